Context: an optimization exercise on an open-source flow, tuned for small area and a short achievable clock period. The choices shown serve that exercise and are no tape-out recipe.
RTL that was checked went through simulation tests only; none was proved equivalent to the original.
Runs are listed by start time; runs that overlapped did not see each other's results, and the first one shown may already differ from the original design.
Some runs may be left out. An edit can pass the tests and still lose a function that they never use.
Function not checked in runs 1 to 6, 9 to 13, 15 to 18, 22 and 26: the RTL went through the layout flow alone.
Power figures rest on the tool's default switching activity, not on a simulated workload.

===== config.mk =====
export PLATFORM = sky130hd
export DESIGN_NAME = ahb_timer
export DESIGN_NICKNAME = ahb_timer
export VERILOG_FILES = /design/flow/design.v
export SDC_FILE = /design/flow/constraint.sdc
export NUM_CORES = 4
export LEC_CHECK = 0
export ABC_CLOCK_PERIOD_IN_PS = 2500
export CAP_MARGIN = 20
export CORE_MARGIN = 2
export CORE_UTILIZATION = 40
export SETUP_SLACK_MARGIN = 5
export SLEW_MARGIN = 20

===== constraint.sdc =====
create_clock -name core_clock -period 8.0 [get_ports {HCLK}]
set_input_delay 1.6000 -clock core_clock [delete_from_list [all_inputs] [get_ports {HCLK}]]
set_output_delay 1.6000 -clock core_clock [all_outputs]
set_load 0.01 [all_outputs]

===== design.v =====
`timescale 1ns/1ns
package ahb_pkg;
  localparam int HADDR_W = 32;
  localparam int HDATA_W = 32;
  localparam int BE_W    = HDATA_W / 8;
  typedef enum logic [1:0] {
    HTRANS_IDLE   = 2'b00,
    HTRANS_BUSY   = 2'b01,
    HTRANS_NONSEQ = 2'b10,
    HTRANS_SEQ    = 2'b11
  } htrans_t;
  typedef enum logic [2:0] {
    HSIZE_BYTE  = 3'b000,
    HSIZE_HWORD = 3'b001,
    HSIZE_WORD  = 3'b010
  } hsize_t;
  localparam logic HRESP_OKAY = 1'b0;
endpackage
`timescale 1ns/1ns
package timer_pkg;
  localparam logic [31:0] PRESCALE_OFS = 32'h0000_0000;
  localparam logic [31:0] IPENDING_OFS = 32'h0000_0008;
  localparam logic [31:0] IENABLE_OFS  = 32'h0000_000C;
  localparam logic [31:0] TIME_OFS     = 32'h0000_0010;
  localparam logic [31:0] TIME_MSB_OFS = 32'h0000_0014;
  localparam logic [31:0] TIMECMP_OFS  = 32'h0000_0018;
  localparam int TIMECMP_STRIDE = 8;
  localparam int TIME_W     = 64;
  localparam int PRESCALE_W = 32;
  typedef enum logic [2:0] {
    RD_PRESCALE = 3'd0,
    RD_IPENDING = 3'd1,
    RD_IENABLE  = 3'd2,
    RD_TIME_LO  = 3'd3,
    RD_TIME_HI  = 3'd4,
    RD_CMP_LO   = 3'd5,
    RD_CMP_HI   = 3'd6,
    RD_ZERO     = 3'd7
  } rd_sel_t;
endpackage
`timescale 1ns/1ns
module ahb_timer #(
  parameter  int TIMERS      = 3,
  localparam int TIMER_IDX_W = (TIMERS > 1) ? $clog2(TIMERS) : 1
)
(
  input  logic                        HCLK,
  input  logic                        HRESETn,
  input  logic                        HSEL,
  input  logic [ahb_pkg::HADDR_W-1:0] HADDR,
  input  logic [ahb_pkg::HDATA_W-1:0] HWDATA,
  output logic [ahb_pkg::HDATA_W-1:0] HRDATA,
  input  logic                        HWRITE,
  input  logic [2:0]                  HSIZE,
  input  logic [2:0]                  HBURST,
  input  logic [3:0]                  HPROT,
  input  logic [1:0]                  HTRANS,
  output logic                        HREADYOUT,
  input  logic                        HREADY,
  output logic                        HRESP,
  output logic                        tint
);
  localparam int NW = 12;
  assign HREADYOUT = 1'b1;
  assign HRESP     = ahb_pkg::HRESP_OKAY;
  logic          hi_zero;
  logic [3:0]    word;
  logic [NW-1:0] asel;
  logic          wr_xfer;
  logic [3:0]    be;
  assign hi_zero = ~|HADDR[31:6];
  assign word    = HADDR[5:2];
  always_comb
  begin
    for (int k = 0; k < NW; k++)
      asel[k] = (word == 4'(k));
  end
  assign wr_xfer = HSEL && HREADY && HWRITE && HTRANS[1];
  always_comb
  begin
    case (HSIZE)
      3'd0:    be = 4'b0001 << HADDR[1:0];
      3'd1:    be = 4'b0011 << HADDR[1:0];
      default: be = 4'b1111 << HADDR[1:0];
    endcase
  end
  logic          wr_ok;
  logic [3:0]    wr_word;
  logic [3:0]    wr_be;
  logic [NW-1:0] ws;
  always_ff @(posedge HCLK or negedge HRESETn)
  begin
    if (!HRESETn)
      wr_ok <= 1'b0;
    else
      wr_ok <= wr_xfer && hi_zero;
  end
  always_ff @(posedge HCLK)
  begin
    wr_word <= word;
    wr_be   <= be;
  end
  always_comb
  begin
    for (int k = 0; k < NW; k++)
      ws[k] = wr_ok && (wr_word == 4'(k));
  end
  function automatic logic [31:0] merge_be(
    input logic [31:0] old_val,
    input logic [31:0] new_val,
    input logic [3:0]  lanes
  );
    logic [31:0] res;
    for (int n = 0; n < 4; n++)
      res[n*8 +: 8] = lanes[n] ? new_val[n*8 +: 8] : old_val[n*8 +: 8];
    merge_be = res;
  endfunction
  logic [31:0]      prescale;
  logic             prescale_wr;
  logic             enabled;
  logic [2:0]       ienable;
  logic [63:0]      time_val;
  logic [2:0][63:0] cmp_vals;
  logic [31:0]      cnt;
  logic             count_en;
  logic [2:0]       ipending;
  always_ff @(posedge HCLK or negedge HRESETn)
  begin
    if (!HRESETn)
    begin
      prescale    <= '0;
      prescale_wr <= 1'b0;
      enabled     <= 1'b0;
      ienable     <= '0;
    end
    else
    begin
      prescale_wr <= ws[0];
      if (ws[0])
      begin
        prescale <= merge_be(prescale, HWDATA, wr_be);
        enabled  <= 1'b1;
      end
      if (ws[3] && wr_be[0])
        ienable <= HWDATA[2:0];
    end
  end
  always_ff @(posedge HCLK or negedge HRESETn)
  begin
    if (!HRESETn)
      time_val <= '0;
    else if (ws[4] || ws[5])
    begin
      if (ws[4])
        time_val[31:0]  <= merge_be(time_val[31:0], HWDATA, wr_be);
      if (ws[5])
        time_val[63:32] <= merge_be(time_val[63:32], HWDATA, wr_be);
    end
    else if (count_en)
      time_val <= time_val + 1'b1;
  end
  always_ff @(posedge HCLK or negedge HRESETn)
  begin
    if (!HRESETn)
      cmp_vals <= '0;
    else
    begin
      for (int n = 0; n < 3; n++)
      begin
        if (ws[6 + 2*n])
          cmp_vals[n][31:0]  <= merge_be(cmp_vals[n][31:0], HWDATA, wr_be);
        if (ws[7 + 2*n])
          cmp_vals[n][63:32] <= merge_be(cmp_vals[n][63:32], HWDATA, wr_be);
      end
    end
  end
  logic cnt_zero;
  assign cnt_zero = (cnt == '0);
  always_ff @(posedge HCLK or negedge HRESETn)
  begin
    if (!HRESETn)
    begin
      cnt      <= '0;
      count_en <= 1'b0;
    end
    else
    begin
      if (prescale_wr || cnt_zero)
        cnt <= prescale;
      else
        cnt <= cnt - 1'b1;
      count_en <= enabled && cnt_zero;
    end
  end
  logic [2:0] hit;
  always_comb
  begin
    for (int n = 0; n < 3; n++)
      hit[n] = (time_val == cmp_vals[n]) && !ws[6 + 2*n] && !ws[7 + 2*n];
  end
  always_ff @(posedge HCLK or negedge HRESETn)
  begin
    if (!HRESETn)
    begin
      ipending <= '0;
      tint     <= 1'b0;
    end
    else
    begin
      ipending <= enabled ? hit : 3'b000;
      tint     <= |(ipending & ienable);
    end
  end
  logic [NW-1:0][31:0] rwords;
  logic [31:0]         rmux;
  always_comb
  begin
    rwords     = '0;
    rwords[0]  = prescale;
    rwords[2]  = {29'b0, ipending};
    rwords[3]  = {29'b0, ienable};
    rwords[4]  = time_val[31:0];
    rwords[5]  = time_val[63:32];
    rwords[6]  = cmp_vals[0][31:0];
    rwords[7]  = cmp_vals[0][63:32];
    rwords[8]  = cmp_vals[1][31:0];
    rwords[9]  = cmp_vals[1][63:32];
    rwords[10] = cmp_vals[2][31:0];
    rwords[11] = cmp_vals[2][63:32];
    rmux = '0;
    for (int k = 0; k < NW; k++)
      rmux = rmux | (rwords[k] & {32{asel[k]}});
  end
  always_ff @(posedge HCLK)
  begin
    HRDATA <= rmux & {32{hi_zero}};
  end
endmodule

===== run.sh =====
#!/bin/bash
# synth_recipe.tcl (not shown) runs the flow's synth.tcl, then flattens the netlist and writes it again
# the make line also repeats each setting of config.mk as NAME=value (left out here)
make -C /OpenROAD-flow-scripts/flow DESIGN_CONFIG=/design/flow/config.mk WORK_HOME=/design/flow/orfs CLKGATE_MAP_FILE= SYNTH_SCRIPT=/design/flow/synth_recipe.tcl finish

==> results of run 1 <==
## layout make-up
cell class	instances	area (µm²)	area share
multi-input cells	1332	10200	0.433
repair buffers	172	1730	0.0736
flip-flops and latches	371	9110	0.388
well taps	664	831	0.0354
diodes	1	2.50	0.000107
inverters	56	210	0.00895
clock buffers	60	1180	0.0502
clock inverters	20	248	0.0106
## synthesized netlist by cell type (5+ instances only)
cell / number
o22ai_1: 31
inv_1: 56
a31oi_1: 43
o22a_1: 20
a2bb2oi_1: 8
or3_1: 16
and3_1: 15
a41oi_1: 5
and2_1: 6
a21oi_1: 78
a22o_1: 32
clkbuf_1: 117
a222oi_1: 33
mux2_2: 226
nor2_1: 90
o211ai_1: 5
nand2b_1: 6
or4_1: 10
nor3_1: 26
o221ai_1: 5
a22oi_1: 41
or2_2: 6
xor2_1: 53
dfrtp_1: 331
dfxtp_1: 40
xnor2_1: 109
o2bb2ai_1: 12
nand4_1: 50
o21ai_0: 63
a221oi_1: 45
buf_2: 16
nand2_1: 130
and4_1: 12
nand3_1: 45
buf_1: 21
nor4_1: 44
## where the power goes
part / internal (mW) / switching, mW
combinational: 0.163 / 0.214
clock: 1.20 / 0.845
sequential: 1.96 / 0.118
## flip-flops by register name, summed over array words and instances, names as in the netlist, 3 cells and up
register,flops
HRDATA,32
cmp_vals,192
cnt,32
ienable,3
ipending,3
prescale,32
time_val,64
wr_be,4
wr_word,4
## layer usage
metal,vias to the layer above,part of all wire,wire length [µm]
met5,-,0,0
met2,1117,0.45,41600
li1,7295,-,-
met3,249,0.11,10200
met1,9050,0.38,35300
met4,0,0.061,5650
## critical path, delay by kind of cell (launching register included)
kind	cells	cell delay [ns]
buf+inv	1	0.17
flops	1	0.47
simple gates	4	1.57
xor+xnor	1	0.68
## cells by family (layout without fill, tap and decap cells)
family	count (synthesis)	in the layout
flip-flops	371	371
XOR/XNOR	162	162
adder cells (fa/ha/maj)	2	2
AND/OR/NAND/NOR	476	477
AO/OA/AOI/OAI	460	460
buffers and inverters	216	308
other	2	3
multiplexers	229	229
## per-stage QoR
step | hold WS [ns] | worst slack (ns) | total power, mW | cell area (µm²) | std cells
after global placement | 0.497 | 3.86 | 2.45 | 21200 | 2552
after detailed placement | 0.506 | 3.85 | 2.46 | 21200 | 2552
after global routing | 0.551 | 4.96 | 4.63 | 23500 | 2675
final | 0.518 | 4.96 | 4.50 | 23500 | 2676
after CTS | 0.510 | 4.75 | 4.50 | 23000 | 2642
after floorplan | 0.452 | 5.00 | 2.25 | 19700 | 1918
## worst min-delay path by stage
stage,end,slack (ns),cells after the start
after floorplan,tint,0.45,2
after global placement,cnt[0],0.50,2
after CTS,cnt[20],0.51,2
after detailed placement,tint,0.51,2
after global routing,cmp_vals[7],0.55,1
final,cnt[20],0.52,2
## timing repair
| item | 4_1_cts | 5_1_grt |
|---|---|---|
| resized for setup | 103 | 60 |
| gates cloned | 1 | 6 |
| endpoints found under the setup margin | 142 | 116 |
| hold buffers | 0 | 0 |
| pin swaps | 5 | 11 |
| setup buffers | 9 | 27 |
==> results.toml, run 1 <==
[status]
outcome = "complete, no violations"

[global_routing]
grt_max_degree = 121
grt_pass1_wl_mm = 128
globalRouteMet3Util = 0.0878
use_met2 = 0.561
grtUsageMet1 = 0.457
gr-max-usage-layer = "met2"
antenna_found_initial = 3
grt_usage = 0.356
grt_pass1_vias = 16800
overflow = 0

[floorplan]
die-height_um = 226
fp-row-count = 81
coreArea_um2 = 48700
die_w_um = 226
die_area_um2 = 51100
io_pins = 116
start_util = 0.404

[worst_setup_path]
reg2reg_from = "time_val[2]"
crit_arrival_ns = 3.47
worstSetupPathType = "register to register"
crit_path_end_kind = "register"
max_stage_delay_ns = 0.68
slowest_stage = "xnor2_1"
cp-endpoint = "ipending[1]"
critPathMaxFanout = 6
crit_path_start_kind = "register"
r2r-end = "ipending[1]"
r2r_cells = 6
crit_required_ns = 8.43
r2r_slack_ns = 4.96
crit_start = "time_val[2]"
crit_chain = "buf_4, xnor2_1, nand4_1, nor4_2, nand4_1, nor4_2"

[synthesis]
synth_compound_area_frac = 0.168
yosys.area.top_type = "dfrtp_1"
synth_adder_area_share = 0.00127
synth_xor_area_frac = 0.0720
synthMuxAreaShare = 0.131
synth-main-ff-cell = "dfrtp_1"
ys_ff_latch = 371
syn-cell-area_um2 = 19700
synth.avg_cell_area_um2 = 10.3
ys.warnings.count = 1
synth_edf_count = 0
ys_types = 73
synth_cells = 1918
synth_area_leaders = "dfrtp_1 (42%), mux2_2 (13%), xnor2_1 (4.8%), dfxtp_1 (4.1%), nand2_1 (2.5%)"
synth_top_area_share = 0.420
synth_comb_area_leader = "compound AO/OA/AOI/OAI gates"
async_flop_share = 0.892
synth-simple-area-share = 0.124
synth_seq_area_share = 0.461

[drt]
num_vias = 17700
routedWlPerCell_um = 34.7
finalWirelength_mm = 92.8
viasPerCell = 6.62
ant_nets = 0
drtIter0Drc = 2598
drt_pass1_iterations = 7
drc = 0

[sta]
setup_viol = 0
period_needed_ns = 3.04
finalClockSkew_ns = 0.0245
grt_setup_unrepaired = "yes"
slew_headroom = 0.182
fin_setup_tns_ns = 0
final.period_utilization = 0.380
finalHoldViolations = 0
worst_pin_slew_ns = 1.22
finalMaxSlewViolations = 0
fmax_mhz = 329

[flow_run]
cap_violations = 0

[power]
p_per_area_nw_per_um2 = 192
leakagePower_nw = 8.99
vdd_drop_max_uv = 161

[layout]
layout_common_cells = "dfrtp_1 (311), mux2_2 (226), nand2_1 (128), xnor2_1 (108), nor2_1 (81)"
final_util = 0.482
syn2layout_area_growth_pct = 19.2
mostFrequentLayoutCell = "dfrtp_1"
nNetsFinal = 2059
drive_above_1_share = 0.228
fill_cells = 4521

[worst_hold_path]
worstHoldStart = "prescale[20]"
hp-class = "register to register"

[clock_tree]
path_clk_slew_ns = 0.06
cts-buffers-inserted = 43
clock_path_buffers = 3
cts_root_buffer = "clkbuf_16"
cts.htree.levels = 2
clkSinkCount = 371
worstSkewPairLatency_ns = 0.59
cts_tree = "done"

[placed_design]
gp_congestion = 1.03
io_buffers = 105
post-dp-hpwl_mm = 65.4
==> run 2, diff against run 1 <==
--- a/config.mk
+++ b/config.mk
@@ -7,3 +7,2 @@
 export LEC_CHECK = 0
-export ABC_CLOCK_PERIOD_IN_PS = 2500
 export CAP_MARGIN = 20
@@ -11,3 +10,2 @@
 export CORE_UTILIZATION = 40
-export SETUP_SLACK_MARGIN = 5
 export SLEW_MARGIN = 20
==> run 2 against run 1 <==
Against the previous run: cell count decreased by 1.8%; first-iteration DRC count down 16%; combinational power decreased by 6.6%; routed wire length down 3.3%.
==> results.toml, run 2 <==
[synthesis]
synth_edf_count = 0
synth_common_cells = "dfrtp_1 (331), mux2_2 (226), nand2_1 (130)"
syn-cell-area_um2 = 19700
synth_cells = 1918
synth.most_common_cell = "dfrtp_1"
ys.warnings.count = 1
ys_types = 73
synth_seq_area_share = 0.461
synth_top_area_share = 0.420
async_flop_share = 0.892
synth.avg_cell_area_um2 = 10.3
ys_ff_latch = 371
yosys.area.top_type = "dfrtp_1"
synth-main-ff-cell = "dfrtp_1"
synth_area_leaders = "dfrtp_1 (42%), mux2_2 (13%), xnor2_1 (4.8%), dfxtp_1 (4.1%), nand2_1 (2.5%)"

[worst_hold_path]
worstHoldStart = "prescale[15]"
worstHoldEndpoint = "cnt[15]"
hp-class = "register to register"
hold_depth = 2

[sta]
slew_headroom = 0.212
finalClockSkew_ns = 0.0275
final.period_utilization = 0.536
period_needed_ns = 4.29
fin_setup_tns_ns = 0
fmax_mhz = 233
finalHoldViolations = 0
hold_ws_ns = 0.513
worst_pin_slew_ns = 1.18
setup_viol = 0
grt_setup_unrepaired = "no"
finalMaxSlewViolations = 0

[clock_tree]
cts_tree = "done"
ctsHoldBuffers = 0
cts-buffers-inserted = 43
path_clk_slew_ns = 0.06
ctsResizeCount = 0
cts.htree.levels = 2
cts_root_buffer = "clkbuf_16"
postCtsSetupRepairBufs = 0
clkSinkCount = 371
clock_path_buffers = 3
worstSkewPairLatency_ns = 0.59

[drt]
routedWlPerCell_um = 34.1
finalWirelength_mm = 89.7
drt_pass1_iterations = 8
drtIter0Drc = 2184
drc = 0
num_vias = 17200
viasPerCell = 6.56
ant_nets = 0

[global_routing]
grt_max_degree = 135
antenna_found_initial = 5
grt_usage = 0.354
overflow = 0
grt_pass1_wl_mm = 126
grt_pass1_vias = 16600

[worst_setup_path]
reg2reg_from = "cnt[0]"
crit_path_end_kind = "register"
crit_required_ns = 8.43
r2r-end = "cnt[17]"
crit_path_start_kind = "register"
worstSetupPathType = "register to register"
critPathMaxFanout = 36
crit_chain = "inv_1, ha_1, nor3b_1, nand3_1, or4_1, o31ai_4, buf_4, o21ai_0"
max_stage_delay_ns = 0.90
crit_arrival_ns = 4.72
slowest_stage = "or4_1"
r2r_cells = 8
r2r_slack_ns = 3.71

[floorplan]
die-height_um = 226
die_w_um = 226
die_area_um2 = 51100
io_pins = 116
fp-row-count = 81
coreArea_um2 = 48700
start_util = 0.404

[layout]
diodes = 0
mostFrequentLayoutCell = "dfrtp_1"
top_regs = "cmp_vals (192), time_val (64)"
largest_register_ffs = 192
largest-register = "cmp_vals"
nNetsFinal = 2015
drive_above_1_share = 0.177
layout_common_cells = "dfrtp_1 (331), mux2_2 (226), nand2_1 (130), xnor2_1 (109), clkdlybuf4s50_1 (104)"
final_util = 0.465
syn2layout_area_growth_pct = 15.0

[power]
leakagePower_nw = 8.44
power_frac_clock = 0.458
vdd_drop_max_uv = 192
switching_share = 0.252
power.switching_mw = 1.13
p_int_mw = 3.36
seqPwrFrac = 0.463
p_per_area_nw_per_um2 = 198
combPwrFrac = 0.079

[placed_design]
gp_congestion = 1.03
io_buffers = 105
post-dp-hpwl_mm = 65.2

[status]
outcome = "complete, no violations"

[flow_run]
cap_violations = 0
run 2: cell types whose count changed in the layout (fill, tap and decap cells not counted), moves of 11 or more:
cell             before  now
dlygate4sd2_1        33    0
buf_6                15    0
dfrtp_1             311  331
a31oi_1              30   43
buf_4                41   23
dfrtp_2              19    0
dlymetal6s2s_1       11    0
clkdlybuf4s50_1      56  104
run 2: stage by stage:
step	cell area [µm²]	setup WS, ns	instances	total power, mW
final	22700	3.71	2629	4.49
after global routing	22700	3.40	2629	4.63
after CTS	22700	3.76	2629	4.51
after detailed placement	21200	3.78	2551	2.46
after global placement	21200	3.77	2551	2.45
after floorplan	19700	4.89	1918	2.25
run 2: metal layers:
layer	GRT usage	up-vias	wire length (µm)
li1	-	7198	-
met1	0.460	8705	35400
met2	0.546	1055	39900
met3	0.0839	270	8750
met4	0.189	8	5710
met5	0	-	57
run 2: kinds of logic (layout without fill, tap and decap cells):
group	count (synthesis)	after routing	share of synthesized area
AOI/OAI and AO/OA	460	460	0.168
xor gates and xnor gates	162	162	0.0720
adders and majority gates	2	2	0.00127
buffers and inverters	216	263	0.0434
DFF	371	371	0.461
muxes	229	229	0.131
other	2	2	0.000381
and+or+nand+nor	476	476	0.124
run 2: final cells by class:
| cell class | instances | area, µm² |
|---|---|---|
| well taps | 664 | 831 |
| clock buffers | 65 | 1290 |
| multi-input cells | 1331 | 9820 |
| clock inverters | 13 | 169 |
| flip-flops and latches | 371 | 9080 |
| inverters | 56 | 210 |
| fillers | 4631 | 26100 |
| repair buffers | 129 | 1250 |
run 2: power groups by stage:
stage / Clock, mW / Combinational [mW] / Sequential, mW
final: 2.06 / 0.353 / 2.08
after CTS: 2.08 / 0.350 / 2.08
after global routing: 2.16 / 0.379 / 2.09
after floorplan: 0 / 0.190 / 2.06
after detailed placement: 0 / 0.347 / 2.11
after global placement: 0 / 0.343 / 2.10
run 2: critical path, delay by kind of cell (launching register included):
family,cells,cell delay (ns)
compound gates,2,0.99
buf+inv,2,0.53
simple gates,3,2.00
fa+ha+maj,1,0.18
flops,1,0.40
run 2: worst max-delay path by stage:
stage                         from    endpoint  slack, ns
after global placement    HADDR[5]  HRDATA[25]       3.77
after global routing        cnt[0]     cnt[22]       3.40
after floorplan           HADDR[5]  HRDATA[25]       4.89
after detailed placement  HADDR[3]  HRDATA[25]       3.78
after CTS                   cnt[0]     cnt[13]       3.76
final                       cnt[0]     cnt[17]       3.71
==> run 3, diff against run 2 <==
--- a/config.mk
+++ b/config.mk
@@ -9,3 +9,6 @@
 export CORE_MARGIN = 2
-export CORE_UTILIZATION = 40
+export CORE_UTILIZATION = 50
+export CTS_BUF_LIST = sky130_fd_sc_hd__clkbuf_4
+export CTS_CLUSTER_SIZE = 30
+export SETUP_SLACK_MARGIN = 5
 export SLEW_MARGIN = 20
==> run 3 against run 2 <==
Against the previous run: critical endpoint is now ipending[1]; via count up 4.5%; synthesized area unchanged; routed wire length down 3.9%; total power down 3.9%; die area down 20%; sequential power about the same.
==> results.toml, run 3 <==
[sta]
grt_setup_unrepaired = "yes"
slew_headroom = 0.243
hold_ws_ns = 0.537
worst_pin_slew_ns = 1.13
fmax_mhz = 333
finalHoldViolations = 0
fin_setup_tns_ns = 0
period_needed_ns = 3.01
final.period_utilization = 0.376
finalMaxSlewViolations = 0
finalClockSkew_ns = 0.0582
setup_viol = 0

[layout]
layout_common_cells = "dfrtp_1 (313), mux2_2 (226), clkbuf_4 (164), nand2_1 (128), xnor2_1 (107)"
instances_no_fill = 2629
largest-register = "cmp_vals"
drive_above_1_share = 0.264
syn2layout_area_growth_pct = 15.6
nNetsFinal = 2105
mostFrequentLayoutCell = "dfrtp_1"
stdcell_area_um2 = 22800
top_regs = "cmp_vals (192), time_val (64)"
largest_register_ffs = 192

[synthesis]
async_flop_share = 0.892
ys_ff_latch = 371
synth_edf_count = 0
synth_area_leaders = "dfrtp_1 (42%), mux2_2 (13%), xnor2_1 (4.8%), dfxtp_1 (4.1%), nand2_1 (2.5%)"
synth.most_common_cell = "dfrtp_1"
synth.avg_cell_area_um2 = 10.3
ys_types = 73
synth_common_cells = "dfrtp_1 (331), mux2_2 (226), nand2_1 (130)"
synth_cells = 1918
synth-main-ff-cell = "dfrtp_1"
yosys.area.top_type = "dfrtp_1"
syn-cell-area_um2 = 19700
synth_top_area_share = 0.420
ys.warnings.count = 1
synth_seq_area_share = 0.461

[worst_setup_path]
critPathMaxFanout = 10
crit_required_ns = 8.66
crit_path_start_kind = "register"
crit_path_end_kind = "register"
crit_arrival_ns = 3.67
worstSetupPathType = "register to register"

[power]
switching_share = 0.273
p_per_area_nw_per_um2 = 190
vdd_drop_max_uv = 139
total_power_mw = 4.32
power.switching_mw = 1.18
combPwrFrac = 0.084
seqPwrFrac = 0.482
leakagePower_nw = 8.85
p_int_mw = 3.14
power_frac_clock = 0.434

[drt]
num_vias = 18000
routedWlPerCell_um = 32.8
finalWirelength_mm = 86.3
wl_met2_mm = 37.2
drc = 0
wl_met3_mm = 10.7
drt_pass1_iterations = 9
routed.top_layer = "met5"
drtIter0Drc = 2503
viasPerCell = 6.85
met1_length_mm = 32.6
ant_nets = 0

[floorplan]
die_w_um = 203
start_util = 0.509
fp-row-count = 72
coreArea_um2 = 38700
io_pins = 116
die_area_um2 = 41000
die-height_um = 203

[global_routing]
grt_max_degree = 139
grt_pass1_vias = 17000
grt_pass1_wl_mm = 122
overflow = 0
grt_usage = 0.416
antenna_found_initial = 7

[placed_design]
post-dp-hpwl_mm = 61.7
gp_congestion = 1.05
place_area_um2 = 21000
placed_cells = 2406
io_buffers = 105

[clock_tree]
clkSinkCount = 371
worstSkewPairLatency_ns = 0.88
cts_root_buffer = "clkbuf_4"
path_clk_slew_ns = 0.08
clock_path_buffers = 3
cts_tree = "done"
cts-buffers-inserted = 99
cts.htree.levels = 3

[status]
outcome = "complete, no violations"

[worst_hold_path]
hp-class = "register to register"

[flow_run]
cap_violations = 0
-- run 3: worst paths after layout --
path / startpoint / end / slack (ns) / cells after the start
max in group asynchronous: HRESETn / time_val[22] / 5.86 / 2
setup reg to reg: time_val[39] / ipending[1] / 4.99 / 5
min in group asynchronous: HRESETn / prescale[0] / 0.69 / 1
hold / removal: cnt[0] / cnt[0] / 0.54 / 1
hold reg to reg: cnt[0] / cnt[0] / 0.54 / 1
setup / recovery: time_val[39] / ipending[1] / 4.99 / 5
-- run 3: kinds of logic after synthesis --
kind of cell	Yosys count	synth area share
multiplexers	229	0.131
XOR/XNOR	162	0.0720
flip-flops	371	0.461
AO/OA/AOI/OAI	460	0.168
adder cells (fa/ha/maj)	2	0.00127
buffers and inverters	216	0.0434
AND/OR/NAND/NOR	476	0.124
other	2	0.000381
-- run 3: area by class of cell --
type                            instances  area, µm²
Fill cell                            3425      16000
Multi-Input combinational cell       1331       9920
Sequential cell                       371       9110
Timing Repair Buffer                  163       1470
Clock buffer                          163       1220
Tap cell                              518        648
Inverter                               56        210
Clock inverter                         22        166
Antenna cell                            5       12.5
-- run 3: timing repair --
item	CTS	global route
resized for setup	161	30
gates cloned	1	2
hold buffers	0	0
pin swaps	1	6
setup buffers	1	29
setup endpoints to repair	112	76
-- run 3: metrics by stage --
stage                util  worst slack [ns]
floorplan               -              5.00
global placement    0.542              4.02
detailed placement  0.542              4.01
CTS                 0.580              4.93
global route        0.588              4.97
finish              0.588              4.99
-- run 3: metal layers --
metal | global-route usage | up-vias
met5 | 0 | -
met4 | 0.208 | 2
met3 | 0.120 | 316
met2 | 0.639 | 1322
met1 | 0.541 | 8918
li1 | - | 7461
-- run 3: power by group through the flow --
stage               registers [mW]  clock network, mW  logic [mW]
floorplan                     2.06                  0       0.191
global placement              2.11                  0       0.336
detailed placement            2.11                  0       0.343
CTS                           2.08               1.89       0.347
global route                  2.09               1.98       0.388
finish                        2.08               1.87       0.364
-- run 3: worst max-delay path, cell delays in order, from the launching register on --
cell,delay [ns]
dfrtp_1,0.60
xnor2_1,0.64
nand4_1,0.16
nor4_1,0.61
nand4_1,0.23
nor4_2,0.53
==> run 4, diff against run 3 <==
--- a/config.mk
+++ b/config.mk
@@ -9,5 +9,4 @@
 export CORE_MARGIN = 2
-export CORE_UTILIZATION = 50
-export CTS_BUF_LIST = sky130_fd_sc_hd__clkbuf_4
-export CTS_CLUSTER_SIZE = 30
+export CORE_UTILIZATION = 60
+export CTS_BUF_LIST = sky130_fd_sc_hd__clkbuf_8
 export SETUP_SLACK_MARGIN = 5
==> run 4 against run 3 <==
Against the previous run: still clean on timing, DRC and antenna; combinational power hardly changed; register-to-register slack worse by 0.05 ns; clock skew is 0.014 ns lower; routed wire length is 2.8% lower; die area is 16% lower; clock power is 5% lower; synthesized area stayed put; critical path type unchanged; critical endpoint is now time_val[16].
==> results.toml, run 4 <==
[sta]
setup_viol = 0
fin_setup_tns_ns = 0
finalMaxSlewViolations = 0
slew_headroom = 0.269
fmax_mhz = 327
worst_pin_slew_ns = 1.09
period_needed_ns = 3.05
grt_setup_unrepaired = "yes"
finalHoldViolations = 0
finalClockSkew_ns = 0.0437
final.period_utilization = 0.382
hold_ws_ns = 0.531

[layout]
top_regs = "cmp_vals (192), time_val (64)"
fill_cells = 2415
layout_common_cells = "dfrtp_1 (315), mux2_2 (226), nand2_1 (124), xnor2_1 (109), nor2_1 (83)"
multi_input_area_um2 = 10100
largest_register_ffs = 192
drive_above_1_share = 0.230
instances_no_fill = 2479
stdcell_area_um2 = 22800
syn2layout_area_growth_pct = 15.9
mostFrequentLayoutCell = "dfrtp_1"
nNetsFinal = 2065
seqCellArea_um2 = 9100
largest-register = "cmp_vals"

[placed_design]
post-dp-hpwl_mm = 59.0
gp_congestion = 1.11
io_buffers = 105
place_area_um2 = 20900
placed_cells = 2328

[power]
vdd_drop_max_uv = 212
p_per_area_nw_per_um2 = 185
leakagePower_nw = 8.89

[synthesis]
synth_edf_count = 0
synth_cells = 1918
synth-main-ff-cell = "dfrtp_1"
synth.most_common_cell = "dfrtp_1"
synth_top_area_share = 0.420
synth_common_cells = "dfrtp_1 (331), mux2_2 (226), nand2_1 (130)"
synth_comb_area_leader = "compound AO/OA/AOI/OAI gates"
ys_ff_latch = 371
synth_area_leaders = "dfrtp_1 (42%), mux2_2 (13%), xnor2_1 (4.8%), dfxtp_1 (4.1%), nand2_1 (2.5%)"
synth_xor_area_frac = 0.0720
synth.avg_cell_area_um2 = 10.3
ys.warnings.count = 1
synth_seq_area_share = 0.461
yosys.area.top_type = "dfrtp_1"
async_flop_share = 0.892
syn-cell-area_um2 = 19700
synth_adder_area_share = 0.00127
synth-simple-area-share = 0.124
synth_compound_area_frac = 0.168
synthMuxAreaShare = 0.131
ys_types = 73

[clock_tree]
path_clk_slew_ns = 0.06
cts_tree = "done"
clkSinkCount = 371
cts-buffers-inserted = 60
cts_root_buffer = "clkbuf_8"
cts.htree.levels = 2
worstSkewPairLatency_ns = 0.67
clock_path_buffers = 3
ctsHoldBuffers = 0

[global_routing]
overflow = 0
use_met2 = 0.698
antenna_found_initial = 3
grt_max_degree = 147
gr-max-usage-layer = "met2"
grt_pass1_wl_mm = 118
grt_usage = 0.487
globalRouteMet3Util = 0.179
grt_pass1_vias = 17100
grtUsageMet1 = 0.605

[worst_setup_path]
cp-endpoint = "time_val[16]"
crit_start = "wr_word[1]"
r2r_cells = 6
worstSetupPathType = "register to register"
slowest_stage = "buf_4"
reg2reg_from = "wr_word[1]"
crit_arrival_ns = 3.58
crit_required_ns = 8.52
crit_path_start_kind = "register"
crit_path_end_kind = "register"
r2r-end = "time_val[16]"
crit_chain = "nand4bb_4, buf_4, buf_4, nand2_1, o22ai_1, o2bb2a_1"
r2r_slack_ns = 4.95
critPathMaxFanout = 89
max_stage_delay_ns = 0.79
cp_common_cell = "buf_4"

[drt]
num_vias = 18300
drtIter0Drc = 2999
drt_pass1_iterations = 10
drc = 0
routedWlPerCell_um = 33.8
finalWirelength_mm = 83.8
viasPerCell = 7.37
ant_nets = 0

[floorplan]
die_w_um = 185
die-height_um = 185
coreArea_um2 = 32500
die_area_um2 = 34300
start_util = 0.607
io_pins = 116
fp-row-count = 66

[status]
outcome = "complete, no violations"

[worst_hold_path]
hp-class = "register to register"

[flow_run]
cap_violations = 0
[run 4: timing repair]
| item | 4_1_cts | 5_1_grt |
|---|---|---|
| endpoints found under the hold margin | 0 | 0 |
| setup endpoints to repair | 118 | 64 |
| setup buffers | 10 | 19 |
| gates resized for setup | 84 | 56 |
| gates cloned | 1 | 3 |
| pin swaps | 5 | 4 |
[run 4: layout make-up]
type,count,area share
Inverter,56,0.00921
Timing Repair Buffer,161,0.0690
Tap cell,442,0.0242
Multi-Input combinational cell,1332,0.442
Clock buffer,76,0.0458
Antenna cell,3,0.000329
Clock inverter,38,0.0107
Sequential cell,371,0.399
[run 4: cells by family (layout without fill, tap and decap cells)]
group	after synthesis	after routing
xor+xnor	162	162
compound gates	460	461
buf+inv	216	331
other cells	2	5
fa+ha+maj	2	2
simple gates	476	476
flops	371	371
mux	229	229
[run 4: where the power goes]
group / internal, mW / leakage (nW) / total [mW] / switching [mW]
Sequential: 1.96 / 4.22 / 2.09 / 0.123
Combinational: 0.160 / 3.91 / 0.361 / 0.201
Clock: 0.953 / 0.754 / 1.77 / 0.818
[run 4: metrics by stage]
step / util / setup slack, ns / power, mW
floorplan: - / 5.00 / 2.25
global placement: 0.644 / 3.51 / 2.43
detailed placement: 0.644 / 3.53 / 2.45
CTS: 0.691 / 5.00 / 4.18
global route: 0.703 / 4.92 / 4.33
finish: 0.704 / 4.95 / 4.22
[run 4: worst min-delay path by stage]
stage / startpoint / end / slack [ns] / depth (start not counted)
6_report: prescale[17] / cnt[17] / 0.53 / 2
5_1_grt: cnt[0] / cnt[0] / 0.55 / 1
4_1_cts: prescale[1] / cnt[1] / 0.54 / 2
3_5_place_dp: prescale[1] / cnt[1] / 0.53 / 2
3_3_place_gp: cnt[0] / cnt[0] / 0.50 / 1
2_1_floorplan: ipending[0] / tint / 0.45 / 2
[run 4: critical path, delay by kind of cell, from the launching register on]
kind | cells | cell delay, ns
buf+inv | 2 | 1.18
flops | 1 | 0.71
simple gates | 2 | 0.51
compound gates | 2 | 0.44
[run 4: layer usage]
metal	wire, µm	share of wire
met1	29200	0.35
met2	34100	0.41
met3	12300	0.15
met4	8160	0.097
met5	34	0.00041
==> run 5, diff against run 4 <==
--- a/design.v
+++ b/design.v
@@ -178,17 +178,15 @@
   assign cnt_zero = (cnt == '0);
-  always_ff @(posedge HCLK or negedge HRESETn)
-  begin
-    if (!HRESETn)
-    begin
-      cnt      <= '0;
+  always_ff @(posedge HCLK)
+  begin
+    if (prescale_wr || cnt_zero || !enabled)
+      cnt <= prescale;
+    else
+      cnt <= cnt - 1'b1;
+  end
+  always_ff @(posedge HCLK or negedge HRESETn)
+  begin
+    if (!HRESETn)
       count_en <= 1'b0;
-    end
-    else
-    begin
-      if (prescale_wr || cnt_zero)
-        cnt <= prescale;
-      else
-        cnt <= cnt - 1'b1;
+    else
       count_en <= enabled && cnt_zero;
-    end
   end
==> flow/run.sh (new file) <==
#!/bin/bash
# Standard layout, but with a plain buffer on every port instead of the
# delay cell that buffer_ports picks on its own
set -euo pipefail
export BUFFER_PORTS_ARGS="-buffer_cell sky130_fd_sc_hd__buf_2"
bash standard.sh > standard.log 2>&1
==> standard.sh (new file) <==
#!/bin/bash
# synth_recipe.tcl (not shown) runs the flow's synth.tcl, then flattens the netlist and writes it again
# the make line also repeats each setting of config.mk as NAME=value (left out here)
make -C /OpenROAD-flow-scripts/flow DESIGN_CONFIG=/design/flow/config.mk WORK_HOME=/design/flow/orfs CLKGATE_MAP_FILE= SYNTH_SCRIPT=/design/flow/synth_recipe.tcl "${@:-finish}"
--- a/config.mk
+++ b/config.mk
@@ -9,4 +9,5 @@
 export CORE_MARGIN = 2
-export CORE_UTILIZATION = 60
-export CTS_BUF_LIST = sky130_fd_sc_hd__clkbuf_8
+export CORE_UTILIZATION = 50
+export CTS_BUF_LIST = sky130_fd_sc_hd__clkbuf_4
+export CTS_CLUSTER_SIZE = 30
 export SETUP_SLACK_MARGIN = 5
removed: run.sh
==> run 5 against run 4 <==
Against the previous run: count of clock-buffer cells in the layout grew 81; first-iteration DRC count shrank 19%; worst hold slack lost 0.022 ns; via count grew 1.2%; non-clock buffer count shrank 19.
==> results.toml, run 5 <==
[worst_setup_path]
cp_top_family = "flip-flops"
reg2reg_from = "time_val[39]"
crit_path_start_kind = "register"
r2r_cells = 5
crit_arrival_ns = 1.38
max_stage_delay_ns = 0.35
crit_buf_inv = 1
crit_required_ns = 6.40
crit_chain = "buf_2"
crit_path_end_kind = "output port"
critPathMaxFanout = 1
slowest_stage = "dfrtp_1"
worstSetupPathType = "register to output port"
r2r_slack_ns = 5.02
r2r-end = "time_val[59]"

[floorplan]
coreArea_um2 = 39600
die_area_um2 = 41700
die-height_um = 204
start_util = 0.506
die_w_um = 204
io_pins = 116
fp-row-count = 73

[synthesis]
synth_top_area_share = 0.373
synth-main-ff-cell = "dfrtp_1"
synth.avg_cell_area_um2 = 10.1
ys_types = 82
synth_edf_count = 0
async_flop_share = 0.806
ys.warnings.count = 1
synth_cells = 1976
ys_ff_latch = 371
synth_area_leaders = "dfrtp_1 (37%), mux2_2 (13%), dfxtp_1 (7.2%), xor2_1 (3.9%), xnor2_1 (3.5%)"
yosys.area.top_type = "dfrtp_1"
synth.most_common_cell = "dfrtp_1"
synth_common_cells = "dfrtp_1 (299), mux2_2 (223), nor2_1 (118)"
synth_seq_area_share = 0.445
syn-cell-area_um2 = 20000

[drt]
viasPerCell = 6.90
wl_met3_mm = 9.66
drt_pass1_iterations = 6
drc = 0
ant_nets = 0
routed.top_layer = "met5"
routedWlPerCell_um = 34.4
finalWirelength_mm = 92.1
met1_length_mm = 36.0
num_vias = 18500
wl_met2_mm = 39.9
drtIter0Drc = 2424

[global_routing]
grt_max_degree = 136
grt_pass1_vias = 17600
overflow = 0
antenna_found_initial = 6
grt_usage = 0.443
grt_pass1_wl_mm = 130

[sta]
fmax_mhz = 335
finalClockSkew_ns = 0.0511
finalHoldViolations = 0
worst_pin_slew_ns = 1.09
slew_headroom = 0.269
hold_ws_ns = 0.508
finalMaxSlewViolations = 0
setup_viol = 0
fin_setup_tns_ns = 0
period_needed_ns = 2.98
grt_setup_unrepaired = "yes"
final.period_utilization = 0.373

[power]
total_power_mw = 4.09
leakagePower_nw = 8.96
p_per_area_nw_per_um2 = 182
vdd_drop_max_uv = 159

[layout]
top_regs = "cmp_vals (192), time_val (64)"
fill_cells = 3593
multi_input_area_um2 = 10400
largest_register_ffs = 192
seqCellArea_um2 = 8940
final_util = 0.565
nNetsFinal = 2143
syn2layout_area_growth_pct = 11.8
layout_common_cells = "dfrtp_1 (292), mux2_2 (223), clkbuf_4 (157), nor2_1 (115), buf_2 (103)"
drive_above_1_share = 0.276
largest-register = "cmp_vals"
mostFrequentLayoutCell = "dfrtp_1"

[clock_tree]
path_clk_slew_ns = 0.06
worstSkewPairLatency_ns = 0.91
ctsHoldBuffers = 0
cts-buffers-inserted = 101
cts.htree.levels = 3
clock_path_buffers = 3
cts_tree = "done"
clkSinkCount = 371
cts_root_buffer = "clkbuf_4"

[placed_design]
gp_congestion = 1.02
io_buffers = 105
post-dp-hpwl_mm = 66.7

[status]
outcome = "complete, no violations"

[worst_hold_path]
hp-class = "register to register"
worstHoldEndpoint = "cnt[11]"
hold_depth = 2
worstHoldStart = "cnt[11]"

[flow_run]
cap_violations = 0
run 5: changes by cell type after synthesis, sizes merged, moves of 14 or more:
cell	delta
buf	+28
clkbuf	-26
nand2	-30
nor2	+28
xor2	+36
nor4	+21
xnor2	-29
dfrtp	-32
dfxtp	+32
o21ai	-33
a221oi	-14
nor3	+30
run 5: power by group:
group | internal [mW] | total (mW) | switching (mW)
Clock | 0.895 | 1.76 | 0.865
Sequential | 1.94 | 2.03 | 0.0948
Combinational | 0.113 | 0.298 | 0.185
Total | 2.94 | 4.09 | 1.14
run 5: worst max path at each step:
stage	depth (start not counted)	endpoint	start	slack, ns
CTS	5	cmp_vals[108]	wr_word[0]	4.99
floorplan	6	HRDATA[24]	HADDR[4]	5.00
global placement	6	HRDATA[9]	HADDR[3]	4.24
finish	1	tint	tint	5.02
global route	5	time_val[36]	wr_word[1]	4.99
detailed placement	6	HRDATA[9]	HADDR[3]	4.19
run 5: final cells by class:
cell class | instances | share of cell area
diodes | 7 | 0.000782
clock buffers | 157 | 0.0526
clock inverters | 34 | 0.00648
inverters | 60 | 0.0101
multi-input cells | 1383 | 0.465
flip-flops and latches | 371 | 0.399
well taps | 525 | 0.0293
repair buffers | 142 | 0.0373
run 5: worst min-delay path: cells and delay by family (launching register included):
family,cells,cell delay (ns)
AOI/OAI and AO/OA,1,0.07
and+or+nand+nor,1,0.06
DFF,1,0.32
run 5: layer usage:
layer | track usage | up-vias
li1 | - | 7643
met1 | 0.582 | 9307
met2 | 0.657 | 1249
met3 | 0.112 | 295
met4 | 0.274 | 4
met5 | 0 | -
run 5: per-stage QoR:
step                      instance area [µm²]  instances  setup WS (ns)
after floorplan                         20100       1976           5.00
after global placement                  20800       2470           4.24
after detailed placement                20800       2471           4.19
after CTS                               22300       2669           4.99
after global routing                    22400       2675           4.99
final                                   22400       2679           5.02
run 5: kinds of logic (layout without fill, tap and decap cells):
kind of cell | after synthesis | count (layout) | share of synthesized area
buffers and inverters | 222 | 393 | 0.0464
other | 2 | 9 | 0.000375
xor gates and xnor gates | 169 | 169 | 0.0738
AOI/OAI and AO/OA | 433 | 433 | 0.157
muxes | 229 | 229 | 0.128
and+or+nand+nor | 547 | 547 | 0.147
adders and majority gates | 3 | 3 | 0.00187
DFF | 371 | 371 | 0.445
run 5: what timing repair did:
item,CTS,global route
hold endpoints to repair,0,0
setup endpoints to repair,47,42
gates resized for setup,18,16
pin swaps,2,1
setup buffers,7,3
==> run 6, diff against run 5 <==
==> run.sh (new file) <==
#!/bin/bash
# synth_recipe.tcl (not shown) runs the flow's synth.tcl, then flattens the netlist and writes it again
# the make line also repeats each setting of config.mk as NAME=value (left out here)
make -C /OpenROAD-flow-scripts/flow DESIGN_CONFIG=/design/flow/config.mk WORK_HOME=/design/flow/orfs CLKGATE_MAP_FILE= SYNTH_SCRIPT=/design/flow/synth_recipe.tcl finish
removed: flow/run.sh
removed: standard.sh
==> run 6 against run 5 <==
Against the previous run: total power up 0.46%; routed wire length shrank 0.83%; die area stayed put; still clean on timing, DRC and antenna; highest routed layer unchanged; sequential power is essentially flat; largest power group unchanged; cell count about the same; synthesized area is the same; clock skew is 0.0030 ns higher; flip-flop and latch count is the same; fmax shrank 7.3%; sequential share of layout area decreased by 0.75 points.
==> results.toml, run 6 <==
[global_routing]
grt_max_degree = 120
grt_pass1_wl_mm = 130
grt_pass1_vias = 17700
antenna_found_initial = 6
overflow = 0
grt_usage = 0.442

[layout]
final_util = 0.576
fill_cells = 3568
drive_above_1_share = 0.249
multi_input_area_um2 = 10400
mostFrequentLayoutCell = "dfrtp_1"
largest_register_ffs = 192
seqCellArea_um2 = 8940
largest-register = "cmp_vals"
syn2layout_area_growth_pct = 13.9
top_regs = "cmp_vals (192), time_val (64)"
layout_common_cells = "dfrtp_1 (293), mux2_2 (223), clkbuf_4 (161), nor2_1 (114), nand2_1 (99)"
nNetsFinal = 2148
instances_no_fill = 2680

[floorplan]
start_util = 0.506
die-height_um = 204
die_area_um2 = 41700
die_w_um = 204
io_pins = 116
fp-row-count = 73
coreArea_um2 = 39600

[synthesis]
synth_top_area_share = 0.373
async_flop_share = 0.806
synth_common_cells = "dfrtp_1 (299), mux2_2 (223), nor2_1 (118)"
yosys.area.top_type = "dfrtp_1"
synth_area_leaders = "dfrtp_1 (37%), mux2_2 (13%), dfxtp_1 (7.2%), xor2_1 (3.9%), xnor2_1 (3.5%)"
synth_seq_area_share = 0.445
syn-cell-area_um2 = 20000
ys_types = 82
synth_cells = 1976
synth-main-ff-cell = "dfrtp_1"
ys.warnings.count = 1
ys_ff_latch = 371
synth.avg_cell_area_um2 = 10.1
synth.most_common_cell = "dfrtp_1"
synth_edf_count = 0

[sta]
setup_viol = 0
finalClockSkew_ns = 0.0541
worst_pin_slew_ns = 1.38
grt_setup_unrepaired = "yes"
finalMaxSlewViolations = 0
fmax_mhz = 311
period_needed_ns = 3.22
final.period_utilization = 0.402
finalHoldViolations = 0
fin_setup_tns_ns = 0
slew_headroom = 0.0706

[clock_tree]
clock_path_buffers = 3
worstSkewPairLatency_ns = 0.92
path_clk_slew_ns = 0.07
clkSinkCount = 371
cts_tree = "done"
cts.htree.levels = 3
cts-buffers-inserted = 99
cts_root_buffer = "clkbuf_4"

[worst_setup_path]
crit_path_start_kind = "register"
slowest_stage = "nor4_1"
crit_required_ns = 8.73
crit_path_end_kind = "register"
crit_buf_inv = 0
worstSetupPathType = "register to register"
crit_chain = "xnor2_1, nand4_1, nor4_1, nand4_1, nor4_1"
crit_arrival_ns = 3.94
cp_top_family = "simple AND/OR/NAND/NOR gates"
critPathMaxFanout = 13
max_stage_delay_ns = 0.72

[power]
p_per_area_nw_per_um2 = 180
power_frac_clock = 0.428
p_int_mw = 2.98
combPwrFrac = 0.077
leakagePower_nw = 9.01
switching_share = 0.276
vdd_drop_max_uv = 150
power.switching_mw = 1.13
seqPwrFrac = 0.495

[status]
outcome = "complete, no violations"

[worst_hold_path]
hp-class = "register to register"

[drt]
ant_nets = 0
num_vias = 18600
finalWirelength_mm = 91.4
viasPerCell = 6.93
drtIter0Drc = 2853
drt_pass1_iterations = 9
drc = 0
routedWlPerCell_um = 34.1

[flow_run]
cap_violations = 0

[placed_design]
io_buffers = 105
placed_cells = 2468
post-dp-hpwl_mm = 66.6
gp_congestion = 1.07
[run 6: final timing paths]
path                              start           end  slack (ns)  cells after the start
max                        time_val[30]   ipending[1]        4.78                      5
min                             cnt[11]       cnt[11]        0.51                      2
max reg2reg                time_val[30]   ipending[1]        4.78                      5
min reg2reg                     cnt[11]       cnt[11]        0.51                      2
max in group asynchronous       HRESETn  cmp_vals[87]        5.57                      2
min in group asynchronous       HRESETn  cmp_vals[66]        0.73                      1
[run 6: cells by family after synthesis]
logic type | share of synthesized area
compound gates | 0.157
fa+ha+maj | 0.00187
buf+inv | 0.0464
simple gates | 0.147
flops | 0.445
other cells | 0.000375
xor+xnor | 0.0738
mux | 0.128
[run 6: timing repair]
item / CTS / global route
resized for setup: 170 / 13
setup buffers: 20 / 0
pin swaps: 9 / 0
setup endpoints to repair: 104 / 43
hold buffers: 0 / 0
[run 6: per-stage QoR]
step | power (mW) | instance area [µm²] | setup WS [ns] | hold slack [ns]
floorplan | 2.17 | 20100 | 5.00 | 0.451
global placement | 2.36 | 21300 | 3.11 | 0.482
detailed placement | 2.37 | 21300 | 3.07 | 0.485
CTS | 4.11 | 22800 | 5.00 | 0.496
global route | 4.26 | 22800 | 4.85 | 0.557
finish | 4.11 | 22800 | 4.78 | 0.513
[run 6: power groups by stage]
stage | clock (mW) | sequential [mW] | combinational, mW
floorplan | 0 | 2.02 | 0.157
global placement | 0 | 2.06 | 0.301
detailed placement | 0 | 2.06 | 0.304
CTS | 1.77 | 2.03 | 0.309
global route | 1.89 | 2.03 | 0.333
finish | 1.76 | 2.03 | 0.317
[run 6: layout make-up]
type,count,area share
multi-input combinational,1383,0.456
tap,525,0.0288
clock inverter,25,0.00444
inverter,60,0.00986
clock buffer,161,0.0529
sequential,371,0.391
antenna,6,0.000657
timing repair buffer,149,0.0557
[run 6: worst min-delay path: stages (launching register included)]
cell and delay, ns:
dfxtp_1 0.32, nand2_1 0.07, a31oi_1 0.08
[run 6: per-layer routing]
metal  global-route usage  wire [µm]  vias to the layer above  part of all wire
li1                     -          -                     7649                 -
met3                0.141      11000                      304              0.12
met5              0.00119         21                        -           0.00023
met2                0.651      39200                     1345              0.43
met4                0.266       6360                        4             0.070
met1                0.566      34800                     9280              0.38
==> run 7, diff against run 6 <==
--- a/design.v
+++ b/design.v
@@ -90,8 +90,15 @@
   logic [NW-1:0] ws;
-  always_ff @(posedge HCLK or negedge HRESETn)
-  begin
-    if (!HRESETn)
-      wr_ok <= 1'b0;
-    else
-      wr_ok <= wr_xfer && hi_zero;
+  logic          wr_nok;
+  always_ff @(posedge HCLK or negedge HRESETn)
+  begin
+    if (!HRESETn)
+    begin
+      wr_ok  <= 1'b0;
+      wr_nok <= 1'b1;
+    end
+    else
+    begin
+      wr_ok  <= wr_xfer && hi_zero;
+      wr_nok <= !(wr_xfer && hi_zero);
+    end
   end
@@ -102,2 +109,4 @@
   end
+  logic [NW-1:0][3:0] lane_wr;
+  logic [NW-1:0][3:0] lane_keep;
   always_comb
@@ -105,4 +114,22 @@
     for (int k = 0; k < NW; k++)
+    begin
       ws[k] = wr_ok && (wr_word == 4'(k));
-  end
+      for (int b = 0; b < 4; b++)
+      begin
+        lane_wr[k][b]   = ws[k] && wr_be[b];
+        lane_keep[k][b] = wr_nok || (wr_word != 4'(k)) || !wr_be[b];
+      end
+    end
+  end
+  function automatic logic [31:0] lane_merge(
+    input logic [31:0] old_val,
+    input logic [31:0] new_val,
+    input logic [3:0]  wr,
+    input logic [3:0]  keep
+  );
+    logic [31:0] res;
+    for (int n = 0; n < 4; n++)
+      res[n*8 +: 8] = (new_val[n*8 +: 8] & {8{wr[n]}}) | (old_val[n*8 +: 8] & {8{keep[n]}});
+    lane_merge = res;
+  endfunction
   function automatic logic [31:0] merge_be(
@@ -138,7 +165,5 @@
       prescale_wr <= ws[0];
+      prescale <= lane_merge(prescale, HWDATA, lane_wr[0], lane_keep[0]);
       if (ws[0])
-      begin
-        prescale <= merge_be(prescale, HWDATA, wr_be);
-        enabled  <= 1'b1;
-      end
+        enabled <= 1'b1;
       if (ws[3] && wr_be[0])
@@ -169,6 +194,4 @@
       begin
-        if (ws[6 + 2*n])
-          cmp_vals[n][31:0]  <= merge_be(cmp_vals[n][31:0], HWDATA, wr_be);
-        if (ws[7 + 2*n])
-          cmp_vals[n][63:32] <= merge_be(cmp_vals[n][63:32], HWDATA, wr_be);
+        cmp_vals[n][31:0]  <= lane_merge(cmp_vals[n][31:0], HWDATA, lane_wr[6 + 2*n], lane_keep[6 + 2*n]);
+        cmp_vals[n][63:32] <= lane_merge(cmp_vals[n][63:32], HWDATA, lane_wr[7 + 2*n], lane_keep[7 + 2*n]);
       end
==> flow/run.sh (new file) <==
#!/bin/bash
# Standard layout, but with a plain buffer on every port instead of the
# delay cell that buffer_ports picks on its own
set -euo pipefail
export BUFFER_PORTS_ARGS="-buffer_cell sky130_fd_sc_hd__buf_2"
# Timing repair aims past the 8 ns constraint
export SETUP_SLACK_MARGIN=5.5
bash standard.sh > standard.log 2>&1
==> standard.sh (new file) <==
#!/bin/bash
# synth_recipe.tcl (not shown) runs the flow's synth.tcl, then flattens the netlist and writes it again
# the make line also repeats each setting of config.mk as NAME=value (left out here)
make -C /OpenROAD-flow-scripts/flow DESIGN_CONFIG=/design/flow/config.mk WORK_HOME=/design/flow/orfs CLKGATE_MAP_FILE= SYNTH_SCRIPT=/design/flow/synth_recipe.tcl "${@:-finish}"
--- a/config.mk
+++ b/config.mk
@@ -10,5 +10,5 @@
 export CORE_UTILIZATION = 50
-export CTS_BUF_LIST = sky130_fd_sc_hd__clkbuf_4
-export CTS_CLUSTER_SIZE = 30
-export SETUP_SLACK_MARGIN = 5
+export CTS_BUF_LIST = sky130_fd_sc_hd__clkbuf_8
+export CTS_CLUSTER_DIAMETER = 40
+export CTS_CLUSTER_SIZE = 16
 export SLEW_MARGIN = 20
removed: run.sh
==> run 7 against run 6 <==
Against the previous run: sequential share of layout area shrank 0.46 points; worst hold slack gained 0.029 ns; synthesized cell count grew 1.5%; clock power increased by 9.7%; clock skew decreased by 0.019 ns; count of clock-buffer cells in the layout decreased by 95; utilization grew 3.3 points; worst setup slack improved by 0.42 ns; via count up 3.8%; flip-flop and latch count up 1; die area shrank 3.4%; routed wire length rose by 3.2%.
==> results.toml, run 7 <==
[status]
outcome = "complete, no violations"

[sta]
finalMaxSlewViolations = 0
grt_setup_unrepaired = "yes"
final.period_utilization = 0.349
fin_setup_tns_ns = 0
fmax_mhz = 358
slew_headroom = 0.106
timing.final.ws_setup_ns = 5.21
finalClockSkew_ns = 0.0354
period_needed_ns = 2.79
worst_pin_slew_ns = 1.33
finalHoldViolations = 0
setup_viol = 0

[worst_setup_path]
max_stage_delay_ns = 0.38
critPathMaxFanout = 1
crit_chain = "buf_6"
crit_path_end_kind = "output port"
r2r_cells = 4
crit_start = "tint"
crit_arrival_ns = 1.19
reg2reg_from = "wr_word[1]"
cp_top_family = "flip-flops"
worstSetupPathType = "register to output port"
crit_buf_inv = 1
cp.depth = 1
crit_path_start_kind = "register"
crit_required_ns = 6.40
slowest_stage = "dfrtp_1"

[worst_hold_path]
worstHoldStart = "cmp_vals[77]"
hold_depth = 1
hp-class = "register to register"

[layout]
final_util = 0.609
largest-register = "cmp_vals"
top_regs = "cmp_vals (192), time_val (64)"
syn2layout_area_growth_pct = 20.8
multi_input_area_um2 = 10600
seqCellArea_um2 = 9040
layout_common_cells = "dfrtp_1 (261), a22o_1 (248), nand2_1 (109), xnor2_1 (97)"
nNetsFinal = 2137
fill_cells = 3350
largest_register_ffs = 192
mostFrequentLayoutCell = "dfrtp_1"
drive_above_1_share = 0.243

[global_routing]
grt_pass1_wl_mm = 133
grt_pass1_vias = 17700
antenna_found_initial = 7
grt_usage = 0.463
overflow = 0
grt_max_degree = 142

[clock_tree]
cts.htree.levels = 2
cts-buffers-inserted = 59
clkSinkCount = 372
cts_root_buffer = "clkbuf_8"
worstSkewPairLatency_ns = 0.70
ctsHoldBuffers = 0
path_clk_slew_ns = 0.08
cts_tree = "done"
clock_path_buffers = 3

[synthesis]
ys_ff_latch = 372
synth_area_leaders = "dfrtp_1 (39%), a22o_1 (11%), dfxtp_1 (7.5%), xnor2_1 (4.4%), xor2_1 (3.2%)"
async_flop_share = 0.806
synth.most_common_cell = "dfrtp_1"
synth.avg_cell_area_um2 = 9.65
synth_edf_count = 0
synth-main-ff-cell = "dfrtp_1"
synth_top_area_share = 0.387
syn-cell-area_um2 = 19300
ys.warnings.count = 1
yosys.area.top_type = "dfrtp_1"
ys_types = 74
synth_common_cells = "dfrtp_1 (299), a22o_1 (248), clkbuf_1 (144)"
synth_cells = 2005
synth_seq_area_share = 0.463

[drt]
ant_nets = 0
viasPerCell = 7.34
routedWlPerCell_um = 35.9
drtIter0Drc = 3481
num_vias = 19300
drc = 0
finalWirelength_mm = 94.3
drt_pass1_iterations = 7

[power]
p_per_area_nw_per_um2 = 171
vdd_drop_max_uv = 153
leakagePower_nw = 9.69

[floorplan]
start_util = 0.504
die_area_um2 = 40300
io_pins = 116
coreArea_um2 = 38400
fp-row-count = 72
die-height_um = 201
die_w_um = 201

[placed_design]
pre_cts_ws_ns = 4.06
io_buffers = 105
post-dp-hpwl_mm = 65.6
gp_congestion = 1.06

[flow_run]
cap_violations = 0
run 7: where the power goes:
| group | internal [mW] | switching, mW | total (mW) | leakage [nW] |
|---|---|---|---|---|
| registers | 1.88 | 0.0191 | 1.90 | 4.55 |
| logic | 0.0372 | 0.122 | 0.159 | 4.44 |
| clock network | 1.00 | 0.929 | 1.93 | 0.702 |
| total | 2.92 | 1.07 | 3.99 | 9.69 |
run 7: worst paths after layout:
path,slack [ns],to
setup / recovery,5.21,tint
hold / removal,0.54,cmp_vals[77]
setup reg to reg,5.43,cmp_vals[31]
hold reg to reg,0.54,cmp_vals[77]
max in group asynchronous,5.72,time_val[28]
min in group asynchronous,0.90,cmp_vals[4]
run 7: through the flow:
step                instances  power, mW  instance area [µm²]  hold slack (ns)
global route             2621       4.09                23400            0.561
CTS                      2606       3.98                22900            0.542
global placement         2451       2.07                20000            0.465
detailed placement       2451       2.07                20000            0.477
floorplan                2005       1.98                19400            0.447
finish                   2626       3.99                23400            0.542
run 7: layout make-up:
cell class / count / share of cell area
multi-input cells: 1380 / 0.453
inverters: 62 / 0.0102
diodes: 7 / 0.000749
well taps: 518 / 0.0277
repair buffers: 178 / 0.0624
clock inverters: 43 / 0.0206
flip-flops and latches: 372 / 0.387
clock buffers: 66 / 0.0389
run 7: kinds of logic (layout without fill, tap and decap cells):
group,after synthesis,count (layout),share of synthesized area
AO/OA/AOI/OAI,693,693,0.267
AND/OR/NAND/NOR,499,507,0.135
flip-flops,372,372,0.463
buffers and inverters,261,349,0.0529
XOR/XNOR,168,168,0.0761
multiplexers,7,7,0.00382
adder cells (fa/ha/maj),3,3,0.00194
other,2,9,0.000388
run 7: per-layer routing:
metal  global-route usage  share of wire  wire [µm]
met1                0.641           0.39      36700
met2                0.637           0.40      38000
met4                0.278          0.073       6870
met5               0.0190         0.0016        152
met3                0.138           0.13      12600
run 7: what timing repair did:
item	4_1_cts	5_1_grt
gates cloned	12	0
endpoints found under the setup margin	295	244
setup buffers	34	13
resized for setup	193	104
pin swaps	21	11
==> run 8, diff against run 7 <==
--- a/config.mk
+++ b/config.mk
@@ -10,5 +10,5 @@
 export CORE_UTILIZATION = 50
-export CTS_BUF_LIST = sky130_fd_sc_hd__clkbuf_8
-export CTS_CLUSTER_DIAMETER = 40
-export CTS_CLUSTER_SIZE = 16
+export CTS_BUF_LIST = sky130_fd_sc_hd__clkbuf_16
+export CTS_CLUSTER_DIAMETER = 60
+export CTS_CLUSTER_SIZE = 30
 export SLEW_MARGIN = 20
==> run 8 against run 7 <==
Against the previous run: non-clock buffer count shrank 3; design area shrank 2.0%; utilization shrank 1.2 points; register-to-register slack lost 0.05 ns; critical path type is now input port to register; largest power group is now registers; highest routed layer unchanged.
==> results.toml, run 8 <==
[synthesis]
synth_top_area_share = 0.387
synth_area_leaders = "dfrtp_1 (39%), a22o_1 (11%), dfxtp_1 (7.5%), xnor2_1 (4.4%), xor2_1 (3.2%)"
ys_types = 74
synth.avg_cell_area_um2 = 9.65
synth_cells = 2005
yosys.area.top_type = "dfrtp_1"
synth_seq_area_share = 0.463
synth-simple-area-share = 0.135
synth_edf_count = 0
synth_common_cells = "dfrtp_1 (299), a22o_1 (248), clkbuf_1 (144)"
syn-cell-area_um2 = 19300
synth_comb_area_leader = "compound AO/OA/AOI/OAI gates"
ys.warnings.count = 1
synth-main-ff-cell = "dfrtp_1"
synth.most_common_cell = "dfrtp_1"
synth_compound_area_frac = 0.267
synthMuxAreaShare = 0.00382
async_flop_share = 0.806
synth_xor_area_frac = 0.0761
synth_adder_area_share = 0.00194
ys_ff_latch = 372

[clock_tree]
cts.htree.levels = 2
cts_tree = "done"
ctsHoldBuffers = 0
cts-buffers-inserted = 35
worstSkewPairLatency_ns = 0.58
clkSinkCount = 372
path_clk_slew_ns = 0.08
clock_path_buffers = 3
cts_root_buffer = "clkbuf_16"

[sta]
grt_setup_unrepaired = "yes"
worst_pin_slew_ns = 1.26
period_needed_ns = 2.78
finalHoldViolations = 0
fmax_mhz = 360
finalMaxSlewViolations = 0
setup_viol = 0
slew_headroom = 0.155
fin_setup_tns_ns = 0
final.period_utilization = 0.347
finalClockSkew_ns = 0.0216

[power]
vdd_drop_max_uv = 152
leakagePower_nw = 9.63
p_per_area_nw_per_um2 = 168

[global_routing]
overflow = 0
grt_max_degree = 142
antenna_found_initial = 7
grt_pass1_wl_mm = 130
grt_usage = 0.449
grt_pass1_vias = 17200

[drt]
finalWirelength_mm = 93.2
drt_pass1_iterations = 6
routedWlPerCell_um = 36.2
ant_nets = 0
num_vias = 19100
drc = 0
viasPerCell = 7.41
drtIter0Drc = 3285

[placed_design]
post-dp-hpwl_mm = 65.6
io_buffers = 105
gp_congestion = 1.06
place_area_um2 = 20000

[floorplan]
start_util = 0.504
fp-row-count = 72
coreArea_um2 = 38400
die-height_um = 201
io_pins = 116
die_area_um2 = 40300
die_w_um = 201

[layout]
largest-register = "cmp_vals"
largest_register_ffs = 192
layout_common_cells = "dfrtp_1 (263), a22o_1 (248), nand2_1 (109), xnor2_1 (97), buf_2 (82)"
mostFrequentLayoutCell = "dfrtp_1"
nNetsFinal = 2110
top_regs = "cmp_vals (192), time_val (64)"
stdcell_area_um2 = 22900
syn2layout_area_growth_pct = 18.4
drive_above_1_share = 0.210

[worst_setup_path]
crit_path_end_kind = "register"
crit_arrival_ns = 3.27
worstSetupPathType = "input port to register"
crit_required_ns = 8.49
crit_path_start_kind = "input port"
critPathMaxFanout = 8

[status]
outcome = "complete, no violations"

[flow_run]
cap_violations = 0

[worst_hold_path]
hp-class = "register to register"
## run 8: cells by family after synthesis
group,count (synthesis)
buffers and inverters,261
AO/OA/AOI/OAI,693
multiplexers,7
flip-flops,372
other,2
AND/OR/NAND/NOR,499
adder cells (fa/ha/maj),3
XOR/XNOR,168
## run 8: final timing paths
kind	endpoint	slack, ns	cells past startpoint	start
min in group asynchronous	cmp_vals[4]	1.02	1	HRESETn
min reg2reg	time_val[0]	0.49	1	time_val[0]
max reg2reg	ipending[0]	5.38	6	time_val[46]
max in group asynchronous	time_val[24]	5.72	2	HRESETn
min	time_val[0]	0.49	1	time_val[0]
max	HRDATA[23]	5.22	7	HADDR[13]
## run 8: where the power goes
part           internal (mW)  switching [mW]  total (mW)  leakage (nW)
clock                  0.902           0.896        1.80         0.607
combinational         0.0386           0.121       0.160          4.46
sequential              1.88          0.0193        1.90          4.55
total                   2.82            1.04        3.85          9.63
## run 8: critical path: stages
cell and delay (ns):
buf_6 0.09, or4_4 0.54, nor4_4 0.23, nand4_1 0.21, buf_6 0.22, clkbuf_16 0.21
a31oi_4 0.17
## run 8: repair_timing
item,4_1_cts,5_1_grt
resized for setup,135,118
setup buffers,31,14
gates cloned,5,6
pin swaps,22,9
setup endpoints to repair,364,215
## run 8: through the flow
stage / power [mW] / instances / hold slack (ns) / setup slack (ns) / utilization
after floorplan: 1.98 / 2005 / 0.447 / 5.06 / -
after global placement: 2.07 / 2451 / 0.465 / 4.14 / 0.522
final: 3.85 / 2575 / 0.491 / 5.22 / 0.597
after CTS: 3.85 / 2551 / 0.534 / 5.30 / 0.577
after global routing: 3.95 / 2573 / 0.504 / 5.16 / 0.597
after detailed placement: 2.07 / 2451 / 0.477 / 4.06 / 0.522
## run 8: layout make-up
class / count / area (µm²)
clock inverter: 29 / 359
clock buffer: 35 / 876
tap: 518 / 648
multi-input combinational: 1380 / 10400
timing repair buffer: 175 / 1370
antenna: 4 / 10.0
sequential: 372 / 9030
inverter: 62 / 236
fill: 3351 / 15500
## run 8: metal layers
layer | GRT usage | routed length [µm] | vias up
met5 | 0 | 36 | -
met4 | 0.238 | 6220 | 6
met3 | 0.131 | 12900 | 309
met2 | 0.630 | 38400 | 1550
met1 | 0.627 | 35700 | 9542
li1 | - | - | 7668
==> run 9, diff against run 8 <==
--- a/design.v
+++ b/design.v
@@ -40,2 +40,10 @@
 endpackage
+`timescale 1ns/1ns
+module timer_bus_decode
+(
+  input  logic [31:6] addr_hi,
+  output logic        hi_zero
+);
+  assign hi_zero = ~|addr_hi;
+endmodule
 `timescale 1ns/1ns
@@ -70,3 +78,3 @@
   logic [3:0]    be;
-  assign hi_zero = ~|HADDR[31:6];
+  timer_bus_decode u_hi (.addr_hi(HADDR[31:6]), .hi_zero);
   assign word    = HADDR[5:2];
--- a/config.mk
+++ b/config.mk
@@ -14 +14,2 @@
 export SLEW_MARGIN = 20
+export SYNTH_HIERARCHICAL = 1
==> run 9 against run 8 <==
Against the previous run: still clean on timing, DRC and antenna; via count up 0.28%; sequential share of layout area down 0.19 points; count of clock-buffer cells in the layout up 2; combinational power down 3%; die area up 3.4%; utilization down 1.7 points; worst setup slack better by 0.11 ns; sequential power about the same; synthesized area up 3.5%; critical path depth down 6; non-clock buffer count down 16; global-route usage down 1.8 points; critical path type is now register to output port; highest routed layer is now met4.
==> results.toml, run 9 <==
[sta]
setup_viol = 0
timing.final.ws_setup_ns = 5.33
finalMaxSlewViolations = 0
period_needed_ns = 2.67
worst_pin_slew_ns = 1.04
final.period_utilization = 0.334
grt_setup_unrepaired = "yes"
finalHoldViolations = 0
slew_headroom = 0.304
finalClockSkew_ns = 0.0350
fmax_mhz = 374
fin_setup_tns_ns = 0

[synthesis]
syn-cell-area_um2 = 20000
ys_ff_latch = 372
synth_common_cells = "dfrtp_1 (299), a22o_1 (263), nand2_1 (134)"
ys.warnings.count = 7
synth_comb_area_leader = "compound AO/OA/AOI/OAI gates"
synth.most_common_cell = "dfrtp_1"
synth_area_leaders = "dfrtp_1 (37%), a22o_1 (12%), dfxtp_1 (7.2%), xor2_1 (3.9%), xnor2_1 (3.5%)"
synth_cells = 2071
synth_top_area_share = 0.374
synth.avg_cell_area_um2 = 9.66
synth_compound_area_frac = 0.255
synth_adder_area_share = 0.00188
synth_seq_area_share = 0.447
ys_types = 85
synthMuxAreaShare = 0.00950
synth_xor_area_frac = 0.0748
synth-simple-area-share = 0.156
synth_edf_count = 0
yosys.area.top_type = "dfrtp_1"
synth-main-ff-cell = "dfrtp_1"
async_flop_share = 0.806

[placed_design]
placed_cells = 2526
pre_cts_ws_ns = 4.57
io_buffers = 105
gp_congestion = 1.01
post-dp-hpwl_mm = 63.6

[drt]
drt_pass1_iterations = 6
viasPerCell = 7.30
finalWirelength_mm = 90.2
ant_nets = 0
routedWlPerCell_um = 34.4
drc = 0
drtIter0Drc = 2736
num_vias = 19100

[layout]
fill_cells = 3457
mostFrequentLayoutCell = "a22o_1"
instances_no_fill = 2622
drive_above_1_share = 0.188
syn2layout_area_growth_pct = 14.9
largest-register = "cmp_vals"
nNetsFinal = 2153
final_util = 0.580
top_regs = "cmp_vals (192), time_val (64)"
diodes = 0
layout_common_cells = "a22o_1 (263), dfrtp_1 (259), nand2_1 (131), xor2_1 (90), buf_2 (89)"
largest_register_ffs = 192

[power]
vdd_drop_max_uv = 209
p_per_area_nw_per_um2 = 172
leakagePower_nw = 9.49
total_power_mw = 3.95

[worst_setup_path]
crit_chain = "buf_2"
crit_path_start_kind = "register"
r2r_cells = 5
crit_required_ns = 6.40
worstSetupPathType = "register to output port"
cp.depth = 1
reg2reg_from = "time_val[61]"
crit_buf_inv = 1
r2r_slack_ns = 5.50
slowest_stage = "dfrtp_1"
crit_arrival_ns = 1.07
cp_top_family = "flip-flops"
critPathMaxFanout = 1
crit_path_end_kind = "output port"
max_stage_delay_ns = 0.36
r2r-end = "ipending[2]"

[global_routing]
grt_pass1_wl_mm = 128
grt_usage = 0.431
grt_pass1_vias = 18000
grt_max_degree = 142
antenna_found_initial = 1
overflow = 0

[floorplan]
coreArea_um2 = 39600
io_pins = 116
die_area_um2 = 41600
start_util = 0.505
fp-row-count = 73
die_w_um = 204
die-height_um = 204

[flow_run]
cap_violations = 0

[clock_tree]
path_clk_slew_ns = 0.09
cts_tree = "done"
worstSkewPairLatency_ns = 0.59
cts_root_buffer = "clkbuf_16"
clock_path_buffers = 3
cts-buffers-inserted = 36
cts.htree.levels = 2
clkSinkCount = 372

[status]
outcome = "complete, no violations"

[worst_hold_path]
worstHoldEndpoint = "cnt[0]"
hp-class = "register to register"
hold_depth = 1
worstHoldStart = "cnt[0]"
[run 9: cell count changes in the layout (fill, tap and decap cells not counted), moves of 12 or more]
cell | previous run | this run
a21oi_1 | 78 | 58
a222oi_1 | 32 | 20
a22o_1 | 248 | 263
buf_4 | 49 | 37
buf_6 | 34 | 18
dfxtp_2 | 24 | 12
nand2_1 | 109 | 131
nand3_1 | 39 | 61
nand4_1 | 41 | 61
nor4_1 | 37 | 59
o21ai_1 | 19 | 0
xnor2_1 | 97 | 79
xor2_1 | 70 | 90
[run 9: per-stage QoR]
stage | cell area [µm²] | hold slack [ns]
2_1_floorplan | 20300 | 0.456
3_3_place_gp | 20700 | 0.485
3_5_place_dp | 20700 | 0.498
4_1_cts | 22600 | 0.523
5_1_grt | 23000 | 0.567
6_report | 23000 | 0.517
[run 9: cell families (layout without fill, tap and decap cells)]
kind of cell               Yosys count  in the layout
AOI/OAI and AO/OA                  658            658
and+or+nand+nor                    592            594
DFF                                372            372
buffers and inverters              255            279
xor gates and xnor gates           171            171
muxes                               18             18
adders and majority gates            3              3
other                                2              2
[run 9: timing repair]
| item | CTS | global route |
|---|---|---|
| setup endpoints to repair | 196 | 376 |
| resized for setup | 93 | 89 |
| hold buffers | 0 | 0 |
| gates cloned | 4 | 0 |
| setup buffers | 20 | 6 |
| pin swaps | 18 | 9 |
| endpoints found under the hold margin | 0 | 0 |
[run 9: routing by layer]
| metal | vias up | GRT usage | part of all wire |
|---|---|---|---|
| li1 | 7874 | - | - |
| met1 | 9518 | 0.578 | 0.38 |
| met2 | 1424 | 0.628 | 0.42 |
| met3 | 312 | 0.120 | 0.13 |
| met4 | 0 | 0.244 | 0.067 |
| met5 | - | 0 | 0 |
[run 9: area by class of cell]
| type | instances | area, µm² | area share |
|---|---|---|---|
| sequential | 372 | 9020 | 0.392 |
| timing repair buffer | 159 | 1230 | 0.0533 |
| clock inverter | 29 | 387 | 0.0168 |
| clock buffer | 37 | 926 | 0.0403 |
| tap | 525 | 657 | 0.0286 |
| multi-input combinational | 1446 | 10600 | 0.460 |
| inverter | 54 | 204 | 0.00887 |
[run 9: how the worst max path moves through the flow]
stage	start	end	slack [ns]
2_1_floorplan	HADDR[5]	HRDATA[14]	5.25
3_3_place_gp	HADDR[3]	HRDATA[14]	4.56
3_5_place_dp	HADDR[4]	HRDATA[1]	4.57
4_1_cts	tint	tint	5.31
5_1_grt	tint	tint	5.30
6_report	tint	tint	5.33
[run 9: modules after synthesis, one instance, submodules excluded]
module / cells / flip-flops and latches / cell area, µm²
ahb_timer: 2061 / 372 / 20000
timer_bus_decode: 10 / 0 / 56.3
[run 9: report_power, final]
group	switching (mW)	total, mW	internal [mW]
registers	0.0176	1.89	1.88
logic	0.119	0.155	0.0362
clock network	0.967	1.91	0.939
==> run 10, diff against run 9 <==
--- a/flow/run.sh
+++ b/flow/run.sh
@@ -6,3 +6,3 @@
 # Timing repair aims past the 8 ns constraint
-export SETUP_SLACK_MARGIN=5.5
+export SETUP_SLACK_MARGIN=5.3
 bash standard.sh > standard.log 2>&1
==> run 10 against run 9 <==
Against the previous run: critical path depth increased by 4; synthesized area is the same; register-to-register slack worse by 0.23 ns; synthesized cell count stayed put; critical endpoint is now time_val[63]; worst hold slack improved by 0.0011 ns; cell count fell by 0.65%; design area down 3.0%; total power is 1.7% lower; first-iteration DRC count is 9.3% higher; utilization decreased by 1.7 points; fmax fell by 2.1%; die area unchanged.
==> results.toml, run 10 <==
[synthesis]
synth.most_common_cell = "dfrtp_1"
synth_top_area_share = 0.374
ys_ff_latch = 372
synth_cells = 2071
synth_edf_count = 0
ys.warnings.count = 7
synth_compound_area_frac = 0.255
yosys.area.top_type = "dfrtp_1"
synth_area_leaders = "dfrtp_1 (37%), a22o_1 (12%), dfxtp_1 (7.2%), xor2_1 (3.9%), xnor2_1 (3.5%)"
synth_comb_area_leader = "compound AO/OA/AOI/OAI gates"
synth_seq_area_share = 0.447
synth.avg_cell_area_um2 = 9.66
async_flop_share = 0.806
synth_common_cells = "dfrtp_1 (299), a22o_1 (263), nand2_1 (134)"
synthMuxAreaShare = 0.00950
syn-cell-area_um2 = 20000
synth_xor_area_frac = 0.0748
synth-simple-area-share = 0.156
synth-main-ff-cell = "dfrtp_1"
ys_types = 85
synth_adder_area_share = 0.00188

[worst_setup_path]
crit_path_end_kind = "register"
crit_start = "time_val[48]"
crit_arrival_ns = 3.21
worstSetupPathType = "register to register"
crit_required_ns = 8.48
critPathMaxFanout = 9
reg2reg_from = "time_val[48]"
crit_path_start_kind = "register"

[floorplan]
coreArea_um2 = 39600
die-height_um = 204
die_w_um = 204
io_pins = 116
start_util = 0.505
fp-row-count = 73
die_area_um2 = 41600

[layout]
layout_common_cells = "dfrtp_1 (288), a22o_1 (263), nand2_1 (133), buf_2 (100), xor2_1 (90)"
mostFrequentLayoutCell = "dfrtp_1"
seqCellArea_um2 = 8970
drive_above_1_share = 0.142
largest-register = "cmp_vals"
syn2layout_area_growth_pct = 11.4
nNetsFinal = 2137
multi_input_area_um2 = 10300
top_regs = "cmp_vals (192), time_val (64)"
fill_cells = 3517
largest_register_ffs = 192

[global_routing]
grt_pass1_wl_mm = 126
grt_max_degree = 158
grt_usage = 0.421
grt_pass1_vias = 17700
overflow = 0
antenna_found_initial = 2

[power]
seqPwrFrac = 0.487
leakagePower_nw = 9.32
combPwrFrac = 0.037
switching_share = 0.271
p_per_area_nw_per_um2 = 174
power_frac_clock = 0.476
vdd_drop_max_uv = 132
power.switching_mw = 1.05
p_int_mw = 2.83

[clock_tree]
cts-buffers-inserted = 36
clock_path_buffers = 3
cts_tree = "done"
path_clk_slew_ns = 0.08
clkSinkCount = 372
worstSkewPairLatency_ns = 0.58
cts_root_buffer = "clkbuf_16"
cts.htree.levels = 2

[drt]
routedWlPerCell_um = 33.9
drtIter0Drc = 2990
routed.top_layer = "met4"
drc = 0
num_vias = 18800
ant_nets = 0
viasPerCell = 7.21
met1_length_mm = 34.1
wl_met3_mm = 11.3
finalWirelength_mm = 88.3
drt_pass1_iterations = 9
wl_met2_mm = 37.3

[sta]
timing.final.ws_setup_ns = 5.27
fmax_mhz = 366
setup_viol = 0
finalHoldViolations = 0
period_needed_ns = 2.73
fin_setup_tns_ns = 0
slew_headroom = 0.246
finalMaxSlewViolations = 0
grt_setup_unrepaired = "yes"
finalClockSkew_ns = 0.0221
final.period_utilization = 0.341
worst_pin_slew_ns = 1.13

[worst_hold_path]
hp-class = "register to register"
worstHoldStart = "cnt[0]"

[placed_design]
gp_congestion = 1.08
post-dp-hpwl_mm = 63.6
pre_cts_ws_ns = 4.33
io_buffers = 105

[status]
outcome = "complete, no violations"

[flow_run]
cap_violations = 0
## run 10: cell counts after synthesis
No cell type changed its count.
## run 10: through the flow
step                power [mW]  std cells   util  hold slack, ns  instance area, µm²
floorplan                 1.98       2071      -           0.456               20300
global placement          2.06       2525  0.521           0.484               20700
detailed placement        2.06       2525  0.521           0.501               20700
CTS                       3.89       2599  0.558           0.517               22100
global route              3.98       2604  0.563           0.534               22300
finish                    3.89       2605  0.563           0.518               22300
## run 10: area by class of cell
| class | instances | area share |
|---|---|---|
| Clock buffer | 37 | 0.0415 |
| Antenna cell | 1 | 0.000112 |
| Tap cell | 525 | 0.0294 |
| Timing Repair Buffer | 144 | 0.0411 |
| Clock inverter | 27 | 0.0149 |
| Sequential cell | 372 | 0.402 |
| Multi-Input combinational cell | 1445 | 0.462 |
| Inverter | 54 | 0.00926 |
## run 10: worst paths after layout
kind                           endpoint  slack, ns  depth (start not counted)
setup / recovery           time_val[63]       5.27                          5
hold reg to reg                  cnt[0]       0.52                          1
setup reg to reg           time_val[63]       5.27                          5
min in group asynchronous  time_val[24]       0.99                          1
hold / removal                   cnt[0]       0.52                          1
max in group asynchronous   time_val[7]       5.48                          2
## run 10: layer usage
metal	vias to the layer above	track usage
li1	7832	-
met1	9265	0.577
met2	1423	0.620
met3	270	0.104
met4	0	0.210
met5	-	0
## run 10: Yosys stat by module (local to each module, per instance)
module | flops+latches | cell area, µm²
ahb_timer | 372 | 20000
timer_bus_decode | 0 | 56.3
## run 10: cell families (layout without fill, tap and decap cells)
logic type      Yosys count  in the layout
other cells               2              3
buf+inv                 255            262
flops                   372            372
simple gates            592            593
xor+xnor                171            171
fa+ha+maj                 3              3
compound gates          658            658
mux                      18             18
## run 10: power by group through the flow
stage	Combinational, mW	Sequential, mW	Clock (mW)
finish	0.143	1.89	1.85
global route	0.151	1.89	1.94
CTS	0.137	1.89	1.86
detailed placement	0.136	1.93	0
global placement	0.135	1.93	0
floorplan	0.0629	1.92	0
## run 10: critical path, stage by stage, from the launching register on
cell and delay (ns):
dfrtp_1 0.74, nand4_1 0.40, nor2_1 0.42, nand4_1 0.43, o41ai_1 0.48, o21bai_1 0.17
## run 10: timing repair
item | CTS | global route
setup buffers | 10 | 4
endpoints found under the setup margin | 120 | 87
resized for setup | 25 | 42
hold buffers | 0 | 0
pin swaps | 4 | 8
cloned | 0 | 1
==> run 11, diff against run 10 <==
--- a/flow/run.sh
+++ b/flow/run.sh
@@ -6,3 +6,5 @@
 # Timing repair aims past the 8 ns constraint
-export SETUP_SLACK_MARGIN=5.3
+export SETUP_SLACK_MARGIN=5.5
+# Clock tree without the dummy loads CTS adds for balance
+export CTS_ARGS="-sink_clustering_enable -repair_clock_nets -sink_clustering_size 30 -sink_clustering_max_diameter 60 -buf_list sky130_fd_sc_hd__clkbuf_16 -dont_use_dummy_load"
 bash standard.sh > standard.log 2>&1
==> run 11 against run 10 <==
Against the previous run: still clean on timing, DRC and antenna; count of clock-buffer cells in the layout shrank 1; sequential power is essentially flat; clock power shrank 18%; combinational power grew 11%; die area is the same; non-clock buffer count grew 29; worst setup slack gained 0.087 ns; global-route usage grew 1.2 points; synthesized cell count is the same; register-to-register slack gained 0.18 ns; clock skew grew 0.048 ns; critical endpoint is now HRDATA[3]; highest routed layer unchanged.
==> results.toml, run 11 <==
[status]
outcome = "complete, no violations"

[clock_tree]
clkSinkCount = 372
cts.htree.levels = 2
cts_root_buffer = "clkbuf_16"
cts_tree = "done"
clock_path_buffers = 3
worstSkewPairLatency_ns = 0.60
cts-buffers-inserted = 36
path_clk_slew_ns = 0.09
ctsHoldBuffers = 0

[layout]
largest_register_ffs = 192
top_regs = "cmp_vals (192), time_val (64)"
drive_above_1_share = 0.176
diodes = 0
largest-register = "cmp_vals"
fill_cells = 3494
multi_input_area_um2 = 10600
layout_common_cells = "dfrtp_1 (276), a22o_1 (263), nand2_1 (130), xor2_1 (90), buf_2 (88)"
syn2layout_area_growth_pct = 13.5
mostFrequentLayoutCell = "dfrtp_1"
seqCellArea_um2 = 9000
nNetsFinal = 2167

[floorplan]
coreArea_um2 = 39600
die-height_um = 204
io_pins = 116
start_util = 0.505
die_w_um = 204
fp-row-count = 73
die_area_um2 = 41600

[worst_setup_path]
max_stage_delay_ns = 0.33
critPathMaxFanout = 1
crit_path_end_kind = "output port"
crit_chain = "buf_6"
crit_arrival_ns = 1.04
crit_buf_inv = 1
cp_top_family = "flip-flops"
crit_path_start_kind = "register"
worstSetupPathType = "register to output port"
crit_required_ns = 6.40
slowest_stage = "dfxtp_2"

[synthesis]
synth_area_leaders = "dfrtp_1 (37%), a22o_1 (12%), dfxtp_1 (7.2%), xor2_1 (3.9%), xnor2_1 (3.5%)"
async_flop_share = 0.806
synth_common_cells = "dfrtp_1 (299), a22o_1 (263), nand2_1 (134)"
synth_seq_area_share = 0.447
ys.warnings.count = 7
synth.avg_cell_area_um2 = 9.66
synth_cells = 2071
ys_ff_latch = 372
yosys.area.top_type = "dfrtp_1"
synth_edf_count = 0
synth-main-ff-cell = "dfrtp_1"
syn-cell-area_um2 = 20000
synth.most_common_cell = "dfrtp_1"
ys_types = 85
synth_top_area_share = 0.374

[sta]
period_needed_ns = 2.64
final.period_utilization = 0.330
fin_setup_tns_ns = 0
fmax_mhz = 379
grt_setup_unrepaired = "yes"
finalHoldViolations = 0
finalMaxSlewViolations = 0
setup_viol = 0
timing.final.ws_setup_ns = 5.36
slew_headroom = 0.292
hold_ws_ns = 0.517
finalClockSkew_ns = 0.0697
worst_pin_slew_ns = 1.06

[drt]
ant_nets = 0
routedWlPerCell_um = 34.8
finalWirelength_mm = 90.6
drc = 0
drtIter0Drc = 2811
viasPerCell = 7.33
drt_pass1_iterations = 9
num_vias = 19100

[power]
leakagePower_nw = 9.40
power.switching_mw = 0.859
seqPwrFrac = 0.531
total_power_mw = 3.57
power_frac_clock = 0.424
p_per_area_nw_per_um2 = 157
vdd_drop_max_uv = 165
switching_share = 0.241
p_int_mw = 2.71
combPwrFrac = 0.045

[placed_design]
post-dp-hpwl_mm = 63.6
gp_congestion = 1.01
io_buffers = 105
pre_cts_ws_ns = 4.57

[global_routing]
grt_max_degree = 142
overflow = 0
grt_pass1_wl_mm = 128
grt_pass1_vias = 17900
antenna_found_initial = 0
grt_usage = 0.433

[flow_run]
cap_violations = 0

[worst_hold_path]
hp-class = "register to register"
==> run 11: worst paths after layout <==
path	start	to	slack [ns]	cells after the start
max	HRDATA[3]	HRDATA[3]	5.36	1
min	cnt[0]	cnt[0]	0.52	1
max reg2reg	time_val[1]	time_val[58]	5.45	6
min reg2reg	cnt[0]	cnt[0]	0.52	1
max in group asynchronous	HRESETn	cmp_vals[138]	5.73	2
min in group asynchronous	HRESETn	cmp_vals[124]	1.02	1
==> run 11: per-layer routing <==
metal / vias up / track usage / part of all wire
met5: - / 0 / 0
met4: 0 / 0.230 / 0.064
met3: 304 / 0.124 / 0.13
met2: 1457 / 0.635 / 0.42
met1: 9500 / 0.581 / 0.38
li1: 7849 / - / -
==> run 11: power groups by stage <==
stage	clock, mW	combinational [mW]	sequential (mW)
6_report	1.51	0.159	1.90
5_1_grt	1.59	0.165	1.89
4_1_cts	1.52	0.151	1.89
3_5_place_dp	0	0.138	1.93
3_3_place_gp	0	0.137	1.93
2_1_floorplan	0	0.0630	1.92
==> run 11: modules after synthesis (local to each module, per instance) <==
module            cells inside  copies in the design
timer_bus_decode            10                     1
ahb_timer                 2061                     1
==> run 11: logic make-up after synthesis <==
| group | Yosys count | share of synthesized area |
|---|---|---|
| and+or+nand+nor | 592 | 0.156 |
| other | 2 | 0.000375 |
| adders and majority gates | 3 | 0.00188 |
| xor gates and xnor gates | 171 | 0.0748 |
| muxes | 18 | 0.00950 |
| DFF | 372 | 0.447 |
| AOI/OAI and AO/OA | 658 | 0.255 |
| buffers and inverters | 255 | 0.0549 |
==> run 11: cell type report <==
cell class / instances / area share
Tap cell: 525 / 0.0289
Sequential cell: 372 / 0.396
Clock buffer: 36 / 0.0396
Inverter: 54 / 0.00897
Timing Repair Buffer: 173 / 0.0606
Multi-Input combinational cell: 1446 / 0.466
==> run 11: stage by stage <==
stage                     utilization  area (µm²)  std cells
after floorplan                     -       20300       2071
final                           0.573       22700       2606
after detailed placement        0.522       20700       2526
after global placement          0.522       20700       2526
after CTS                       0.564       22400       2592
after global routing            0.573       22700       2606
==> run 11: timing repair <==
| item | CTS | global route |
|---|---|---|
| gates cloned | 5 | 0 |
| pin swaps | 15 | 11 |
| setup buffers | 25 | 14 |
| resized for setup | 104 | 72 |
| endpoints found under the setup margin | 215 | 386 |
==> run 12, diff against run 11 <==
--- a/design.v
+++ b/design.v
@@ -152,2 +152,38 @@
   endfunction
+  function automatic logic [63:0] inc_flips(input logic [63:0] v);
+    logic [15:0] grp;
+    logic [15:0] below;
+    logic [63:0] res;
+    for (int j = 0; j < 16; j++)
+      grp[j] = &v[4*j +: 4];
+    below[0] = 1'b1;
+    for (int j = 1; j < 16; j++)
+      below[j] = below[j-1] & grp[j-1];
+    for (int j = 0; j < 16; j++)
+    begin
+      res[4*j]     = below[j];
+      res[4*j + 1] = below[j] & v[4*j];
+      res[4*j + 2] = below[j] & v[4*j] & v[4*j + 1];
+      res[4*j + 3] = below[j] & v[4*j] & v[4*j + 1] & v[4*j + 2];
+    end
+    inc_flips = res;
+  endfunction
+  function automatic logic [31:0] dec_flips(input logic [31:0] v);
+    logic [7:0]  grp;
+    logic [7:0]  below;
+    logic [31:0] res;
+    for (int j = 0; j < 8; j++)
+      grp[j] = ~|v[4*j +: 4];
+    below[0] = 1'b1;
+    for (int j = 1; j < 8; j++)
+      below[j] = below[j-1] & grp[j-1];
+    for (int j = 0; j < 8; j++)
+    begin
+      res[4*j]     = below[j];
+      res[4*j + 1] = below[j] & ~v[4*j];
+      res[4*j + 2] = below[j] & ~v[4*j] & ~v[4*j + 1];
+      res[4*j + 3] = below[j] & ~v[4*j] & ~v[4*j + 1] & ~v[4*j + 2];
+    end
+    dec_flips = res;
+  endfunction
   logic [31:0]      prescale;
@@ -192,3 +228,3 @@
     else if (count_en)
-      time_val <= time_val + 1'b1;
+      time_val <= time_val ^ inc_flips(time_val);
   end
@@ -214,3 +250,3 @@
     else
-      cnt <= cnt - 1'b1;
+      cnt <= cnt ^ dec_flips(cnt);
   end
==> run 12 against run 11 <==
Against the previous run: first-iteration DRC count is 16% lower; via count shrank 12%; largest power group unchanged; utilization increased by 0.77 points; worst hold slack worse by 0.067 ns; combinational power decreased by 13%; routed wire length fell by 13%; design area shrank 3.5%; die area is 4.0% lower; sequential power hardly changed; flip-flop and latch count stayed put.
==> results.toml, run 12 <==
[flow_run]
cap_violations = 0

[layout]
largest_register_ffs = 192
layout_common_cells = "dfrtp_1 (269), a22o_1 (249), nand2_1 (125), xnor2_1 (115), buf_2 (91)"
drive_above_1_share = 0.196
largest-register = "cmp_vals"
top_regs = "cmp_vals (192), time_val (64)"
multi_input_area_um2 = 9900
diodes = 0
final_util = 0.581
fill_cells = 3338
nNetsFinal = 2069
instances_no_fill = 2427
mostFrequentLayoutCell = "dfrtp_1"
seqCellArea_um2 = 9000
syn2layout_area_growth_pct = 14.3

[clock_tree]
cts.htree.levels = 1
cts_tree = "done"
worstSkewPairLatency_ns = 0.61
clock_path_buffers = 3
cts_root_buffer = "clkbuf_16"
path_clk_slew_ns = 0.07
ctsHoldBuffers = 0
clkSinkCount = 372
cts-buffers-inserted = 31

[synthesis]
yosys.area.top_type = "dfrtp_1"
async_flop_share = 0.806
synth_seq_area_share = 0.466
ys_types = 64
synth_area_leaders = "dfrtp_1 (39%), a22o_1 (11%), dfxtp_1 (7.5%), xnor2_1 (5.3%), ha_1 (4.6%)"
synth.most_common_cell = "dfrtp_1"
synth_common_cells = "dfrtp_1 (299), a22o_1 (249), nand2_1 (130)"
syn-cell-area_um2 = 19200
synth_cells = 1897
synth_edf_count = 0
synth-main-ff-cell = "dfrtp_1"
synth_top_area_share = 0.390
ys.warnings.count = 7
ys_ff_latch = 372
synth.avg_cell_area_um2 = 10.1

[sta]
finalMaxSlewViolations = 0
grt_setup_unrepaired = "yes"
slew_headroom = 0.339
setup_viol = 0
fin_setup_tns_ns = 0
finalHoldViolations = 0
finalClockSkew_ns = 0.0380
fmax_mhz = 345
final.period_utilization = 0.363
worst_pin_slew_ns = 0.992
period_needed_ns = 2.90
hold_ws_ns = 0.450

[power]
power_frac_clock = 0.399
switching_share = 0.233
combPwrFrac = 0.041
total_power_mw = 3.38
vdd_drop_max_uv = 140
power.switching_mw = 0.789
leakagePower_nw = 9.13
p_int_mw = 2.59
seqPwrFrac = 0.560
p_per_area_nw_per_um2 = 154

[floorplan]
io_pins = 116
die_w_um = 200
die-height_um = 200
die_area_um2 = 40000
fp-row-count = 71
coreArea_um2 = 37800
start_util = 0.508

[drt]
viasPerCell = 6.92
ant_nets = 0
routedWlPerCell_um = 32.6
drt_pass1_iterations = 6
num_vias = 16800
drtIter0Drc = 2357
finalWirelength_mm = 79.2
drc = 0

[worst_setup_path]
max_stage_delay_ns = 0.62
critPathMaxFanout = 4
cp_common_cell = "nor4_1"
crit_path_start_kind = "register"
crit_path_end_kind = "register"
worstSetupPathType = "register to register"
crit_chain = "xnor2_1, nand4_1, nor4_1, nand3_1, nor4_1"
slowest_stage = "nor4_1"
crit_arrival_ns = 3.31
crit_required_ns = 8.41

[global_routing]
grtUsageMet1 = 0.534
use_met2 = 0.602
grt_usage = 0.392
grt_pass1_vias = 15900
grt_max_degree = 160
overflow = 0
gr-max-usage-layer = "met2"
globalRouteMet3Util = 0.0874
grt_pass1_wl_mm = 112
antenna_found_initial = 4

[placed_design]
placed_cells = 2343
io_buffers = 105
gp_congestion = 1.03
post-dp-hpwl_mm = 54.3

[status]
outcome = "complete, no violations"

[worst_hold_path]
hp-class = "register to register"
==> run 12: power groups by stage <==
stage | combinational, mW | sequential [mW] | clock (mW)
global placement | 0.123 | 1.93 | 0
CTS | 0.127 | 1.89 | 1.36
finish | 0.139 | 1.89 | 1.35
floorplan | 0.0587 | 1.92 | 0
detailed placement | 0.124 | 1.93 | 0
global route | 0.148 | 1.89 | 1.42
==> run 12: cell families (layout without fill, tap and decap cells) <==
group                    after synthesis  in the layout  synth area share
buffers and inverters                261            279            0.0589
AO/OA/AOI/OAI                        604            604             0.238
AND/OR/NAND/NOR                      419            420             0.113
flip-flops                           372            372             0.466
other                                  2              2          0.000391
XOR/XNOR                             161            161            0.0735
multiplexers                           8              8           0.00450
adder cells (fa/ha/maj)               70             70            0.0456
==> run 12: per-layer routing <==
metal / vias to the layer above / share of wire
met5: - / 0.00035
met4: 4 / 0.061
met3: 256 / 0.10
met2: 1080 / 0.44
met1: 8432 / 0.39
li1: 7018 / -
==> run 12: layout make-up <==
type / instances / area share
Timing Repair Buffer: 174 / 0.0610
Sequential cell: 372 / 0.410
Tap cell: 511 / 0.0292
Inverter: 74 / 0.0128
Multi-Input combinational cell: 1265 / 0.451
Clock buffer: 31 / 0.0354
==> run 12: worst paths after layout <==
path	from	end	slack (ns)	cells past startpoint
min in group asynchronous	HRESETn	prescale[20]	1.02	1
min	cnt[0]	cnt[0]	0.45	1
min reg2reg	cnt[0]	cnt[0]	0.45	1
max reg2reg	time_val[29]	ipending[1]	5.10	5
max	time_val[29]	ipending[1]	5.10	5
max in group asynchronous	HRESETn	time_val[12]	5.88	2
==> run 12: Yosys stat by module, one instance, submodules excluded <==
module | flip-flops and latches | area [µm²] | cells inside | copies in the design
ahb_timer | 372 | 19100 | 1887 | 1
timer_bus_decode | 0 | 56.3 | 10 | 1
==> run 12: critical path, delay by kind of cell, from the launching register on <==
kind | cells | cell delay (ns)
and+or+nand+nor | 4 | 1.67
xor gates and xnor gates | 1 | 0.60
DFF | 1 | 0.45
==> run 12: what timing repair did <==
| action | 4_1_cts | 5_1_grt |
|---|---|---|
| setup buffers | 38 | 10 |
| pin swaps | 20 | 18 |
| gates cloned | 1 | 4 |
| setup endpoints to repair | 258 | 250 |
| gates resized for setup | 113 | 93 |
==> run 12: stage by stage <==
stage / area, µm² / setup WS [ns]
5_1_grt: 21900 / 5.11
3_5_place_dp: 19900 / 4.29
2_1_floorplan: 19500 / 5.30
3_3_place_gp: 19900 / 4.31
4_1_cts: 21300 / 5.25
6_report: 21900 / 5.10
==> run 13, diff against run 12 <==
--- a/design.v
+++ b/design.v
@@ -44,5 +44,8 @@
   input  logic [31:6] addr_hi,
-  output logic        hi_zero
+  input  logic        live,
+  output logic        hi_zero,
+  output logic        rd_ok
 );
   assign hi_zero = ~|addr_hi;
+  assign rd_ok   = live && hi_zero;
 endmodule
@@ -73,3 +76,12 @@
   assign HRESP     = ahb_pkg::HRESP_OKAY;
+  logic live;
+  always_ff @(posedge HCLK or negedge HRESETn)
+  begin
+    if (!HRESETn)
+      live <= 1'b0;
+    else
+      live <= 1'b1;
+  end
   logic          hi_zero;
+  logic          rd_ok;
   logic [3:0]    word;
@@ -78,4 +90,4 @@
   logic [3:0]    be;
-  timer_bus_decode u_hi (.addr_hi(HADDR[31:6]), .hi_zero);
-  assign word    = HADDR[5:2];
+  timer_bus_decode u_hi (.addr_hi(HADDR[31:6]), .live, .hi_zero, .rd_ok);
+  assign word = HADDR[5:2];
   always_comb
@@ -95,2 +107,3 @@
   logic          wr_ok;
+  logic          wr_nok;
   logic [3:0]    wr_word;
@@ -98,3 +111,2 @@
   logic [NW-1:0] ws;
-  logic          wr_nok;
   always_ff @(posedge HCLK or negedge HRESETn)
@@ -127,3 +139,3 @@
         lane_wr[k][b]   = ws[k] && wr_be[b];
-        lane_keep[k][b] = wr_nok || (wr_word != 4'(k)) || !wr_be[b];
+        lane_keep[k][b] = live && (wr_nok || (wr_word != 4'(k)) || !wr_be[b]);
       end
@@ -142,12 +154,2 @@
   endfunction
-  function automatic logic [31:0] merge_be(
-    input logic [31:0] old_val,
-    input logic [31:0] new_val,
-    input logic [3:0]  lanes
-  );
-    logic [31:0] res;
-    for (int n = 0; n < 4; n++)
-      res[n*8 +: 8] = lanes[n] ? new_val[n*8 +: 8] : old_val[n*8 +: 8];
-    merge_be = res;
-  endfunction
   function automatic logic [63:0] inc_flips(input logic [63:0] v);
@@ -160,3 +162,3 @@
     for (int j = 1; j < 16; j++)
-      below[j] = below[j-1] & grp[j-1];
+      below[j] = &(grp | (16'hFFFF << j));
     for (int j = 0; j < 16; j++)
@@ -165,4 +167,4 @@
       res[4*j + 1] = below[j] & v[4*j];
-      res[4*j + 2] = below[j] & v[4*j] & v[4*j + 1];
-      res[4*j + 3] = below[j] & v[4*j] & v[4*j + 1] & v[4*j + 2];
+      res[4*j + 2] = below[j] & (v[4*j] & v[4*j + 1]);
+      res[4*j + 3] = below[j] & (v[4*j] & v[4*j + 1] & v[4*j + 2]);
     end
@@ -178,3 +180,3 @@
     for (int j = 1; j < 8; j++)
-      below[j] = below[j-1] & grp[j-1];
+      below[j] = &(grp | (8'hFF << j));
     for (int j = 0; j < 8; j++)
@@ -183,4 +185,4 @@
       res[4*j + 1] = below[j] & ~v[4*j];
-      res[4*j + 2] = below[j] & ~v[4*j] & ~v[4*j + 1];
-      res[4*j + 3] = below[j] & ~v[4*j] & ~v[4*j + 1] & ~v[4*j + 2];
+      res[4*j + 2] = below[j] & ~(v[4*j] | v[4*j + 1]);
+      res[4*j + 3] = below[j] & ~(v[4*j] | v[4*j + 1] | v[4*j + 2]);
     end
@@ -193,2 +195,3 @@
   logic [63:0]      time_val;
+  logic [63:0]      time_src;
   logic [2:0][63:0] cmp_vals;
@@ -201,6 +204,4 @@
     begin
-      prescale    <= '0;
       prescale_wr <= 1'b0;
       enabled     <= 1'b0;
-      ienable     <= '0;
     end
@@ -209,34 +210,17 @@
       prescale_wr <= ws[0];
-      prescale <= lane_merge(prescale, HWDATA, lane_wr[0], lane_keep[0]);
       if (ws[0])
         enabled <= 1'b1;
-      if (ws[3] && wr_be[0])
-        ienable <= HWDATA[2:0];
-    end
-  end
-  always_ff @(posedge HCLK or negedge HRESETn)
-  begin
-    if (!HRESETn)
-      time_val <= '0;
-    else if (ws[4] || ws[5])
-    begin
-      if (ws[4])
-        time_val[31:0]  <= merge_be(time_val[31:0], HWDATA, wr_be);
-      if (ws[5])
-        time_val[63:32] <= merge_be(time_val[63:32], HWDATA, wr_be);
-    end
-    else if (count_en)
-      time_val <= time_val ^ inc_flips(time_val);
-  end
-  always_ff @(posedge HCLK or negedge HRESETn)
-  begin
-    if (!HRESETn)
-      cmp_vals <= '0;
-    else
-    begin
-      for (int n = 0; n < 3; n++)
-      begin
-        cmp_vals[n][31:0]  <= lane_merge(cmp_vals[n][31:0], HWDATA, lane_wr[6 + 2*n], lane_keep[6 + 2*n]);
-        cmp_vals[n][63:32] <= lane_merge(cmp_vals[n][63:32], HWDATA, lane_wr[7 + 2*n], lane_keep[7 + 2*n]);
-      end
+    end
+  end
+  assign time_src = (count_en && !ws[4] && !ws[5]) ? (time_val ^ inc_flips(time_val)) : time_val;
+  always_ff @(posedge HCLK)
+  begin
+    prescale        <= lane_merge(prescale, HWDATA, lane_wr[0], lane_keep[0]);
+    ienable         <= lane_merge({29'b0, ienable}, HWDATA, lane_wr[3], lane_keep[3]) & 3'b111;
+    time_val[31:0]  <= lane_merge(time_src[31:0], HWDATA, lane_wr[4], lane_keep[4]);
+    time_val[63:32] <= lane_merge(time_src[63:32], HWDATA, lane_wr[5], lane_keep[5]);
+    for (int n = 0; n < 3; n++)
+    begin
+      cmp_vals[n][31:0]  <= lane_merge(cmp_vals[n][31:0], HWDATA, lane_wr[6 + 2*n], lane_keep[6 + 2*n]);
+      cmp_vals[n][63:32] <= lane_merge(cmp_vals[n][63:32], HWDATA, lane_wr[7 + 2*n], lane_keep[7 + 2*n]);
     end
@@ -300,3 +284,3 @@
   begin
-    HRDATA <= rmux & {32{hi_zero}};
+    HRDATA <= rmux & {32{rd_ok}};
   end
==> run 13 against run 12 <==
Against the previous run: sequential share of layout area fell by 4.5 points; routed wire length is 1.1% lower; global-route usage is 2.6 points higher; combinational power hardly changed; fmax up 6.9%; worst hold slack worse by 0.026 ns; synthesized cell count shrank 0.16%; flip-flop and latch count up 1; total power grew 1.8%; sequential power barely moved; first-iteration DRC count grew 8.8%.
==> results.toml, run 13 <==
[layout]
nNetsFinal = 2025
syn2layout_area_growth_pct = 16.9
drive_above_1_share = 0.189
top_regs = "cmp_vals (192), time_val (64)"
mostFrequentLayoutCell = "dfxtp_1"
layout_common_cells = "dfxtp_1 (331), a22o_1 (257), nand2_1 (119), xor2_1 (113), xnor2_1 (99)"
largest_register_ffs = 192
largest-register = "cmp_vals"

[drt]
finalWirelength_mm = 78.3
wl_met3_mm = 9.86
drtIter0Drc = 2565
drt_pass1_iterations = 8
drc = 0
routedWlPerCell_um = 32.9
num_vias = 16500
wl_met2_mm = 32.2
routed.top_layer = "met5"
viasPerCell = 6.92
ant_nets = 0
met1_length_mm = 31.0

[worst_hold_path]
worstHoldStart = "cnt[0]"
hold_depth = 1
hp-class = "register to register"

[power]
p_per_area_nw_per_um2 = 165
power.switching_mw = 0.797
power_frac_clock = 0.417
combPwrFrac = 0.041
seqPwrFrac = 0.543
vdd_drop_max_uv = 151
leakagePower_nw = 8.10
switching_share = 0.232
p_int_mw = 2.64
total_power_mw = 3.44

[clock_tree]
clock_path_buffers = 3
path_clk_slew_ns = 0.07
ctsHoldBuffers = 0
cts.htree.levels = 2
cts_root_buffer = "clkbuf_16"
worstSkewPairLatency_ns = 0.55
cts-buffers-inserted = 34
cts_tree = "done"
clkSinkCount = 373

[status]
outcome = "complete, no violations"

[global_routing]
antenna_found_initial = 3
grt_pass1_vias = 15400
grt_pass1_wl_mm = 110
overflow = 0
grt_max_degree = 57
grt_usage = 0.419

[synthesis]
synth_top_area_share = 0.409
synth_common_cells = "dfxtp_1 (363), a22o_1 (257), nand2_1 (123)"
ys_ff_latch = 373
syn-cell-area_um2 = 17800
yosys.area.top_type = "dfxtp_1"
ys_types = 73
ys.warnings.count = 7
synthMuxAreaShare = 0.00795
synth-simple-area-share = 0.137
synth_cells = 1894
synth_area_leaders = "dfxtp_1 (41%), a22o_1 (13%), xor2_1 (5.6%), xnor2_1 (5.0%), nand2_1 (2.6%)"
synth_adder_area_share = 0.0183
synth.avg_cell_area_um2 = 9.39
synth_compound_area_frac = 0.250
synth_comb_area_leader = "compound AO/OA/AOI/OAI gates"
synth_edf_count = 0
async_flop_share = 0.0268
synth-main-ff-cell = "dfxtp_1"
synth.most_common_cell = "dfxtp_1"
synth_seq_area_share = 0.423
synth_xor_area_frac = 0.106

[worst_setup_path]
crit_path_start_kind = "input port"
worstSetupPathType = "input port to register"
crit_chain = "buf_6, or4_4, nor4_4, buf_6, clkinv_16, a31oi_4"
crit_path_end_kind = "register"
cp_common_cell = "buf_6"
critPathMaxFanout = 8
max_stage_delay_ns = 0.54
crit_required_ns = 8.44
reg2reg_from = "time_val[0]"
r2r_cells = 12
crit_arrival_ns = 3.16
slowest_stage = "or4_4"
crit_start = "HADDR[24]"

[sta]
slew_headroom = 0.159
worst_pin_slew_ns = 1.26
period_needed_ns = 2.71
finalMaxSlewViolations = 0
finalClockSkew_ns = 0.0493
grt_setup_unrepaired = "yes"
fmax_mhz = 369
setup_viol = 0
fin_setup_tns_ns = 0
final.period_utilization = 0.339
finalHoldViolations = 0

[placed_design]
gp_congestion = 1.09
io_buffers = 105
post-dp-hpwl_mm = 54.3

[floorplan]
die-height_um = 193
io_pins = 116
start_util = 0.504
coreArea_um2 = 35300
die_w_um = 193
fp-row-count = 69
die_area_um2 = 37100

[flow_run]
cap_violations = 0
run 13: worst paths after layout:
kind / slack, ns / endpoint
min in group asynchronous: 0.94 / prescale_wr
hold / removal: 0.42 / cnt[0]
setup / recovery: 5.29 / HRDATA[13]
max in group asynchronous: 6.79 / wr_nok
hold reg to reg: 0.42 / cnt[0]
setup reg to reg: 5.41 / time_val[57]
run 13: area by class of cell:
class	instances	area, µm²
timing repair inverter	3	61.3
fill	3171	14500
inverter	60	241
antenna	2	5.00
clock buffer	34	851
multi-input combinational	1286	10200
tap	461	577
timing repair buffer	160	1270
sequential	373	7590
run 13: Yosys stat by module (local to each module, per instance):
module	cells inside	flops+latches
timer_bus_decode	12	0
ahb_timer	1882	373
run 13: through the flow:
| stage | hold slack [ns] | setup WS [ns] | utilization | instance area, µm² | instances |
|---|---|---|---|---|---|
| floorplan | 0.406 | 5.20 | - | 18000 | 1895 |
| global placement | 0.417 | 4.52 | 0.519 | 18300 | 2302 |
| detailed placement | 0.422 | 4.53 | 0.519 | 18300 | 2302 |
| CTS | 0.430 | 5.36 | 0.578 | 20400 | 2365 |
| global route | 0.463 | 5.28 | 0.588 | 20800 | 2377 |
| finish | 0.424 | 5.29 | 0.589 | 20800 | 2379 |
run 13: cell families (layout without fill, tap and decap cells):
logic type / count (synthesis) / after routing
compound gates: 573 / 573
simple gates: 455 / 455
flops: 373 / 373
buf+inv: 236 / 257
xor+xnor: 215 / 215
fa+ha+maj: 26 / 26
mux: 14 / 14
other cells: 2 / 5
run 13: power by group through the flow:
stage	sequential [mW]	clock, mW	combinational (mW)
floorplan	1.90	0	0.0718
global placement	1.91	0	0.120
detailed placement	1.91	0	0.120
CTS	1.87	1.44	0.133
global route	1.87	1.51	0.144
finish	1.87	1.43	0.140
run 13: worst max-delay path, delay by kind of cell:
kind,cells,cell delay (ns)
simple gates,2,0.89
buf+inv,3,0.47
compound gates,1,0.17
run 13: metal layers:
metal | up-vias | track usage
li1 | 7005 | -
met1 | 8035 | 0.563
met2 | 1177 | 0.604
met3 | 243 | 0.113
met4 | 8 | 0.235
met5 | - | 0
run 13: what timing repair did:
item | CTS | global route
resized for setup | 198 | 58
setup buffers | 25 | 11
endpoints found under the setup margin | 162 | 117
gates cloned | 4 | 1
pin swaps | 26 | 21
==> run 14, diff against run 13 <==
--- a/design.v
+++ b/design.v
@@ -162,3 +162,3 @@
     for (int j = 1; j < 16; j++)
-      below[j] = &(grp | (16'hFFFF << j));
+      below[j] = below[j-1] & grp[j-1];
     for (int j = 0; j < 16; j++)
@@ -167,4 +167,4 @@
       res[4*j + 1] = below[j] & v[4*j];
-      res[4*j + 2] = below[j] & (v[4*j] & v[4*j + 1]);
-      res[4*j + 3] = below[j] & (v[4*j] & v[4*j + 1] & v[4*j + 2]);
+      res[4*j + 2] = below[j] & v[4*j] & v[4*j + 1];
+      res[4*j + 3] = below[j] & v[4*j] & v[4*j + 1] & v[4*j + 2];
     end
@@ -180,3 +180,3 @@
     for (int j = 1; j < 8; j++)
-      below[j] = &(grp | (8'hFF << j));
+      below[j] = below[j-1] & grp[j-1];
     for (int j = 0; j < 8; j++)
@@ -185,4 +185,4 @@
       res[4*j + 1] = below[j] & ~v[4*j];
-      res[4*j + 2] = below[j] & ~(v[4*j] | v[4*j + 1]);
-      res[4*j + 3] = below[j] & ~(v[4*j] | v[4*j + 1] | v[4*j + 2]);
+      res[4*j + 2] = below[j] & ~v[4*j] & ~v[4*j + 1];
+      res[4*j + 3] = below[j] & ~v[4*j] & ~v[4*j + 1] & ~v[4*j + 2];
     end
==> run 14 against run 13 <==
Against the previous run: still clean on timing, DRC and antenna; critical path depth rose by 8; register-to-register slack got worse by 0.18 ns; via count down 1.7%; critical path type is now register to register; largest power group unchanged.
==> results.toml, run 14 <==
[status]
outcome = "complete, no violations"

[clock_tree]
cts_root_buffer = "clkbuf_16"
cts.htree.levels = 1
clock_path_buffers = 3
cts_tree = "done"
clkSinkCount = 373
cts-buffers-inserted = 31
worstSkewPairLatency_ns = 0.60
path_clk_slew_ns = 0.07
ctsHoldBuffers = 0

[drt]
num_vias = 16200
drt_pass1_iterations = 9
finalWirelength_mm = 75.5
drtIter0Drc = 2509
drc = 0
routedWlPerCell_um = 32.4
viasPerCell = 6.94
ant_nets = 0

[placed_design]
io_buffers = 105
gp_congestion = 1.14
post-dp-hpwl_mm = 51.4

[worst_setup_path]
worstSetupPathType = "register to register"
crit_required_ns = 8.44
crit_path_end_kind = "register"
crit_arrival_ns = 3.22
reg2reg_from = "time_val[1]"
r2r_slack_ns = 5.23
critPathMaxFanout = 3
r2r_cells = 14
r2r-end = "time_val[39]"
crit_path_start_kind = "register"

[power]
leakagePower_nw = 8.06
combPwrFrac = 0.047
p_per_area_nw_per_um2 = 159
switching_share = 0.239
p_int_mw = 2.57
power_frac_clock = 0.400
seqPwrFrac = 0.553
total_power_mw = 3.37
vdd_drop_max_uv = 184
power.switching_mw = 0.804

[sta]
final.period_utilization = 0.347
setup_viol = 0
finalClockSkew_ns = 0.0454
period_needed_ns = 2.77
finalMaxSlewViolations = 0
worst_pin_slew_ns = 1.11
finalHoldViolations = 0
fmax_mhz = 360
fin_setup_tns_ns = 0
slew_headroom = 0.260
grt_setup_unrepaired = "yes"
hold_ws_ns = 0.480

[flow_run]
cap_violations = 0

[layout]
largest-register = "cmp_vals"
fill_cells = 2930
drive_above_1_share = 0.225
seqCellArea_um2 = 7620
diodes = 0
largest_register_ffs = 192
top_regs = "cmp_vals (192), time_val (64)"
syn2layout_area_growth_pct = 20.1
nNetsFinal = 2030
multi_input_area_um2 = 10500
mostFrequentLayoutCell = "dfxtp_1"
layout_common_cells = "dfxtp_1 (314), a22o_1 (259), nand2_1 (129), xnor2_1 (87), xor2_1 (87)"

[synthesis]
ys_types = 61
synth_edf_count = 0
synth.avg_cell_area_um2 = 9.67
synth.most_common_cell = "dfxtp_1"
synth-main-ff-cell = "dfxtp_1"
syn-cell-area_um2 = 17600
async_flop_share = 0.0268
ys_ff_latch = 373
synth_common_cells = "dfxtp_1 (363), a22o_1 (259), nand2_1 (133)"
synth_area_leaders = "dfxtp_1 (41%), a22o_1 (13%), ha_1 (5.0%), xnor2_1 (4.4%), xor2_1 (4.3%)"
synth_seq_area_share = 0.427
ys.warnings.count = 7
synth_cells = 1821
yosys.area.top_type = "dfxtp_1"
synth_top_area_share = 0.413

[floorplan]
die-height_um = 192
fp-row-count = 68
coreArea_um2 = 34600
io_pins = 116
start_util = 0.508
die_w_um = 192
die_area_um2 = 36700

[worst_hold_path]
hold_depth = 2
hp-class = "register to register"
worstHoldStart = "prescale[14]"
worstHoldEndpoint = "cnt[14]"

[global_routing]
grt_max_degree = 67
grt_pass1_vias = 14600
antenna_found_initial = 0
grt_pass1_wl_mm = 105
overflow = 0
grt_usage = 0.397
## run 14: cell type report
class	count	area share
Tap cell	455	0.0269
Timing Repair Buffer	171	0.0646
Timing Repair inverter	2	0.00154
Multi-Input combinational cell	1222	0.495
Sequential cell	373	0.360
Inverter	78	0.0147
Clock buffer	31	0.0367
## run 14: routing by layer
metal | vias up | part of all wire | global-route usage
met3 | 217 | 0.12 | 0.0804
met1 | 7910 | 0.40 | 0.553
met4 | 0 | 0.057 | 0.180
li1 | 6912 | - | -
met5 | - | 0 | 0
met2 | 1147 | 0.42 | 0.590
## run 14: power by group through the flow
stage / clock [mW] / sequential [mW] / combinational (mW)
floorplan: 0 / 1.90 / 0.0736
global placement: 0 / 1.91 / 0.133
detailed placement: 0 / 1.91 / 0.134
CTS: 1.35 / 1.87 / 0.141
global route: 1.42 / 1.86 / 0.159
finish: 1.35 / 1.86 / 0.157
## run 14: critical path, cell delays in order (launching register included)
cell     delay, ns
dfxtp_4       0.36
ha_4          0.14
nand3_4       0.15
nor4_4        0.32
nand2_2       0.15
or4_4         0.46
buf_4         0.16
buf_6         0.12
inv_4         0.05
ha_4          0.12
ha_4          0.13
ha_4          0.12
nand2_2       0.05
xor2_1        0.21
o21ai_1       0.09
## run 14: through the flow
stage | setup slack [ns] | util | std cells | instance area (µm²)
floorplan | 5.25 | - | 1822 | 17900
global placement | 4.46 | 0.533 | 2260 | 18400
detailed placement | 4.46 | 0.534 | 2261 | 18500
CTS | 5.13 | 0.582 | 2314 | 20200
global route | 5.16 | 0.611 | 2332 | 21100
finish | 5.23 | 0.611 | 2332 | 21100
## run 14: worst max-delay path by stage
stage                     start           end  slack [ns]
detailed placement       cnt[5]       cnt[23]        4.46
CTS                 time_val[0]  time_val[63]        5.13
floorplan              HADDR[7]    HRDATA[24]        5.25
finish              time_val[1]  time_val[39]        5.23
global placement       HADDR[4]     HRDATA[5]        4.46
global route        time_val[1]  time_val[63]        5.16
## run 14: kinds of logic (layout without fill, tap and decap cells)
logic type	Yosys count	count (layout)	synth area share
compound gates	580	581	0.254
xor+xnor	176	176	0.0876
fa+ha+maj	70	70	0.0498
buf+inv	228	282	0.0549
flops	373	373	0.427
mux	41	41	0.0235
other cells	2	3	0.000427
simple gates	351	351	0.102
## run 14: timing repair
item,in CTS,in global routing
setup buffers,19,15
cloned,3,2
resized for setup,171,150
pin swaps,23,27
setup endpoints to repair,316,201
## run 14: modules after synthesis, one instance, submodules excluded
module,flip-flops and latches,times used
timer_bus_decode,0,1
ahb_timer,373,1
==> run 15, diff against run 14 <==
--- a/design.v
+++ b/design.v
@@ -162,3 +162,3 @@
     for (int j = 1; j < 16; j++)
-      below[j] = below[j-1] & grp[j-1];
+      below[j] = &(grp | (16'hFFFF << j));
     for (int j = 0; j < 16; j++)
@@ -167,4 +167,4 @@
       res[4*j + 1] = below[j] & v[4*j];
-      res[4*j + 2] = below[j] & v[4*j] & v[4*j + 1];
-      res[4*j + 3] = below[j] & v[4*j] & v[4*j + 1] & v[4*j + 2];
+      res[4*j + 2] = below[j] & (v[4*j] & v[4*j + 1]);
+      res[4*j + 3] = below[j] & (v[4*j] & v[4*j + 1] & v[4*j + 2]);
     end
@@ -180,3 +180,3 @@
     for (int j = 1; j < 8; j++)
-      below[j] = below[j-1] & grp[j-1];
+      below[j] = &(grp | (8'hFF << j));
     for (int j = 0; j < 8; j++)
@@ -185,4 +185,4 @@
       res[4*j + 1] = below[j] & ~v[4*j];
-      res[4*j + 2] = below[j] & ~v[4*j] & ~v[4*j + 1];
-      res[4*j + 3] = below[j] & ~v[4*j] & ~v[4*j + 1] & ~v[4*j + 2];
+      res[4*j + 2] = below[j] & ~(v[4*j] | v[4*j + 1]);
+      res[4*j + 3] = below[j] & ~(v[4*j] | v[4*j + 1] | v[4*j + 2]);
     end
--- a/flow/run.sh
+++ b/flow/run.sh
@@ -6,3 +6,3 @@
 # Timing repair aims past the 8 ns constraint
-export SETUP_SLACK_MARGIN=5.5
+export SETUP_SLACK_MARGIN=5.4
 # Clock tree without the dummy loads CTS adds for balance
==> run 15 against run 14 <==
Against the previous run: cell count up 1.3%; sequential power barely moved; highest routed layer is now met5; die area rose by 0.99%; largest cell class unchanged.
==> results.toml, run 15 <==
[drt]
ant_nets = 0
num_vias = 16400
routedWlPerCell_um = 32.0
routed.top_layer = "met5"
viasPerCell = 6.93
wl_met2_mm = 31.8
finalWirelength_mm = 75.6
met1_length_mm = 30.6
wl_met3_mm = 9.51
drtIter0Drc = 2405
drc = 0
drt_pass1_iterations = 8

[status]
outcome = "complete, no violations"

[sta]
grt_setup_unrepaired = "yes"
slew_headroom = 0.195
final.period_utilization = 0.348
finalMaxSlewViolations = 0
fin_setup_tns_ns = 0
finalHoldViolations = 0
finalClockSkew_ns = 0.0474
setup_viol = 0
period_needed_ns = 2.78
hold_ws_ns = 0.439
fmax_mhz = 359
worst_pin_slew_ns = 1.20

[global_routing]
grt_pass1_vias = 14800
grt_usage = 0.399
grt_pass1_wl_mm = 106
antenna_found_initial = 1
overflow = 0
grt_max_degree = 51

[synthesis]
yosys.area.top_type = "dfxtp_1"
synth_area_leaders = "dfxtp_1 (41%), a22o_1 (13%), xor2_1 (5.6%), xnor2_1 (5.0%), nand2_1 (2.6%)"
synth_top_area_share = 0.409
synth_seq_area_share = 0.423
ys_ff_latch = 373
synth_common_cells = "dfxtp_1 (363), a22o_1 (257), nand2_1 (123)"
synth.avg_cell_area_um2 = 9.39
synth.most_common_cell = "dfxtp_1"
synth_cells = 1894
ys_types = 73
synth-main-ff-cell = "dfxtp_1"
syn-cell-area_um2 = 17800
async_flop_share = 0.0268
ys.warnings.count = 7
synth_edf_count = 0

[layout]
mostFrequentLayoutCell = "dfxtp_1"
largest_register_ffs = 192
largest-register = "cmp_vals"
nNetsFinal = 2006
syn2layout_area_growth_pct = 11.7
top_regs = "cmp_vals (192), time_val (64)"
layout_common_cells = "dfxtp_1 (336), a22o_1 (257), nand2_1 (123), xor2_1 (113), xnor2_1 (102)"
drive_above_1_share = 0.151

[worst_hold_path]
hp-class = "register to register"
worstHoldStart = "cnt[0]"
hold_depth = 1
worstHoldEndpoint = "cnt[0]"

[worst_setup_path]
r2r-end = "ipending[2]"
critPathMaxFanout = 9
crit_chain = "xor2_1, nor4_1, nand4_1, nor4_1"
crit_required_ns = 8.41
cp_top_family = "simple AND/OR/NAND/NOR gates"
crit_arrival_ns = 3.19
reg2reg_from = "time_val[24]"
worstSetupPathType = "register to register"
crit_path_start_kind = "register"
crit_buf_inv = 0
r2r_cells = 4
cp.depth = 4
crit_path_end_kind = "register"
slowest_stage = "nor4_1"
max_stage_delay_ns = 1.02
cp_common_cell = "nor4_1"
r2r_slack_ns = 5.22

[floorplan]
io_pins = 116
die_w_um = 193
fp-row-count = 69
coreArea_um2 = 35300
die_area_um2 = 37100
start_util = 0.504
die-height_um = 193

[clock_tree]
worstSkewPairLatency_ns = 0.60
clkSinkCount = 373
cts_root_buffer = "clkbuf_16"
cts.htree.levels = 1
path_clk_slew_ns = 0.08
ctsHoldBuffers = 0
cts-buffers-inserted = 31
clock_path_buffers = 3
cts_tree = "done"

[power]
leakagePower_nw = 7.81
p_per_area_nw_per_um2 = 169
vdd_drop_max_uv = 159

[placed_design]
io_buffers = 105
post-dp-hpwl_mm = 53.5
gp_congestion = 1.03

[flow_run]
cap_violations = 0
## run 15: final cells by class
cell class / count / area (µm²)
Clock buffer: 31 / 776
Tap cell: 461 / 577
Timing Repair inverter: 1 / 11.3
Sequential cell: 373 / 7580
Inverter: 60 / 241
Antenna cell: 5 / 12.5
Multi-Input combinational cell: 1287 / 9650
Fill cell: 3204 / 15400
Timing Repair Buffer: 145 / 1030
## run 15: through the flow
step,instances,area (µm²),worst slack [ns],total power [mW],util
2_1_floorplan,1895,18000,5.20,1.98,-
3_3_place_gp,2299,18300,4.29,2.03,0.518
3_5_place_dp,2299,18300,4.29,2.03,0.518
4_1_cts,2353,19600,5.31,3.34,0.555
5_1_grt,2358,19900,5.25,3.42,0.562
6_report,2363,19900,5.22,3.35,0.563
## run 15: logic make-up after synthesis
kind of cell	Yosys count	synth area share
xor gates and xnor gates	215	0.106
adders and majority gates	26	0.0183
DFF	373	0.423
AOI/OAI and AO/OA	573	0.250
other	2	0.000422
buffers and inverters	236	0.0584
muxes	14	0.00795
and+or+nand+nor	455	0.137
## run 15: Yosys stat by module, one instance, submodules excluded
module / flip-flops and latches / area [µm²]
ahb_timer: 373 / 17700
timer_bus_decode: 0 / 77.6
## run 15: how the worst max path moves through the flow
stage / start / end
2_1_floorplan: HADDR[23] / HRDATA[27]
3_3_place_gp: HADDR[3] / HRDATA[4]
3_5_place_dp: HADDR[3] / HRDATA[4]
4_1_cts: tint / tint
5_1_grt: time_val[1] / time_val[41]
6_report: time_val[24] / ipending[2]
## run 15: layer usage
metal / vias up / global-route usage
met3: 198 / 0.0947
met2: 1206 / 0.592
met4: 2 / 0.153
met5: - / 0.0137
li1: 6971 / -
met1: 8008 / 0.559
## run 15: what timing repair did
item,in CTS,in global routing
endpoints found under the setup margin,142,86
setup buffers,22,4
resized for setup,78,56
hold endpoints to repair,0,0
gates cloned,1,1
pin swaps,11,8
## run 15: where the power goes
group          leakage [nW]  switching (mW)  internal, mW  total [mW]
Clock                 0.382           0.674         0.676        1.35
Combinational          4.36           0.104        0.0304       0.135
Sequential             3.07          0.0105          1.86        1.87
Total                  7.81           0.789          2.56        3.35
==> run 16, diff against run 15 <==
==> flow/run.sh (replaced) <==
#!/bin/bash
# Standard layout, but with a plain buffer on every port instead of the
# delay cell that buffer_ports picks on its own
set -euo pipefail
export BUFFER_PORTS_ARGS="-buffer_cell sky130_fd_sc_hd__buf_2"
# Timing repair aims past the 8 ns constraint
export SETUP_SLACK_MARGIN=5.5
# Clock tree without the dummy loads CTS adds for balance
export CTS_ARGS='-sink_clustering_enable -repair_clock_nets -sink_clustering_size 30 -sink_clustering_max_diameter 60 -buf_list {sky130_fd_sc_hd__clkbuf_8 sky130_fd_sc_hd__clkbuf_16} -dont_use_dummy_load'
bash standard.sh > standard.log 2>&1
==> run 16 against run 15 <==
Against the previous run: utilization rose by 2.6 points; via count is 0.51% higher; total power grew 2.6%; synthesized cell count stayed put; worst setup slack improved by 0.071 ns; clock skew up 0.0019 ns; first-iteration DRC count rose by 6.7%.
==> results.toml, run 16 <==
[status]
outcome = "complete, no violations"

[sta]
finalMaxSlewViolations = 0
finalHoldViolations = 0
slew_headroom = 0.159
period_needed_ns = 2.71
fin_setup_tns_ns = 0
finalClockSkew_ns = 0.0493
setup_viol = 0
final.period_utilization = 0.339
worst_pin_slew_ns = 1.26
fmax_mhz = 369
grt_setup_unrepaired = "yes"

[power]
seqPwrFrac = 0.543
combPwrFrac = 0.041
switching_share = 0.232
power_frac_clock = 0.417
p_per_area_nw_per_um2 = 165
leakagePower_nw = 8.10
power.switching_mw = 0.797
vdd_drop_max_uv = 151
total_power_mw = 3.44
p_int_mw = 2.64

[synthesis]
synth.avg_cell_area_um2 = 9.39
yosys.area.top_type = "dfxtp_1"
synth-simple-area-share = 0.137
synth_seq_area_share = 0.423
synth-main-ff-cell = "dfxtp_1"
syn-cell-area_um2 = 17800
ys.warnings.count = 7
synth_compound_area_frac = 0.250
synth_common_cells = "dfxtp_1 (363), a22o_1 (257), nand2_1 (123)"
synth_adder_area_share = 0.0183
async_flop_share = 0.0268
synth.most_common_cell = "dfxtp_1"
synth_cells = 1894
synth_comb_area_leader = "compound AO/OA/AOI/OAI gates"
synth_top_area_share = 0.409
synth_area_leaders = "dfxtp_1 (41%), a22o_1 (13%), xor2_1 (5.6%), xnor2_1 (5.0%), nand2_1 (2.6%)"
synth_xor_area_frac = 0.106
synth_edf_count = 0
synthMuxAreaShare = 0.00795
ys_ff_latch = 373
ys_types = 73

[clock_tree]
worstSkewPairLatency_ns = 0.55
cts_tree = "done"
cts_root_buffer = "clkbuf_16"
path_clk_slew_ns = 0.07
cts.htree.levels = 2
clkSinkCount = 373
cts-buffers-inserted = 34
clock_path_buffers = 3

[drt]
drc = 0
finalWirelength_mm = 78.3
drt_pass1_iterations = 8
ant_nets = 0
num_vias = 16500
drtIter0Drc = 2565
routedWlPerCell_um = 32.9
viasPerCell = 6.92

[floorplan]
fp-row-count = 69
die-height_um = 193
io_pins = 116
die_w_um = 193
coreArea_um2 = 35300
start_util = 0.504
die_area_um2 = 37100

[worst_setup_path]
crit_path_start_kind = "input port"
crit_required_ns = 8.44
r2r_cells = 12
crit_arrival_ns = 3.16
crit_path_end_kind = "register"
r2r_slack_ns = 5.41
worstSetupPathType = "input port to register"
critPathMaxFanout = 8
reg2reg_from = "time_val[0]"
r2r-end = "time_val[57]"

[layout]
mostFrequentLayoutCell = "dfxtp_1"
nNetsFinal = 2025
largest_register_ffs = 192
largest-register = "cmp_vals"
fill_cells = 3171
syn2layout_area_growth_pct = 16.9
layout_common_cells = "dfxtp_1 (331), a22o_1 (257), nand2_1 (119), xor2_1 (113), xnor2_1 (99)"
top_regs = "cmp_vals (192), time_val (64)"
drive_above_1_share = 0.189

[worst_hold_path]
worstHoldStart = "cnt[0]"
worstHoldEndpoint = "cnt[0]"
hp-class = "register to register"
hold_depth = 1

[placed_design]
io_buffers = 105
post-dp-hpwl_mm = 54.3
gp_congestion = 1.09

[global_routing]
grt_usage = 0.419
overflow = 0
grt_max_degree = 57
antenna_found_initial = 3
grt_pass1_wl_mm = 110
grt_pass1_vias = 15400

[flow_run]
cap_violations = 0
[run 16: layout make-up]
cell class,count,area (µm²),share of cell area
antenna,2,5.00,0.000241
clock buffer,34,851,0.0409
inverter,60,241,0.0116
multi-input combinational,1286,10200,0.490
sequential,373,7590,0.365
tap,461,577,0.0278
timing repair buffer,160,1270,0.0613
timing repair inverter,3,61.3,0.00295
[run 16: routing by layer]
metal	part of all wire	track usage
met5	0.0011	0
met1	0.40	0.563
met4	0.066	0.235
met2	0.41	0.604
met3	0.13	0.113
[run 16: worst max path at each step]
stage	startpoint	end	slack, ns	cells after the start
floorplan	HADDR[23]	HRDATA[27]	5.20	5
global placement	HADDR[23]	HRDATA[17]	4.52	5
detailed placement	HADDR[23]	HRDATA[17]	4.53	5
CTS	time_val[0]	time_val[61]	5.36	12
global route	HADDR[24]	HRDATA[13]	5.28	6
finish	HADDR[24]	HRDATA[13]	5.29	6
[run 16: through the flow]
step                area (µm²)  worst slack [ns]   util  hold WS, ns  instances
global route             20800              5.28  0.588        0.463       2377
global placement         18300              4.52  0.519        0.417       2302
floorplan                18000              5.20      -        0.406       1895
CTS                      20400              5.36  0.578        0.430       2365
finish                   20800              5.29  0.589        0.424       2379
detailed placement       18300              4.53  0.519        0.422       2302
[run 16: critical path: stages]
cell       delay [ns]
buf_6            0.09
or4_4            0.54
nor4_4           0.35
buf_6            0.25
clkinv_16        0.13
a31oi_4          0.17
[run 16: modules after synthesis, one instance, submodules excluded]
module	times used	area, µm²	cells
timer_bus_decode	1	77.6	12
ahb_timer	1	17700	1882
[run 16: logic make-up (layout without fill, tap and decap cells)]
logic type | count (synthesis) | after routing
flip-flops | 373 | 373
buffers and inverters | 236 | 257
adder cells (fa/ha/maj) | 26 | 26
other | 2 | 5
multiplexers | 14 | 14
AO/OA/AOI/OAI | 573 | 573
AND/OR/NAND/NOR | 455 | 455
XOR/XNOR | 215 | 215
[run 16: power groups by stage]
stage          combinational, mW  sequential, mW  clock (mW)
2_1_floorplan             0.0718            1.90           0
3_3_place_gp               0.120            1.91           0
3_5_place_dp               0.120            1.91           0
4_1_cts                    0.133            1.87        1.44
5_1_grt                    0.144            1.87        1.51
6_report                   0.140            1.87        1.43
[run 16: timing repair]
item / CTS / global route
setup endpoints to repair: 162 / 117
gates cloned: 4 / 1
resized for setup: 198 / 58
pin swaps: 26 / 21
setup buffers: 25 / 11
hold buffers: 0 / 0
==> run 17, diff against run 16 <==
--- a/design.v
+++ b/design.v
@@ -85,3 +85,3 @@
   logic          hi_zero;
-  logic          rd_ok;
+  logic [3:0]    rd_ok;
   logic [3:0]    word;
@@ -90,3 +90,6 @@
   logic [3:0]    be;
-  timer_bus_decode u_hi (.addr_hi(HADDR[31:6]), .live, .hi_zero, .rd_ok);
+  timer_bus_decode u_hi0 (.addr_hi(HADDR[31:6]), .live, .hi_zero,           .rd_ok(rd_ok[0]));
+  timer_bus_decode u_hi1 (.addr_hi(HADDR[31:6]), .live, .hi_zero(),         .rd_ok(rd_ok[1]));
+  timer_bus_decode u_hi2 (.addr_hi(HADDR[31:6]), .live, .hi_zero(),         .rd_ok(rd_ok[2]));
+  timer_bus_decode u_hi3 (.addr_hi(HADDR[31:6]), .live, .hi_zero(),         .rd_ok(rd_ok[3]));
   assign word = HADDR[5:2];
@@ -284,3 +287,4 @@
   begin
-    HRDATA <= rmux & {32{rd_ok}};
+    for (int b = 0; b < 4; b++)
+      HRDATA[b*8 +: 8] <= rmux[b*8 +: 8] & {8{rd_ok[b]}};
   end
--- a/flow/run.sh
+++ b/flow/run.sh
@@ -8,3 +8,3 @@
 # Clock tree without the dummy loads CTS adds for balance
-export CTS_ARGS='-sink_clustering_enable -repair_clock_nets -sink_clustering_size 30 -sink_clustering_max_diameter 60 -buf_list {sky130_fd_sc_hd__clkbuf_8 sky130_fd_sc_hd__clkbuf_16} -dont_use_dummy_load'
+export CTS_ARGS="-sink_clustering_enable -repair_clock_nets -sink_clustering_size 30 -sink_clustering_max_diameter 60 -buf_list sky130_fd_sc_hd__clkbuf_16 -dont_use_dummy_load"
 bash standard.sh > standard.log 2>&1
==> run 17 against run 16 <==
Against the previous run: design area up 3.5%; die area increased by 0.88%; via count is 6.7% higher; synthesized area up 0.90%; first-iteration DRC count down 0.51%; worst setup slack got worse by 0.10 ns; total power rose by 0.38%; critical path depth increased by 1; cell count rose by 2.1%; non-clock buffer count up 24; flip-flop and latch count stayed put; critical path type unchanged.
==> results.toml, run 17 <==
[clock_tree]
worstSkewPairLatency_ns = 0.61
cts_root_buffer = "clkbuf_16"
clkSinkCount = 373
cts.htree.levels = 1
cts-buffers-inserted = 29
path_clk_slew_ns = 0.07
clock_path_buffers = 3
cts_tree = "done"

[sta]
finalClockSkew_ns = 0.0508
finalHoldViolations = 0
fin_setup_tns_ns = 0
final.period_utilization = 0.352
period_needed_ns = 2.82
worst_pin_slew_ns = 1.08
finalMaxSlewViolations = 0
timing.final.ws_setup_ns = 5.18
fmax_mhz = 355
slew_headroom = 0.275
grt_setup_unrepaired = "yes"
setup_viol = 0

[status]
outcome = "complete, no violations"

[worst_setup_path]
cp_common_cell = "nor4_4"
crit_arrival_ns = 3.31
crit_path_end_kind = "register"
slowest_stage = "nor4_4"
worstSetupPathType = "input port to register"
crit_path_start_kind = "input port"
critPathMaxFanout = 8
crit_chain = "buf_8, nor4_4, nand4_1, nor4_4, inv_2, buf_12, a31oi_4"
crit_required_ns = 8.49
max_stage_delay_ns = 0.69

[placed_design]
placed_cells = 2351
post-dp-hpwl_mm = 60.6
io_buffers = 105
gp_congestion = 1.06
pre_cts_ws_ns = 4.15

[floorplan]
die_area_um2 = 37400
die_w_um = 193
start_util = 0.506
coreArea_um2 = 35500
io_pins = 116
fp-row-count = 69
die-height_um = 193

[layout]
layout_common_cells = "dfxtp_1 (311), a22o_1 (262), xnor2_1 (121), nand2_1 (94), inv_1 (78)"
diodes = 0
largest-register = "cmp_vals"
top_regs = "cmp_vals (192), time_val (64)"
instances_no_fill = 2428
largest_register_ffs = 192
nNetsFinal = 2076
drive_above_1_share = 0.233
syn2layout_area_growth_pct = 19.8
mostFrequentLayoutCell = "dfxtp_1"

[worst_hold_path]
hp-class = "register to register"

[global_routing]
grt_max_degree = 49
overflow = 0
grt_pass1_wl_mm = 119
antenna_found_initial = 4
grt_usage = 0.431
grt_pass1_vias = 16400

[drt]
drtIter0Drc = 2552
drt_pass1_iterations = 7
routedWlPerCell_um = 34.8
drc = 0
finalWirelength_mm = 84.5
ant_nets = 0
viasPerCell = 7.24
num_vias = 17600

[flow_run]
cap_violations = 0

[power]
leakagePower_nw = 7.81
vdd_drop_max_uv = 179
p_per_area_nw_per_um2 = 161

[synthesis]
syn-cell-area_um2 = 17900
synth_cells = 1893
ys.warnings.count = 7
synth.avg_cell_area_um2 = 9.48
[run 17: path summary, 6_finish.rpt]
path,cells past startpoint,slack (ns),startpoint,end
hold reg to reg,2,0.50,prescale[20],cnt[20]
hold / removal,2,0.50,prescale[20],cnt[20]
max in group asynchronous,1,6.81,HRESETn,wr_nok
min in group asynchronous,1,0.87,HRESETn,live
setup reg to reg,6,5.35,wr_word[0],cmp_vals[103]
setup / recovery,7,5.18,HADDR[16],HRDATA[12]
[run 17: critical path, delay by kind of cell]
family          cells  cell delay [ns]
buf+inv             3             0.39
compound gates      1             0.17
simple gates        3             1.14
[run 17: layout make-up]
cell class | count | area, µm²
well taps | 461 | 577
fillers | 3005 | 14000
multi-input cells | 1296 | 10700
flip-flops and latches | 373 | 7610
inverters | 85 | 339
clock buffers | 29 | 726
repair buffers | 184 | 1550
[run 17: what timing repair did]
item | CTS | global route
setup buffers | 24 | 18
setup endpoints to repair | 361 | 269
gates resized for setup | 174 | 130
hold buffers | 0 | 0
pin swaps | 27 | 26
cloned | 4 | 2
[run 17: power breakdown]
group	internal, mW	switching (mW)	total, mW
Clock	0.635	0.663	1.30
Sequential	1.86	0.0301	1.89
Combinational	0.0709	0.189	0.260
[run 17: routing by layer]
| metal | global-route usage | vias to the layer above | routed length (µm) |
|---|---|---|---|
| li1 | - | 7388 | - |
| met1 | 0.557 | 8499 | 31800 |
| met2 | 0.644 | 1317 | 35400 |
| met3 | 0.127 | 362 | 10800 |
| met4 | 0.247 | 8 | 6430 |
| met5 | 0 | - | 83 |
[run 17: through the flow]
step	instance area, µm²	hold WS [ns]	total power [mW]	util
finish	21500	0.505	3.45	0.606
global route	21500	0.516	3.52	0.606
CTS	20700	0.499	3.42	0.585
global placement	18900	0.472	2.15	0.534
floorplan	18300	0.442	2.05	-
detailed placement	19000	0.478	2.16	0.534
==> run 18, diff against run 17 <==
--- a/flow/run.sh
+++ b/flow/run.sh
@@ -6,3 +6,3 @@
 # Timing repair aims past the 8 ns constraint
-export SETUP_SLACK_MARGIN=5.5
+export SETUP_SLACK_MARGIN=5.4
 # Clock tree without the dummy loads CTS adds for balance
==> run 18 against run 17 <==
Against the previous run: sequential share of layout area up 1.1 points; critical path type is now register to register; routed wire length down 3.6%; largest cell class unchanged; via count down 1.9%; total power down 0.62%; still clean on timing, DRC and antenna; combinational power down 8%; first-iteration DRC count down 11%.
==> results.toml, run 18 <==
[floorplan]
io_pins = 116
die_w_um = 193
coreArea_um2 = 35500
start_util = 0.506
fp-row-count = 69
die-height_um = 193
die_area_um2 = 37400

[power]
seqPwrFrac = 0.552
power.switching_mw = 0.870
switching_share = 0.254
leakagePower_nw = 7.61
p_per_area_nw_per_um2 = 165
p_int_mw = 2.56
power_frac_clock = 0.378
total_power_mw = 3.43
vdd_drop_max_uv = 167
combPwrFrac = 0.070

[worst_setup_path]
reg2reg_from = "wr_word[3]"
cp.depth = 4
r2r_cells = 4
r2r_slack_ns = 5.30
crit_arrival_ns = 3.14
crit_chain = "or3b_2, nor2_1, a21oi_1, a22o_1"
cp-endpoint = "cmp_vals[177]"
cp_top_family = "simple AND/OR/NAND/NOR gates"
worstSetupPathType = "register to register"
crit_buf_inv = 0
r2r-end = "cmp_vals[177]"
crit_path_start_kind = "register"
crit_required_ns = 8.44
slowest_stage = "nor2_1"
crit_path_end_kind = "register"
max_stage_delay_ns = 0.72
crit_start = "wr_word[3]"
critPathMaxFanout = 8

[synthesis]
syn-cell-area_um2 = 17900
ys.warnings.count = 7
synth.avg_cell_area_um2 = 9.48
synth_cells = 1893

[sta]
finalHoldViolations = 0
slew_headroom = 0.223
grt_setup_unrepaired = "yes"
worst_pin_slew_ns = 1.16
setup_viol = 0
fmax_mhz = 371
period_needed_ns = 2.70
fin_setup_tns_ns = 0
finalMaxSlewViolations = 0
finalClockSkew_ns = 0.0833
final.period_utilization = 0.337

[clock_tree]
ctsHoldBuffers = 0
clkSinkCount = 373
cts-buffers-inserted = 29
cts_tree = "done"
path_clk_slew_ns = 0.06
clock_path_buffers = 3
cts_root_buffer = "clkbuf_16"
worstSkewPairLatency_ns = 0.62
cts.htree.levels = 1

[layout]
layout_common_cells = "dfxtp_1 (325), a22o_1 (263), xnor2_1 (123), nand2_1 (96), buf_2 (83)"
largest-register = "cmp_vals"
top_regs = "cmp_vals (192), time_val (64)"
nNetsFinal = 2049
largest_register_ffs = 192
fill_cells = 3110
syn2layout_area_growth_pct = 15.9
final_util = 0.586
instances_no_fill = 2403
mostFrequentLayoutCell = "dfxtp_1"
drive_above_1_share = 0.198

[global_routing]
grt_usage = 0.418
globalRouteMet3Util = 0.103
use_met2 = 0.630
grt_pass1_vias = 15900
grtUsageMet1 = 0.552
grt_max_degree = 41
overflow = 0
gr-max-usage-layer = "met2"
grt_pass1_wl_mm = 115
antenna_found_initial = 3

[flow_run]
cap_violations = 0

[status]
outcome = "complete, no violations"

[placed_design]
gp_congestion = 1.06
post-dp-hpwl_mm = 59.7
placed_cells = 2347
io_buffers = 105

[drt]
routedWlPerCell_um = 33.9
drc = 0
drt_pass1_iterations = 9
drtIter0Drc = 2266
ant_nets = 0
viasPerCell = 7.18
num_vias = 17200
finalWirelength_mm = 81.4

[worst_hold_path]
hp-class = "register to register"
hold_depth = 1
run 18: power groups by stage:
stage          combinational [mW]  sequential (mW)  clock [mW]
3_3_place_gp                0.217             1.94           0
4_1_cts                     0.223             1.89        1.30
6_report                    0.240             1.89        1.30
2_1_floorplan               0.138             1.91           0
3_5_place_dp                0.219             1.94           0
5_1_grt                     0.245             1.89        1.35
run 18: stage by stage:
stage,hold WS [ns],area [µm²],setup WS [ns]
6_report,0.508,20800,5.30
4_1_cts,0.505,20200,5.15
3_3_place_gp,0.467,18900,3.99
3_5_place_dp,0.472,18900,4.00
2_1_floorplan,0.442,18300,5.33
5_1_grt,0.522,20800,5.30
run 18: how the worst min path moves through the flow:
stage | slack, ns | end | from
final | 0.51 | cnt[31] | cnt[31]
after global placement | 0.47 | cnt[20] | prescale[20]
after global routing | 0.52 | cnt[31] | cnt[31]
after floorplan | 0.44 | cnt[1] | prescale[1]
after CTS | 0.50 | cnt[31] | cnt[31]
after detailed placement | 0.47 | cnt[20] | prescale[20]
run 18: final cells by class:
class | instances | area (µm²) | area share
repair buffers | 158 | 1100 | 0.0530
diodes | 2 | 5.00 | 0.000241
inverters | 85 | 347 | 0.0167
flip-flops and latches | 373 | 7580 | 0.365
well taps | 461 | 577 | 0.0277
multi-input cells | 1295 | 10500 | 0.503
clock buffers | 29 | 726 | 0.0349
run 18: timing repair:
item,4_1_cts,5_1_grt
pin swaps,11,14
resized for setup,97,108
gates cloned,2,0
setup buffers,14,8
setup endpoints to repair,259,211
run 18: per-layer routing:
metal  part of all wire  vias to the layer above
met5            0.00027                        -
met4              0.071                        4
met3               0.12                      327
met2               0.42                     1254
met1               0.39                     8349
li1                   -                     7310
==> run 19, diff against run 18 <==
--- a/design.v
+++ b/design.v
@@ -50,2 +50,11 @@
   assign rd_ok   = live && hi_zero;
+endmodule
+`timescale 1ns/1ns
+module timer_compare
+(
+  input  logic [63:0] time_val,
+  input  logic [63:0] cmp_val,
+  output logic        eq
+);
+  assign eq = (time_val == cmp_val);
 endmodule
@@ -246,3 +255,7 @@
   end
+  logic [2:0] eq;
   logic [2:0] hit;
+  timer_compare u_cmp0 (.time_val, .cmp_val(cmp_vals[0]), .eq(eq[0]));
+  timer_compare u_cmp1 (.time_val, .cmp_val(cmp_vals[1]), .eq(eq[1]));
+  timer_compare u_cmp2 (.time_val, .cmp_val(cmp_vals[2]), .eq(eq[2]));
   always_comb
@@ -250,3 +263,3 @@
     for (int n = 0; n < 3; n++)
-      hit[n] = (time_val == cmp_vals[n]) && !ws[6 + 2*n] && !ws[7 + 2*n];
+      hit[n] = eq[n] && !ws[6 + 2*n] && !ws[7 + 2*n];
   end
==> flow/run.sh (replaced) <==
#!/bin/bash
# Standard layout, but with a plain buffer on every port instead of the
# delay cell that buffer_ports picks on its own
set -euo pipefail
export BUFFER_PORTS_ARGS="-buffer_cell sky130_fd_sc_hd__buf_2"
# Timing repair aims past the 8 ns constraint
export SETUP_SLACK_MARGIN=5.5
# Clock tree without the dummy loads CTS adds for balance
export CTS_ARGS="-sink_clustering_enable -repair_clock_nets -sink_clustering_size 30 -sink_clustering_max_diameter 90 -buf_list sky130_fd_sc_hd__clkbuf_16 -dont_use_dummy_load"
bash standard.sh > standard.log 2>&1
==> run 19 against run 18 <==
Against the previous run: clock power is 26% lower; non-clock buffer count is 49 higher; via count is 6.9% lower; total power is 13% lower; critical endpoint is now HRDATA[14]; fmax is 0.56% lower; sequential power hardly changed; worst hold slack worse by 0.050 ns; critical path type is now input port to register; sequential share of layout area is 0.18 points higher; global-route usage is 4.2 points lower; first-iteration DRC count is 12% lower; routed wire length is 14% lower; critical path depth is 2 higher.
==> results.toml, run 19 <==
[layout]
top_regs = "cmp_vals (192), time_val (64)"
mostFrequentLayoutCell = "dfxtp_1"
drive_above_1_share = 0.231
stdcell_area_um2 = 20800
layout_common_cells = "dfxtp_1 (308), a22o_1 (256), xor2_1 (225), nand2_1 (144)"
multi_input_area_um2 = 10400
fill_cells = 3035
largest-register = "cmp_vals"
largest_register_ffs = 192
syn2layout_area_growth_pct = 19.8
seqCellArea_um2 = 7630
nNetsFinal = 2028

[floorplan]
die_w_um = 190
fp-row-count = 68
start_util = 0.506
io_pins = 116
die-height_um = 190
coreArea_um2 = 34400
die_area_um2 = 36300

[clock_tree]
path_clk_slew_ns = 0.11
cts-buffers-inserted = 16
cts.htree.levels = 1
clock_path_buffers = 3
worstSkewPairLatency_ns = 0.55
cts_root_buffer = "clkbuf_16"
cts_tree = "done"
clkSinkCount = 373

[drt]
drtIter0Drc = 1997
ant_nets = 0
viasPerCell = 6.76
routedWlPerCell_um = 29.5
drt_pass1_iterations = 9
num_vias = 16000
drc = 0
finalWirelength_mm = 70.0

[global_routing]
gr-max-usage-layer = "met2"
globalRouteMet3Util = 0.0900
use_met2 = 0.574
grt_usage = 0.376
grt_max_degree = 42
grt_pass1_wl_mm = 101
grtUsageMet1 = 0.513
overflow = 0
antenna_found_initial = 1
grt_pass1_vias = 14700

[placed_design]
pre_cts_ws_ns = 4.11
io_buffers = 105
gp_congestion = 1.03
place_area_um2 = 18700
post-dp-hpwl_mm = 47.3

[sta]
worst_pin_slew_ns = 1.16
period_needed_ns = 2.71
timing.final.ws_setup_ns = 5.29
finalHoldViolations = 0
fin_setup_tns_ns = 0
fmax_mhz = 369
grt_setup_unrepaired = "yes"
final.period_utilization = 0.339
slew_headroom = 0.224
finalClockSkew_ns = 0.0428
setup_viol = 0
finalMaxSlewViolations = 0

[worst_hold_path]
hold_depth = 1
worstHoldEndpoint = "cnt[0]"
worstHoldStart = "cnt[0]"
hp-class = "register to register"

[worst_setup_path]
critPathMaxFanout = 8
reg2reg_from = "wr_word[2]"
r2r_slack_ns = 5.40
crit_required_ns = 8.47
crit_arrival_ns = 3.18
r2r-end = "cmp_vals[63]"
r2r_cells = 5
crit_path_start_kind = "input port"
worstSetupPathType = "input port to register"
crit_path_end_kind = "register"

[power]
leakagePower_nw = 8.86
vdd_drop_max_uv = 195
total_power_mw = 3.00
p_per_area_nw_per_um2 = 144

[synthesis]
syn-cell-area_um2 = 17400
ys.warnings.count = 7
synth_cells = 1790
synth.avg_cell_area_um2 = 9.71

[status]
outcome = "complete, no violations"

[flow_run]
cap_violations = 0
## run 19: area by class of cell
cell class,count,area share
multi-input cells,1286,0.498
repair buffers,207,0.0805
flip-flops and latches,373,0.366
diodes,1,0.000120
clock buffers,16,0.0192
well taps,455,0.0273
inverters,37,0.00865
## run 19: how the worst max path moves through the flow
stage / from / to
finish: HADDR[13] / HRDATA[14]
global route: HADDR[13] / HRDATA[13]
CTS: HADDR[24] / HRDATA[9]
detailed placement: HADDR[4] / HRDATA[23]
global placement: HADDR[4] / HRDATA[11]
floorplan: HADDR[3] / HRDATA[20]
## run 19: routing by layer
metal  vias to the layer above  share of wire  wire (µm)
met2                       933           0.44      30800
met1                      7903           0.41      28500
li1                       7028              -          -
met4                         2          0.048       3340
met3                       181           0.11       7350
met5                         -        0.00020         14
## run 19: worst max-delay path, stage by stage
cell	delay (ns)
buf_2	0.13
nor4_2	0.24
nand4_1	0.21
nor4_4	0.52
bufinv_8	0.31
a31oi_1	0.16
## run 19: report_power, final
group | internal (mW) | switching (mW)
Sequential | 1.85 | 0.00592
Clock | 0.365 | 0.595
Combinational | 0.0459 | 0.132
## run 19: metrics by stage
step | cells | hold WS, ns | util
after floorplan | 1791 | 0.424 | -
after global placement | 2292 | 0.442 | 0.543
after detailed placement | 2292 | 0.466 | 0.543
after CTS | 2339 | 0.485 | 0.584
after global routing | 2374 | 0.470 | 0.606
final | 2375 | 0.457 | 0.606
## run 19: repair_timing
| action | in CTS | in global routing |
|---|---|---|
| pin swaps | 26 | 28 |
| hold buffers | 0 | 0 |
| resized for setup | 168 | 111 |
| cloned | 2 | 1 |
| setup buffers | 29 | 34 |
| endpoints found under the setup margin | 251 | 243 |
| endpoints found under the hold margin | 0 | 0 |
==> run 20, diff against run 19 <==
--- a/flow/run.sh
+++ b/flow/run.sh
@@ -8,3 +8,3 @@
 # Clock tree without the dummy loads CTS adds for balance
-export CTS_ARGS="-sink_clustering_enable -repair_clock_nets -sink_clustering_size 30 -sink_clustering_max_diameter 90 -buf_list sky130_fd_sc_hd__clkbuf_16 -dont_use_dummy_load"
+export CTS_ARGS="-sink_clustering_enable -repair_clock_nets -sink_clustering_size 25 -sink_clustering_max_diameter 100 -buf_list sky130_fd_sc_hd__clkbuf_16 -dont_use_dummy_load"
 bash standard.sh > standard.log 2>&1
==> run 20 against run 19 <==
Against the previous run: sequential power about the same; global-route usage increased by 0.35 points; worst hold slack gained 0.014 ns; total power grew 2.2%; fmax shrank 0.96%; critical path type unchanged; largest cell class unchanged; largest power group unchanged; highest routed layer unchanged.
==> results.toml, run 20 <==
[worst_setup_path]
max_stage_delay_ns = 0.53
critPathMaxFanout = 8
crit_required_ns = 8.47
crit_path_start_kind = "input port"
crit_start = "HADDR[13]"
r2r-end = "cmp_vals[170]"
slowest_stage = "nor4_4"
r2r_slack_ns = 5.34
crit_arrival_ns = 3.21
worstSetupPathType = "input port to register"
reg2reg_from = "wr_word[0]"
crit_chain = "buf_2, nor4_2, nand4_1, nor4_4, bufinv_8, a31oi_4"
crit_path_end_kind = "register"
cp-endpoint = "HRDATA[11]"
r2r_cells = 5

[drt]
drc = 0
drtIter0Drc = 1836
viasPerCell = 6.80
ant_nets = 0
routedWlPerCell_um = 29.8
num_vias = 16100
drt_pass1_iterations = 10
finalWirelength_mm = 70.7

[clock_tree]
clock_path_buffers = 3
ctsHoldBuffers = 0
worstSkewPairLatency_ns = 0.56
cts_tree = "done"
cts.htree.levels = 1
path_clk_slew_ns = 0.10
cts_root_buffer = "clkbuf_16"
clkSinkCount = 373
cts-buffers-inserted = 18

[synthesis]
syn-cell-area_um2 = 17400
synth_cells = 1790
ys.warnings.count = 7
synth.avg_cell_area_um2 = 9.71

[power]
vdd_drop_max_uv = 157
switching_share = 0.245
combPwrFrac = 0.059
seqPwrFrac = 0.608
p_per_area_nw_per_um2 = 147
power.switching_mw = 0.751
leakagePower_nw = 8.88
total_power_mw = 3.06
power_frac_clock = 0.333
p_int_mw = 2.31

[layout]
stdcell_area_um2 = 20900
final_util = 0.608
layout_common_cells = "dfxtp_1 (313), a22o_1 (256), xor2_1 (225), nand2_1 (144), buf_2 (83)"
top_regs = "cmp_vals (192), time_val (64)"
diodes = 0
seqCellArea_um2 = 7610
mostFrequentLayoutCell = "dfxtp_1"
multi_input_area_um2 = 10400
largest-register = "cmp_vals"
syn2layout_area_growth_pct = 20.2
nNetsFinal = 2025
drive_above_1_share = 0.227
largest_register_ffs = 192
fill_cells = 3010

[placed_design]
io_buffers = 105
place_area_um2 = 18700
gp_congestion = 1.03
post-dp-hpwl_mm = 47.3

[worst_hold_path]
hp-class = "register to register"

[global_routing]
grt_pass1_vias = 14800
grt_usage = 0.380
antenna_found_initial = 1
grt_pass1_wl_mm = 101
overflow = 0
grt_max_degree = 42

[floorplan]
start_util = 0.506
io_pins = 116
coreArea_um2 = 34400
die-height_um = 190
die_w_um = 190
die_area_um2 = 36300
fp-row-count = 68

[status]
outcome = "complete, no violations"

[sta]
hold_ws_ns = 0.471
finalClockSkew_ns = 0.0307
final.period_utilization = 0.342
setup_viol = 0
fin_setup_tns_ns = 0
slew_headroom = 0.216
finalHoldViolations = 0
worst_pin_slew_ns = 1.17
fmax_mhz = 365
period_needed_ns = 2.74
finalMaxSlewViolations = 0
grt_setup_unrepaired = "yes"

[flow_run]
cap_violations = 0
run 20: layout make-up:
cell class                 count  share of cell area
clock buffer                  18              0.0216
inverter                      37             0.00862
multi-input combinational   1286               0.498
sequential                   373               0.364
tap                          455              0.0273
timing repair buffer         202              0.0804
run 20: repair_timing:
action,CTS,global route
setup endpoints to repair,253,238
gates resized for setup,165,98
setup buffers,38,17
cloned,4,1
pin swaps,30,24
run 20: power by group through the flow:
stage,registers [mW],logic (mW),clock network (mW)
6_report,1.86,0.181,1.02
3_5_place_dp,1.91,0.144,0
3_3_place_gp,1.91,0.142,0
5_1_grt,1.86,0.186,1.09
2_1_floorplan,1.90,0.0797,0
4_1_cts,1.86,0.166,1.02
run 20: worst max-delay path, delay by kind of cell:
kind | cells | cell delay (ns)
and+or+nand+nor | 3 | 0.98
buffers and inverters | 2 | 0.45
AOI/OAI and AO/OA | 1 | 0.16
run 20: metrics by stage:
step / cells / setup WS (ns)
after floorplan: 1791 / 5.30
after global placement: 2292 / 4.13
after detailed placement: 2292 / 4.11
after CTS: 2352 / 5.31
after global routing: 2371 / 5.26
final: 2371 / 5.26
run 20: how the worst min path moves through the flow:
stage	end	slack, ns	cells after the start	start
after floorplan	cnt[0]	0.42	1	cnt[0]
after global placement	cnt[0]	0.44	1	cnt[0]
after detailed placement	cnt[0]	0.47	1	cnt[0]
after CTS	cnt[0]	0.48	1	cnt[0]
after global routing	cnt[0]	0.49	1	cnt[0]
final	cnt[0]	0.47	1	cnt[0]
run 20: routing by layer:
layer	vias to the layer above	global-route usage	wire length, µm
li1	7012	-	-
met1	8023	0.528	28900
met2	921	0.580	31300
met3	153	0.0771	7700
met4	2	0.145	2760
met5	-	0	13
==> run 21, diff against run 20 <==
--- a/flow/run.sh
+++ b/flow/run.sh
@@ -8,3 +8,3 @@
 # Clock tree without the dummy loads CTS adds for balance
-export CTS_ARGS="-sink_clustering_enable -repair_clock_nets -sink_clustering_size 25 -sink_clustering_max_diameter 100 -buf_list sky130_fd_sc_hd__clkbuf_16 -dont_use_dummy_load"
+export CTS_ARGS="-sink_clustering_enable -repair_clock_nets -sink_clustering_size 30 -sink_clustering_max_diameter 60 -buf_list sky130_fd_sc_hd__clkbuf_16 -dont_use_dummy_load"
 bash standard.sh > standard.log 2>&1
==> run 21 against run 20 <==
Against the previous run: cell count unchanged; combinational power decreased by 4%; via count shrank 0.70%; die area unchanged; clock skew grew 0.0090 ns; design area is 0.19% lower; synthesized cell count unchanged; first-iteration DRC count is 10% higher.
==> results.toml, run 21 <==
[sta]
final.period_utilization = 0.337
fin_setup_tns_ns = 0
setup_viol = 0
finalMaxSlewViolations = 0
hold_ws_ns = 0.462
finalHoldViolations = 0
fmax_mhz = 371
grt_setup_unrepaired = "yes"
finalClockSkew_ns = 0.0397
period_needed_ns = 2.70
timing.final.ws_setup_ns = 5.30
slew_headroom = 0.282
worst_pin_slew_ns = 1.07

[drt]
ant_nets = 0
num_vias = 16000
finalWirelength_mm = 69.9
viasPerCell = 6.75
drt_pass1_iterations = 6
drtIter0Drc = 2024
drc = 0
routedWlPerCell_um = 29.5

[worst_setup_path]
cp_common_cell = "nor4_4"
max_stage_delay_ns = 0.53
r2r_cells = 6
critPathMaxFanout = 8
worstSetupPathType = "input port to register"
crit_buf_inv = 2
slowest_stage = "nor4_4"
crit_required_ns = 8.50
reg2reg_from = "time_val[52]"
cp_top_family = "simple AND/OR/NAND/NOR gates"
crit_path_end_kind = "register"
r2r-end = "ipending[2]"
crit_arrival_ns = 3.19
r2r_slack_ns = 5.44
crit_path_start_kind = "input port"
crit_chain = "buf_4, nor4_4, nand4_1, nor4_4, bufinv_8, a31oi_1"

[floorplan]
coreArea_um2 = 34400
die-height_um = 190
die_w_um = 190
die_area_um2 = 36300
io_pins = 116
fp-row-count = 68
start_util = 0.506

[global_routing]
antenna_found_initial = 0
grt_pass1_wl_mm = 100
overflow = 0
grt_max_degree = 42
grt_pass1_vias = 14900
grt_usage = 0.375

[placed_design]
gp_congestion = 1.03
place_area_um2 = 18700
post-dp-hpwl_mm = 47.3
io_buffers = 105
pre_cts_ws_ns = 4.11

[layout]
stdcell_area_um2 = 20900
mostFrequentLayoutCell = "dfxtp_1"
drive_above_1_share = 0.218
largest_register_ffs = 192
nNetsFinal = 2025
layout_common_cells = "dfxtp_1 (316), a22o_1 (256), xor2_1 (225), nand2_1 (144), o21ai_0 (84)"
diodes = 0
largest-register = "cmp_vals"
fill_cells = 3018
syn2layout_area_growth_pct = 19.9
top_regs = "cmp_vals (192), time_val (64)"

[worst_hold_path]
hp-class = "register to register"
worstHoldStart = "cnt[0]"
worstHoldEndpoint = "cnt[0]"
hold_depth = 1

[power]
total_power_mw = 3.37
power_frac_clock = 0.396
power.switching_mw = 0.795
switching_share = 0.236
combPwrFrac = 0.052
p_int_mw = 2.58
leakagePower_nw = 8.87
p_per_area_nw_per_um2 = 162
seqPwrFrac = 0.553
vdd_drop_max_uv = 170

[synthesis]
synth.avg_cell_area_um2 = 9.71
ys.warnings.count = 7
syn-cell-area_um2 = 17400
synth_cells = 1790

[clock_tree]
worstSkewPairLatency_ns = 0.59
cts-buffers-inserted = 31
cts_tree = "done"
path_clk_slew_ns = 0.06
clock_path_buffers = 3
clkSinkCount = 373
cts_root_buffer = "clkbuf_16"
ctsHoldBuffers = 0
cts.htree.levels = 1

[status]
outcome = "complete, no violations"

[flow_run]
cap_violations = 0
run 21: changes by cell type in the layout (fill, tap and decap cells not counted), moves of 3 or more:
cell	before	now
dfxtp_1	313	316
dfxtp_4	11	5
buf_4	69	66
nor4_1	73	78
a31oi_1	12	18
clkbuf_16	19	32
dfxtp_2	39	42
buf_12	12	6
nor4_2	15	9
a31oi_4	14	9
run 21: metrics by stage:
stage,util,instances
floorplan,-,1791
global placement,0.543,2292
detailed placement,0.543,2292
CTS,0.589,2354
global route,0.607,2371
finish,0.607,2371
run 21: power groups by stage:
stage,sequential (mW),combinational (mW),clock (mW)
global route,1.86,0.178,1.41
CTS,1.86,0.157,1.34
global placement,1.91,0.142,0
detailed placement,1.91,0.144,0
floorplan,1.90,0.0797,0
finish,1.86,0.174,1.33
run 21: how the worst max path moves through the flow:
stage	start	to	slack (ns)	cells past startpoint
2_1_floorplan	HADDR[3]	HRDATA[20]	5.30	6
3_3_place_gp	HADDR[4]	HRDATA[11]	4.13	5
3_5_place_dp	HADDR[4]	HRDATA[23]	4.11	5
4_1_cts	tint	tint	5.33	1
5_1_grt	HADDR[8]	HRDATA[14]	5.26	6
6_report	HADDR[13]	HRDATA[14]	5.30	6
run 21: area by class of cell:
type                    count  area, µm²  share of cell area
clock buffers              31        776              0.0372
inverters                  37        171             0.00822
multi-input cells        1286      10300               0.493
flip-flops and latches    373       7590               0.364
well taps                 455        569              0.0273
repair buffers            189       1460              0.0698
run 21: timing repair:
item | 4_1_cts | 5_1_grt
gates cloned | 2 | 1
setup endpoints to repair | 239 | 259
gates resized for setup | 136 | 100
pin swaps | 23 | 20
setup buffers | 29 | 15
run 21: layer usage:
| layer | wire (µm) | GRT usage |
|---|---|---|
| met1 | 28500 | 0.511 |
| met3 | 7490 | 0.0854 |
| met2 | 31000 | 0.575 |
| met5 | 0 | 0 |
| met4 | 2910 | 0.154 |
==> run 22, diff against run 21 <==
--- a/design.v
+++ b/design.v
@@ -43,9 +43,6 @@
 (
-  input  logic [31:6] addr_hi,
-  input  logic        live,
-  output logic        hi_zero,
-  output logic        rd_ok
+  input  logic [12:0] bits,
+  output logic        zero
 );
-  assign hi_zero = ~|addr_hi;
-  assign rd_ok   = live && hi_zero;
+  assign zero = ~|bits;
 endmodule
@@ -99,6 +96,11 @@
   logic [3:0]    be;
-  timer_bus_decode u_hi0 (.addr_hi(HADDR[31:6]), .live, .hi_zero,           .rd_ok(rd_ok[0]));
-  timer_bus_decode u_hi1 (.addr_hi(HADDR[31:6]), .live, .hi_zero(),         .rd_ok(rd_ok[1]));
-  timer_bus_decode u_hi2 (.addr_hi(HADDR[31:6]), .live, .hi_zero(),         .rd_ok(rd_ok[2]));
-  timer_bus_decode u_hi3 (.addr_hi(HADDR[31:6]), .live, .hi_zero(),         .rd_ok(rd_ok[3]));
+  logic [3:0] zlo;
+  logic [3:0] zhi;
+  for (genvar b = 0; b < 4; b++)
+  begin : g_hi
+    timer_bus_decode u_lo (.bits(HADDR[18:6]),  .zero(zlo[b]));
+    timer_bus_decode u_hi (.bits(HADDR[31:19]), .zero(zhi[b]));
+    assign rd_ok[b] = live && zlo[b] && zhi[b];
+  end
+  assign hi_zero = zlo[0] && zhi[0];
   assign word = HADDR[5:2];
==> run 22 against run 21 <==
Against the previous run: still clean on timing, DRC and antenna; fmax increased by 1.2%; global-route usage increased by 1.7 points; clock power increased by 8%; routed wire length increased by 7.3%; count of clock-buffer cells in the layout increased by 3; synthesized cell count increased by 1.1%; worst hold slack improved by 0.020 ns; non-clock buffer count increased by 19; worst setup slack improved by 0.032 ns; sequential share of layout area decreased by 0.86 points; highest routed layer is now met5.
==> results.toml, run 22 <==
[layout]
layout_common_cells = "dfxtp_1 (308), a22o_1 (257), xor2_1 (221), nand2_1 (104), buf_2 (89)"
drive_above_1_share = 0.242
final_util = 0.619
nNetsFinal = 2061
mostFrequentLayoutCell = "dfxtp_1"
largest_register_ffs = 192
top_regs = "cmp_vals (192), time_val (64)"
largest-register = "cmp_vals"
syn2layout_area_growth_pct = 21.6

[global_routing]
overflow = 0
grt_pass1_vias = 15600
grt_pass1_wl_mm = 105
grt_max_degree = 47
grt_usage = 0.392
antenna_found_initial = 6

[drt]
wl_met3_mm = 9.88
ant_nets = 0
num_vias = 16800
routedWlPerCell_um = 31.1
wl_met2_mm = 31.5
drtIter0Drc = 2120
drt_pass1_iterations = 7
routed.top_layer = "met5"
viasPerCell = 6.98
finalWirelength_mm = 75.0
met1_length_mm = 29.2
drc = 0

[floorplan]
die-height_um = 192
fp-row-count = 68
io_pins = 116
die_w_um = 192
die_area_um2 = 36800
start_util = 0.509
coreArea_um2 = 34600

[sta]
finalHoldViolations = 0
timing.final.ws_setup_ns = 5.34
setup_viol = 0
final.period_utilization = 0.333
hold_ws_ns = 0.482
fmax_mhz = 375
fin_setup_tns_ns = 0
finalClockSkew_ns = 0.0339
slew_headroom = 0.262
period_needed_ns = 2.66
worst_pin_slew_ns = 1.11
finalMaxSlewViolations = 0
grt_setup_unrepaired = "yes"

[clock_tree]
clkSinkCount = 373
cts_root_buffer = "clkbuf_16"
path_clk_slew_ns = 0.07
cts.htree.levels = 2
worstSkewPairLatency_ns = 0.53
cts-buffers-inserted = 34
clock_path_buffers = 3
cts_tree = "done"

[power]
total_power_mw = 3.52
switching_share = 0.243
power_frac_clock = 0.405
vdd_drop_max_uv = 156
p_per_area_nw_per_um2 = 164
seqPwrFrac = 0.533
power.switching_mw = 0.854
p_int_mw = 2.67
leakagePower_nw = 9.12
combPwrFrac = 0.062

[flow_run]
cap_violations = 0

[synthesis]
synth_seq_area_share = 0.426
synth_common_cells = "dfxtp_1 (363), a22o_1 (257), xor2_1 (222)"
synth_top_area_share = 0.412
synth_cells = 1809
ys_ff_latch = 373
ys_types = 67
async_flop_share = 0.0268
synth-main-ff-cell = "dfxtp_1"
synth_area_leaders = "dfxtp_1 (41%), a22o_1 (13%), xor2_1 (11%), nor4_1 (3.2%), nand2_1 (2.3%)"
syn-cell-area_um2 = 17600
synth_edf_count = 0
yosys.area.top_type = "dfxtp_1"
ys.warnings.count = 7
synth.avg_cell_area_um2 = 9.75
synth.most_common_cell = "dfxtp_1"

[worst_setup_path]
worstSetupPathType = "input port to register"
reg2reg_from = "time_val[59]"
crit_path_start_kind = "input port"
crit_start = "HADDR[5]"
crit_path_end_kind = "register"
crit_arrival_ns = 3.03
crit_required_ns = 8.37
critPathMaxFanout = 8

[placed_design]
post-dp-hpwl_mm = 49.6
pre_cts_ws_ns = 4.42
gp_congestion = 0.986
io_buffers = 105

[worst_hold_path]
worstHoldStart = "prescale[2]"
hp-class = "register to register"

[status]
outcome = "complete, no violations"
run 22: per-stage QoR:
| stage | instance area, µm² | instances |
|---|---|---|
| 5_1_grt | 21400 | 2407 |
| 4_1_cts | 20600 | 2372 |
| 6_report | 21400 | 2409 |
| 3_5_place_dp | 18900 | 2303 |
| 3_3_place_gp | 18800 | 2303 |
| 2_1_floorplan | 18000 | 1810 |
run 22: logic make-up after synthesis:
| group | share of synthesized area |
|---|---|
| xor gates and xnor gates | 0.121 |
| and+or+nand+nor | 0.139 |
| AOI/OAI and AO/OA | 0.234 |
| adders and majority gates | 0.0184 |
| buffers and inverters | 0.0316 |
| muxes | 0.0298 |
| other | 0.000426 |
| DFF | 0.426 |
run 22: area by class of cell:
type	instances	area (µm²)
Inverter	42	161
Sequential cell	373	7620
Clock buffer	34	851
Timing Repair Buffer	208	1780
Fill cell	2929	13200
Multi-Input combinational cell	1295	10500
Tap cell	455	569
Antenna cell	2	5.00
run 22: modules after synthesis (local to each module, per instance):
module            cells  times used  flip-flops and latches  area [µm²]
timer_compare        85           3                       0         698
ahb_timer          1514           1                     373       15300
timer_bus_decode      5           8                       0        30.0
run 22: final timing paths:
check / to / slack, ns / cells after the start
worst min-delay path: prescale[2] / 0.48 / 1
max in group asynchronous: wr_nok / 6.78 / 1
worst max-delay path: HRDATA[7] / 5.34 / 8
worst max register to register: ipending[1] / 5.43 / 5
worst min register to register: prescale[2] / 0.48 / 1
min in group asynchronous: ipending[1] / 0.94 / 1
run 22: power groups by stage:
stage	registers (mW)	clock network (mW)	logic [mW]
4_1_cts	1.88	1.43	0.193
2_1_floorplan	1.91	0	0.102
5_1_grt	1.88	1.50	0.224
6_report	1.88	1.43	0.219
3_5_place_dp	1.92	0	0.177
3_3_place_gp	1.92	0	0.174
run 22: timing repair:
action                                  in CTS  in global routing
pin swaps                                   20                 51
endpoints found under the setup margin     318                270
cloned                                       3                  6
hold buffers                                 0                  0
resized for setup                          146                114
setup buffers                               32                 29
run 22: worst max-delay path: stages:
cell and delay [ns]:
buf_12 0.10, nand2b_4 0.18, buf_6 0.12, nor2_4 0.04
buf_6 0.14, clkbuf_16 0.19, a222oi_1 0.44, a31oi_2 0.21
run 22: metal layers:
layer,GRT usage,vias to the layer above
met3,0.107,265
met2,0.573,1148
met5,0,-
met1,0.528,8163
li1,-,7228
met4,0.199,8
==> run 23, diff against run 22 <==
--- a/design.v
+++ b/design.v
@@ -43,6 +43,9 @@
 (
-  input  logic [12:0] bits,
-  output logic        zero
+  input  logic [31:6] addr_hi,
+  input  logic        live,
+  output logic        hi_zero,
+  output logic        rd_ok
 );
-  assign zero = ~|bits;
+  assign hi_zero = ~|addr_hi;
+  assign rd_ok   = live && hi_zero;
 endmodule
@@ -96,11 +99,6 @@
   logic [3:0]    be;
-  logic [3:0] zlo;
-  logic [3:0] zhi;
-  for (genvar b = 0; b < 4; b++)
-  begin : g_hi
-    timer_bus_decode u_lo (.bits(HADDR[18:6]),  .zero(zlo[b]));
-    timer_bus_decode u_hi (.bits(HADDR[31:19]), .zero(zhi[b]));
-    assign rd_ok[b] = live && zlo[b] && zhi[b];
-  end
-  assign hi_zero = zlo[0] && zhi[0];
+  timer_bus_decode u_hi0 (.addr_hi(HADDR[31:6]), .live, .hi_zero,           .rd_ok(rd_ok[0]));
+  timer_bus_decode u_hi1 (.addr_hi(HADDR[31:6]), .live, .hi_zero(),         .rd_ok(rd_ok[1]));
+  timer_bus_decode u_hi2 (.addr_hi(HADDR[31:6]), .live, .hi_zero(),         .rd_ok(rd_ok[2]));
+  timer_bus_decode u_hi3 (.addr_hi(HADDR[31:6]), .live, .hi_zero(),         .rd_ok(rd_ok[3]));
   assign word = HADDR[5:2];
--- a/config.mk
+++ b/config.mk
@@ -15 +15,2 @@
 export SYNTH_HIERARCHICAL = 1
+export TNS_END_PERCENT = 20
==> run 23 against run 22 <==
Against the previous run: routed wire length is 5.8% lower; die area decreased by 1.4%; synthesized area fell by 1.4%; clock power barely moved; critical path depth is 1 lower; total power fell by 0.96%; worst hold slack worse by 0.026 ns; highest routed layer is now met4; critical path type unchanged; combinational power down about 20%; worst setup slack got worse by 0.11 ns; via count decreased by 4.2%; register-to-register slack worse by 0.19 ns.
==> results.toml, run 23 <==
[clock_tree]
cts_tree = "done"
clock_path_buffers = 3
ctsHoldBuffers = 0
cts_root_buffer = "clkbuf_16"
worstSkewPairLatency_ns = 0.53
cts-buffers-inserted = 35
path_clk_slew_ns = 0.06
clkSinkCount = 373
cts.htree.levels = 2

[sta]
timing.final.ws_setup_ns = 5.22
finalHoldViolations = 0
fin_setup_tns_ns = 0
finalMaxSlewViolations = 0
finalClockSkew_ns = 0.0376
worst_pin_slew_ns = 1.15
setup_viol = 0
hold_ws_ns = 0.456
grt_setup_unrepaired = "yes"
period_needed_ns = 2.78
slew_headroom = 0.234
final.period_utilization = 0.347
fmax_mhz = 360

[layout]
final_util = 0.600
layout_common_cells = "dfxtp_1 (335), a22o_1 (256), xor2_1 (225), nand2_1 (144), buf_2 (94)"
mostFrequentLayoutCell = "dfxtp_1"
stdcell_area_um2 = 20600
nNetsFinal = 2026
largest_register_ffs = 192
instances_no_fill = 2373
syn2layout_area_growth_pct = 18.6
largest-register = "cmp_vals"
top_regs = "cmp_vals (192), time_val (64)"
drive_above_1_share = 0.193

[power]
vdd_drop_max_uv = 127
leakagePower_nw = 8.89
p_per_area_nw_per_um2 = 169
total_power_mw = 3.49

[placed_design]
io_buffers = 105
place_area_um2 = 18700
gp_congestion = 0.945
post-dp-hpwl_mm = 47.2
placed_cells = 2294
pre_cts_ws_ns = 4.24

[global_routing]
antenna_found_initial = 1
grt_usage = 0.369
grt_max_degree = 34
grt_pass1_wl_mm = 98.4
overflow = 0
grt_pass1_vias = 14800

[worst_setup_path]
crit_path_start_kind = "input port"
crit_path_end_kind = "register"
r2r_cells = 5
crit_required_ns = 8.37
r2r-end = "cmp_vals[16]"
reg2reg_from = "wr_word[0]"
worstSetupPathType = "input port to register"
r2r_slack_ns = 5.24
critPathMaxFanout = 16
crit_arrival_ns = 3.15

[drt]
routedWlPerCell_um = 29.8
drt_pass1_iterations = 7
num_vias = 16100
viasPerCell = 6.79
finalWirelength_mm = 70.7
ant_nets = 0
drc = 0
drtIter0Drc = 2083

[floorplan]
die_w_um = 190
die_area_um2 = 36300
start_util = 0.506
coreArea_um2 = 34400
die-height_um = 190
io_pins = 116
fp-row-count = 68

[synthesis]
synth_cells = 1790
ys.warnings.count = 7
syn-cell-area_um2 = 17400
synth.avg_cell_area_um2 = 9.71

[worst_hold_path]
hp-class = "register to register"
hold_depth = 1
worstHoldStart = "cnt[0]"
worstHoldEndpoint = "cnt[0]"

[flow_run]
cap_violations = 0

[status]
outcome = "complete, no violations"
==> run 23: cell type report <==
cell class | instances | area, µm²
flip-flops and latches | 373 | 7560
repair buffers | 186 | 1430
fillers | 3035 | 13800
multi-input cells | 1286 | 10000
well taps | 455 | 569
diodes | 1 | 2.50
inverters | 37 | 155
clock buffers | 35 | 876
==> run 23: where the power goes <==
part / internal [mW] / switching [mW]
Sequential: 1.86 / 0.00599
Combinational: 0.0437 / 0.131
Clock: 0.772 / 0.676
==> run 23: routing by layer <==
layer,vias to the layer above,wire (µm),GRT usage,part of all wire
met3,209,8190,0.0935,0.12
met5,-,0,0,0
met1,7891,28100,0.495,0.40
met2,996,30500,0.562,0.43
li1,7012,-,-,-
met4,0,3890,0.162,0.055
==> run 23: worst max path at each step <==
stage                    start            end  depth (start not counted)
finish                HADDR[4]     HRDATA[13]                          7
global route        wr_word[3]  cmp_vals[101]                          4
CTS                  HADDR[24]     HRDATA[13]                          5
detailed placement   HADDR[15]     HRDATA[12]                          6
global placement     HADDR[23]     HRDATA[15]                          5
floorplan             HADDR[3]     HRDATA[20]                          6
==> run 23: timing repair <==
action | 4_1_cts | 5_1_grt
setup endpoints to repair | 223 | 314
resized for setup | 67 | 91
gates cloned | 1 | 6
pin swaps | 12 | 18
setup buffers | 10 | 26
==> run 23: critical path, stage by stage <==
cell and delay (ns):
buf_6 0.15, nand2b_4 0.21, nor3_4 0.08, buf_12 0.14, clkbuf_16 0.20, a222oi_1 0.62
a31oi_4 0.14
==> run 24, diff against run 23 <==
--- a/config.mk
+++ b/config.mk
@@ -9,3 +9,3 @@
 export CORE_MARGIN = 2
-export CORE_UTILIZATION = 50
+export CORE_UTILIZATION = 35
 export CTS_BUF_LIST = sky130_fd_sc_hd__clkbuf_16
@@ -15,2 +15 @@
 export SYNTH_HIERARCHICAL = 1
-export TNS_END_PERCENT = 20
==> run 24 against run 23 <==
Against the previous run: critical endpoint is now HRDATA[25]; count of clock-buffer cells in the layout decreased by 5; via count decreased by 0.17%; first-iteration DRC count increased by 0.77%; synthesized area unchanged; die area increased by 42%; sequential share of layout area decreased by 0.95 points.
==> results.toml, run 24 <==
[worst_setup_path]
r2r-end = "cmp_vals[24]"
worstSetupPathType = "input port to register"
r2r_slack_ns = 5.42
crit_path_end_kind = "register"
slowest_stage = "nor4_4"
reg2reg_from = "wr_word[0]"
crit_buf_inv = 2
crit_chain = "buf_8, nor4_4, nand4_1, nor4_4, bufinv_8, a31oi_4"
crit_path_start_kind = "input port"
crit_arrival_ns = 3.25
critPathMaxFanout = 8
r2r_cells = 5
cp_common_cell = "nor4_4"
crit_start = "HADDR[8]"
cp-endpoint = "HRDATA[25]"
cp_top_family = "simple AND/OR/NAND/NOR gates"
cp.depth = 6
max_stage_delay_ns = 0.52
crit_required_ns = 8.50

[power]
seqPwrFrac = 0.552
p_int_mw = 2.56
p_per_area_nw_per_um2 = 159
power_frac_clock = 0.395
power.switching_mw = 0.818
combPwrFrac = 0.052
total_power_mw = 3.38
switching_share = 0.242
vdd_drop_max_uv = 163
leakagePower_nw = 8.88

[flow_run]
cap_violations = 0

[synthesis]
syn-cell-area_um2 = 17400
synth.avg_cell_area_um2 = 9.71
synth_cells = 1790
ys.warnings.count = 7

[clock_tree]
cts-buffers-inserted = 30
path_clk_slew_ns = 0.08
cts_root_buffer = "clkbuf_16"
clock_path_buffers = 3
clkSinkCount = 373
worstSkewPairLatency_ns = 0.62
cts_tree = "done"
cts.htree.levels = 1

[layout]
seqCellArea_um2 = 7590
multi_input_area_um2 = 10300
drive_above_1_share = 0.222
mostFrequentLayoutCell = "dfxtp_1"
fill_cells = 4670
top_regs = "cmp_vals (192), time_val (64)"
largest_register_ffs = 192
largest-register = "cmp_vals"
layout_common_cells = "dfxtp_1 (310), a22o_1 (256), xor2_1 (225), nand2_1 (144), o21ai_0 (81)"
syn2layout_area_growth_pct = 22.2
nNetsFinal = 2020
stdcell_area_um2 = 21200

[drt]
finalWirelength_mm = 71.8
num_vias = 16100
drt_pass1_iterations = 7
viasPerCell = 6.24
drc = 0
ant_nets = 0
routedWlPerCell_um = 27.9
drtIter0Drc = 2099

[floorplan]
coreArea_um2 = 49000
io_pins = 116
fp-row-count = 81
die_w_um = 227
start_util = 0.355
die-height_um = 227
die_area_um2 = 51500

[status]
outcome = "complete, no violations"

[sta]
finalClockSkew_ns = 0.0767
grt_setup_unrepaired = "yes"
finalMaxSlewViolations = 0
setup_viol = 0
fin_setup_tns_ns = 0
final.period_utilization = 0.344
fmax_mhz = 364
slew_headroom = 0.278
period_needed_ns = 2.75
worst_pin_slew_ns = 1.08
finalHoldViolations = 0

[global_routing]
grt_usage = 0.271
antenna_found_initial = 4
grt_pass1_wl_mm = 103
grt_max_degree = 62
overflow = 0
grt_pass1_vias = 15400

[placed_design]
place_area_um2 = 18900
io_buffers = 105
post-dp-hpwl_mm = 49.4
gp_congestion = 0.965

[worst_hold_path]
hp-class = "register to register"
[run 24: cell count changes in the layout (fill, tap and decap cells not counted), sizes merged]
cell    before  now
or2          5    4
clkbuf      41   33
a31o         2    1
bufinv       1    3
buf        180  184
inv         36   34
diode        1    2
[run 24: power groups by stage]
stage	clock [mW]	combinational, mW	sequential, mW
after global routing	1.40	0.181	1.86
final	1.33	0.176	1.86
after global placement	0	0.147	1.91
after CTS	1.34	0.156	1.86
after floorplan	0	0.0797	1.90
after detailed placement	0	0.149	1.91
[run 24: routing by layer]
layer	track usage	wire (µm)	vias to the layer above
met2	0.417	31300	957
met4	0.137	4130	4
li1	-	-	7015
met1	0.357	29000	7883
met3	0.0583	7380	222
met5	0	16	-
[run 24: final cells by class]
type                    count  area share
clock buffers              30      0.0353
multi-input cells        1284       0.487
well taps                 664      0.0391
flip-flops and latches    373       0.357
diodes                      2    0.000236
inverters                  37     0.00848
repair buffers            187      0.0730
[run 24: worst min path at each step]
stage	from	endpoint	slack (ns)	cells after the start
after global routing	cnt[0]	cnt[0]	0.49	1
after floorplan	cnt[0]	cnt[0]	0.42	1
after global placement	cnt[0]	cnt[0]	0.45	1
after CTS	cnt[0]	cnt[0]	0.46	1
after detailed placement	cnt[0]	cnt[0]	0.45	1
final	cnt[0]	cnt[0]	0.46	1
[run 24: repair_timing]
item                                    CTS  global route
endpoints found under the setup margin  169           175
endpoints found under the hold margin     0             0
cloned                                    0             3
gates resized for setup                 144           114
pin swaps                                20            19
hold buffers                              0             0
setup buffers                            17            18
[run 24: worst register-to-register path: stages (launching register included)]
cell and delay [ns]:
dfxtp_1 0.29, buf_4 0.21, nand2b_1 0.45, nor3_1 0.75, a21boi_1 0.47, a22o_1 0.34
[run 24: metrics by stage]
stage,instances,hold slack (ns),utilization,setup slack (ns)
global route,2575,0.487,0.434,5.25
finish,2577,0.461,0.434,5.25
global placement,2506,0.446,0.387,4.13
floorplan,1791,0.424,-,5.30
CTS,2553,0.458,0.420,5.29
detailed placement,2506,0.448,0.387,4.14
==> run 25, diff against run 24 <==
--- a/config.mk
+++ b/config.mk
@@ -9,3 +9,3 @@
 export CORE_MARGIN = 2
-export CORE_UTILIZATION = 35
+export CORE_UTILIZATION = 65
 export CTS_BUF_LIST = sky130_fd_sc_hd__clkbuf_16
@@ -13,2 +13,3 @@
 export CTS_CLUSTER_SIZE = 30
+export PLACE_DENSITY = 0.72
 export SLEW_MARGIN = 20
==> run 25 against run 24 <==
Against the previous run: still clean on timing, DRC and antenna; clock skew fell by 0.025 ns; first-iteration DRC count grew 43%; combinational power is 6% higher; sequential power barely moved; critical path depth down 1; via count up 5.4%; count of clock-buffer cells in the layout fell by 2.
==> results.toml, run 25 <==
[floorplan]
start_util = 0.665
die-height_um = 168
coreArea_um2 = 26100
die_w_um = 168
fp-row-count = 59
die_area_um2 = 28100
io_pins = 116

[layout]
fill_cells = 1588
stdcell_area_um2 = 21200
drive_above_1_share = 0.236
syn2layout_area_growth_pct = 21.7
final_util = 0.810
nNetsFinal = 2042
instances_no_fill = 2270
largest_register_ffs = 192
mostFrequentLayoutCell = "dfxtp_1"
largest-register = "cmp_vals"
layout_common_cells = "dfxtp_1 (316), a22o_1 (256), xor2_1 (225), nand2_1 (143), o21ai_0 (80)"
top_regs = "cmp_vals (192), time_val (64)"

[power]
power.switching_mw = 0.785
seqPwrFrac = 0.564
power_frac_clock = 0.380
leakagePower_nw = 9.02
vdd_drop_max_uv = 166
switching_share = 0.237
p_int_mw = 2.52
p_per_area_nw_per_um2 = 156
combPwrFrac = 0.057

[drt]
drt_pass1_iterations = 27
finalWirelength_mm = 69.3
viasPerCell = 7.47
drtIter0Drc = 2999
routed.top_layer = "met5"
wl_met3_mm = 10.4
met1_length_mm = 24.6
num_vias = 16900
wl_met2_mm = 29.3
routedWlPerCell_um = 30.5
ant_nets = 0
drc = 0

[worst_setup_path]
crit_path_end_kind = "register"
crit_start = "wr_word[0]"
crit_path_start_kind = "register"
r2r-end = "cmp_vals[158]"
r2r_cells = 5
worstSetupPathType = "register to register"
crit_arrival_ns = 3.21
critPathMaxFanout = 20
reg2reg_from = "wr_word[0]"
crit_required_ns = 8.48
r2r_slack_ns = 5.27

[synthesis]
synth.avg_cell_area_um2 = 9.71
synth_cells = 1790
syn-cell-area_um2 = 17400
ys.warnings.count = 7

[placed_design]
placed_cells = 2168
gp_congestion = 1.02
place_area_um2 = 18500
pre_cts_ws_ns = 4.19
io_buffers = 105
post-dp-hpwl_mm = 43.8

[clock_tree]
clock_path_buffers = 3
cts_root_buffer = "clkbuf_16"
worstSkewPairLatency_ns = 0.58
clkSinkCount = 373
cts.htree.levels = 1
cts-buffers-inserted = 28
ctsHoldBuffers = 0
path_clk_slew_ns = 0.08
cts_tree = "done"

[sta]
finalClockSkew_ns = 0.0516
slew_headroom = 0.236
worst_pin_slew_ns = 1.14
finalHoldViolations = 0
grt_setup_unrepaired = "yes"
period_needed_ns = 2.73
fin_setup_tns_ns = 0
timing.final.ws_setup_ns = 5.27
fmax_mhz = 367
setup_viol = 0
finalMaxSlewViolations = 0
final.period_utilization = 0.341

[worst_hold_path]
hp-class = "register to register"
worstHoldStart = "cnt[0]"
worstHoldEndpoint = "cnt[0]"
hold_depth = 1

[global_routing]
overflow = 0
antenna_found_initial = 4
grt_max_degree = 42
grt_pass1_wl_mm = 97.6
grt_pass1_vias = 15400
grt_usage = 0.459

[status]
outcome = "complete, no violations"

[flow_run]
cap_violations = 0
## run 25: repair_timing
item                       CTS  global route
pin swaps                   21            39
setup endpoints to repair  186           265
cloned                       3             3
setup buffers               30            36
resized for setup          119           167
## run 25: final cells by class
cell class	count	area, µm²	share of cell area
Antenna cell	2	5.00	0.000236
Clock buffer	28	701	0.0331
Inverter	37	180	0.00851
Multi-Input combinational cell	1287	10500	0.496
Sequential cell	373	7590	0.359
Tap cell	335	419	0.0198
Timing Repair Buffer	208	1780	0.0839
## run 25: how the worst max path moves through the flow
stage | endpoint | slack (ns) | cells after the start
floorplan | HRDATA[20] | 5.30 | 6
global placement | HRDATA[29] | 4.22 | 6
global route | HRDATA[7] | 5.18 | 7
finish | cmp_vals[158] | 5.27 | 5
CTS | HRDATA[11] | 5.36 | 5
detailed placement | HRDATA[29] | 4.19 | 6
## run 25: power by group through the flow
stage               Sequential [mW]  Clock [mW]  Combinational, mW
floorplan                      1.90           0             0.0797
global placement               1.91           0              0.132
detailed placement             1.91           0              0.135
CTS                            1.87        1.23              0.151
global route                   1.87        1.30              0.188
finish                         1.87        1.26              0.187
## run 25: critical path: stages, from the launching register on
cell      delay (ns)
dfxtp_1         0.31
buf_4           0.32
nand2b_1        0.58
nor2_1          0.27
a21boi_1        0.92
a22o_1          0.26
## run 25: through the flow
step                      power, mW  hold slack, ns
final                          3.31           0.484
after global routing           3.36           0.492
after CTS                      3.25           0.461
after detailed placement       2.04           0.445
after global placement         2.04           0.444
after floorplan                1.98           0.424
## run 25: per-layer routing
layer	vias to the layer above	track usage
li1	7065	-
met1	8065	0.606
met2	1476	0.693
met3	341	0.126
met4	2	0.235
met5	-	0
==> run 26, diff against run 25 <==
--- a/design.v
+++ b/design.v
@@ -43,9 +43,6 @@
 (
-  input  logic [31:6] addr_hi,
-  input  logic        live,
-  output logic        hi_zero,
-  output logic        rd_ok
+  input  logic [12:0] bits,
+  output logic        zero
 );
-  assign hi_zero = ~|addr_hi;
-  assign rd_ok   = live && hi_zero;
+  assign zero = ~|bits;
 endmodule
@@ -61,2 +58,14 @@
 `timescale 1ns/1ns
+module timer_read_mux
+(
+  input  logic [3:0]  word,
+  output logic [11:0] sel
+);
+  always_comb
+  begin
+    for (int k = 0; k < 12; k++)
+      sel[k] = (word == 4'(k));
+  end
+endmodule
+`timescale 1ns/1ns
 module ahb_timer #(
@@ -96,14 +105,18 @@
   logic [3:0]    word;
-  logic [NW-1:0] asel;
   logic          wr_xfer;
   logic [3:0]    be;
-  timer_bus_decode u_hi0 (.addr_hi(HADDR[31:6]), .live, .hi_zero,           .rd_ok(rd_ok[0]));
-  timer_bus_decode u_hi1 (.addr_hi(HADDR[31:6]), .live, .hi_zero(),         .rd_ok(rd_ok[1]));
-  timer_bus_decode u_hi2 (.addr_hi(HADDR[31:6]), .live, .hi_zero(),         .rd_ok(rd_ok[2]));
-  timer_bus_decode u_hi3 (.addr_hi(HADDR[31:6]), .live, .hi_zero(),         .rd_ok(rd_ok[3]));
+  logic [3:0] zlo;
+  logic [3:0] zhi;
+  for (genvar b = 0; b < 4; b++)
+  begin : g_hi
+    timer_bus_decode u_lo (.bits(HADDR[18:6]),  .zero(zlo[b]));
+    timer_bus_decode u_hi (.bits(HADDR[31:19]), .zero(zhi[b]));
+    assign rd_ok[b] = live && zlo[b] && zhi[b];
+  end
+  assign hi_zero = zlo[0] && zhi[0];
   assign word = HADDR[5:2];
-  always_comb
-  begin
-    for (int k = 0; k < NW; k++)
-      asel[k] = (word == 4'(k));
+  logic [3:0][NW-1:0] bsel;
+  for (genvar b = 0; b < 4; b++)
+  begin : g_sel
+    timer_read_mux u_sel (.word, .sel(bsel[b]));
   end
@@ -295,4 +308,5 @@
     rmux = '0;
-    for (int k = 0; k < NW; k++)
-      rmux = rmux | (rwords[k] & {32{asel[k]}});
+    for (int b = 0; b < 4; b++)
+      for (int k = 0; k < NW; k++)
+        rmux[b*8 +: 8] = rmux[b*8 +: 8] | (rwords[k][b*8 +: 8] & {8{bsel[b][k]}});
   end
--- a/config.mk
+++ b/config.mk
@@ -9,3 +9,3 @@
 export CORE_MARGIN = 2
-export CORE_UTILIZATION = 65
+export CORE_UTILIZATION = 50
 export CTS_BUF_LIST = sky130_fd_sc_hd__clkbuf_16
@@ -13,3 +13,2 @@
 export CTS_CLUSTER_SIZE = 30
-export PLACE_DENSITY = 0.72
 export SLEW_MARGIN = 20
==> run 26 against run 25 <==
Against the previous run: still clean on timing, DRC and antenna; combinational power increased by 11%; first-iteration DRC count decreased by 20%; die area increased by 34%; synthesized area increased by 3.6%; cell count increased by 5.8%; routed wire length increased by 7.5%; worst hold slack got worse by 0.0030 ns; critical path depth decreased by 2; sequential share of layout area about the same; sequential power about the same; fmax decreased by 0.98%; largest cell class unchanged.
==> results.toml, run 26 <==
[floorplan]
coreArea_um2 = 35600
io_pins = 116
die-height_um = 194
die_w_um = 194
die_area_um2 = 37600
start_util = 0.507
fp-row-count = 69

[clock_tree]
ctsHoldBuffers = 0
cts.htree.levels = 1
worstSkewPairLatency_ns = 0.61
cts_root_buffer = "clkbuf_16"
clkSinkCount = 373
cts_tree = "done"
clock_path_buffers = 3
cts-buffers-inserted = 31
path_clk_slew_ns = 0.07

[synthesis]
syn-cell-area_um2 = 18000
ys.warnings.count = 8
synth.avg_cell_area_um2 = 9.84
synth_cells = 1831

[layout]
largest-register = "cmp_vals"
multi_input_area_um2 = 10700
drive_above_1_share = 0.247
diodes = 0
instances_no_fill = 2402
top_regs = "cmp_vals (192), time_val (64)"
final_util = 0.600
largest_register_ffs = 192
nNetsFinal = 2050
fill_cells = 3125
syn2layout_area_growth_pct = 18.5
mostFrequentLayoutCell = "dfxtp_1"
seqCellArea_um2 = 7660
layout_common_cells = "dfxtp_1 (300), a22o_1 (259), xor2_1 (230), nand2_1 (103), buf_2 (85)"

[global_routing]
grt_max_degree = 40
antenna_found_initial = 2
overflow = 0
grt_usage = 0.379
grt_pass1_vias = 15600
grt_pass1_wl_mm = 107

[worst_hold_path]
hp-class = "register to register"
worstHoldStart = "prescale[1]"
hold_depth = 2
worstHoldEndpoint = "cnt[1]"

[status]
outcome = "complete, no violations"

[sta]
period_needed_ns = 2.75
grt_setup_unrepaired = "yes"
worst_pin_slew_ns = 1.18
fin_setup_tns_ns = 0
fmax_mhz = 363
slew_headroom = 0.213
finalMaxSlewViolations = 0
finalClockSkew_ns = 0.0378
setup_viol = 0
final.period_utilization = 0.344
finalHoldViolations = 0
hold_ws_ns = 0.481

[worst_setup_path]
crit_path_start_kind = "register"
worstSetupPathType = "register to register"
reg2reg_from = "wr_word[2]"
r2r_slack_ns = 5.25
r2r_cells = 3
crit_arrival_ns = 3.29
r2r-end = "cmp_vals[118]"
crit_path_end_kind = "register"
critPathMaxFanout = 18
crit_required_ns = 8.54

[placed_design]
placed_cells = 2299
gp_congestion = 0.994
post-dp-hpwl_mm = 52.4
io_buffers = 105

[drt]
drt_pass1_iterations = 7
viasPerCell = 6.95
finalWirelength_mm = 74.5
num_vias = 16700
ant_nets = 0
drtIter0Drc = 2406
routedWlPerCell_um = 31.0
drc = 0

[power]
p_per_area_nw_per_um2 = 161
vdd_drop_max_uv = 192
leakagePower_nw = 9.05
total_power_mw = 3.43

[flow_run]
cap_violations = 0
==> run 26: worst max-delay path by stage <==
stage | from | endpoint | slack [ns] | cells after the start
6_report | wr_word[2] | cmp_vals[118] | 5.25 | 3
5_1_grt | wr_word[3] | cmp_vals[125] | 5.20 | 3
4_1_cts | tint | tint | 5.30 | 1
3_5_place_dp | HADDR[5] | HRDATA[7] | 4.11 | 5
3_3_place_gp | HADDR[5] | HRDATA[7] | 4.17 | 5
2_1_floorplan | HADDR[4] | HRDATA[2] | 5.21 | 7
==> run 26: what timing repair did <==
item / 4_1_cts / 5_1_grt
pin swaps: 16 / 28
resized for setup: 154 / 98
setup buffers: 40 / 24
setup endpoints to repair: 361 / 237
gates cloned: 5 / 2
==> run 26: critical path: stages, from the launching register on <==
cell      delay (ns)
dfxtp_1         0.35
nand3b_1        0.88
nor3_1          1.22
a22o_1          0.25
==> run 26: metal layers <==
metal	track usage	wire length [µm]
met2	0.570	32000
met3	0.0851	8380
met1	0.523	30300
met4	0.162	3860
met5	0	0
==> run 26: report_power, final <==
| group | internal (mW) | switching [mW] | leakage [nW] |
|---|---|---|---|
| registers | 1.85 | 0.0206 | 3.10 |
| clock network | 0.676 | 0.673 | 0.382 |
| logic | 0.0548 | 0.153 | 5.57 |
| total | 2.58 | 0.847 | 9.05 |
==> run 26: layout make-up <==
class / instances / share of cell area
inverters: 44 / 0.00791
repair inverters: 1 / 0.000352
repair buffers: 196 / 0.0703
flip-flops and latches: 373 / 0.359
well taps: 461 / 0.0270
multi-input cells: 1296 / 0.499
clock buffers: 31 / 0.0363
==> run 26: stage by stage <==
| step | worst slack (ns) | area (µm²) |
|---|---|---|
| 2_1_floorplan | 5.21 | 18400 |
| 3_3_place_gp | 4.17 | 19000 |
| 3_5_place_dp | 4.11 | 19000 |
| 4_1_cts | 5.30 | 20700 |
| 5_1_grt | 5.20 | 21400 |
| 6_report | 5.25 | 21400 |
==> run 27, diff against run 26 <==
--- a/design.v
+++ b/design.v
@@ -43,6 +43,9 @@
 (
-  input  logic [12:0] bits,
-  output logic        zero
+  input  logic [31:6] addr_hi,
+  input  logic        live,
+  output logic        hi_zero,
+  output logic        rd_ok
 );
-  assign zero = ~|bits;
+  assign hi_zero = ~|addr_hi;
+  assign rd_ok   = live && hi_zero;
 endmodule
@@ -58,14 +61,2 @@
 `timescale 1ns/1ns
-module timer_read_mux
-(
-  input  logic [3:0]  word,
-  output logic [11:0] sel
-);
-  always_comb
-  begin
-    for (int k = 0; k < 12; k++)
-      sel[k] = (word == 4'(k));
-  end
-endmodule
-`timescale 1ns/1ns
 module ahb_timer #(
@@ -105,18 +96,14 @@
   logic [3:0]    word;
+  logic [NW-1:0] asel;
   logic          wr_xfer;
   logic [3:0]    be;
-  logic [3:0] zlo;
-  logic [3:0] zhi;
-  for (genvar b = 0; b < 4; b++)
-  begin : g_hi
-    timer_bus_decode u_lo (.bits(HADDR[18:6]),  .zero(zlo[b]));
-    timer_bus_decode u_hi (.bits(HADDR[31:19]), .zero(zhi[b]));
-    assign rd_ok[b] = live && zlo[b] && zhi[b];
-  end
-  assign hi_zero = zlo[0] && zhi[0];
+  timer_bus_decode u_hi0 (.addr_hi(HADDR[31:6]), .live, .hi_zero,           .rd_ok(rd_ok[0]));
+  timer_bus_decode u_hi1 (.addr_hi(HADDR[31:6]), .live, .hi_zero(),         .rd_ok(rd_ok[1]));
+  timer_bus_decode u_hi2 (.addr_hi(HADDR[31:6]), .live, .hi_zero(),         .rd_ok(rd_ok[2]));
+  timer_bus_decode u_hi3 (.addr_hi(HADDR[31:6]), .live, .hi_zero(),         .rd_ok(rd_ok[3]));
   assign word = HADDR[5:2];
-  logic [3:0][NW-1:0] bsel;
-  for (genvar b = 0; b < 4; b++)
-  begin : g_sel
-    timer_read_mux u_sel (.word, .sel(bsel[b]));
+  always_comb
+  begin
+    for (int k = 0; k < NW; k++)
+      asel[k] = (word == 4'(k));
   end
@@ -308,5 +295,4 @@
     rmux = '0;
-    for (int b = 0; b < 4; b++)
-      for (int k = 0; k < NW; k++)
-        rmux[b*8 +: 8] = rmux[b*8 +: 8] | (rwords[k][b*8 +: 8] & {8{bsel[b][k]}});
+    for (int k = 0; k < NW; k++)
+      rmux = rmux | (rwords[k] & {32{asel[k]}});
   end
--- a/flow/run.sh
+++ b/flow/run.sh
@@ -7,2 +7,4 @@
 export SETUP_SLACK_MARGIN=5.5
+# Downsize gates off the critical paths after timing repair
+export RECOVER_POWER=100
 # Clock tree without the dummy loads CTS adds for balance
==> run 27 against run 26 <==
Against the previous run: now fails the layout checks on capacitance limit, slew limit; largest cell class unchanged; cell count shrank 1.3%; worst setup slack got worse by 1.5 ns; design area fell by 3.9%; non-clock buffer count shrank 7; count of clock-buffer cells in the layout unchanged; combinational power is 21% lower; synthesized cell count decreased by 2.2%; worst hold slack worse by 0.018 ns; total power fell by 2.0%; routed wire length down 6.0%; sequential share of layout area increased by 1.0 points.
==> results.toml, run 27 <==
[status]
outcome = "failed layout checks"
so_faults = "capacitance limit, slew limit"

[clock_tree]
clkSinkCount = 373
path_clk_slew_ns = 0.07
cts.htree.levels = 1
cts-buffers-inserted = 31
ctsHoldBuffers = 0
cts_tree = "done"
clock_path_buffers = 3
cts_root_buffer = "clkbuf_16"
worstSkewPairLatency_ns = 0.58

[power]
power.switching_mw = 0.792
combPwrFrac = 0.049
total_power_mw = 3.36
seqPwrFrac = 0.554
vdd_drop_max_uv = 170
power_frac_clock = 0.397
p_int_mw = 2.57
p_per_area_nw_per_um2 = 164
leakagePower_nw = 8.63
switching_share = 0.236

[layout]
instances_no_fill = 2371
largest_register_ffs = 192
layout_common_cells = "dfxtp_1 (326), a22o_1 (256), xor2_1 (225), nand2_1 (144), o21ai_0 (103)"
largest-register = "cmp_vals"
drive_above_1_share = 0.174
nNetsFinal = 2025
diodes = 0
syn2layout_area_growth_pct = 18.0
top_regs = "cmp_vals (192), time_val (64)"
mostFrequentLayoutCell = "dfxtp_1"

[global_routing]
overflow = 0
grt_usage = 0.375
antenna_found_initial = 0
grt_pass1_vias = 14900
grt_max_degree = 42
grt_pass1_wl_mm = 100

[flow_run]
cap_violations = 20

[worst_setup_path]
cp_common_cell = "o21ai_0"
crit_required_ns = 8.40
crit_chain = "clkbuf_1, nand2b_1, or3_1, o21ai_0, o21ai_0"
r2r_cells = 5
critPathMaxFanout = 20
max_stage_delay_ns = 1.12
crit_start = "wr_word[0]"
reg2reg_from = "wr_word[0]"
crit_arrival_ns = 4.61
crit_path_end_kind = "register"
slowest_stage = "o21ai_0"
worstSetupPathType = "register to register"
crit_path_start_kind = "register"

[worst_hold_path]
worstHoldStart = "cnt[0]"
hold_depth = 1
hp-class = "register to register"

[floorplan]
coreArea_um2 = 34400
io_pins = 116
start_util = 0.506
die-height_um = 190
fp-row-count = 68
die_w_um = 190
die_area_um2 = 36300

[drt]
ant_nets = 0
drt_pass1_iterations = 10
viasPerCell = 6.79
routedWlPerCell_um = 29.6
num_vias = 16100
drc = 0
drtIter0Drc = 1902
finalWirelength_mm = 70.1

[sta]
finalHoldViolations = 0
worst_pin_slew_ns = 1.87
fin_setup_tns_ns = 0
setup_viol = 0
final.period_utilization = 0.527
finalMaxSlewViolations = 175
period_needed_ns = 4.21
slew_headroom = -0.259
fmax_mhz = 237
finalClockSkew_ns = 0.0396
grt_setup_unrepaired = "yes"

[placed_design]
placed_cells = 2292
post-dp-hpwl_mm = 47.3
io_buffers = 105
gp_congestion = 1.03

[synthesis]
syn-cell-area_um2 = 17400
ys.warnings.count = 7
synth.avg_cell_area_um2 = 9.71
synth_cells = 1790
run 27: what timing repair did:
item,in CTS,in global routing
cloned,2,1
setup buffers,29,15
setup endpoints to repair,239,259
gates resized for setup,136,100
pin swaps,23,20
run 27: routing by layer:
metal	vias to the layer above	GRT usage	routed length (µm)
li1	7020	-	-
met5	-	0	0
met4	0	0.154	3260
met3	192	0.0854	7450
met1	7923	0.511	28600
met2	960	0.575	30800
run 27: cell type report:
class	count	area (µm²)
fill	3088	13900
tap	455	569
sequential	373	7580
multi-input combinational	1286	10100
inverter	37	171
clock buffer	31	776
timing repair buffer	189	1330
run 27: worst max-delay path: cells and delay by family (launching register included):
family	cells	cell delay, ns
compound gates	2	1.39
flops	1	0.31
buf+inv	1	0.96
simple gates	2	1.36
run 27: metrics by stage:
step | area [µm²] | util | hold WS, ns | setup WS, ns
final | 20500 | 0.597 | 0.462 | 3.79
after CTS | 20300 | 0.589 | 0.478 | 5.33
after floorplan | 17800 | - | 0.424 | 5.30
after global placement | 18700 | 0.543 | 0.442 | 4.13
after global routing | 20500 | 0.597 | 0.476 | 3.54
after detailed placement | 18700 | 0.543 | 0.466 | 4.11
run 27: power groups by stage:
stage | logic, mW | registers (mW) | clock network [mW]
2_1_floorplan | 0.0797 | 1.90 | 0
3_3_place_gp | 0.142 | 1.91 | 0
3_5_place_dp | 0.144 | 1.91 | 0
4_1_cts | 0.157 | 1.86 | 1.34
5_1_grt | 0.169 | 1.86 | 1.41
6_report | 0.165 | 1.86 | 1.33
run 27: final timing paths:
| path | end | slack, ns |
|---|---|---|
| max | time_val[46] | 3.79 |
| min | cnt[0] | 0.46 |
| max reg2reg | time_val[46] | 3.79 |
| min reg2reg | cnt[0] | 0.46 |
| max in group asynchronous | ipending[2] | 6.61 |
| min in group asynchronous | wr_ok | 1.00 |
==> run 28, diff against run 27 <==
--- a/flow/run.sh
+++ b/flow/run.sh
@@ -7,4 +7,2 @@
 export SETUP_SLACK_MARGIN=5.5
-# Downsize gates off the critical paths after timing repair
-export RECOVER_POWER=100
 # Clock tree without the dummy loads CTS adds for balance
--- a/config.mk
+++ b/config.mk
@@ -13,2 +13,3 @@
 export CTS_CLUSTER_SIZE = 30
+export GPL_ROUTABILITY_DRIVEN = 0
 export SLEW_MARGIN = 20
==> run 28 against run 27 <==
Against the previous run: the run now finishes clean; worst hold slack worse by 0.018 ns; combinational power is 11% higher; die area stayed put; first-iteration DRC count is 1.9% lower; cell count is 0.55% higher; critical path type is now register to output port; critical endpoint is now tint; highest routed layer unchanged.
==> results.toml, run 28 <==
[layout]
stdcell_area_um2 = 21200
top_regs = "cmp_vals (192), time_val (64)"
mostFrequentLayoutCell = "dfxtp_1"
instances_no_fill = 2384
syn2layout_area_growth_pct = 22.0
largest-register = "cmp_vals"
layout_common_cells = "dfxtp_1 (306), a22o_1 (256), xor2_1 (224), nand2_1 (144), o21ai_0 (82)"
largest_register_ffs = 192
nNetsFinal = 2035
drive_above_1_share = 0.235

[sta]
finalHoldViolations = 0
finalMaxSlewViolations = 0
worst_pin_slew_ns = 1.14
slew_headroom = 0.241
fin_setup_tns_ns = 0
grt_setup_unrepaired = "yes"
finalClockSkew_ns = 0.0433
period_needed_ns = 2.67
final.period_utilization = 0.334
setup_viol = 0
fmax_mhz = 375

[global_routing]
grt_pass1_vias = 14900
grt_pass1_wl_mm = 99.4
overflow = 0
grt_usage = 0.371
antenna_found_initial = 1
grt_max_degree = 62

[worst_setup_path]
r2r_slack_ns = 5.35
r2r-end = "ipending[1]"
crit_path_end_kind = "output port"
reg2reg_from = "time_val[59]"
crit_chain = "buf_2"
r2r_cells = 5
max_stage_delay_ns = 0.36
cp_top_family = "flip-flops"
crit_required_ns = 6.40
slowest_stage = "dfrtp_1"
critPathMaxFanout = 1
crit_path_start_kind = "register"
worstSetupPathType = "register to output port"
crit_buf_inv = 1
crit_arrival_ns = 1.07

[clock_tree]
cts_root_buffer = "clkbuf_16"
path_clk_slew_ns = 0.08
cts.htree.levels = 1
cts_tree = "done"
worstSkewPairLatency_ns = 0.59
clkSinkCount = 373
cts-buffers-inserted = 30
clock_path_buffers = 3

[floorplan]
die-height_um = 190
fp-row-count = 68
die_w_um = 190
die_area_um2 = 36300
io_pins = 116
start_util = 0.506
coreArea_um2 = 34400

[drt]
routedWlPerCell_um = 29.3
finalWirelength_mm = 69.8
num_vias = 16200
drt_pass1_iterations = 6
ant_nets = 0
drtIter0Drc = 1866
viasPerCell = 6.78
drc = 0

[flow_run]
cap_violations = 0

[placed_design]
post-dp-hpwl_mm = 46.7
io_buffers = 105
placed_cells = 2295
place_area_um2 = 18700

[worst_hold_path]
hold_depth = 1
worstHoldStart = "cnt[0]"
worstHoldEndpoint = "cnt[0]"
hp-class = "register to register"

[power]
total_power_mw = 3.36
p_per_area_nw_per_um2 = 158
vdd_drop_max_uv = 154
leakagePower_nw = 9.01

[synthesis]
syn-cell-area_um2 = 17400
synth_cells = 1790
synth.avg_cell_area_um2 = 9.71
ys.warnings.count = 7

[status]
outcome = "complete, no violations"
[run 28: cell types whose count changed in the layout (fill, tap and decap cells not counted), sizes merged]
cell,change
buf,+50
diode,+3
clkbuf,-39
a31o,-1
[run 28: metal layers]
metal  GRT usage  up-vias  share of wire
met1       0.500     7911           0.40
met4       0.149        0          0.050
li1            -     7041              -
met5           0        -              0
met3      0.0904      217           0.12
met2       0.570      995           0.43
[run 28: metrics by stage]
stage / utilization / hold WS (ns) / worst slack (ns)
after global routing: 0.617 / 0.473 / 5.28
after floorplan: - / 0.424 / 5.30
final: 0.617 / 0.445 / 5.33
after global placement: 0.543 / 0.443 / 4.11
after detailed placement: 0.544 / 0.456 / 4.08
after CTS: 0.590 / 0.462 / 5.33
[run 28: power breakdown]
part | total [mW] | switching (mW) | internal, mW
clock network | 1.31 | 0.657 | 0.655
registers | 1.86 | 0.00646 | 1.86
logic | 0.183 | 0.134 | 0.0495
total | 3.36 | 0.797 | 2.56
[run 28: cell type report]
cell class	instances	area, µm²
Fill cell	2957	13200
Multi-Input combinational cell	1285	10400
Sequential cell	373	7610
Timing Repair Buffer	201	1680
Clock buffer	30	751
Tap cell	455	569
Inverter	37	169
Antenna cell	3	7.51
[run 28: what timing repair did]
item / CTS / global route
pin swaps: 20 / 27
setup endpoints to repair: 206 / 197
gates cloned: 1 / 5
hold buffers: 0 / 0
gates resized for setup: 135 / 141
setup buffers: 25 / 25
[run 28: worst max path at each step]
stage | startpoint | to | slack (ns) | depth (start not counted)
global route | HADDR[16] | HRDATA[13] | 5.28 | 6
detailed placement | HADDR[4] | HRDATA[23] | 4.08 | 5
global placement | HADDR[4] | HRDATA[23] | 4.11 | 5
CTS | tint | tint | 5.33 | 1
finish | tint | tint | 5.33 | 1
floorplan | HADDR[3] | HRDATA[20] | 5.30 | 6
==> run 29, diff against run 28 <==
--- a/config.mk
+++ b/config.mk
@@ -13,3 +13,3 @@
 export CTS_CLUSTER_SIZE = 30
-export GPL_ROUTABILITY_DRIVEN = 0
+export PLACE_DENSITY = 0.75
 export SLEW_MARGIN = 20
==> run 29 against run 28 <==
Against the previous run: still clean on timing, DRC and antenna; critical path depth grew 9; via count up 4.0%; combinational power grew 7%; fmax decreased by 0.97%; count of clock-buffer cells in the layout decreased by 3; synthesized area is the same; global-route usage decreased by 1.2 points; flip-flop and latch count is the same; non-clock buffer count increased by 19; largest power group unchanged.
==> results.toml, run 29 <==
[synthesis]
synth.avg_cell_area_um2 = 9.71
ys.warnings.count = 7
synth_cells = 1790
syn-cell-area_um2 = 17400

[worst_setup_path]
worstSetupPathType = "input port to register"
crit_arrival_ns = 3.20
critPathMaxFanout = 8
crit_path_end_kind = "register"
crit_start = "HADDR[5]"
reg2reg_from = "wr_word[2]"
crit_path_start_kind = "input port"
crit_required_ns = 8.50

[layout]
final_util = 0.626
drive_above_1_share = 0.241
mostFrequentLayoutCell = "dfxtp_1"
top_regs = "cmp_vals (192), time_val (64)"
fill_cells = 2823
nNetsFinal = 2052
largest_register_ffs = 192
largest-register = "cmp_vals"
layout_common_cells = "dfxtp_1 (316), a22o_1 (254), xor2_1 (225), nand2_1 (144), buf_4 (83)"
stdcell_area_um2 = 21500
instances_no_fill = 2400
syn2layout_area_growth_pct = 23.7

[global_routing]
grt_usage = 0.359
overflow = 0
antenna_found_initial = 2
grt_pass1_wl_mm = 97.8
grt_pass1_vias = 15200
grt_max_degree = 42

[sta]
finalMaxSlewViolations = 0
setup_viol = 0
period_needed_ns = 2.70
timing.final.ws_setup_ns = 5.30
final.period_utilization = 0.337
grt_setup_unrepaired = "yes"
finalHoldViolations = 0
worst_pin_slew_ns = 1.15
hold_ws_ns = 0.455
fmax_mhz = 371
finalClockSkew_ns = 0.0289
slew_headroom = 0.232
fin_setup_tns_ns = 0

[power]
power.switching_mw = 0.795
seqPwrFrac = 0.564
p_int_mw = 2.50
combPwrFrac = 0.059
power_frac_clock = 0.377
p_per_area_nw_per_um2 = 153
switching_share = 0.241
leakagePower_nw = 9.11
total_power_mw = 3.30
vdd_drop_max_uv = 163

[worst_hold_path]
hp-class = "register to register"
worstHoldStart = "cnt[0]"

[drt]
viasPerCell = 7.00
drt_pass1_iterations = 8
num_vias = 16800
routedWlPerCell_um = 29.5
ant_nets = 0
drc = 0
finalWirelength_mm = 70.9
drtIter0Drc = 2600

[clock_tree]
cts-buffers-inserted = 27
path_clk_slew_ns = 0.08
cts_tree = "done"
cts.htree.levels = 1
worstSkewPairLatency_ns = 0.58
clkSinkCount = 373
clock_path_buffers = 3
ctsHoldBuffers = 0
cts_root_buffer = "clkbuf_16"

[floorplan]
die-height_um = 190
fp-row-count = 68
start_util = 0.506
io_pins = 116
coreArea_um2 = 34400
die_area_um2 = 36300
die_w_um = 190

[placed_design]
place_area_um2 = 18700
pre_cts_ws_ns = 4.16
placed_cells = 2292
io_buffers = 105
post-dp-hpwl_mm = 45.1
gp_congestion = 0.991

[flow_run]
cap_violations = 0

[status]
outcome = "complete, no violations"
-- run 29: critical path, stage by stage --
cell,delay (ns)
buf_12,0.11
nand2b_4,0.15
buf_4,0.14
nor2_4,0.11
buf_12,0.17
buf_4,0.23
buf_8,0.21
a22oi_1,0.10
and3_1,0.19
a21oi_2,0.16
-- run 29: worst paths after layout --
path,slack (ns),end,cells past startpoint
min,0.46,cnt[0],1
max,5.30,HRDATA[26],10
max in group asynchronous,6.83,wr_nok,1
min reg2reg,0.46,cnt[0],1
min in group asynchronous,0.89,count_en,1
max reg2reg,5.42,cmp_vals[10],4
-- run 29: what timing repair did --
| item | CTS | global route |
|---|---|---|
| setup buffers | 26 | 43 |
| gates resized for setup | 130 | 162 |
| cloned | 2 | 7 |
| endpoints found under the setup margin | 233 | 201 |
| pin swaps | 19 | 46 |
-- run 29: final cells by class --
cell class / count / area, µm² / area share
flip-flops and latches: 373 / 7600 / 0.353
inverters: 37 / 196 / 0.00913
well taps: 455 / 569 / 0.0265
clock buffers: 27 / 676 / 0.0314
diodes: 2 / 5.00 / 0.000233
multi-input cells: 1286 / 10500 / 0.489
repair buffers: 220 / 1940 / 0.0900
-- run 29: power groups by stage --
stage	combinational (mW)	sequential, mW	clock (mW)
3_3_place_gp	0.137	1.91	0
4_1_cts	0.153	1.86	1.23
2_1_floorplan	0.0797	1.90	0
3_5_place_dp	0.140	1.91	0
5_1_grt	0.197	1.86	1.30
6_report	0.195	1.86	1.24
-- run 29: layer usage --
layer  vias to the layer above  GRT usage  routed length, µm
li1                       7090          -                  -
met1                      8090      0.479              26500
met2                      1297      0.539              29600
met3                       325     0.0920               9770
met4                         2      0.176               5030
met5                         -          0                 13

[static timing again, ports no longer ideal]
Ports are ideal in the flow. The routed layouts listed here were re-timed in OpenROAD.
Step 1 (the two cells are an assumption about what drives the block):
set clk [get_ports {HCLK}]
set_driving_cell -lib_cell sky130_fd_sc_hd__clkbuf_16 $clk
set_driving_cell -lib_cell sky130_fd_sc_hd__buf_2 [delete_from_list [all_inputs] $clk]
Step 2 moves the port delays by t, midway between the first and last clock arrival at a register: inputs arrive t later, outputs are due t later. That takes back most of the time a late clock gives input paths.
Three values: ideal, step 1, step 2; two values: the first two.
run | t, ns | setup WS [ns] | worst data-port slew with drivers (ns)
run 1 | 0.639 | 4.958 / 4.958 / 4.414 | 0.05
run 2 | 0.631 | 3.714 / 3.714 / 3.714 | 0.05
run 3 | 0.905 | 4.994 / 4.989 / 4.236 | 0.06
run 4 | 0.703 | 4.946 / 4.946 / 4.334 | 0.06
run 5 | 0.940 | 5.017 / 4.966 / 4.154 | 0.06
run 6 | 0.948 | 4.783 / 4.783 / 4.073 | 0.06
run 7 | 0.734 | 5.206 / 5.156 / 4.556 | 0.10
run 8 | 0.629 | 5.223 / 5.252 / 4.622 | 0.09
run 9 | 0.633 | 5.328 / 5.272 / 4.815 | 0.06
run 10 | 0.618 | 5.271 / 5.271 / 4.750 | 0.05
run 11 | 0.626 | 5.358 / 5.299 / 4.861 | 0.06
run 12 | 0.648 | 5.099 / 5.099 / 4.901 | 0.05
run 13 | 0.583 | 5.287 / 5.310 / 4.727 | 0.06
run 14 | 0.639 | 5.226 / 5.226 / 4.728 | 0.06
run 15 | 0.631 | 5.217 / 5.217 / 4.786 | 0.06
run 16 | 0.583 | 5.287 / 5.310 / 4.727 | 0.06
run 17 | 0.645 | 5.185 / 5.195 / 4.551 | 0.08
run 18 | 0.635 | 5.305 / 5.276 / 4.752 | 0.04
run 19 | 0.581 | 5.290 / 5.310 / 4.729 | 0.06
run 20 | 0.593 | 5.264 / 5.285 / 4.693 | 0.10
run 21 | 0.623 | 5.304 / 5.289 / 4.696 | 0.05
run 22 | 0.571 | 5.336 / 5.329 / 4.758 | 0.06
run 23 | 0.558 | 5.222 / 5.222 / 4.664 | 0.05
run 24 | 0.639 | 5.249 / 5.256 / 4.618 | 0.13
run 25 | 0.611 | 5.273 / 5.268 / 4.734 | 0.06
run 26 | 0.651 | 5.246 / 5.246 / 4.869 | 0.07
run 27 | 0.622 | 3.785 / 3.785 / 3.315 | 0.05
run 28 | 0.621 | 5.331 / 5.278 / 4.744 | 0.12
run 29 | 0.620 | 5.305 / 5.291 / 4.688 | 0.07
The setup slack of run 5, which loses most, moves by -0.051 ns with the drivers and by -0.863 ns with both steps.
